Background: an optimization exercise with open tools, aiming at small area, a short achievable clock period and few clock cycles per item. Do not read the settings as production practice.
In this exercise RTL edits were held to simulation tests only and were not proved equivalent to the original.
Runs are listed by start time; runs that overlapped did not see each other's results, and the first one shown may already differ from the original design.
Not every run is shown, and edits may drop behaviour that the tests do not exercise.

==> flow/design.v <==
package exp_pkg;
  typedef enum logic [1:0] {
    IDLE  = 2'd0,
    MUL_Z = 2'd1,
    MUL_R = 2'd2,
    DONE  = 2'd3
  } exp_state_e;
  function automatic logic signed [63:0] one_f(input integer frac);
    one_f = 64'sd1 << frac;
  endfunction
  function automatic logic signed [63:0] recip_f(input integer k, input integer frac, input integer width);
    logic signed [63:0] r;
    if (k <= 0) begin
      r = 64'sd0;
    end else begin
      r = ((64'sd1 << frac) + k / 2) / k;
      if (width < 64) r = r & ((64'sd1 << width) - 64'sd1);
    end
    recip_f = r;
  endfunction
endpackage
module exp_fx_mul #(
  parameter int WIDTH = 32,
  parameter int FRAC  = 16
) (
  input  logic signed [WIDTH-1:0] a,
  input  logic signed [WIDTH-1:0] b,
  input  logic                    add_one,
  output logic signed [WIDTH-1:0] y
);
  localparam int PW = 2 * WIDTH;
  localparam logic signed [PW-1:0]    UNIT_P = PW'(1);
  localparam logic signed [PW-1:0]    HALF_P = UNIT_P <<< (FRAC - 1);
  localparam logic signed [WIDTH-1:0] ONE_W  = WIDTH'(exp_pkg::one_f(FRAC));
  logic signed [PW-1:0] prod_p;
  assign prod_p = PW'(a) * PW'(b);
  function automatic logic signed [PW-1:0] rnd_f(input logic signed [PW-1:0] p);
    rnd_f = (p + HALF_P) >>> FRAC;
  endfunction
  logic signed [WIDTH-1:0] r_w;
  always_comb begin
    r_w = WIDTH'(rnd_f(prod_p));
    y   = add_one ? r_w + ONE_W : r_w;
  end
endmodule
module exp_taylor_seq #(
  parameter int WIDTH   = 32,
  parameter int FRAC    = 16,
  parameter int N_TERMS = 21
) (
  input  logic                    clk,
  input  logic                    rst_n,
  input  logic                    in_valid,
  output logic                    in_ready,
  input  logic signed [WIDTH-1:0] in_data,
  output logic                    out_valid,
  input  logic                    out_ready,
  output logic signed [WIDTH-1:0] out_data
);
  localparam int KW = $clog2(N_TERMS);
  localparam logic signed [WIDTH-1:0] ONE = WIDTH'(exp_pkg::one_f(FRAC));
  if (N_TERMS < 2) begin : g_bad_terms
    $error("exp_taylor_seq: N_TERMS must be at least 2");
  end
  if (FRAC < 1 || FRAC > WIDTH - 2) begin : g_bad_frac
    $error("exp_taylor_seq: FRAC must lie in 1..WIDTH-2");
  end
  logic signed [WIDTH-1:0] recip_tbl [N_TERMS];
  for (genvar i = 0; i < N_TERMS; i++) begin : g_recip
    assign recip_tbl[i] = WIDTH'(exp_pkg::recip_f(i, FRAC, WIDTH));
  end
  exp_pkg::exp_state_e              state;
  logic signed [WIDTH-1:0] z_q;
  logic signed [WIDTH-1:0] acc;
  logic [KW-1:0]           k;
  logic                    mul_r_sel;
  logic signed [WIDTH-1:0] mul_b;
  logic signed [WIDTH-1:0] mul_y;
  assign in_ready  = rst_n && (state == exp_pkg::IDLE);
  assign mul_r_sel = (state == exp_pkg::MUL_R);
  assign mul_b     = mul_r_sel ? recip_tbl[k] : z_q;
  exp_fx_mul #(
    .WIDTH (WIDTH),
    .FRAC  (FRAC)
  ) u_mul (
    .a       (acc),
    .b       (mul_b),
    .add_one (mul_r_sel),
    .y       (mul_y)
  );
  always_ff @(posedge clk or negedge rst_n) begin
    if (!rst_n) begin
      state     <= exp_pkg::IDLE;
      z_q       <= '0;
      acc       <= '0;
      k         <= '0;
      out_valid <= 1'b0;
      out_data  <= '0;
    end else begin
      unique case (state)
        exp_pkg::IDLE: begin
          if (in_valid) begin
            z_q   <= in_data;
            acc   <= ONE;
            k     <= KW'(N_TERMS - 1);
            state <= exp_pkg::MUL_Z;
          end
        end
        exp_pkg::MUL_Z: begin
          acc   <= mul_y;
          state <= exp_pkg::MUL_R;
        end
        exp_pkg::MUL_R: begin
          acc <= mul_y;
          if (k == KW'(1)) begin
            out_data  <= mul_y;
            out_valid <= 1'b1;
            state     <= exp_pkg::DONE;
          end else begin
            k     <= k - KW'(1);
            state <= exp_pkg::MUL_Z;
          end
        end
        exp_pkg::DONE: begin
          if (out_ready) begin
            out_valid <= 1'b0;
            state     <= exp_pkg::IDLE;
          end
        end
        default: state <= exp_pkg::IDLE;
      endcase
    end
  end
endmodule
==> flow/run.sh <==
#!/bin/bash
# synth_recipe.tcl (not shown) runs the flow's synth.tcl, then flattens the netlist and writes it again
# the make line also repeats each setting of config.mk as NAME=value (left out here)
make -C /OpenROAD-flow-scripts/flow DESIGN_CONFIG=/design/flow/config.mk WORK_HOME=/design/flow/orfs CLKGATE_MAP_FILE= SYNTH_SCRIPT=/design/flow/synth_recipe.tcl finish
==> flow/config.mk <==
export PLATFORM = sky130hd
export DESIGN_NAME = exp_taylor_seq
export DESIGN_NICKNAME = exp_taylor_seq
export VERILOG_FILES = /design/flow/design.v
export SDC_FILE = /design/flow/constraint.sdc
export NUM_CORES = 4
export LEC_CHECK = 0
export CAP_MARGIN = 20
export CORE_MARGIN = 2
export CORE_UTILIZATION = 40
export SLEW_MARGIN = 20
==> flow/constraint.sdc <==
create_clock -name core_clock -period 11.0 [get_ports {clk}]
set_input_delay 2.2000 -clock core_clock [delete_from_list [all_inputs] [get_ports {clk}]]
set_output_delay 2.2000 -clock core_clock [all_outputs]
set_load 0.01 [all_outputs]
==> results of run 1 <==
[cell families after synthesis]
kind of cell | Yosys count
compound gates | 256
xor+xnor | 86
fa+ha+maj | 1009
buf+inv | 1016
flops | 104
mux | 57
simple gates | 1171
[per-layer routing]
layer  vias up  share of wire, %
li1      10860                 -
met1     13030                38
met2       584                52
met3       188               3.4
met4         0               6.5
met5         -                 0
[area by class of cell]
type	instances	share of cell area, %
Timing Repair Buffer	192	4.515
Inverter	792	7.965
Clock buffer	9	0.6034
Clock inverter	7	0.2078
Multi-Input combinational cell	2579	75.89
Tap cell	1144	3.835
Sequential cell	104	6.986
[tightest hold or removal path, delay by kind of cell, from the launching register on]
family | cells | cell delay [ns]
DFF | 1 | 0.34
AOI/OAI and AO/OA | 1 | 0.06
and+or+nand+nor | 1 | 0.04
[worst max-delay path by stage]
stage	startpoint	endpoint	slack [ns]	cells after the start
2_1_floorplan	k[1]	out_data[31]	0.26	40
3_3_place_gp	k[1]	out_data[31]	0.25	40
3_5_place_dp	k[1]	acc[31]	0.10	40
4_1_cts	k[1]	acc[31]	0.09	40
5_1_grt	k[1]	acc[31]	-0.09	40
6_report	k[0]	acc[31]	0.39	38
[through the flow]
step           area [um2]  hold slack, ns  TNS, ns  utilization (%)  worst slack (ns)
2_1_floorplan       34450          0.4706        0                -            0.2605
3_3_place_gp        36750          0.4625        0            43.09            0.2539
3_5_place_dp        36750          0.4722        0            43.10            0.1040
4_1_cts             37060          0.4877        0            43.45           0.08807
5_1_grt             37330          0.5157  -0.1836            43.77          -0.09361
6_report            37330          0.4800        0            43.77            0.3878
[sequential cells by signal, summed over array words and instances (netlist names)]
signal and flops:
acc 32, k 5, out_data 32, out_valid 1, state 2, z_q 32
[cells in the mapped netlist (4+ instances only)]
cell / count / area share (%)
a211oi_1: 4 / 0.087
a21o_1: 14 / 0.31
a21oi_1: 62 / 0.90
a221oi_1: 6 / 0.15
a22o_1: 22 / 0.56
a31oi_1: 5 / 0.091
and2_1: 438 / 8.0
and3_1: 34 / 0.62
and4_1: 7 / 0.18
buf_1: 4 / 0.044
clkbuf_1: 213 / 2.3
dfrtp_1: 104 / 7.6
fa_1: 839 / 49
ha_1: 170 / 6.2
inv_1: 792 / 8.6
mux2_2: 52 / 1.7
mux2i_1: 5 / 0.15
nand2_1: 513 / 5.6
nand2b_1: 25 / 0.45
nand3_1: 20 / 0.29
nand4_1: 17 / 0.31
nor2_1: 43 / 0.47
nor2b_1: 28 / 0.51
nor3_1: 15 / 0.22
nor4_1: 7 / 0.13
o21a_1: 4 / 0.087
o21ai_0: 45 / 0.65
o21ai_1: 17 / 0.25
o21bai_1: 10 / 0.22
o221ai_1: 8 / 0.20
o22ai_1: 15 / 0.27
o31ai_1: 4 / 0.087
or2_2: 7 / 0.13
xnor2_1: 62 / 1.6
xor2_1: 24 / 0.61
[timing repair]
item,in CTS,in global routing
setup endpoints to repair,0,22
endpoints found under the hold margin,0,0
gates resized for setup,0,43
setup buffers,0,7
==> results.txt, run 1 <==
CTS clk-pin slew, worst paths=roughly 0.080 ns; largest net degree at the start of global routing=72; post-synthesis simple-gate area fraction=~17%; Pre-antenna DRT Iters=5; crit path time final=about 11 ns; dominant synthesized flop cell=dfrtp_1; most frequent cells in the layout=fa_1, inv_1, nand2_1; Ys Warns=3; die area=slightly below 0.09 mm2; Clock Sinks=roughly 100; compound-cell area share of the yosys netlist=approximately 5.0%; Placed Cells=around 4,800; worst min path class=register to register; WL final=94.58 mm; multiplexer share of the synthesized area=between 1.5 and 2%; Worst Path Max Fanout=15; CTS tree=done; worst skew pair latency=0.37 ns; register area=0.002608 mm2; ys async rst share=100.0%; area grow syn2layout=8.362%; actual slew at the worst max-slew pin=1.115 ns; Unique masters post-synth=between 70 and 80; area of the multi-input gates=about 0.028 mm2; WHS Endpoint=out_data[16]; Chip Width=297.5 um; CTS root buffer=clkbuf_16; outcome=timing/DRC/antenna clean; total number of vias=between 20,000 and 25,000; final setup fails=0; GRT Util Overall=between 20% and 30%; Max stage delay on crit path=between 0.6 and 0.7 ns; CP Capture Type=register; most common cell after layout, fill and taps aside=fa_1; GR Util met1=around 27%; Crit path required time=about 11 ns; Mapped Area=0.03445 mm2; XOR/XNOR share of the synthesized area=about 2.2%; H-tree levels=3; Initial Util=40.39%; Worst R2R Start=k[0]; met3 usage=between 1.5 and 2%; IO Count=70; syn nets=roughly 4,700; WP buf/inv=10; WHS Path Cells=2; FF+latch count, synth=104; initial antenna violation count=1; sequential area share after synthesis=7.555%; vias in the first global route=between 20,000 and 30,000; Slowest-stage cell, CP=or4_4; Setup CP Type=register to register; Final Hold Fails=0; FF-to-FF path depth=38; EDFF count, synth=0; fin cells=4,827; Largest delay share family, worst path=adder cells; WL per Instance=between 15 and 20 um; Remaining DRCs=0; Setup crit start kind=register; CTS Buffer Depth=2; grt ovf=0; Vias per Instance=a little over 5; NumNets Final=around 4,700; GRT met2 Usage=39.74%; Final ANT Viol Nets=0; Avg Cell Area, Syn=between 9 and 10 um2; hold path start=out_data[16]; combinational family with the most area after synthesis=adder cells; Final Cycle Share=96.47%; max-slew violations=0; slew margin rel.=between 20 and 30%; Buffers on Ports=69; # rows=107; Max Fclk=about 94 MHz; maxcap violations=0; Num CTS Buffers=9; Cells after Synth=3,699; CP most frequent cell=fa_1; Filler cells=approximately 8,400; global route hottest layer=met2; share of cells above drive strength 1=about 7.2%; Ant. Diodes=0; clk_skew=0.01536 ns; global-route wire length before repair=153.6 mm; DPL Wire Length=slightly above 80 mm; Iteration-0 DRC Markers=about 1,300; Core ar.=0.08528 mm2; FF-to-FF setup slack=0.39 ns; CP arrival=around 11 ns; R2R Path End=acc[31]; Adder-Cell Fraction of Synth Area=54.94%; Final GP Congestion=about 0.94; DIE HEIGHT=slightly below 300 um; hold buffer count at cts=0
Testbench counts, summed over its fixed seeds: cycles 13,440, items 320.
Power of run 1 is left out: the tool's default activity adds up to more than one toggle a clock period on the data nets, which glitch-free logic cannot reach.
==> run 2: too many edits to list; what changed since run 1 <==
flow/design.v: 134 -> 4299 lines; modules unchanged: 1
  exp_taylor_seq: edited, 89 -> 4254 lines, shown in part
==> module exp_taylor_seq, changes in run 2, first 59 of 4335 lines <==
@@ -1,89 +1,4254 @@
-module exp_taylor_seq #(
-  parameter int WIDTH   = 32,
-  parameter int FRAC    = 16,
-  parameter int N_TERMS = 21
-) (
-  input  logic                    clk,
-  input  logic                    rst_n,
-  input  logic                    in_valid,
-  output logic                    in_ready,
-  input  logic signed [WIDTH-1:0] in_data,
-  output logic                    out_valid,
-  input  logic                    out_ready,
-  output logic signed [WIDTH-1:0] out_data
+module exp_taylor_seq (
+  input  logic        clk,
+  input  logic        rst_n,
+  input  logic        in_valid,
+  output logic        in_ready,
+  input  logic [31:0] in_data,
+  output logic        out_valid,
+  input  logic        out_ready,
+  output logic [31:0] out_data
 );
-  localparam int KW = $clog2(N_TERMS);
-  localparam logic signed [WIDTH-1:0] ONE = WIDTH'(exp_pkg::one_f(FRAC));
-  if (N_TERMS < 2) begin : g_bad_terms
-    $error("exp_taylor_seq: N_TERMS must be at least 2");
+  logic [31:0] x0, y2;
+  logic [31:0] z0, z1, z2, z3;
+  logic [4:0]  k0, k1, k2, k3;
+  logic [1:0]  t0, t1, t2, t3;
+  logic        v0, v1, v2, v3;
+  logic        d0, d1, d2, d3;
+  logic        fin3;
+  logic [47:0] rr0_q, rr0_d;
+  logic [47:0] rr1_q, rr1_d;
+  logic [47:0] zr0_q, zr0_d;
+  logic [47:0] zr1_q, zr1_d;
+  logic [47:0] zr2_q, zr2_d;
+  logic [1:0]  ein, eout;
+  logic        ov1;
+  logic [31:0] q1;
+  logic [7:0]  r_one, r_two, r_neg;
+  logic [15:0] z_one, z_two, z_neg;
+  logic        fin2;
+  logic [47:0] rsum, zsum;
+  logic [31:0] xr, res;
+  logic        has_res, do_exit, hold_q0, ov0_n, ov1_n, in_ready_n;
+  logic [1:0]  eout_n;
+  logic rpp1;
+  logic rpp2;
+  logic rpp3;
+  logic rpp4;
+  logic rpp5;
+  logic rpp6;
+  logic rpp7;
+  logic rpp8;
+  logic rpp9;
==> run 2 against run 1 <==
Clock skew increased by 0.045 ns; utilization decreased by 1.0 points; still clean on timing, DRC and antenna; global-route usage increased by 7.4 points; critical path type unchanged; die area increased by 62%; critical path depth decreased by 25; first-iteration DRC count increased to 5.0 times the previous value; register-to-register slack improved by 5.4 ns.
==> results.txt, run 2 <==
most common cell in the synthesized netlist=inv_1; Buffers on Ports=69 (unchanged); WL final=215.3 mm (+130%); Chip Width=378.2 um (+27%); setup TNS=0 ns (unchanged); Iteration-0 DRC Markers=6,412 (+400%); Final ANT Viol Nets=0 (unchanged); actual slew at the worst max-slew pin=1.171 ns (+0.05641 ns); total number of vias=50,940 (+110%); WL per Instance=25.58 um (+31%); Avg Cell Area, Syn=8.004 um2 (-14%); NumNets Final=7,270 (+54%); # rows=137 (+28%); share of cells above drive strength 1=5.536% (-1.7 points); post-cts resize count=0 (unchanged); Num CTS Buffers=66 (+57); hold buffer count at cts=0 (unchanged); Filler cells=13,960 (+66%); RSZ-0062 raised after global routing=no; XOR/XNOR share of the synthesized area=6.051% (+3.9 points); compound-cell area share of the yosys netlist=24.50% (+19 points); die area=0.1430 mm2 (+62%); setup bufs post-CTS=0 (unchanged); worst hold-check slack=0.3043 ns (-0.1757 ns); multiplexer share of the synthesized area=0.7930% (-1.1 points); outcome=timing/DRC/antenna clean; post-synth top area share=20.23% (-29 points); global-route wire length before repair=319.3 mm (+110%); syn nets=7,782 (+64%); Worst Path Max Fanout=54 (+39); final setup fails=0 (unchanged); register area=0.01192 mm2 (+360%); area grow syn2layout=6.232%; ys async rst share=1.982% (-98 points); finished layout cell area=0.05950 mm2 (+59%); Core ar.=0.1392 mm2 (+63%); Crit path required time=11.54 ns (+0.30 ns); maxcap violations=0 (unchanged); Top reg by flops=zr0_q; Worst R2R Start=z2[9]; Remaining DRCs=0 (unchanged); max-slew violations=0 (unchanged); CTS clk-pin slew, worst paths=0.06 ns (-0.02 ns); critical path startpoint=z2[9]; PnR worst setup slack=5.792 ns (+5.405 ns); Setup crit start kind=register; CP arrival=5.75 ns (-5.10 ns); area of the multi-input gates=0.03867 mm2 (+37%); worst min path class=register to register; most common cell after layout, fill and taps aside=inv_1; grt ovf=0 (unchanged); Pre-antenna DRT Iters=7 (+2); DIE HEIGHT=378.2 um (+27%); FF-to-FF setup slack=5.79 ns (+5.40 ns); dominant synthesized flop cell=dfxtp_1; Yosys top cell by area=fa_1; Setup CP Type=register to register; CTS root buffer=clkbuf_16; IO Count=70 (unchanged); R2R Path End=zr0_q[35]; Placed Area=0.05725 mm2 (+56%); Max Fclk=192.0 MHz (+100%); most instantiated cells after synthesis=inv_1, clkbuf_1, nand2_1; post-synthesis simple-gate area fraction=10.99% (-6.3 points); combinational family with the most area after synthesis=adder cells; FF-to-FF path depth=13 (-66%); largest net degree at the start of global routing=103 (+43%); largest cells by area after synthesis=fa_1, dfxtp_1, o21ai_0; Final Cycle Share=47.34% (-49 points); Clock Sinks=555 (+430%); vias in the first global route=48,240 (+78%); Final GP Congestion=0.9600 (+2.0%); slew margin rel.=21.67% (-3.7 points); Final Hold Fails=0 (unchanged); crit path time final=5.208 ns (-5.405 ns); Adder-Cell Fraction of Synth Area=26.65% (-28 points); CP Capture Type=register; worst skew pair latency=0.69 ns (+0.32 ns); Ys Warns=1 (-2); Cells after Synth=6,998 (+89%); Vias per Instance=6.052 (+18%); Mapped Area=0.05601 mm2 (+63%); most frequent cells in the layout=inv_1, nand2_1, o21ai_0; Initial Util=40.24% (-0.15 points); Unique masters post-synth=79 (+5.3%); pre-CTS setup slack=5.950 ns (+5.846 ns); GRT Util Overall=29.72% (+7.4 points); initial antenna violation count=5 (+4); H-tree levels=3 (unchanged); FF+latch count, synth=555 (+430%); DPL Wire Length=149.6 mm (+85%); CTS tree=done; crit path to=zr0_q[35]; EDFF count, synth=64 (+64); CTS Buffer Depth=3 (+1); sequential area share after synthesis=21.08% (+14 points); clk_skew=0.06085 ns (+0.04550 ns); max FFs per register=48
-- run 2: changes by cell type in the layout (fill, tap and decap cells not counted), sizes merged, moves of 176 or more --
cell / change
a21oi: +458
a22oi: +350
and2: -405
dfxtp: +480
fa: -273
nor2: +516
o21ai: +531
xor2: +176
-- run 2: worst min-delay path by stage --
stage	end	slack, ns	cells after the start	from
after floorplan	d1	0.31	0	d0
after global routing	z1[5]	0.33	0	z0[5]
after global placement	k2[0]	0.31	0	k1[0]
after CTS	z2[10]	0.31	0	z1[10]
final	k1[2]	0.30	0	k0[2]
after detailed placement	z2[7]	0.31	0	z1[7]
-- run 2: metrics by stage --
step / util [%] / std cells
2_1_floorplan: - / 6998
3_3_place_gp: 41.13 / 8294
3_5_place_dp: 41.13 / 8294
4_1_cts: 42.74 / 8415
5_1_grt: 42.74 / 8415
6_report: 42.75 / 8418
-- run 2: worst max-delay path, stage by stage, from the launching register on --
cell and delay (ns):
dfxtp_2 0.79, buf_4 0.59, inv_1 0.42, nor2_1 0.35, nand2_1 0.09, o211ai_1 0.12, o21ai_0 0.10, o21ai_0 0.22
fa_1 0.54, inv_1 0.11, fa_1 0.42, fa_1 0.52, fa_1 0.39, fa_1 0.44
-- run 2: kinds of logic (layout without fill, tap and decap cells) --
logic type / after synthesis / in the layout
adder cells (fa/ha/maj): 880 / 880
flip-flops: 555 / 555
AND/OR/NAND/NOR: 1470 / 1470
buffers and inverters: 1481 / 1022
multiplexers: 40 / 40
XOR/XNOR: 387 / 387
other: 0 / 3
AO/OA/AOI/OAI: 2185 / 2185
-- run 2: final cells by class --
class,instances,area share (%)
Antenna cell,3,0.01262
Clock buffer,92,3.179
Clock inverter,29,0.5972
Inverter,703,4.435
Multi-Input combinational cell,4962,64.99
Sequential cell,555,20.03
Tap cell,1876,3.945
Timing Repair Buffer,198,2.809
-- run 2: metal layers --
layer  global-route usage [%]  up-vias  wire length [um]
met2                    44.64     2956             93260
met3                    5.337      654             20860
met1                    39.14    24660             84980
met4                    19.53        0             16240
met5                        0        -                 0
li1                         -    22670                 -
Testbench counts for the RTL of run 2, summed over its fixed seeds: cycles 6,120, items 320.
Power of run 2 is left out for the same reason.
==> run 3: changes to the inputs <==
--- a/flow/design.v
+++ b/flow/design.v
@@ -54,7 +54,7 @@
   output logic [31:0] out_data
 );
   logic [31:0] x0, y2;
-  logic [31:0] z0, z1, z2, z3;
+  logic [31:0] z0, z1, z3;
   logic [4:0]  k0, k1, k2, k3;
   logic [1:0]  t0, t1, t2, t3;
   logic        v0, v1, v2, v3;
@@ -69,7 +69,9 @@
   logic        ov1;
   logic [31:0] q1;
   logic [7:0]  r_one, r_two, r_neg;
-  logic [15:0] z_one, z_two, z_neg;
+  logic [15:0] z_one, z_two, z_neg, zo_d, zt_d, zn_d;
+  logic [31:0] z2dec;
+  logic        free;
   logic        fin2;
   logic [47:0] rsum, zsum;
   logic [31:0] xr, res;
@@ -2171,10 +2173,12 @@
   always_comb begin
     for (int j = 0; j < 16; j++) begin
       logic lo;
-      lo = (j == 0) ? 1'b0 : z2[2*j-1];
-      z_one[j] = z2[2*j] ^ lo;
-      z_two[j] = (z2[2*j+1] & ~z2[2*j] & ~lo) | (~z2[2*j+1] & z2[2*j] & lo);
-      z_neg[j] = z2[2*j+1];
+      lo = (j == 0) ? 1'b0 : z1[2*j-1];
+      zo_d[j] = z1[2*j] ^ lo;
+      zt_d[j] = (z1[2*j+1] & ~z1[2*j] & ~lo) | (~z1[2*j+1] & z1[2*j] & lo);
+      zn_d[j] = z1[2*j+1];
+      z2dec[2*j+1] = z_neg[j];
+      z2dec[2*j]   = z_one[j] ^ ((j == 0) ? 1'b0 : z_neg[j-1]);
     end
   end
   assign fin2 = (k2 == 5'd2);
@@ -4257,6 +4261,7 @@
   assign has_res = v3 & (d3 | fin3);
   assign do_exit = has_res & (t3 == eout) & ~(out_valid & ov1);
   assign res     = d3 ? z3 : xr;
+  assign free    = ~v3 | do_exit;   
   assign hold_q0 = out_valid & ~out_ready;
   assign ov0_n   = hold_q0 | ov1 | do_exit;
   assign ov1_n   = hold_q0 ? (ov1 | do_exit) : (ov1 & do_exit);
@@ -4279,20 +4284,20 @@
     end
   end
   always_ff @(posedge clk) begin
-    x0 <= in_ready ? in_data : xr;
-    z0 <= in_ready ? in_data : ((fin3 & ~d3) ? xr : z3);
-    k0 <= in_ready ? 5'd20 : k3 - 5'd1;
-    t0 <= in_ready ? ein : t3;
-    d0 <= in_ready ? 1'b0 : (d3 | fin3);
+    x0 <= free ? in_data : xr;
+    z0 <= free ? in_data : ((fin3 & ~d3) ? xr : z3);
+    k0 <= free ? 5'd20 : k3 - 5'd1;
+    t0 <= free ? ein : t3;
+    d0 <= free ? 1'b0 : (d3 | fin3);
     rr0_q <= rr0_d;
     rr1_q <= rr1_d;
     z1 <= z0; k1 <= k0; t1 <= t0; d1 <= d0;
     y2 <= rsum[47:16];
-    z2 <= z1; k2 <= k1; t2 <= t1; d2 <= d1;
+    z_one <= zo_d; z_two <= zt_d; z_neg <= zn_d; k2 <= k1; t2 <= t1; d2 <= d1;
     zr0_q <= zr0_d;
     zr1_q <= zr1_d;
     zr2_q <= zr2_d;
-    z3 <= z2; k3 <= k2; t3 <= t2; d3 <= d2; fin3 <= fin2;
+    z3 <= z2dec; k3 <= k2; t3 <= t2; d3 <= d2; fin3 <= fin2;
     if (!hold_q0) out_data <= ov1 ? q1 : res;
     if (do_exit) q1 <= res;
   end
==> run 3 against run 2 <==
Utilization rose by 0.83 points; still clean on timing, DRC and antenna; area after synthesis down 15%; critical path type unchanged; first-iteration DRC count is 37% lower; non-clock buffer count decreased by 37; cell area fell by 14%; clock skew fell by 0.017 ns.
==> results.txt, run 3 <==
sequential area share after synthesis=25.45% (+4.4 points); # rows=126 (-8.0%); Final Hold Fails=0 (unchanged); Clock Sinks=571 (+2.9%); CTS tree=done; dominant synthesized flop cell=dfxtp_1; EDFF count, synth=64 (unchanged); CTS clk-pin slew, worst paths=0.06 ns (about the same); DPL Wire Length=108.3 mm (-28%); Final GP Congestion=0.9085 (-5.4%); Pre-antenna DRT Iters=6 (-1); fin cells=6,252 (-26%); FF+latch count, synth=571 (+2.9%); Placed Area=0.04933 mm2 (-14%); most frequent cells in the layout=a22oi_1, inv_1, fa_1; finished layout cell area=0.05146 mm2 (-14%); IO Count=70 (unchanged); final setup fails=0 (unchanged); Setup CP Type=register to register; Remaining DRCs=0 (unchanged); most common cell in the synthesized netlist=a22oi_1; Initial Util=40.36% (+0.12 points); DIE HEIGHT=349.2 um (-7.7%); Yosys top cell by area=fa_1; H-tree levels=2 (-1); Unique masters post-synth=75 (-5.1%); largest cells by area after synthesis=fa_1, dfxtp_1, a22oi_1; Max Fclk=218.1 MHz (+14%); NumNets Final=5,449 (-25%); maxcap violations=0 (unchanged); Buffers on Ports=69 (unchanged); syn nets=5,673 (-27%); vias in the first global route=37,370 (-23%); Ys Warns=1 (unchanged); most common cell after layout, fill and taps aside=a22oi_1; Chip Width=349.2 um (-7.7%); Core ar.=0.1181 mm2 (-15%); actual slew at the worst max-slew pin=1.240 ns (+0.06926 ns); ys async rst share=1.926% (-0.056 points); WL final=165.1 mm (-23%); post-cts resize count=0 (unchanged); Avg Cell Area, Syn=9.747 um2 (+22%); CTS root buffer=clkbuf_16; initial antenna violation count=3 (-2); post-synth top area share=23.78% (+3.5 points); Crit path required time=11.43 ns (-0.11 ns); setup TNS=0 ns (unchanged); Final ANT Viol Nets=0 (unchanged); total number of vias=36,760 (-28%); global-route wire length before repair=246.2 mm (-23%); setup bufs post-CTS=0 (unchanged); Cells after Synth=4,889 (-30%); WL per Instance=26.41 um (+3.3%); area grow syn2layout=7.995%; die area=0.1219 mm2 (-15%); most instantiated cells after synthesis=a22oi_1, inv_1, fa_1; GRT Util Overall=26.88% (-2.8 points); hold buffer count at cts=0 (unchanged); max-slew violations=0 (unchanged); Final Cycle Share=41.68% (-5.7 points); Filler cells=11,280 (-19%); worst skew pair latency=0.70 ns (about the same); largest net degree at the start of global routing=72 (-30%); Vias per Instance=5.879 (-2.9%); worst min path class=register to register; grt ovf=0 (unchanged); Mapped Area=0.04765 mm2 (-15%); Worst Path Max Fanout=14 (-74%); max FFs per register=48 (unchanged); Num CTS Buffers=60 (-9.1%); clk_skew=0.04352 ns (-0.01733 ns); CP Capture Type=register; Setup crit start kind=register; share of cells above drive strength 1=5.642% (+0.11 points); Final Core Density=43.58% (+0.83 points); slew margin rel.=17.31% (-4.4 points); Top reg by flops=zr0_q; crit path time final=4.585 ns (-0.6228 ns); CP arrival=5.02 ns (-0.73 ns); Placed Cells=6,139 (-26%); Iteration-0 DRC Markers=4,044 (-37%); RSZ-0062 raised after global routing=no; outcome=timing/DRC/antenna clean; CTS Buffer Depth=3 (unchanged)
-- run 3: changes by cell type in the layout (fill, tap and decap cells not counted), sizes merged, moves of 123 or more --
| cell | before | now |
|---|---|---|
| nor2 | 560 | 81 |
| maj3 | 132 | 1 |
| o21ai | 595 | 156 |
| nand2 | 618 | 190 |
| a22oi | 353 | 667 |
| a211oi | 155 | 17 |
| o22ai | 133 | 10 |
| a21oi | 521 | 108 |
| xor2 | 200 | 371 |
| xnor2 | 187 | 443 |
-- run 3: kinds of logic (layout without fill, tap and decap cells) --
logic type	Yosys count	count (layout)	share of synthesized area, %
compound gates	1138	1138	16.85
xor+xnor	814	814	14.96
fa+ha+maj	749	749	28.58
buf+inv	1116	942	8.827
flops	571	571	25.45
mux	26	26	0.5960
other cells	0	1	0
simple gates	475	475	4.744
-- run 3: per-stage QoR --
stage	hold WS (ns)	setup WS, ns
floorplan	0.3096	6.942
global placement	0.3097	5.969
detailed placement	0.3121	6.445
CTS	0.3046	6.420
global route	0.3021	6.343
finish	0.3164	6.415
-- run 3: worst max-delay path, cell delays in order (launching register included) --
cell      delay [ns]
dfxtp_1         0.32
fa_1            0.48
ha_1            0.57
nand4_1         0.20
nor4_2          0.75
nand2_1         0.18
a211oi_2        0.68
o311ai_4        0.22
a31oi_4         0.28
xnor2_1         0.22
mux2i_1         0.14
mux2_2          0.29
-- run 3: worst paths after layout --
kind                       startpoint           end  slack [ns]  depth (start not counted)
min in group asynchronous       rst_n      in_ready        1.84                          1
hold reg to reg                z0[18]        z1[18]        0.32                          0
setup reg to reg            zr0_q[32]  out_data[27]        6.42                         11
setup / recovery            zr0_q[32]  out_data[27]        6.42                         11
max in group asynchronous       rst_n       eout[0]        8.82                          1
hold / removal                 z0[18]        z1[18]        0.32                          0
-- run 3: area by class of cell --
type | count | area (um2) | share of cell area, %
well taps | 1536 | 1922 | 3.734
clock inverters | 26 | 424.2 | 0.8242
clock buffers | 86 | 1700 | 3.304
repair buffers | 161 | 1381 | 2.684
flip-flops and latches | 571 | 12170 | 23.65
diodes | 1 | 2.502 | 0.004862
multi-input cells | 3202 | 31350 | 60.92
inverters | 669 | 2511 | 4.879
-- run 3: metal layers --
layer  share of wire (%)  routed length [um]  track usage [%]  vias to the layer above
met5                   0                   0                0                        -
met1                  40               65350            35.33                    18380
met4                 5.1                8447            12.15                        0
met2                  45               73700            42.06                     2238
met3                  11               17640            6.148                      472
li1                    -                   -                -                    15660
Testbench counts for the RTL of run 3, summed over its fixed seeds: cycles 6,120, items 320.
Power of run 3 is left out for the same reason.
## Run 4: large edit since run 3, in outline
flow/design.v: 4304 -> 3642 lines; modules unchanged: 1
  exp_taylor_seq: edited, 4259 -> 3597 lines, shown in part
==> module exp_taylor_seq as of run 4, first 89 of 3597 lines <==
module exp_taylor_seq (
  input  logic        clk,
  input  logic        rst_n,
  input  logic        in_valid,
  output logic        in_ready,
  input  logic [31:0] in_data,
  output logic        out_valid,
  input  logic        out_ready,
  output logic [31:0] out_data
);
  logic [31:0] x0, y2;
  logic [31:0] z0, z1, z3;
  logic [4:0]  k0, k1, k2, k3;
  logic [1:0]  t0, t1, t2, t3;
  logic        v0, v1, v2, v3;
  logic        d0, d1, d2, d3;
  logic        fin3;
  logic [47:0] rr0_q, rr0_d;
  logic [47:0] rr1_q, rr1_d;
  logic [47:0] zr0_q, zr0_d;
  logic [47:0] zr1_q, zr1_d;
  logic [47:0] zr2_q, zr2_d;
  logic [1:0]  ein, eout;
  logic        ov1;
  logic [31:0] q1;
  logic [7:0]  r_one, r_two, r_neg;
  logic [15:0] z_one, z_two, z_neg, zo_d, zt_d, zn_d;
  logic [31:0] z2dec;
  logic        free;
  logic        fin2;
  logic [47:0] rsum, zsum;
  logic [31:0] xr, res;
  logic        has_res, do_exit, hold_q0, ov0_n, ov1_n, in_ready_n;
  logic [1:0]  eout_n;
  logic rpp1;
  logic rpp2;
  logic rpp3;
  logic rpp4;
  logic rpp5;
  logic rpp6;
  logic rpp7;
  logic rpp8;
  logic rpp9;
  logic rpp10;
  logic rpp11;
  logic rpp12;
  logic rpp13;
  logic rpp14;
  logic rpp15;
  logic rpp16;
  logic rpp17;
  logic rpp18;
  logic rpp19;
  logic rpp20;
  logic rpp21;
  logic rpp22;
  logic rpp23;
  logic rpp24;
  logic rpp25;
  logic rpp26;
  logic rpp27;
  logic rpp28;
  logic rpp29;
  logic rpp30;
  logic rpp31;
  logic rpp32;
  logic rpp33;
  logic rpp34;
  logic rpp35;
  logic rpp36;
  logic rpp37;
  logic rpp38;
  logic rpp39;
  logic rpp40;
  logic rpp41;
  logic rpp42;
  logic rpp43;
  logic rpp44;
  logic rpp45;
  logic rpp46;
  logic rpp47;
  logic rpp48;
  logic rpp49;
  logic rpp50;
  logic rpp51;
  logic rpp52;
  logic rpp53;
  logic rpp54;
  logic rpp55;
removed: flow/run.sh
==> flow/flow/run.sh (new file) <==
#!/bin/bash
set -euo pipefail
MARGIN=$(cat flow/margin.txt)
bash standard.sh SETUP_SLACK_MARGIN=$MARGIN finish > flow_make.log 2>&1
==> flow/flow/margin.txt (new file) <==
7.0
==> flow/standard.sh (new file) <==
#!/bin/bash
# synth_recipe.tcl (not shown) runs the flow's synth.tcl, then flattens the netlist and writes it again
# the make line also repeats each setting of config.mk as NAME=value (left out here)
make -C /OpenROAD-flow-scripts/flow DESIGN_CONFIG=/design/flow/config.mk WORK_HOME=/design/flow/orfs CLKGATE_MAP_FILE= SYNTH_SCRIPT=/design/flow/synth_recipe.tcl "${@:-finish}"
==> run 4 against run 3 <==
Area after synthesis decreased by 3.3%; clock skew decreased by 0.011 ns; first-iteration DRC count increased by 5.6%; critical path depth decreased by 10; global-route usage decreased by 0.81 points; cell count decreased by 5.2%; cell area decreased by 1.7%; setup slack improved by 0.60 ns; non-clock buffer count increased by 6; die area decreased by 3.3%; still clean.
==> results.txt, run 4 <==
IO Count=70 (unchanged); max FFs per register=48 (unchanged); multiplexer share of the synthesized area=0.6706% (+0.075 points); worst hold-check slack=0.3035 ns (-0.01289 ns); Mapped Area=0.04609 mm2 (-3.3%); Slowest-stage cell, CP=clkdlybuf4s50_1; Cells after Synth=4,554 (-6.9%); Adder-Cell Fraction of Synth Area=29.50% (+0.92 points); most common cell after layout, fill and taps aside=a22oi_1; Chip Width=343.4 um (-1.6%); most common cell in the synthesized netlist=a22oi_1; post-synthesis simple-gate area fraction=3.839% (-0.91 points); initial antenna violation count=11 (+8); DIE HEIGHT=343.4 um (-1.6%); area grow syn2layout=9.747%; Num CTS Buffers=69 (+15%); Ys Warns=1 (unchanged); actual slew at the worst max-slew pin=1.139 ns (-0.1011 ns); Iteration-0 DRC Markers=4,272 (+5.6%); Core ar.=0.1143 mm2 (-3.2%); worst min path class=register to register; Top reg by flops=zr0_q; Buffers on Ports=69 (unchanged); Max Fclk=251.2 MHz (+15%); Vias per Instance=5.813 (-1.1%); largest cells by area after synthesis=fa_1, dfxtp_1, a22oi_1; Setup crit start kind=register; outcome=timing/DRC/antenna clean; Final Hold Fails=0 (unchanged); CTS clk-pin slew, worst paths=0.06 ns (about the same); WL final=153.6 mm (-7.0%); CP arrival=1.78 ns (-3.24 ns); largest net degree at the start of global routing=66 (-8.3%); FF+latch count, synth=571 (unchanged); H-tree levels=3 (+1); EDFF count, synth=64 (unchanged); grt ovf=0 (unchanged); GRT Util Overall=26.07% (-0.81 points); CP Capture Type=primary output; total number of vias=34,460 (-6.2%); syn nets=5,336 (-5.9%); vias in the first global route=35,830 (-4.1%); DPL Wire Length=99.96 mm (-7.7%); # rows=124 (-1.6%); crit-path cells=clkdlybuf4s50_1; combinational family with the most area after synthesis=adder cells; slew margin rel.=24.06% (+6.7 points); clk_skew=0.03289 ns (-0.01064 ns); post-synth top area share=24.59% (+0.81 points); dominant synthesized flop cell=dfxtp_1; Unique masters post-synth=69 (-8.0%); share of cells above drive strength 1=7.269% (+1.6 points); NumNets Final=5,143 (-5.6%); RSZ-0062 raised after global routing=yes; Remaining DRCs=0 (unchanged); compound-cell area share of the yosys netlist=16.77% (-0.075 points); CTS tree=done; CTS Buffer Depth=3 (unchanged); CTS root buffer=clkbuf_16; Yosys top cell by area=fa_1; Setup CP Type=register to primary output; WP buf/inv=1 (+1); die area=0.1179 mm2 (-3.3%); final setup fails=0 (unchanged); Final Cycle Share=36.19% (-5.5 points); global-route wire length before repair=230.4 mm (-6.4%); most instantiated cells after synthesis=a22oi_1, fa_1, xor2_1; Final ANT Viol Nets=0 (unchanged); sequential area share after synthesis=26.31% (+0.87 points); maxcap violations=0 (unchanged); WL per Instance=25.91 um (-1.9%); Avg Cell Area, Syn=10.12 um2 (+3.8%); Crit path required time=8.80 ns (-2.63 ns); ys async rst share=1.926% (unchanged); Max stage delay on crit path=0.61 ns (-0.14 ns); most frequent cells in the layout=a22oi_1, fa_1, xor2_1; Clock Sinks=571 (unchanged); setup TNS=0 ns (unchanged); XOR/XNOR share of the synthesized area=15.37% (+0.41 points); Worst Path Max Fanout=1 (-13); worst skew pair latency=0.65 ns (-0.05 ns); Pre-antenna DRT Iters=6 (unchanged); Final GP Congestion=0.9314 (+2.5%); Initial Util=40.30% (-0.054 points); crit path time final=3.981 ns (-0.6040 ns); Largest delay share family, worst path=buffers and inverters; max-slew violations=0 (unchanged)
-- run 4: cell types whose count changed in the layout (fill, tap and decap cells not counted), sizes merged, moves of 10 or more --
cell	delta
inv	-178
xnor2	-159
xor2	+154
nand2	-26
a21oi	-21
nand4	-18
nor2	-16
clkdlybuf4s50	-12
dlygate4sd2	+12
nor3	-11
a21o	+10
-- run 4: repair_timing --
| item | 4_1_cts | 5_1_grt |
|---|---|---|
| pin swaps | 1 | 6 |
| gates resized for setup | 31 | 58 |
| cloned | 0 | 1 |
| hold buffers | 0 | 0 |
| setup buffers | 3 | 3 |
| endpoints found under the setup margin | 89 | 87 |
-- run 4: cell families (layout without fill, tap and decap cells) --
| logic type | count (synthesis) | in the layout |
|---|---|---|
| and+or+nand+nor | 379 | 380 |
| AOI/OAI and AO/OA | 1096 | 1096 |
| DFF | 571 | 571 |
| other | 0 | 1 |
| muxes | 28 | 28 |
| adders and majority gates | 747 | 747 |
| xor gates and xnor gates | 809 | 809 |
| buffers and inverters | 924 | 785 |
-- run 4: cell type report --
cell class	instances	area (um2)
multi-input cells	3060	30650
clock inverters	39	518.0
well taps	1512	1892
clock buffers	87	1939
repair buffers	167	1518
fillers	10780	63770
inverters	492	1851
diodes	1	2.502
flip-flops and latches	571	12210
-- run 4: path summary, 6_finish.rpt --
| path | cells after the start | slack, ns | endpoint | start |
|---|---|---|---|---|
| worst max-delay path | 1 | 7.02 | out_data[17] | out_data[17] |
| max in group asynchronous | 1 | 8.78 | in_ready | rst_n |
| worst min register to register | 0 | 0.30 | k2[3] | k1[3] |
| worst max register to register | 13 | 7.10 | out_data[21] | zr0_q[18] |
| worst min-delay path | 0 | 0.30 | k2[3] | k1[3] |
| min in group asynchronous | 1 | 1.88 | eout[1] | rst_n |
-- run 4: worst reg2reg max path, cell delays in order (launching register included) --
cell      delay, ns
dfxtp_1        0.32
fa_1           0.49
ha_1           0.39
nand4_1        0.23
a211oi_2       0.26
nand2_1        0.11
a21oi_2        0.31
nor3_4         0.12
o31ai_2        0.39
a221oi_2       0.12
buf_4          0.18
o21ai_0        0.35
xnor2_2        0.22
o21ai_0        0.14
-- run 4: through the flow --
step | std cells | cell area [um2] | worst slack (ns) | util (%)
final | 5929 | 50580 | 7.019 | 44.23
after global routing | 5928 | 50570 | 6.976 | 44.23
after CTS | 5924 | 50340 | 6.859 | 44.03
after detailed placement | 5795 | 47810 | 6.561 | 41.81
after global placement | 5795 | 47810 | 6.609 | 41.81
after floorplan | 4554 | 46100 | 7.019 | -
-- run 4: per-layer routing --
| metal | part of all wire [%] | GRT usage, % | routed length (um) | up-vias |
|---|---|---|---|---|
| met5 | 0.019 | 0 | 29 | - |
| met4 | 5.8 | 13.28 | 8876 | 4 |
| met3 | 10 | 6.355 | 15500 | 476 |
| met2 | 44 | 39.87 | 67490 | 1944 |
| met1 | 40 | 34.35 | 61710 | 17270 |
| li1 | - | - | - | 14770 |
Testbench counts for the RTL of run 4, summed over its fixed seeds: cycles 6,120, items 320.
Power of run 4 is left out for the same reason.
==> run 5: changes to the inputs <==
--- a/flow/design.v
+++ b/flow/design.v
@@ -2145,28 +2145,31 @@
   logic fc2066;
   logic fs2067;
   logic fc2068;
+  logic [4:0] k_dec;
+  logic [7:0] rd_one, rd_two, rd_neg;
+  assign k_dec = k3 - 5'd1;
   always_comb begin
-    r_one = 8'd0; r_two = 8'd0; r_neg = 8'd0;
-    unique case (k0)
-      5'd2: begin r_one = 8'h00; r_two = 8'h80; r_neg = 8'h00; end
-      5'd3: begin r_one = 8'hff; r_two = 8'h00; r_neg = 8'h00; end
-      5'd4: begin r_one = 8'h80; r_two = 8'h00; r_neg = 8'h00; end
-      5'd5: begin r_one = 8'hff; r_two = 8'h00; r_neg = 8'h55; end
-      5'd6: begin r_one = 8'hff; r_two = 8'h00; r_neg = 8'h7f; end
-      5'd7: begin r_one = 8'hb6; r_two = 8'h49; r_neg = 8'h49; end
-      5'd8: begin r_one = 8'h80; r_two = 8'h40; r_neg = 8'h40; end
-      5'd9: begin r_one = 8'h26; r_two = 8'h49; r_neg = 8'h25; end
-      5'd10: begin r_one = 8'h02; r_two = 8'h7d; r_neg = 8'h2b; end
-      5'd11: begin r_one = 8'h58; r_two = 8'h23; r_neg = 8'h11; end
-      5'd12: begin r_one = 8'h7f; r_two = 8'h00; r_neg = 8'h00; end
-      5'd13: begin r_one = 8'h6d; r_two = 8'h00; r_neg = 8'h0c; end
-      5'd14: begin r_one = 8'h6d; r_two = 8'h12; r_neg = 8'h12; end
-      5'd15: begin r_one = 8'h55; r_two = 8'h00; r_neg = 8'h00; end
-      5'd16: begin r_one = 8'h40; r_two = 8'h00; r_neg = 8'h00; end
-      5'd17: begin r_one = 8'h55; r_two = 8'h00; r_neg = 8'h11; end
-      5'd18: begin r_one = 8'h49; r_two = 8'h12; r_neg = 8'h12; end
-      5'd19: begin r_one = 8'h71; r_two = 8'h0a; r_neg = 8'h22; end
-      5'd20: begin r_one = 8'h7f; r_two = 8'h00; r_neg = 8'h2a; end
+    rd_one = 8'd0; rd_two = 8'd0; rd_neg = 8'd0;
+    unique case (k_dec)
+      5'd2: begin rd_one = 8'h00; rd_two = 8'h80; rd_neg = 8'h00; end
+      5'd3: begin rd_one = 8'hff; rd_two = 8'h00; rd_neg = 8'h00; end
+      5'd4: begin rd_one = 8'h80; rd_two = 8'h00; rd_neg = 8'h00; end
+      5'd5: begin rd_one = 8'hff; rd_two = 8'h00; rd_neg = 8'h55; end
+      5'd6: begin rd_one = 8'hff; rd_two = 8'h00; rd_neg = 8'h7f; end
+      5'd7: begin rd_one = 8'hb6; rd_two = 8'h49; rd_neg = 8'h49; end
+      5'd8: begin rd_one = 8'h80; rd_two = 8'h40; rd_neg = 8'h40; end
+      5'd9: begin rd_one = 8'h26; rd_two = 8'h49; rd_neg = 8'h25; end
+      5'd10: begin rd_one = 8'h02; rd_two = 8'h7d; rd_neg = 8'h2b; end
+      5'd11: begin rd_one = 8'h58; rd_two = 8'h23; rd_neg = 8'h11; end
+      5'd12: begin rd_one = 8'h7f; rd_two = 8'h00; rd_neg = 8'h00; end
+      5'd13: begin rd_one = 8'h6d; rd_two = 8'h00; rd_neg = 8'h0c; end
+      5'd14: begin rd_one = 8'h6d; rd_two = 8'h12; rd_neg = 8'h12; end
+      5'd15: begin rd_one = 8'h55; rd_two = 8'h00; rd_neg = 8'h00; end
+      5'd16: begin rd_one = 8'h40; rd_two = 8'h00; rd_neg = 8'h00; end
+      5'd17: begin rd_one = 8'h55; rd_two = 8'h00; rd_neg = 8'h11; end
+      5'd18: begin rd_one = 8'h49; rd_two = 8'h12; rd_neg = 8'h12; end
+      5'd19: begin rd_one = 8'h71; rd_two = 8'h0a; rd_neg = 8'h22; end
+      5'd20: begin rd_one = 8'h7f; rd_two = 8'h00; rd_neg = 8'h2a; end
       default: ;
     endcase
   end
@@ -3624,7 +3627,10 @@
   always_ff @(posedge clk) begin
     x0 <= free ? in_data : xr;
     z0 <= free ? in_data : ((fin3 & ~d3) ? xr : z3);
-    k0 <= free ? 5'd20 : k3 - 5'd1;
+    k0 <= free ? 5'd20 : k_dec;
+    r_one <= free ? 8'h7f : rd_one;
+    r_two <= free ? 8'h00 : rd_two;
+    r_neg <= free ? 8'h2a : rd_neg;
     t0 <= free ? ein : t3;
     d0 <= free ? 1'b0 : (d3 | fin3);
     rr0_q <= rr0_d;
==> flow/flow/margin.txt (replaced) <==
7.5
==> run 5 against run 4 <==
Die area increased by 3.9%; still clean; non-clock buffer count up 125; count of clock-buffer cells in the layout fell by 5; global-route usage is 2.2 points higher; largest cell class unchanged.
==> results.txt, run 5 <==
Crit path required time=11.39 ns (+2.59 ns); CP arrival=4.01 ns (+2.23 ns); Chip Width=350.0 um (+1.9%); Unique masters post-synth=93 (+35%); pre-CTS setup slack=6.871 ns (+0.3105 ns); final setup fails=0 (unchanged); Slowest-stage cell, CP=ha_2; most common cell in the synthesized netlist=a22oi_1; total number of vias=38,480 (+12%); Iteration-0 DRC Markers=4,250 (-0.51%); setup TNS=0 ns (unchanged); Largest delay share family, worst path=compound AO/OA/AOI/OAI gates; WP buf/inv=0 (-1); EDFF count, synth=64 (unchanged); global-route wire length before repair=258.3 mm (+12%); Remaining DRCs=0 (unchanged); worst min path class=register to register; Clock Sinks=571 (unchanged); CTS root buffer=clkbuf_16; WHS Path Cells=0 (unchanged); Initial Util=40.45% (+0.15 points); IO Count=70 (unchanged); Final ANT Viol Nets=0 (unchanged); largest cells by area after synthesis=fa_1, dfxtp_1, a22oi_1; outcome=timing/DRC/antenna clean; Yosys top cell by area=fa_1; worst skew pair latency=0.68 ns (+0.03 ns); NumNets Final=5,523 (+7.4%); maxcap violations=0 (unchanged); R2R Path End=out_data[5]; WHS Endpoint=k2[4]; crit-path cells=fa_1 -> ha_2 -> nand4_1 -> o211ai_1 -> o31ai_4 -> a211o_1 -> a21oi_2 -> nand2b_4 -> o21ai_1 -> mux2_2; CP Capture Type=register; DPL Wire Length=109.6 mm (+9.6%); Setup CP Type=register to register; most common cell after layout, fill and taps aside=a22oi_1; finished layout cell area=0.05550 mm2 (+9.7%); Core ar.=0.1184 mm2 (+3.5%); Avg Cell Area, Syn=9.902 um2 (-2.2%); hold buffer count at cts=0 (unchanged); FF+latch count, synth=571 (unchanged); GRT Util Overall=28.25% (+2.2 points); dominant synthesized flop cell=dfxtp_1; Ys Warns=1 (unchanged); vias in the first global route=39,320 (+9.7%); H-tree levels=3 (unchanged); CTS tree=done; grt ovf=0 (unchanged); DIE HEIGHT=350.0 um (+1.9%); ys async rst share=1.926% (unchanged); Max stage delay on crit path=0.52 ns (-0.09 ns); crit path time final=3.625 ns (-0.3562 ns); Worst Path Max Fanout=8 (+7); slew margin rel.=34.69% (+11 points); WL per Instance=27.78 um (+7.2%); most frequent cells in the layout=a22oi_1, fa_1, xor2_1; Num CTS Buffers=68 (-1.4%); Vias per Instance=6.018 (+3.5%); WL final=177.6 mm (+16%); Final GP Congestion=0.9865 (+5.9%); largest net degree at the start of global routing=82 (+24%); Top reg by flops=zr0_q; CTS Buffer Depth=3 (unchanged); Buffers on Ports=69 (unchanged); die area=0.1225 mm2 (+3.9%); FF-to-FF path depth=10 (-3); max-slew violations=0 (unchanged); most instantiated cells after synthesis=a22oi_1, fa_1, xor2_1; Cells after Synth=4,837 (+6.2%); Placed Area=0.04968 mm2 (+3.9%); actual slew at the worst max-slew pin=0.9797 ns (-0.1595 ns); FF-to-FF setup slack=7.38 ns (+0.28 ns); CTS clk-pin slew, worst paths=0.06 ns (about the same); syn nets=5,623 (+5.4%); Mapped Area=0.04789 mm2 (+3.9%); sequential area share after synthesis=25.32% (-0.99 points); Setup crit start kind=register; initial antenna violation count=12 (+1); Final Core Density=46.88% (+2.6 points); area grow syn2layout=15.88%; post-synth top area share=23.66% (-0.93 points); Final Cycle Share=32.95% (-3.2 points); share of cells above drive strength 1=14.64% (+7.4 points); hold path start=k1[4]; clk_skew=0.04932 ns (+0.01643 ns); # rows=126 (+1.6%); RSZ-0062 raised after global routing=yes; max FFs per register=48 (unchanged); Max Fclk=275.9 MHz (+9.8%); PnR worst setup slack=7.375 ns (+0.3562 ns); Pre-antenna DRT Iters=6 (unchanged); Final Hold Fails=0 (unchanged); Worst R2R Start=zr0_q[19]
-- run 5: cell count changes after synthesis, sizes merged, moves of 15 or more --
cell / change
o21ai: +15
clkbuf: +25
nor2: +25
nor3: +16
a21oi: +29
nand2: +38
-- run 5: metrics by stage --
stage	instances	hold WS, ns
4_1_cts	6324	0.3212
3_5_place_dp	6144	0.3121
5_1_grt	6391	0.3319
3_3_place_gp	6144	0.3102
6_report	6393	0.3193
2_1_floorplan	4837	0.3096
-- run 5: routing by layer --
metal / part of all wire [%] / global-route usage [%] / vias up / wire length (um)
met4: 6.5 / 15.57 / 6 / 11520
met2: 44 / 43.96 / 2453 / 78980
met1: 37 / 34.66 / 19320 / 66030
met3: 12 / 9.076 / 624 / 21010
met5: 0.023 / 0 / - / 40
li1: - / - / 16080 / -
-- run 5: layout make-up --
type / count / area [um2]
fill: 10890 / 62900
multi-input combinational: 3319 / 33320
sequential: 571 / 12370
timing repair buffer: 292 / 3706
tap: 1600 / 2002
clock buffer: 82 / 1887
inverter: 485 / 1824
clock inverter: 40 / 389.1
antenna: 4 / 10.01
-- run 5: cells by family (layout without fill, tap and decap cells) --
| kind of cell | count (synthesis) | count (layout) | share of synthesized area, % |
|---|---|---|---|
| AO/OA/AOI/OAI | 1193 | 1193 | 17.79 |
| buffers and inverters | 947 | 899 | 7.458 |
| XOR/XNOR | 808 | 808 | 14.78 |
| adder cells (fa/ha/maj) | 751 | 751 | 28.49 |
| flip-flops | 571 | 571 | 25.32 |
| AND/OR/NAND/NOR | 539 | 539 | 5.536 |
| multiplexers | 28 | 28 | 0.6374 |
| other | 0 | 4 | 0 |
-- run 5: how the worst max path moves through the flow --
stage	endpoint	slack, ns	startpoint	cells after the start
finish	out_data[5]	7.38	zr0_q[19]	10
global route	zr0_q[38]	7.29	z_one[2]	12
CTS	zr0_q[38]	7.35	z_one[2]	12
detailed placement	zr0_q[33]	6.87	k2[3]	9
global placement	zr0_q[33]	6.90	k2[3]	9
floorplan	zr0_q[33]	7.46	z_neg[1]	9
-- run 5: timing repair --
item / in CTS / in global routing
cloned: 25 / 9
resized for setup: 431 / 196
endpoints found under the hold margin: 0 / 0
endpoints found under the setup margin: 219 / 158
setup buffers: 33 / 56
pin swaps: 38 / 99
Testbench counts for the RTL of run 5, summed over its fixed seeds: cycles 6,120, items 320.
Power of run 5 is left out for the same reason.
==> run 6: changes to the inputs <==
==> flow/flow/margin.txt (replaced) <==
8.0
==> run 6 against run 5 <==
Still clean on timing, DRC and antenna; first-iteration DRC count increased by 25%; sequential cell count stayed put; setup slack worse by 0.018 ns; area after synthesis stayed put; count of clock-buffer cells in the layout up 8; clock skew grew 0.0019 ns; utilization rose by 5.8 points; cell area grew 12%; register-to-register slack is essentially flat; hold slack better by 0.0057 ns; cell count increased by 5.0%; largest cell class unchanged; highest routed layer unchanged.
==> results.txt, run 6 <==
met1 WL=68.91 mm (+4.4%); outcome=timing/DRC/antenna clean; max FFs per register=48 (unchanged); maxcap violations=0 (unchanged); RSZ-0062 raised after global routing=yes; Final ANT Viol Nets=0 (unchanged); share of cells above drive strength 1=31.37% (+17 points); syn nets=5,623 (unchanged); initial antenna violation count=6 (-6); WP buf/inv=1 (+1); largest cells by area after synthesis=fa_1, dfxtp_1, a22oi_1; Crit path required time=8.80 ns (-2.59 ns); Mapped Area=0.04789 mm2 (unchanged); die area=0.1225 mm2 (unchanged); Max Fclk=274.5 MHz (-0.50%); worst min path class=register to register; DIE HEIGHT=350.0 um (unchanged); FF-to-FF setup slack=7.38 ns (about the same); setup TNS=0 ns (unchanged); EDFF count, synth=64 (unchanged); Iteration-0 DRC Markers=5,315 (+25%); Num CTS Buffers=68 (unchanged); Largest delay share family, worst path=flip-flops; actual slew at the worst max-slew pin=1.159 ns (+0.1789 ns); GRT Util Overall=30.71% (+2.5 points); area grow syn2layout=30.16%; CTS Buffer Depth=3 (unchanged); Buffers on Ports=69 (unchanged); worst skew pair latency=0.67 ns (about the same); most common cell in the synthesized netlist=a22oi_1; CTS tree=done; Levels on crit path=1 (-9); Final Cycle Share=33.12% (+0.17 points); CP Capture Type=primary output; most frequent cells in the layout=xor2_1, a22oi_1, inv_1; hold buffer count at cts=0 (unchanged); most common cell after layout, fill and taps aside=xor2_1; FF-to-FF path depth=14 (+4); WHS Endpoint=z1[5]; Setup CP Type=register to primary output; Avg Cell Area, Syn=9.902 um2 (unchanged); clk_skew=0.05122 ns (+0.001901 ns); # rows=126 (unchanged); hold path start=z0[5]; post-synth top area share=23.66% (unchanged); vias in the first global route=41,710 (+6.1%); Pre-antenna DRT Iters=8 (+2); slew margin rel.=22.76% (-12 points); Unique masters post-synth=93 (unchanged); max-slew violations=0 (unchanged); H-tree levels=3 (unchanged); R2R Path End=out_data[27]; CTS root buffer=clkbuf_16; WL per Instance=28.77 um (+3.6%); Max stage delay on crit path=0.58 ns (+0.06 ns); CP arrival=1.44 ns (-2.57 ns); Chip Width=350.0 um (unchanged); ys async rst share=1.926% (unchanged); Initial Util=40.45% (unchanged); max layer used=met5; most instantiated cells after synthesis=a22oi_1, fa_1, xor2_1; Setup crit start kind=register; final setup fails=0 (unchanged); Final Hold Fails=0 (unchanged); largest net degree at the start of global routing=72 (-12%); sequential area share after synthesis=25.32% (unchanged); WL met3=26.38 mm (+26%); Vias per Instance=6.071 (+0.87%); Ys Warns=1 (unchanged); Core ar.=0.1184 mm2 (unchanged); Top reg by flops=zr0_q; routed wl met2=82.19 mm (+4.1%); grt ovf=0 (unchanged); Final GP Congestion=0.9168 (-7.1%); Remaining DRCs=0 (unchanged); Cells after Synth=4,837 (unchanged); FF+latch count, synth=571 (unchanged); global-route wire length before repair=278.4 mm (+7.8%); IO Count=70 (unchanged); Slowest-stage cell, CP=edfxtp_1; Worst R2R Start=zr2_q[5]; crit path time final=3.643 ns (+0.01827 ns); DPL Wire Length=104.6 mm (-4.6%); NumNets Final=5,835 (+5.6%); dominant synthesized flop cell=dfxtp_1; WL final=193.1 mm (+8.7%); Clock Sinks=571 (unchanged); WHS Path Cells=0 (unchanged); CTS clk-pin slew, worst paths=0.06 ns (about the same); Worst Path Max Fanout=2 (-6); Yosys top cell by area=fa_1; crit-path cells=buf_2; total number of vias=40,740 (+5.9%)
run 6: cell count changes in the layout (fill, tap and decap cells not counted), sizes merged, moves of 3 or more:
cell / before / now
bufbuf: 25 / 9
diode: 4 / 7
clkdlybuf4s15: 9 / 0
buf: 211 / 547
clkinv: 24 / 18
clkbuf: 94 / 102
run 6: cell families after synthesis:
group,count (synthesis),share of synthesized area (%)
simple gates,539,5.536
mux,28,0.6374
flops,571,25.32
compound gates,1193,17.79
buf+inv,947,7.458
xor+xnor,808,14.78
fa+ha+maj,751,28.49
run 6: worst max path at each step:
stage / start / end / slack, ns
floorplan: z_one[4] / zr0_q[38] / 7.59
global placement: z_one[2] / zr0_q[38] / 6.73
detailed placement: z_one[2] / zr0_q[38] / 6.76
CTS: out_data[29] / out_data[29] / 7.41
global route: z_one[5] / zr0_q[33] / 7.31
finish: out_data[25] / out_data[25] / 7.36
run 6: per-stage QoR:
stage,cells,util (%),worst slack (ns),area [um2],hold slack [ns]
detailed placement,6139,42.22,6.759,49990,0.3121
global route,6706,52.64,7.314,62330,0.3281
floorplan,4837,-,7.595,49230,0.3096
CTS,6615,50.54,7.414,59840,0.3252
finish,6711,52.65,7.357,62340,0.3249
global placement,6139,42.22,6.730,49990,0.3097
run 6: cell type report:
type | instances | area [um2]
timing repair inverter | 1 | 7.507
clock buffer | 90 | 1958
fill | 9986 | 56060
timing repair buffer | 603 | 7477
antenna | 7 | 17.52
multi-input combinational | 3319 | 36090
sequential | 571 | 12510
tap | 1600 | 2002
inverter | 485 | 1832
clock inverter | 35 | 452.9
run 6: timing repair:
item / CTS / global route
setup buffers: 311 / 78
cloned: 40 / 10
gates resized for setup: 1136 / 365
endpoints found under the setup margin: 359 / 304
pin swaps: 375 / 284
run 6: routing by layer:
| metal | GRT usage [%] | up-vias |
|---|---|---|
| met3 | 10.74 | 895 |
| met5 | 0 | - |
| met1 | 37.60 | 20140 |
| met2 | 46.28 | 2984 |
| li1 | - | 16720 |
| met4 | 19.01 | 6 |
Power of run 6 is left out for the same reason.
==> run 7: changes to the inputs <==
--- a/flow/design.v
+++ b/flow/design.v
@@ -64,7 +64,6 @@
   logic [47:0] rr1_q, rr1_d;
   logic [47:0] zr0_q, zr0_d;
   logic [47:0] zr1_q, zr1_d;
-  logic [47:0] zr2_q, zr2_d;
   logic [1:0]  ein, eout;
   logic        ov1;
   logic [31:0] q1;
@@ -2053,98 +2052,98 @@
   logic zc1974;
   logic zs1975;
   logic zc1976;
-  logic fs1977;
-  logic fc1978;
-  logic fs1979;
-  logic fc1980;
-  logic fs1981;
-  logic fc1982;
-  logic fs1983;
-  logic fc1984;
-  logic fs1985;
-  logic fc1986;
-  logic fs1987;
-  logic fc1988;
-  logic fs1989;
-  logic fc1990;
-  logic fs1991;
-  logic fc1992;
-  logic fs1993;
-  logic fc1994;
-  logic fs1995;
-  logic fc1996;
-  logic fs1997;
-  logic fc1998;
-  logic fs1999;
-  logic fc2000;
-  logic fs2001;
-  logic fc2002;
-  logic fs2003;
-  logic fc2004;
-  logic fs2005;
-  logic fc2006;
-  logic fs2007;
-  logic fc2008;
-  logic fs2009;
-  logic fc2010;
-  logic fs2011;
-  logic fc2012;
-  logic fs2013;
-  logic fc2014;
-  logic fs2015;
-  logic fc2016;
-  logic fs2017;
-  logic fc2018;
-  logic fs2019;
-  logic fc2020;
-  logic fs2021;
-  logic fc2022;
-  logic fs2023;
-  logic fc2024;
-  logic fs2025;
-  logic fc2026;
-  logic fs2027;
-  logic fc2028;
-  logic fs2029;
-  logic fc2030;
-  logic fs2031;
-  logic fc2032;
-  logic fs2033;
-  logic fc2034;
-  logic fs2035;
-  logic fc2036;
-  logic fs2037;
-  logic fc2038;
-  logic fs2039;
-  logic fc2040;
-  logic fs2041;
-  logic fc2042;
-  logic fs2043;
-  logic fc2044;
-  logic fs2045;
-  logic fc2046;
-  logic fs2047;
-  logic fc2048;
-  logic fs2049;
-  logic fc2050;
-  logic fs2051;
-  logic fc2052;
-  logic fs2053;
-  logic fc2054;
-  logic fs2055;
-  logic fc2056;
-  logic fs2057;
-  logic fc2058;
-  logic fs2059;
-  logic fc2060;
-  logic fs2061;
-  logic fc2062;
-  logic fs2063;
-  logic fc2064;
-  logic fs2065;
-  logic fc2066;
-  logic fs2067;
-  logic fc2068;
+  logic zs1977;
+  logic zc1978;
+  logic zs1979;
+  logic zc1980;
+  logic zs1981;
+  logic zc1982;
+  logic zs1983;
+  logic zc1984;
+  logic zs1985;
+  logic zc1986;
+  logic zs1987;
+  logic zc1988;
+  logic zs1989;
+  logic zc1990;
+  logic zs1991;
+  logic zc1992;
+  logic zs1993;
+  logic zc1994;
+  logic zs1995;
+  logic zc1996;
+  logic zs1997;
+  logic zc1998;
+  logic zs1999;
+  logic zc2000;
+  logic zs2001;
+  logic zc2002;
+  logic zs2003;
+  logic zc2004;
+  logic zs2005;
+  logic zc2006;
+  logic zs2007;
+  logic zc2008;
+  logic zs2009;
+  logic zc2010;
+  logic zs2011;
+  logic zc2012;
+  logic zs2013;
+  logic zc2014;
+  logic zs2015;
+  logic zc2016;
+  logic zs2017;
+  logic zc2018;
+  logic zs2019;
+  logic zc2020;
+  logic zs2021;
+  logic zc2022;
+  logic zs2023;
+  logic zc2024;
+  logic zs2025;
+  logic zc2026;
+  logic zs2027;
+  logic zc2028;
+  logic zs2029;
+  logic zc2030;
+  logic zs2031;
+  logic zc2032;
+  logic zs2033;
+  logic zc2034;
+  logic zs2035;
+  logic zc2036;
+  logic zs2037;
+  logic zc2038;
+  logic zs2039;
+  logic zc2040;
+  logic zs2041;
+  logic zc2042;
+  logic zs2043;
+  logic zc2044;
+  logic zs2045;
+  logic zc2046;
+  logic zs2047;
+  logic zc2048;
+  logic zs2049;
+  logic zc2050;
+  logic zs2051;
+  logic zc2052;
+  logic zs2053;
+  logic zc2054;
+  logic zs2055;
+  logic zc2056;
+  logic zs2057;
+  logic zc2058;
+  logic zs2059;
+  logic zc2060;
+  logic zs2061;
+  logic zc2062;
+  logic zs2063;
+  logic zc2064;
+  logic zs2065;
+  logic zc2066;
+  logic zs2067;
+  logic zc2068;
   logic [4:0] k_dec;
   logic [7:0] rd_one, rd_two, rd_neg;
   assign k_dec = k3 - 5'd1;
@@ -3548,56 +3547,55 @@
   assign {zc1972, zs1971} = {1'b0, zc1874} + zs1877 + zc1876;
   assign {zc1974, zs1973} = {1'b0, zs1881} + zc1878 + zc1880;
   assign {zc1976, zs1975} = {1'b0, zs1885} + zc1882 + zc1884;
-  assign zr0_d = {zs1975, zs1973, zs1971, zs1969, zs1967, zs1965, zs1963, zs1961, zs1959, zs1957, zs1955, zs1953, zs1951, zs1949, zs1947, zs1945, zs1943, zs1941, zs1939, zs1937, zs1935, zs1933, zs1931, zs1929, zs1927, zs1925, zs1923, zs1921, zs1919, zs1917, zs1915, zs1913, zs1911, zs1909, zs1907, zs1905, zs1903, zs1901, zs1899, zs1897, zs1895, zs1893, zs1891, zs1889, zpp738, z_neg[1], zpp736, z_neg[0]};
-  assign zr1_d = {zs1887, zs1883, zs1879, zs1875, zc1868, zc1864, zc1860, zc1856, zs1855, zc1848, zs1847, zs1843, zs1839, zs1835, zs1831, zs1827, zs1823, zs1819, zs1815, zs1811, zs1807, zs1803, zs1799, zs1795, zs1791, zs1787, zs1783, zs1779, zs1775, zs1771, zs1767, zs1763, zs1759, zs1755, zs1751, zs1747, zs1743, zs1739, zs1733, zs1729, zc1726, zs1725, zpp804, zpp771, zpp770, zpp737, 1'b0, zpp735};
-  assign zr2_d = {zc1974, zc1972, zc1970, zc1968, zc1966, zc1964, zc1962, zc1960, zc1958, zc1956, zc1954, zc1952, zc1950, zc1948, zc1946, zc1944, zc1942, zc1940, zc1938, zc1936, zc1934, zc1932, zc1930, zc1928, zc1926, zc1924, zc1922, zc1920, zc1918, zc1916, zc1914, zc1912, zc1910, zc1908, zc1906, zc1904, zc1902, zc1900, zc1898, zc1896, zc1894, zc1892, zc1890, zpp803, 1'b0, zpp769, 1'b0, 1'b0};
-  assign {fc1978, fs1977} = {1'b0, zr0_q[2]} + zr1_q[2];
-  assign {fc1980, fs1979} = {1'b0, zr0_q[3]} + zr1_q[3];
-  assign {fc1982, fs1981} = {1'b0, zr0_q[4]} + zr1_q[4] + zr2_q[4];
-  assign {fc1984, fs1983} = {1'b0, zr0_q[5]} + zr1_q[5] + zr2_q[5];
-  assign {fc1986, fs1985} = {1'b0, zr0_q[6]} + zr1_q[6] + zr2_q[6];
-  assign {fc1988, fs1987} = {1'b0, zr0_q[7]} + zr1_q[7] + zr2_q[7];
-  assign {fc1990, fs1989} = {1'b0, zr0_q[8]} + zr1_q[8] + zr2_q[8];
-  assign {fc1992, fs1991} = {1'b0, zr0_q[9]} + zr1_q[9] + zr2_q[9];
-  assign {fc1994, fs1993} = {1'b0, zr0_q[10]} + zr1_q[10] + zr2_q[10];
-  assign {fc1996, fs1995} = {1'b0, zr0_q[11]} + zr1_q[11] + zr2_q[11];
-  assign {fc1998, fs1997} = {1'b0, zr0_q[12]} + zr1_q[12] + zr2_q[12];
-  assign {fc2000, fs1999} = {1'b0, zr0_q[13]} + zr1_q[13] + zr2_q[13];
-  assign {fc2002, fs2001} = {1'b0, zr0_q[14]} + zr1_q[14] + zr2_q[14];
-  assign {fc2004, fs2003} = {1'b0, zr0_q[15]} + zr1_q[15] + zr2_q[15];
-  assign {fc2006, fs2005} = {1'b0, zr0_q[16]} + zr1_q[16] + zr2_q[16];
-  assign {fc2008, fs2007} = {1'b0, zr0_q[17]} + zr1_q[17] + zr2_q[17];
-  assign {fc2010, fs2009} = {1'b0, zr0_q[18]} + zr1_q[18] + zr2_q[18];
-  assign {fc2012, fs2011} = {1'b0, zr0_q[19]} + zr1_q[19] + zr2_q[19];
-  assign {fc2014, fs2013} = {1'b0, zr0_q[20]} + zr1_q[20] + zr2_q[20];
-  assign {fc2016, fs2015} = {1'b0, zr0_q[21]} + zr1_q[21] + zr2_q[21];
-  assign {fc2018, fs2017} = {1'b0, zr0_q[22]} + zr1_q[22] + zr2_q[22];
-  assign {fc2020, fs2019} = {1'b0, zr0_q[23]} + zr1_q[23] + zr2_q[23];
-  assign {fc2022, fs2021} = {1'b0, zr0_q[24]} + zr1_q[24] + zr2_q[24];
-  assign {fc2024, fs2023} = {1'b0, zr0_q[25]} + zr1_q[25] + zr2_q[25];
-  assign {fc2026, fs2025} = {1'b0, zr0_q[26]} + zr1_q[26] + zr2_q[26];
-  assign {fc2028, fs2027} = {1'b0, zr0_q[27]} + zr1_q[27] + zr2_q[27];
-  assign {fc2030, fs2029} = {1'b0, zr0_q[28]} + zr1_q[28] + zr2_q[28];
-  assign {fc2032, fs2031} = {1'b0, zr0_q[29]} + zr1_q[29] + zr2_q[29];
-  assign {fc2034, fs2033} = {1'b0, zr0_q[30]} + zr1_q[30] + zr2_q[30];
-  assign {fc2036, fs2035} = {1'b0, zr0_q[31]} + zr1_q[31] + zr2_q[31];
-  assign {fc2038, fs2037} = {1'b0, zr0_q[32]} + zr1_q[32] + zr2_q[32];
-  assign {fc2040, fs2039} = {1'b0, zr0_q[33]} + zr1_q[33] + zr2_q[33];
-  assign {fc2042, fs2041} = {1'b0, zr0_q[34]} + zr1_q[34] + zr2_q[34];
-  assign {fc2044, fs2043} = {1'b0, zr0_q[35]} + zr1_q[35] + zr2_q[35];
-  assign {fc2046, fs2045} = {1'b0, zr0_q[36]} + zr1_q[36] + zr2_q[36];
-  assign {fc2048, fs2047} = {1'b0, zr0_q[37]} + zr1_q[37] + zr2_q[37];
-  assign {fc2050, fs2049} = {1'b0, zr0_q[38]} + zr1_q[38] + zr2_q[38];
-  assign {fc2052, fs2051} = {1'b0, zr0_q[39]} + zr1_q[39] + zr2_q[39];
-  assign {fc2054, fs2053} = {1'b0, zr0_q[40]} + zr1_q[40] + zr2_q[40];
-  assign {fc2056, fs2055} = {1'b0, zr0_q[41]} + zr1_q[41] + zr2_q[41];
-  assign {fc2058, fs2057} = {1'b0, zr0_q[42]} + zr1_q[42] + zr2_q[42];
-  assign {fc2060, fs2059} = {1'b0, zr0_q[43]} + zr1_q[43] + zr2_q[43];
-  assign {fc2062, fs2061} = {1'b0, zr0_q[44]} + zr1_q[44] + zr2_q[44];
-  assign {fc2064, fs2063} = {1'b0, zr0_q[45]} + zr1_q[45] + zr2_q[45];
-  assign {fc2066, fs2065} = {1'b0, zr0_q[46]} + zr1_q[46] + zr2_q[46];
-  assign {fc2068, fs2067} = {1'b0, zr0_q[47]} + zr1_q[47] + zr2_q[47];
-  assign zsum = {fs2067 , fs2065 , fs2063 , fs2061 , fs2059 , fs2057 , fs2055 , fs2053 , fs2051 , fs2049 , fs2047 , fs2045 , fs2043 , fs2041 , fs2039 , fs2037 , fs2035 , fs2033 , fs2031 , fs2029 , fs2027 , fs2025 , fs2023 , fs2021 , fs2019 , fs2017 , fs2015 , fs2013 , fs2011 , fs2009 , fs2007 , fs2005 , fs2003 , fs2001 , fs1999 , fs1997 , fs1995 , fs1993 , fs1991 , fs1989 , fs1987 , fs1985 , fs1983 , fs1981 , fs1979 , fs1977 , zr0_q[1] , zr0_q[0]} + {fc2066 , fc2064 , fc2062 , fc2060 , fc2058 , fc2056 , fc2054 , fc2052 , fc2050 , fc2048 , fc2046 , fc2044 , fc2042 , fc2040 , fc2038 , fc2036 , fc2034 , fc2032 , fc2030 , fc2028 , fc2026 , fc2024 , fc2022 , fc2020 , fc2018 , fc2016 , fc2014 , fc2012 , fc2010 , fc2008 , fc2006 , fc2004 , fc2002 , fc2000 , fc1998 , fc1996 , fc1994 , fc1992 , fc1990 , fc1988 , fc1986 , fc1984 , fc1982 , fc1980 , fc1978 , zr2_q[2] , 1'b0 , zr1_q[0]};
+  assign {zc1978, zs1977} = {1'b0, z_neg[1]} + zpp737;
+  assign {zc1980, zs1979} = {1'b0, zpp738} + zpp770;
+  assign {zc1982, zs1981} = {1'b0, zpp771} + zpp803 + zs1889;
+  assign {zc1984, zs1983} = {1'b0, zpp804} + zs1891 + zc1890;
+  assign {zc1986, zs1985} = {1'b0, zs1725} + zc1892 + zs1893;
+  assign {zc1988, zs1987} = {1'b0, zc1726} + zc1894 + zs1895;
+  assign {zc1990, zs1989} = {1'b0, zs1729} + zc1896 + zs1897;
+  assign {zc1992, zs1991} = {1'b0, zs1733} + zc1898 + zs1899;
+  assign {zc1994, zs1993} = {1'b0, zs1739} + zc1900 + zs1901;
+  assign {zc1996, zs1995} = {1'b0, zs1743} + zc1902 + zs1903;
+  assign {zc1998, zs1997} = {1'b0, zs1747} + zc1904 + zs1905;
+  assign {zc2000, zs1999} = {1'b0, zs1751} + zc1906 + zs1907;
+  assign {zc2002, zs2001} = {1'b0, zs1755} + zc1908 + zs1909;
+  assign {zc2004, zs2003} = {1'b0, zs1759} + zc1910 + zs1911;
+  assign {zc2006, zs2005} = {1'b0, zs1763} + zc1912 + zs1913;
+  assign {zc2008, zs2007} = {1'b0, zs1767} + zc1914 + zs1915;
+  assign {zc2010, zs2009} = {1'b0, zs1771} + zc1916 + zs1917;
+  assign {zc2012, zs2011} = {1'b0, zs1775} + zc1918 + zs1919;
+  assign {zc2014, zs2013} = {1'b0, zs1779} + zc1920 + zs1921;
+  assign {zc2016, zs2015} = {1'b0, zs1783} + zc1922 + zs1923;
+  assign {zc2018, zs2017} = {1'b0, zs1787} + zc1924 + zs1925;
+  assign {zc2020, zs2019} = {1'b0, zs1791} + zc1926 + zs1927;
+  assign {zc2022, zs2021} = {1'b0, zs1795} + zc1928 + zs1929;
+  assign {zc2024, zs2023} = {1'b0, zs1799} + zc1930 + zs1931;
+  assign {zc2026, zs2025} = {1'b0, zs1803} + zc1932 + zs1933;
+  assign {zc2028, zs2027} = {1'b0, zs1807} + zc1934 + zs1935;
+  assign {zc2030, zs2029} = {1'b0, zs1811} + zc1936 + zs1937;
+  assign {zc2032, zs2031} = {1'b0, zs1815} + zc1938 + zs1939;
+  assign {zc2034, zs2033} = {1'b0, zs1819} + zc1940 + zs1941;
+  assign {zc2036, zs2035} = {1'b0, zs1823} + zc1942 + zs1943;
+  assign {zc2038, zs2037} = {1'b0, zs1827} + zc1944 + zs1945;
+  assign {zc2040, zs2039} = {1'b0, zs1831} + zc1946 + zs1947;
+  assign {zc2042, zs2041} = {1'b0, zs1835} + zc1948 + zs1949;
+  assign {zc2044, zs2043} = {1'b0, zs1839} + zc1950 + zs1951;
+  assign {zc2046, zs2045} = {1'b0, zs1843} + zc1952 + zs1953;
+  assign {zc2048, zs2047} = {1'b0, zs1847} + zc1954 + zs1955;
+  assign {zc2050, zs2049} = {1'b0, zc1848} + zc1956 + zs1957;
+  assign {zc2052, zs2051} = {1'b0, zs1855} + zs1959 + zc1958;
+  assign {zc2054, zs2053} = {1'b0, zc1856} + zc1960 + zs1961;
+  assign {zc2056, zs2055} = {1'b0, zc1860} + zs1963 + zc1962;
+  assign {zc2058, zs2057} = {1'b0, zc1864} + zs1965 + zc1964;
+  assign {zc2060, zs2059} = {1'b0, zc1868} + zs1967 + zc1966;
+  assign {zc2062, zs2061} = {1'b0, zs1875} + zs1969 + zc1968;
+  assign {zc2064, zs2063} = {1'b0, zs1879} + zc1970 + zs1971;
+  assign {zc2066, zs2065} = {1'b0, zs1883} + zc1972 + zs1973;
+  assign {zc2068, zs2067} = {1'b0, zs1887} + zc1974 + zs1975;
+  assign zr0_d = {zs2067, zs2065, zs2063, zs2061, zs2059, zs2057, zs2055, zs2053, zs2051, zs2049, zs2047, zs2045, zs2043, zs2041, zs2039, zs2037, zs2035, zs2033, zs2031, zs2029, zs2027, zs2025, zs2023, zs2021, zs2019, zs2017, zs2015, zs2013, zs2011, zs2009, zs2007, zs2005, zs2003, zs2001, zs1999, zs1997, zs1995, zs1993, zs1991, zs1989, zs1987, zs1985, zs1983, zs1981, zs1979, zs1977, zpp736, z_neg[0]};
+  assign zr1_d = {zc2066, zc2064, zc2062, zc2060, zc2058, zc2056, zc2054, zc2052, zc2050, zc2048, zc2046, zc2044, zc2042, zc2040, zc2038, zc2036, zc2034, zc2032, zc2030, zc2028, zc2026, zc2024, zc2022, zc2020, zc2018, zc2016, zc2014, zc2012, zc2010, zc2008, zc2006, zc2004, zc2002, zc2000, zc1998, zc1996, zc1994, zc1992, zc1990, zc1988, zc1986, zc1984, zc1982, zc1980, zc1978, zpp769, 1'b0, zpp735};
+  assign zsum = {zr0_q[47] , zr0_q[46] , zr0_q[45] , zr0_q[44] , zr0_q[43] , zr0_q[42] , zr0_q[41] , zr0_q[40] , zr0_q[39] , zr0_q[38] , zr0_q[37] , zr0_q[36] , zr0_q[35] , zr0_q[34] , zr0_q[33] , zr0_q[32] , zr0_q[31] , zr0_q[30] , zr0_q[29] , zr0_q[28] , zr0_q[27] , zr0_q[26] , zr0_q[25] , zr0_q[24] , zr0_q[23] , zr0_q[22] , zr0_q[21] , zr0_q[20] , zr0_q[19] , zr0_q[18] , zr0_q[17] , zr0_q[16] , zr0_q[15] , zr0_q[14] , zr0_q[13] , zr0_q[12] , zr0_q[11] , zr0_q[10] , zr0_q[9] , zr0_q[8] , zr0_q[7] , zr0_q[6] , zr0_q[5] , zr0_q[4] , zr0_q[3] , zr0_q[2] , zr0_q[1] , zr0_q[0]} + {zr1_q[47] , zr1_q[46] , zr1_q[45] , zr1_q[44] , zr1_q[43] , zr1_q[42] , zr1_q[41] , zr1_q[40] , zr1_q[39] , zr1_q[38] , zr1_q[37] , zr1_q[36] , zr1_q[35] , zr1_q[34] , zr1_q[33] , zr1_q[32] , zr1_q[31] , zr1_q[30] , zr1_q[29] , zr1_q[28] , zr1_q[27] , zr1_q[26] , zr1_q[25] , zr1_q[24] , zr1_q[23] , zr1_q[22] , zr1_q[21] , zr1_q[20] , zr1_q[19] , zr1_q[18] , zr1_q[17] , zr1_q[16] , zr1_q[15] , zr1_q[14] , zr1_q[13] , zr1_q[12] , zr1_q[11] , zr1_q[10] , zr1_q[9] , zr1_q[8] , zr1_q[7] , zr1_q[6] , zr1_q[5] , zr1_q[4] , zr1_q[3] , zr1_q[2] , 1'b0 , zr1_q[0]};
   assign xr = zsum[47:16];
   assign has_res = v3 & (d3 | fin3);
   assign do_exit = has_res & (t3 == eout) & ~(out_valid & ov1);
@@ -3640,7 +3638,6 @@
     z_one <= zo_d; z_two <= zt_d; z_neg <= zn_d; k2 <= k1; t2 <= t1; d2 <= d1;
     zr0_q <= zr0_d;
     zr1_q <= zr1_d;
-    zr2_q <= zr2_d;
     z3 <= z2dec; k3 <= k2; t3 <= t2; d3 <= d2; fin3 <= fin2;
     if (!hold_q0) out_data <= ov1 ? q1 : res;
     if (do_exit) q1 <= res;
==> flow/flow/margin.txt (replaced) <==
7.0
==> run 7 against run 6 <==
Still clean; clock skew fell by 0.027 ns; synthesized cell count is 8.9% lower; register-to-register slack got worse by 0.40 ns; first-iteration DRC count down 20%; routed wire length fell by 19%; cell area down 17%; critical path type is now register to register; highest routed layer unchanged.
==> results.txt, run 7 <==
maxcap violations=0 (unchanged); share of cells above drive strength 1=12.08% (-19 points); outcome=timing/DRC/antenna clean; Iteration-0 DRC Markers=4,251 (-20%); most frequent cells in the layout=a22oi_1, xor2_1, fa_1; grt ovf=0 (unchanged); CP arrival=4.60 ns (+3.16 ns); FF-to-FF setup slack=6.98 ns (-0.40 ns); H-tree levels=2 (-1); GRT Util Overall=26.25% (-4.5 points); Max stage delay on crit path=0.55 ns (-0.03 ns); met1 WL=61.38 mm (-11%); Max Fclk=248.5 MHz (-9.5%); area of the multi-input gates=0.03101 mm2 (-14%); worst skew pair latency=0.69 ns (+0.02 ns); Cells after Synth=4,406 (-8.9%); hold buffer count at cts=0 (unchanged); die area=0.1147 mm2 (-6.4%); Vias per Instance=5.896 (-2.9%); Pre-antenna DRT Iters=8 (unchanged); largest net degree at the start of global routing=52 (-28%); FF+latch count, synth=527 (-7.7%); ys async rst share=2.087% (+0.16 points); Setup crit start kind=register; CTS clk-pin slew, worst paths=0.07 ns (about the same); Filler cells=10,350 (+3.6%); slew margin rel.=23.66% (+0.90 points); Yosys top cell by area=fa_1; Clock Sinks=527 (-7.7%); Final ANT Viol Nets=0 (unchanged); WL final=155.9 mm (-19%); WP buf/inv=3 (+2); routed wl met2=67.00 mm (-18%); Slowest-stage cell, CP=fa_1; Unique masters post-synth=76 (-18%); Num CTS Buffers=59 (-13%); max layer used=met5; Setup CP Type=register to register; Mapped Area=0.04479 mm2 (-6.5%); CTS root buffer=clkbuf_16; WL per Instance=26.63 um (-7.4%); # rows=122 (-3.2%); IO Count=70 (unchanged); register area=0.01140 mm2 (-8.9%); setup TNS=0 ns (unchanged); Largest delay share family, worst path=adder cells; dominant synthesized flop cell=dfxtp_1; clk_skew=0.02419 ns (-0.02703 ns); DIE HEIGHT=338.6 um (-3.3%); syn nets=5,192 (-7.7%); most instantiated cells after synthesis=a22oi_1, xor2_1, fa_1; most common cell in the synthesized netlist=a22oi_1; Final Hold Fails=0 (unchanged); vias in the first global route=35,240 (-16%); CP most frequent cell=fa_1; worst min path class=register to register; post-synth top area share=25.30% (+1.6 points); Final GP Congestion=0.9213 (+0.49%); Final Core Density=46.54% (-6.1 points); actual slew at the worst max-slew pin=1.136 ns (-0.02226 ns); CP Capture Type=register; Final Cycle Share=36.58% (+3.5 points); Avg Cell Area, Syn=10.17 um2 (+2.7%); max FFs per register=48 (unchanged); RSZ-0062 raised after global routing=yes; Worst Path Max Fanout=16 (+14); NumNets Final=5,100 (-13%); final setup fails=0 (unchanged); worst hold-check slack=0.3206 ns (-0.004338 ns); Remaining DRCs=0 (unchanged); max-slew violations=0 (unchanged); global-route wire length before repair=228.2 mm (-18%); CTS Buffer Depth=3 (unchanged); sequential area share after synthesis=25.11% (-0.21 points); Chip Width=338.6 um (-3.3%); WL met3=17.11 mm (-35%); Initial Util=40.42% (about the same); most common cell after layout, fill and taps aside=a22oi_1; Core ar.=0.1108 mm2 (-6.4%); total number of vias=34,510 (-15%); crit-path cells=buf_12 -> o21ai_2 -> xnor2_2 -> inv_1 -> fa_1 -> fa_1 -> fa_1 -> fa_2 -> fa_1 -> fa_1 -> inv_1; DPL Wire Length=98.16 mm (-6.2%); largest cells by area after synthesis=fa_1, dfxtp_1, a22oi_1; Ys Warns=1 (unchanged); crit path time final=4.024 ns (+0.3812 ns); initial antenna violation count=5 (-1); CTS tree=done; area grow syn2layout=15.14%; Top reg by flops=zr0_q; EDFF count, synth=64 (unchanged); Buffers on Ports=69 (unchanged); Crit path required time=11.58 ns (+2.78 ns)
==> run 7: cell count changes in the layout (fill, tap and decap cells not counted), sizes merged, moves of 13 or more <==
cell / delta
buf: -370
inv: -93
dfxtp: -44
nand2: -43
clkdlybuf4s50: +34
a21oi: -31
xor2: +30
nor3: -21
xnor2: -21
a21o: -19
clkbuf: -16
and3: -13
nor2: -13
==> run 7: cell type report <==
class	count	area share [%]
Multi-Input combinational cell	3053	60.12
Clock inverter	35	1.024
Clock buffer	75	3.159
Antenna cell	2	0.009704
Tap cell	1488	3.610
Timing Repair Buffer	278	7.104
Sequential cell	527	22.10
Inverter	395	2.875
==> run 7: cells by family (layout without fill, tap and decap cells) <==
logic type	after synthesis	after routing	share of synthesized area (%)
other	0	2	0
xor gates and xnor gates	817	817	15.99
buffers and inverters	826	783	6.930
muxes	23	23	0.5810
AOI/OAI and AO/OA	1084	1084	17.02
adders and majority gates	751	751	30.46
DFF	527	527	25.11
and+or+nand+nor	378	378	3.914
==> run 7: repair_timing <==
item | 4_1_cts | 5_1_grt
pin swaps | 27 | 75
gates resized for setup | 206 | 132
endpoints found under the setup margin | 49 | 44
cloned | 21 | 11
setup buffers | 26 | 33
==> run 7: final timing paths <==
kind                              to  cells past startpoint      from
min in group asynchronous  out_valid                      1     rst_n
max reg2reg                zr0_q[33]                     11  z_two[0]
min reg2reg                    k1[0]                      0     k0[0]
min                            k1[0]                      0     k0[0]
max in group asynchronous         v0                      1     rst_n
max                        zr0_q[33]                     11  z_two[0]
==> run 7: routing by layer <==
metal	track usage (%)	up-vias
li1	-	14620
met1	34.49	17290
met2	39.60	2041
met3	6.847	554
met4	13.92	2
met5	0.1250	-
==> run 7: worst register-to-register path: stages (launching register included) <==
cell,delay (ns)
dfxtp_2,0.35
buf_12,0.16
o21ai_2,0.18
xnor2_2,0.14
inv_1,0.08
fa_1,0.53
fa_1,0.55
fa_1,0.55
fa_2,0.38
fa_1,0.46
fa_1,0.51
inv_1,0.04
==> run 7: through the flow <==
stage | area (um2) | std cells | setup slack [ns]
after floorplan | 44960 | 4406 | 6.954
after CTS | 50500 | 5807 | 6.914
after detailed placement | 46670 | 5650 | 6.475
final | 51570 | 5853 | 6.976
after global routing | 51570 | 5851 | 6.858
after global placement | 46670 | 5650 | 6.509
Testbench counts for the RTL of run 7, summed over its fixed seeds: cycles 6,120, items 320.
Power of run 7 is left out for the same reason.
==> run 8: changes to the inputs <==
==> flow/design.v: back to that of run 5 <==
==> flow/flow/run.sh (replaced) <==
#!/bin/bash
set -euo pipefail
MARGIN=$(cat flow/margin.txt)
R=$PWD/orfs/results/$FLOW_PLATFORM/exp_taylor_seq/base
bash standard.sh "$R/1_2_yosys.v" > flow_synth.log 2>&1
python3 flow/polar.py "$R/1_2_yosys.v" > flow_polar.log 2>&1
bash standard.sh SETUP_SLACK_MARGIN=$MARGIN finish > flow_make.log 2>&1
==> flow/flow/polar.py (new file) <==
#!/usr/bin/env python3
"""Removes inverters around full-adder cells in a Yosys netlist (in place).

A full adder is self-dual: FA(~a, ~b, ~c) = (~sum, ~cout). Yosys maps the design with
`abc -fast` before it extracts adders, so many sky130 fa cells end up with inverters on
their inputs or outputs. This pass flips an adder (takes its inputs from the other side
of their inverters and lets its outputs carry the complement) whenever that removes more
inverters than it adds, and repeats until no flip helps. Registers are not touched.
Usage: polar.py netlist.v
"""
import re
import sys

path = sys.argv[1]
text = open(path).read()

m_first = re.search(r"^\s*sky130_fd_sc_hd__\w+\s+\S+\s*\(", text, re.M)
head = text[: m_first.start()]
body = text[m_first.start():]
end = body.rindex("endmodule")
tail = body[end:]
body = body[:end]

cell_re = re.compile(r"\s*(sky130_fd_sc_hd__\w+)\s+(\S+)\s*\((.*?)\);", re.S)
pin_re = re.compile(r"\.(\w+)\(\s*([^()]*?)\s*\)")

cells = {}
order = []
pos = 0
for m in cell_re.finditer(body):
    assert body[pos:m.start()].strip() == "", body[pos:m.start()][:200]
    pos = m.end()
    typ, name, pins = m.group(1), m.group(2), m.group(3)
    pd = {}
    for p, n in pin_re.findall(pins):
        assert "{" not in n and "," not in n, n
        pd[p] = n.strip()
    cells[name] = [typ, pd]
    order.append(name)
assert body[pos:].strip() == ""

OUTP = {"X", "Y", "Q", "Q_N", "SUM", "COUT", "HI", "LO"}
ports = set()
for m in re.finditer(r"^\s*output\s+(\[(\d+):(\d+)\]\s+)?(\w+);", head, re.M):
    if m.group(1):
        for i in range(int(m.group(3)), int(m.group(2)) + 1):
            ports.add(f"{m.group(4)}[{i}]")
    else:
        ports.add(m.group(4))

driver = {}
loads = {}
for c, (t, pd) in cells.items():
    for p, n in pd.items():
        if p in OUTP:
            driver[n] = (c, p)
        else:
            loads.setdefault(n, set()).add((c, p))


def is_inv(c):
    return c in cells and re.match(r"sky130_fd_sc_hd__(clk)?inv_\d+$", cells[c][0]) is not None


def connect(c, p, n):
    old = cells[c][1][p]
    if p in OUTP:
        if driver.get(old) == (c, p):
            del driver[old]
        driver[n] = (c, p)
    else:
        loads[old].discard((c, p))
        loads.setdefault(n, set()).add((c, p))
    cells[c][1][p] = n


def remove(c):
    for p, n in cells[c][1].items():
        if p in OUTP:
            if driver.get(n) == (c, p):
                del driver[n]
        else:
            loads[n].discard((c, p))
    del cells[c]


uid = [0]
new_nets = []


def new_net():
    uid[0] += 1
    n = f"_polar_n{uid[0]}_"
    new_nets.append(n)
    return n


def add_inv(a, y):
    uid[0] += 1
    c = f"_polar_i{uid[0]}_"
    cells[c] = ["sky130_fd_sc_hd__inv_1", {"A": a, "Y": y}]
    order.append(c)
    loads.setdefault(a, set()).add((c, "A"))
    driver[y] = (c, "Y")
    return c


def inv_of(n):
    """An existing inverter whose input is n."""
    for c, p in loads.get(n, ()):
        if is_inv(c) and p == "A":
            return c
    return None


def gain(f):
    pd = cells[f][1]
    g = 0
    need_new = set()
    ins = [pd[p] for p in ("A", "B", "CIN")]
    for n in set(ins):
        k = ins.count(n)
        d = driver.get(n)
        if d and is_inv(d[0]):
            others = [l for l in loads.get(n, ()) if l[0] != f]
            if not others and n not in ports:
                g += 1
        elif inv_of(n) is None:
            need_new.add(n)
    g -= len(need_new)
    for p in ("SUM", "COUT"):
        o = pd[p]
        inv_l = [c for c, q in loads.get(o, ()) if is_inv(c)]
        other = [l for l in loads.get(o, ()) if not is_inv(l[0])]
        g += len(inv_l)
        if other or o in ports:
            g -= 1
    return g


def flip(f):
    pd = cells[f][1]
    for p in ("A", "B", "CIN"):
        n = pd[p]
        d = driver.get(n)
        if d and is_inv(d[0]):
            inv = d[0]
            m = cells[inv][1]["A"]
            connect(f, p, m)
            if not loads.get(n) and n not in ports:
                remove(inv)
        else:
            inv = inv_of(n)
            if inv is None:
                y = new_net()
                add_inv(n, y)
                connect(f, p, y)
            else:
                connect(f, p, cells[inv][1]["Y"])
    for p in ("SUM", "COUT"):
        o = pd[p]
        inv_l = [c for c, q in list(loads.get(o, ())) if is_inv(c)]
        other = [l for l in loads.get(o, ()) if not is_inv(l[0])]
        if inv_l:
            keep = inv_l[0]
            u = cells[keep][1]["Y"]
            remove(keep)
            connect(f, p, u)
            for c in inv_l[1:]:
                uk = cells[c][1]["Y"]
                remove(c)
                for (lc, lp) in list(loads.get(uk, ())):
                    connect(lc, lp, u)
                if uk in ports:
                    raise Exception("inverter drives a port")
            if other or o in ports:
                add_inv(u, o)
        else:
            if other or o in ports:
                nn = new_net()
                connect(f, p, nn)
                add_inv(nn, o)


before = sum(1 for c in cells if is_inv(c))
total = 0
for it in range(20):
    changed = 0
    for f in list(order):
        if f in cells and cells[f][0].startswith("sky130_fd_sc_hd__fa_"):
            if gain(f) > 0:
                flip(f)
                changed += 1
    total += changed
    if not changed:
        break
# an inverter behind a lone xor2/xnor2 output: swap the gate for its complement instead
COMP = {"sky130_fd_sc_hd__xor2_1": "sky130_fd_sc_hd__xnor2_1", "sky130_fd_sc_hd__xnor2_1": "sky130_fd_sc_hd__xor2_1"}
swapped = 0
for c in list(order):
    if c not in cells or not is_inv(c):
        continue
    n = cells[c][1]["A"]
    d = driver.get(n)
    if not d or cells[d[0]][0] not in COMP or n in ports:
        continue
    if loads.get(n) != {(c, "A")}:
        continue
    g = d[0]
    y = cells[c][1]["Y"]
    remove(c)
    newpin = "Y" if d[1] == "X" else "X"
    del driver[n]
    pd = cells[g][1]
    del pd[d[1]]
    pd[newpin] = y
    driver[y] = (g, newpin)
    cells[g][0] = COMP[cells[g][0]]
    swapped += 1
print(f"polar: swapped {swapped} xor/xnor gates for their inverters")
after = sum(1 for c in cells if is_inv(c))
print(f"polar: flipped {total} adders, inverters {before} -> {after}")

used = set()
for c, (t, pd) in cells.items():
    used.update(pd.values())


def fmt(n):
    return n + " " if n.startswith("\\") else n


hl = []
for line in head.rstrip("\n").split("\n"):
    mw = re.match(r"^\s*wire\s+(\\\S+\s|\w+)\s*;\s*$", line)
    if mw and mw.group(1).strip() not in used and mw.group(1).strip() not in ports:
        continue
    hl.append(line)
out = ["\n".join(hl)]
for n in new_nets:
    if n in used:
        out.append(f"  wire {n};")
for c in order:
    if c not in cells:
        continue
    t, pd = cells[c]
    pins = ",\n".join(f"    .{p}({fmt(n)})" for p, n in pd.items())
    out.append(f"  {t} {c} (\n{pins}\n  );")
out.append(tail)
open(path, "w").write("\n".join(out))
==> run 8 against run 7 <==
Synthesized cell count is 6.1% higher; register-to-register slack better by 0.099 ns; non-clock buffer count is 103 lower; sequential share of layout area rose by 1.6 points.
==> results.txt, run 8 <==
FF-to-FF setup slack=7.08 ns (+0.10 ns); # rows=126 (+3.3%); Avg Cell Area, Syn=10.12 um2 (-0.48%); hold path start=z0[15]; worst min path class=register to register; CP Capture Type=register; area grow syn2layout=8.659%; GRT met2 Usage=41.98% (+2.4 points); Largest delay share family, worst path=adder cells; WHS Path Cells=0 (unchanged); Top reg by flops=zr0_q; R2R Path End=zr0_q[34]; CP most frequent cell=fa_1; CTS Buffer Depth=3 (unchanged); total number of vias=36,400 (+5.5%); setup TNS=0 ns (unchanged); Setup CP Type=register to register; met3 usage=5.824% (-1.0 points); global-route wire length before repair=244.3 mm (+7.1%); Chip Width=347.8 um (+2.7%); hold buffer count at cts=0 (unchanged); WP buf/inv=2 (-1); CTS clk-pin slew, worst paths=0.07 ns (about the same); crit path time final=3.925 ns (-0.09928 ns); syn nets=5,459 (+5.1%); worst hold-check slack=0.3218 ns (+0.001196 ns); worst skew pair latency=0.65 ns (-0.04 ns); Final GP Congestion=0.9608 (+4.3%); final setup fails=0 (unchanged); Ys Warns=1 (unchanged); Pre-antenna DRT Iters=6 (-2); Final Hold Fails=0 (unchanged); Slowest-stage cell, CP=fa_1; DPL Wire Length=107.6 mm (+9.6%); Max Fclk=254.8 MHz (+2.5%); share of cells above drive strength 1=7.249% (-4.8 points); FF-to-FF path depth=9 (-2); Num CTS Buffers=68 (+15%); slew margin rel.=17.20% (-6.5 points); CP arrival=4.47 ns (-0.13 ns); crit-path cells=buf_4 -> a22oi_1 -> xor2_1 -> fa_1 -> fa_1 -> fa_1 -> fa_1 -> fa_1 -> inv_1; vias in the first global route=37,720 (+7.0%); CTS root buffer=clkbuf_16; WL final=162.4 mm (+4.2%); most common cell after layout, fill and taps aside=a22oi_1; Final ANT Viol Nets=0 (unchanged); Cells after Synth=4,673 (+6.1%); grt ovf=0 (unchanged); RSZ-0062 raised after global routing=yes; H-tree levels=3 (+1); largest net degree at the start of global routing=72 (+38%); IO Count=70 (unchanged); Vias per Instance=6.018 (+2.1%); die area=0.1210 mm2 (+5.5%); clk_skew=0.02739 ns (+0.003197 ns); Mapped Area=0.04728 mm2 (+5.6%); global route hottest layer=met2; Max stage delay on crit path=0.54 ns (about the same); most frequent cells in the layout=a22oi_1, fa_1, xor2_1; initial antenna violation count=3 (-2); Worst Path Max Fanout=32 (+16); max-slew violations=0 (unchanged); WL per Instance=26.84 um (+0.80%); Final Cycle Share=35.68% (-0.90 points); max FFs per register=48 (unchanged); Clock Sinks=571 (+8.3%); GR Util met1=34.50% (about the same); NumNets Final=5,242 (+2.8%); Buffers on Ports=69 (unchanged); actual slew at the worst max-slew pin=1.240 ns (+0.1041 ns); Initial Util=40.20% (-0.22 points); Setup crit start kind=register; Iteration-0 DRC Markers=3,776 (-11%); CTS tree=done; Crit path required time=11.54 ns (-0.04 ns); GRT Util Overall=26.66% (+0.41 points); Remaining DRCs=0 (unchanged); maxcap violations=0 (unchanged); Core ar.=0.1176 mm2 (+6.1%); DIE HEIGHT=347.8 um (+2.7%); WHS Endpoint=z1[15]; outcome=timing/DRC/antenna clean; Worst R2R Start=y2[15]
==> run 8: stage by stage <==
step                std cells  setup slack (ns)  instance area (um2)  util (%)
floorplan                4673             7.027                47280         -
global placement         5919             6.801                48980     41.65
detailed placement       5919             6.790                48990     41.65
CTS                      6047             7.003                51280     43.60
global route             6047             6.994                51370     43.68
finish                   6049             7.075                51370     43.68
==> run 8: how the worst max path moves through the flow <==
stage / from / endpoint / slack [ns] / cells after the start
2_1_floorplan: eout[0] / x0[27] / 7.03 / 7
3_3_place_gp: z_neg[4] / zr0_q[38] / 6.80 / 10
4_1_cts: z_neg[10] / zr0_q[34] / 7.00 / 8
3_5_place_dp: z_neg[4] / zr0_q[32] / 6.79 / 10
5_1_grt: zr0_q[17] / out_data[9] / 6.99 / 10
6_report: y2[15] / zr0_q[34] / 7.08 / 9
==> run 8: area by class of cell <==
cell class / count / area (um2)
Fill cell: 11210 / 66230
Multi-Input combinational cell: 3319 / 32270
Sequential cell: 571 / 12180
Tap cell: 1536 / 1922
Clock buffer: 89 / 1913
Timing Repair Buffer: 175 / 1550
Inverter: 321 / 1209
Clock inverter: 36 / 326.6
Antenna cell: 2 / 5.005
==> run 8: worst register-to-register path: stages, from the launching register on <==
cell     delay, ns
dfxtp_1       0.32
buf_4         0.50
a22oi_1       0.25
xor2_1        0.20
fa_1          0.54
fa_1          0.53
fa_1          0.51
fa_1          0.43
fa_1          0.52
inv_1         0.04
==> run 8: layer usage <==
layer,up-vias,part of all wire (%)
li1,15500,-
met1,18370,39
met2,2064,46
met3,471,9.7
met4,4,5.4
met5,-,0.014
==> run 8: timing repair <==
item                       in CTS  in global routing
setup endpoints to repair      23                 46
hold endpoints to repair        0                  0
resized for setup              12                 29
pin swaps                       1                  0
setup buffers                   3                  0
Testbench counts for the RTL of run 8, summed over its fixed seeds: cycles 6,120, items 320.
Power of run 8 is left out for the same reason.
==> run 9: changes to the inputs <==
--- a/flow/config.mk
+++ b/flow/config.mk
@@ -7,5 +7,7 @@
 export LEC_CHECK = 0
 export CAP_MARGIN = 20
 export CORE_MARGIN = 2
-export CORE_UTILIZATION = 40
+export CORE_UTILIZATION = 55
+export CTS_BUF_LIST = sky130_fd_sc_hd__clkbuf_8
+export CTS_CLUSTER_SIZE = 20
 export SLEW_MARGIN = 20
==> run 9 against run 8 <==
Clock skew increased by 0.022 ns; sequential share of layout area increased by 0.30 points; die area decreased by 27%; synthesized cell count unchanged; hold slack got worse by 0.021 ns; cell area decreased by 1.2%; area after synthesis unchanged; still clean; first-iteration DRC count decreased by 3.0%; non-clock buffer count decreased by 11; critical path depth unchanged.
==> results.txt, run 9 <==
outcome=timing/DRC/antenna clean; DIE HEIGHT=297.2 um (-15%); maxcap violations=0 (unchanged); Vias per Instance=6.293 (+4.6%); vias in the first global route=37,420 (-0.78%); GRT Util Overall=36.01% (+9.4 points); crit-path cells=buf_4 -> xnor2_1 -> fa_1 -> inv_1 -> fa_1 -> fa_1 -> fa_1 -> fa_1 -> inv_1; CP Capture Type=register; setup TNS=0 ns (unchanged); max FFs per register=48 (unchanged); Clock Sinks=571 (unchanged); CTS Buffer Depth=3 (unchanged); Cells after Synth=4,673 (unchanged); CTS clk-pin slew, worst paths=0.06 ns (about the same); routed wl met2=73.67 mm (-0.75%); Avg Cell Area, Syn=10.12 um2 (unchanged); Final Cycle Share=35.70% (about the same); R2R Path End=zr0_q[35]; area of the multi-input gates=0.03226 mm2 (about the same); Remaining DRCs=0 (unchanged); Final GP Congestion=0.9512 (-1.0%); WL per Instance=27.79 um (+3.6%); final setup fails=0 (unchanged); CTS root buffer=clkbuf_8; Worst Path Max Fanout=36 (+13%); slew margin rel.=14.84% (-2.4 points); global-route wire length before repair=241.3 mm (-1.3%); CP arrival=4.59 ns (+0.12 ns); largest net degree at the start of global routing=73 (+1.4%); Iteration-0 DRC Markers=3,664 (-3.0%); Final Hold Fails=0 (unchanged); register area=0.01218 mm2 (about the same); most frequent cells in the layout=a22oi_1, fa_1, xor2_1; Ys Warns=1 (unchanged); max layer used=met5; WL met3=14.40 mm (-8.4%); DPL Wire Length=105.7 mm (-1.8%); die area=0.08832 mm2 (-27%); Core ar.=0.08515 mm2 (-28%); crit path time final=3.927 ns (+0.001840 ns); FF-to-FF setup slack=7.07 ns (about the same); Crit path required time=11.66 ns (+0.12 ns); initial antenna violation count=3 (unchanged); CTS tree=done; H-tree levels=3 (unchanged); hold path start=z0[5]; hold buffer count at cts=0 (unchanged); Chip Width=297.2 um (-15%); Final ANT Viol Nets=0 (unchanged); Max stage delay on crit path=0.56 ns (+0.02 ns); Mapped Area=0.04728 mm2 (unchanged); FF-to-FF path depth=9 (unchanged); Num CTS Buffers=101 (+49%); max-slew violations=0 (unchanged); Worst R2R Start=z_neg[5]; Filler cells=7,492 (-33%); Max Fclk=254.7 MHz (about the same); WHS Endpoint=z1[5]; Pre-antenna DRT Iters=9 (+3); WL final=158.6 mm (-2.3%); Top reg by flops=zr0_q; total number of vias=35,910 (-1.3%); WHS Path Cells=0 (unchanged); Placed Area=0.04842 mm2 (-1.2%); grt ovf=0 (unchanged); actual slew at the worst max-slew pin=1.276 ns (+0.03531 ns); Slowest-stage cell, CP=fa_1; finished layout cell area=0.05076 mm2 (-1.2%); IO Count=70 (unchanged); Setup crit start kind=register; Setup CP Type=register to register; area grow syn2layout=7.362%; RSZ-0062 raised after global routing=yes; Initial Util=55.53% (+15 points); worst min path class=register to register; worst skew pair latency=0.77 ns (+0.12 ns); CP most frequent cell=fa_1; # rows=107 (-15%); most common cell after layout, fill and taps aside=a22oi_1; share of cells above drive strength 1=8.092% (+0.84 points); syn nets=5,459 (unchanged); clk_skew=0.04928 ns (+0.02189 ns); Buffers on Ports=69 (unchanged); NumNets Final=5,264 (+0.42%); met1 WL=62.13 mm (-2.4%)
==> run 9: cell count changes in the layout (fill, tap and decap cells not counted), moves of 10 or more <==
| cell | previous run | this run |
|---|---|---|
| buf_4 | 94 | 81 |
| clkbuf_1 | 10 | 0 |
| clkbuf_16 | 70 | 0 |
| clkbuf_8 | 10 | 125 |
| dfxtp_2 | 35 | 46 |
| inv_1 | 320 | 348 |
==> run 9: per-layer routing <==
metal	global-route usage, %	vias up
met5	0	-
met4	18.73	2
met3	7.778	447
met2	57.24	1946
met1	46.32	17950
li1	-	15570
==> run 9: what timing repair did <==
action                                  in CTS  in global routing
gates resized for setup                      9                 20
setup buffers                                1                  1
endpoints found under the setup margin      15                 17
gates cloned                                 0                  0
==> run 9: worst max path at each step <==
stage,startpoint,end,cells after the start
6_report,z_neg[5],zr0_q[35],9
5_1_grt,z_neg[5],zr0_q[35],9
4_1_cts,y2[27],zr0_q[35],9
3_5_place_dp,y2[24],zr0_q[35],9
3_3_place_gp,y2[20],zr0_q[34],8
2_1_floorplan,eout[0],x0[27],7
==> run 9: critical path, delay by kind of cell (launching register included) <==
family	cells	cell delay, ns
xor gates and xnor gates	1	0.21
adders and majority gates	5	2.57
buffers and inverters	3	0.64
DFF	1	0.31
==> run 9: cell type report <==
| cell class | instances | share of cell area, % |
|---|---|---|
| Timing Repair Buffer | 164 | 2.918 |
| Inverter | 321 | 2.374 |
| Sequential cell | 571 | 24.00 |
| Antenna cell | 3 | 0.01479 |
| Tap cell | 1144 | 2.820 |
| Clock inverter | 60 | 0.9268 |
| Clock buffer | 125 | 3.389 |
| Multi-Input combinational cell | 3319 | 63.55 |
==> run 9: per-stage QoR <==
step	hold WS, ns	util [%]	setup WS, ns	instances
after CTS	0.3073	59.48	6.956	5702
final	0.3005	59.61	7.073	5707
after global routing	0.3199	59.61	6.981	5705
after global placement	0.3101	56.86	6.844	5516
after detailed placement	0.3121	56.87	6.802	5516
after floorplan	0.3096	-	7.027	4673
Power of run 9 is left out for the same reason.
==> run 10: changes to the inputs <==
--- a/flow/design.v
+++ b/flow/design.v
@@ -62,6 +62,8 @@
   logic        fin3;
   logic [47:0] rr0_q, rr0_d;
   logic [47:0] rr1_q, rr1_d;
+  logic [15:0] rlo_s;
+  logic        rlo_c, rlo_q;
   logic [47:0] zr0_q, zr0_d;
   logic [47:0] zr1_q, zr1_d;
   logic [47:0] zr2_q, zr2_d;
@@ -2690,7 +2692,8 @@
   assign {rc734, rs733} = {1'b0, 1'b1} + rpp271;
   assign rr0_d = {rpp272, rs733, rs731, rs729, rs727, rs725, rs723, rs721, rs719, rs717, rs715, rs713, rs711, rs709, rs707, rs705, rs703, rs701, rs699, rs697, rs695, rs693, rs691, rs689, rs687, rs685, rs683, rs681, rs679, rs677, rs675, rs673, rs671, rs669, rs667, rs665, rs663, rs661, rs659, rs657, rs655, rs653, rs651, rs649, rs647, rs645, rpp2, r_neg[0]};
   assign rr1_d = {rc734, rc732, rc730, rc728, rc726, rc724, rc722, rc720, rc718, rc716, rc714, rc712, rc710, rc708, rc706, rc704, rc702, rc700, rc698, rc696, rc694, rc692, rc690, rc688, rc686, rc684, rc682, rc680, rc678, rc676, rc674, rc672, rc670, rc668, rc666, rc664, rc662, rc660, rc658, rc656, rc654, rc652, rc650, rc648, rc646, rpp35, 1'b0, rpp1};
-  assign rsum = rr0_q + rr1_q;
+  assign {rlo_c, rlo_s} = {1'b0, rr0_d[15:0]} + rr1_d[15:0];
+  assign rsum = {rr0_q[47:16] + rr1_q[47:16] + {31'd0, rlo_q}, 16'd0};
   assign zpp735 = ((z_one[0] & y2[0]) ^ z_neg[0]);
   assign zpp736 = (((z_one[0] & y2[1]) | (z_two[0] & y2[0])) ^ z_neg[0]);
   assign zpp737 = (((z_one[0] & y2[2]) | (z_two[0] & y2[1])) ^ z_neg[0]);
@@ -3633,8 +3636,9 @@
     r_neg <= free ? 8'h2a : rd_neg;
     t0 <= free ? ein : t3;
     d0 <= free ? 1'b0 : (d3 | fin3);
-    rr0_q <= rr0_d;
-    rr1_q <= rr1_d;
+    rr0_q[47:16] <= rr0_d[47:16];
+    rr1_q[47:16] <= rr1_d[47:16];
+    rlo_q <= rlo_c;
     z1 <= z0; k1 <= k0; t1 <= t0; d1 <= d0;
     y2 <= rsum[47:16];
     z_one <= zo_d; z_two <= zt_d; z_neg <= zn_d; k2 <= k1; t2 <= t1; d2 <= d1;
--- a/flow/config.mk
+++ b/flow/config.mk
@@ -7,7 +7,5 @@
 export LEC_CHECK = 0
 export CAP_MARGIN = 20
 export CORE_MARGIN = 2
-export CORE_UTILIZATION = 55
-export CTS_BUF_LIST = sky130_fd_sc_hd__clkbuf_8
-export CTS_CLUSTER_SIZE = 20
+export CORE_UTILIZATION = 40
 export SLEW_MARGIN = 20
==> run 10 against run 9 <==
Synthesized cell count shrank 4.6%; setup slack lost 0.039 ns; global-route usage shrank 11 points; routed wire length shrank 9.5%; largest cell class unchanged; area after synthesis shrank 3.8%; non-clock buffer count grew 7; register-to-register slack lost 0.04 ns; count of clock-buffer cells in the layout shrank 34; first-iteration DRC count shrank 8.4%; cell area shrank 2.0%; highest routed layer is now met4; utilization shrank 15 points; fmax shrank 0.98%.
==> results.txt, run 10 <==
Buffers on Ports=69 (unchanged); fin cells=5,805 (+1.7%); share of cells above drive strength 1=7.252% (-0.84 points); CTS tree=done; Remaining DRCs=0 (unchanged); CP Capture Type=register; crit path time final=3.965 ns (+0.03871 ns); Chip Width=341.2 um (+15%); # rows=123 (+15%); CTS root buffer=clkbuf_16; crit-path cells=buf_8 -> xor2_1 -> fa_1 -> fa_1 -> fa_1 -> fa_1 -> fa_1 -> inv_1; vias in the first global route=35,050 (-6.3%); NumNets Final=5,037 (-4.3%); global-route wire length before repair=219.4 mm (-9.0%); Core ar.=0.1127 mm2 (+32%); Max Fclk=252.2 MHz (-0.98%); Crit path required time=11.58 ns (-0.08 ns); Initial Util=40.38% (-15 points); DIE HEIGHT=341.2 um (+15%); setup TNS=0 ns (unchanged); most common cell after layout, fill and taps aside=a22oi_1; outcome=timing/DRC/antenna clean; max FFs per register=48 (unchanged); CP most frequent cell=fa_1; area grow syn2layout=9.290%; most frequent cells in the layout=a22oi_1, fa_1, xor2_1; CTS Buffer Depth=3 (unchanged); largest net degree at the start of global routing=83 (+14%); initial antenna violation count=0 (-3); DPL Wire Length=97.79 mm (-7.5%); Final GP Congestion=0.9069 (-4.7%); maxcap violations=0 (unchanged); WL per Instance=24.73 um (-11%); GRT Util Overall=24.53% (-11 points); Setup CP Type=register to register; hold buffer count at cts=0 (unchanged); grt ovf=0 (unchanged); Max stage delay on crit path=0.66 ns (+0.10 ns); Iteration-0 DRC Markers=3,357 (-8.4%); Mapped Area=0.04549 mm2 (-3.8%); final setup fails=0 (unchanged); syn nets=5,243 (-4.0%); die area=0.1164 mm2 (+32%); Setup crit start kind=register; CP arrival=4.54 ns (-0.05 ns); CTS clk-pin slew, worst paths=0.06 ns (about the same); clk_skew=0.04521 ns (-0.004067 ns); Avg Cell Area, Syn=10.21 um2 (+0.91%); Pre-antenna DRT Iters=8 (-1); IO Count=70 (unchanged); Vias per Instance=5.845 (-7.1%); Final ANT Viol Nets=0 (unchanged); Clock Sinks=541 (-5.3%); total number of vias=33,930 (-5.5%); FF-to-FF setup slack=7.03 ns (-0.04 ns); Slowest-stage cell, CP=dfxtp_2; worst min path class=register to register; WL final=143.6 mm (-9.5%); Cells after Synth=4,456 (-4.6%); Ys Warns=1 (unchanged); max-slew violations=0 (unchanged); actual slew at the worst max-slew pin=1.123 ns (-0.1527 ns); Num CTS Buffers=61 (-40%); top flop regs=zr0_q (48), zr1_q (47), zr2_q (45); slew margin rel.=25.03% (+10 points); Placed Cells=5,683 (+3.0%); worst skew pair latency=0.68 ns (-0.09 ns); Top reg by flops=zr0_q; H-tree levels=2 (-1); RSZ-0062 raised after global routing=yes; Final Cycle Share=36.05% (+0.35 points); Final Hold Fails=0 (unchanged); Worst Path Max Fanout=25 (-31%)
-- run 10: final timing paths --
check | cells past startpoint | endpoint | from
max | 8 | zr0_q[34] | z_neg[7]
min | 0 | k1[0] | k0[0]
max reg2reg | 8 | zr0_q[34] | z_neg[7]
min reg2reg | 0 | k1[0] | k0[0]
max in group asynchronous | 1 | eout[0] | rst_n
min in group asynchronous | 1 | out_valid | rst_n
-- run 10: cell type report --
cell class	count	area, um2
tap	1500	1877
fill	10680	62930
sequential	541	11590
inverter	315	1182
clock inverter	24	335.3
timing repair buffer	171	1693
clock buffer	91	1810
multi-input combinational	3160	31220
antenna	3	7.507
-- run 10: critical path, delay by kind of cell (launching register included) --
family / cells / cell delay, ns
DFF: 1 / 0.66
adders and majority gates: 5 / 2.52
buffers and inverters: 2 / 0.43
xor gates and xnor gates: 1 / 0.24
-- run 10: what timing repair did --
action,in CTS,in global routing
pin swaps,2,5
gates cloned,2,0
hold endpoints to repair,0,0
gates resized for setup,46,50
setup buffers,1,1
endpoints found under the setup margin,31,32
-- run 10: metal layers --
metal	GRT usage (%)	part of all wire [%]	routed length [um]
met5	0	0	0
met4	12.81	6.2	8891
met3	4.311	8.8	12670
met1	32.78	40	57590
met2	38.07	45	64420
-- run 10: per-stage QoR --
step / util, % / instance area [um2] / hold WS [ns] / worst slack, ns
after floorplan: - / 45520 / 0.3096 / 6.989
after global placement: 41.88 / 47180 / 0.3103 / 6.645
after detailed placement: 41.88 / 47180 / 0.3121 / 6.621
after CTS: 43.96 / 49520 / 0.3190 / 6.933
after global routing: 44.13 / 49710 / 0.3215 / 6.853
final: 44.14 / 49720 / 0.3182 / 7.035
Testbench counts for the RTL of run 10, summed over its fixed seeds: cycles 6,120, items 320.
Power of run 10 is left out for the same reason.
==> run 11: changes to the inputs <==
==> flow/flow/margin.txt (replaced) <==
7.25
--- a/flow/config.mk
+++ b/flow/config.mk
@@ -7,5 +7,7 @@
 export LEC_CHECK = 0
 export CAP_MARGIN = 20
 export CORE_MARGIN = 2
-export CORE_UTILIZATION = 40
+export CORE_UTILIZATION = 55
+export CTS_BUF_LIST = sky130_fd_sc_hd__clkbuf_8
+export CTS_CLUSTER_SIZE = 20
 export SLEW_MARGIN = 20
==> run 11 against run 10 <==
Sequential cell count did not move; still clean; sequential share of layout area fell by 0.30 points; clock skew rose by 0.0080 ns; largest cell class unchanged; fmax rose by 4.5%.
==> results.txt, run 11 <==
Setup CP Type=register to register; hold path start=z0[20]; largest net degree at the start of global routing=67 (-19%); outcome=timing/DRC/antenna clean; die area=0.08503 mm2 (-27%); crit path time final=3.794 ns (-0.1709 ns); CTS Buffer Depth=3 (unchanged); H-tree levels=3 (+1); Filler cells=6,867 (-36%); DIE HEIGHT=291.6 um (-15%); clk_skew=0.05322 ns (+0.008006 ns); CTS tree=done; Slowest-stage cell, CP=fa_1; FF-to-FF setup slack=7.21 ns (+0.17 ns); Mapped Area=0.04549 mm2 (unchanged); Setup crit start kind=register; maxcap violations=0 (unchanged); slew margin rel.=22.45% (-2.6 points); final setup fails=0 (unchanged); CP most frequent cell=fa_1; finished layout cell area=0.05080 mm2 (+2.2%); Max Fclk=263.5 MHz (+4.5%); worst min path class=register to register; max-slew violations=0 (unchanged); max FFs per register=48 (unchanged); Core ar.=0.08198 mm2 (-27%); CTS root buffer=clkbuf_8; CP arrival=4.45 ns (-0.09 ns); DPL Wire Length=100.9 mm (+3.1%); Largest delay share family, worst path=adder cells; grt ovf=0 (unchanged); Ys Warns=1 (unchanged); Chip Width=291.6 um (-15%); IO Count=70 (unchanged); Buffers on Ports=69 (unchanged); CP Capture Type=register; hold buffer count at cts=0 (unchanged); Final GP Congestion=0.9414 (+3.8%); most common cell after layout, fill and taps aside=a22oi_1; syn nets=5,243 (unchanged); WL per Instance=27.94 um (+13%); Num CTS Buffers=96 (+57%); Clock Sinks=541 (unchanged); Crit path required time=11.65 ns (+0.07 ns); RSZ-0062 raised after global routing=yes; Worst Path Max Fanout=33 (+32%); crit-path cells=buf_8 -> a22oi_2 -> xor2_1 -> fa_1 -> fa_1 -> fa_1 -> fa_1 -> inv_1 -> ha_1 -> nand2_1 -> nor2_4 -> a221oi_2 -> o21ai_1; Max stage delay on crit path=0.56 ns (-0.10 ns); Cells after Synth=4,456 (unchanged); Final ANT Viol Nets=0 (unchanged); GRT Util Overall=35.20% (+11 points); most frequent cells in the layout=a22oi_1, fa_1, xor2_1; WHS Endpoint=z1[20]; worst skew pair latency=0.77 ns (+0.09 ns); Placed Area=0.04675 mm2 (-0.91%); Final Cycle Share=34.50% (-1.6 points); WP buf/inv=2 (unchanged); Levels on crit path=13 (+5); WL final=153.5 mm (+6.9%); vias in the first global route=35,340 (+0.84%); actual slew at the worst max-slew pin=1.151 ns (+0.02809 ns); Iteration-0 DRC Markers=3,830 (+14%); total number of vias=34,760 (+2.4%); R2R Path End=rlo_q; Top reg by flops=zr0_q; Remaining DRCs=0 (unchanged); setup TNS=0 ns (unchanged); global-route wire length before repair=225.5 mm (+2.8%); area grow syn2layout=11.66%; share of cells above drive strength 1=11.12% (+3.9 points); CTS clk-pin slew, worst paths=0.08 ns (+0.02 ns); Initial Util=55.49% (+15 points); Avg Cell Area, Syn=10.21 um2 (unchanged); WHS Path Cells=0 (unchanged); Worst R2R Start=r_one[2]; FF-to-FF path depth=13 (+5); initial antenna violation count=8 (+8); Vias per Instance=6.328 (+8.2%); top flop regs=zr0_q (48), zr1_q (47), zr2_q (45); # rows=105 (-15%); NumNets Final=5,129 (+1.8%); Final Hold Fails=0 (unchanged); Pre-antenna DRT Iters=7 (-1)
run 11: worst max-delay path by stage:
stage	start	end
after floorplan	r_neg[1]	rlo_q
after global placement	x0[13]	rlo_q
after detailed placement	x0[13]	rlo_q
after CTS	r_one[0]	rlo_q
after global routing	r_one[2]	rlo_q
final	r_one[2]	rlo_q
run 11: through the flow:
stage,setup slack [ns],std cells,hold slack (ns),utilization [%]
2_1_floorplan,6.989,4456,0.3096,-
3_3_place_gp,6.541,5266,0.3097,57.02
3_5_place_dp,6.526,5266,0.3121,57.02
4_1_cts,7.047,5457,0.3168,60.46
5_1_grt,7.051,5494,0.3268,61.96
6_report,7.206,5494,0.3090,61.96
run 11: metal layers:
layer  track usage [%]  vias up  wire [um]  part of all wire (%)
li1                  -    14890          -                     -
met4             20.74       12      10450                   6.8
met1             45.50    17400      58790                    38
met5                 0        -         71                 0.046
met2             54.50     1985      68750                    45
met3             7.741      476      15420                    10
run 11: final cells by class:
class | count | area [um2] | area share, %
Antenna cell | 1 | 2.502 | 0.004926
Clock buffer | 115 | 1583 | 3.116
Clock inverter | 64 | 636.9 | 1.254
Inverter | 315 | 1186 | 2.335
Multi-Input combinational cell | 3160 | 31540 | 62.08
Sequential cell | 541 | 11690 | 23.02
Tap cell | 1070 | 1339 | 2.636
Timing Repair Buffer | 228 | 2820 | 5.552
run 11: timing repair:
item	CTS	global route
gates cloned	5	11
gates resized for setup	163	178
pin swaps	3	23
setup buffers	7	25
setup endpoints to repair	115	81
Power of run 11 is left out for the same reason.
==> run 12: changes to the inputs <==
==> flow/flow/margin.txt (replaced) <==
7.0
--- a/flow/config.mk
+++ b/flow/config.mk
@@ -7,7 +7,7 @@
 export LEC_CHECK = 0
 export CAP_MARGIN = 20
 export CORE_MARGIN = 2
-export CORE_UTILIZATION = 55
+export CORE_UTILIZATION = 60
 export CTS_BUF_LIST = sky130_fd_sc_hd__clkbuf_8
 export CTS_CLUSTER_SIZE = 20
 export SLEW_MARGIN = 20
==> run 12 against run 11 <==
Area after synthesis unchanged; die area decreased by 8.2%; non-clock buffer count decreased by 51; cell count decreased by 3.0%; still clean; via count decreased by 1.4%; cell area decreased by 3.5%.
==> results.txt, run 12 <==
outcome=timing/DRC/antenna clean; CTS clk-pin slew, worst paths=0.06 ns (-0.02 ns); maxcap violations=0 (unchanged); Remaining DRCs=0 (unchanged); setup TNS=0 ns (unchanged); crit path time final=3.962 ns (+0.1680 ns); WHS Path Cells=0 (unchanged); Final Cycle Share=36.02% (+1.5 points); GRT Util Overall=36.49% (+1.3 points); final setup fails=0 (unchanged); CTS tree=done; DPL Wire Length=97.10 mm (-3.7%); largest net degree at the start of global routing=67 (unchanged); NumNets Final=5,073 (-1.1%); WL final=141.8 mm (-7.6%); Final ANT Viol Nets=0 (unchanged); Worst Path Max Fanout=16 (-52%); Placed Cells=5,156 (-2.1%); R2R Path End=rlo_q; worst skew pair latency=0.74 ns (-0.03 ns); Pre-antenna DRT Iters=9 (+2); max-slew violations=0 (unchanged); fin cells=5,327 (-3.0%); Initial Util=60.90% (+5.4 points); Setup crit start kind=register; RSZ-0062 raised after global routing=yes; DIE HEIGHT=279.4 um (-4.2%); Avg Cell Area, Syn=10.21 um2 (unchanged); Max Fclk=252.4 MHz (-4.2%); share of cells above drive strength 1=8.540% (-2.6 points); CP arrival=4.60 ns (+0.15 ns); area grow syn2layout=7.767%; Chip Width=279.4 um (-4.2%); Final Core Density=65.63% (+3.7 points); # rows=100 (-4.8%); CP Capture Type=register; clk_skew=0.04233 ns (-0.01089 ns); Iteration-0 DRC Markers=3,698 (-3.4%); CTS root buffer=clkbuf_8; initial antenna violation count=4 (-4); Crit path required time=11.64 ns (about the same); worst min path class=register to register; global-route wire length before repair=216.4 mm (-4.0%); Clock Sinks=541 (unchanged); Num CTS Buffers=91 (-5.2%); Top reg by flops=zr0_q; slew margin rel.=19.26% (-3.2 points); total number of vias=34,280 (-1.4%); Buffers on Ports=69 (unchanged); syn nets=5,243 (unchanged); most common cell after layout, fill and taps aside=a22oi_1; most frequent cells in the layout=a22oi_1, fa_1, xor2_1; CTS Buffer Depth=3 (unchanged); FF-to-FF setup slack=7.04 ns (-0.17 ns); actual slew at the worst max-slew pin=1.198 ns (+0.04737 ns); Mapped Area=0.04549 mm2 (unchanged); Setup CP Type=register to register; FF-to-FF path depth=11 (-2); Final GP Congestion=0.9334 (-0.85%); IO Count=70 (unchanged); hold path start=z0[26]; top flop regs=zr0_q (48), zr1_q (47), zr2_q (45); Vias per Instance=6.434 (+1.7%); grt ovf=0 (unchanged); Ys Warns=1 (unchanged); Cells after Synth=4,456 (unchanged); vias in the first global route=35,230 (-0.31%); Core ar.=0.07470 mm2 (-8.9%); WHS Endpoint=z1[26]; Worst R2R Start=x0[15]; die area=0.07804 mm2 (-8.2%); Final Hold Fails=0 (unchanged); WL per Instance=26.62 um (-4.7%); max FFs per register=48 (unchanged); H-tree levels=3 (unchanged)
==> run 12: critical path, cell delays in order (launching register included) <==
cell and delay [ns]:
dfxtp_1 1.03, a22oi_1 0.23, xor2_1 0.28, ha_1 0.30
fa_1 0.54, fa_1 0.56, inv_1 0.05, ha_1 0.31
nand2_1 0.07, nor2_2 0.17, o211ai_1 0.17, o21ai_1 0.17
==> run 12: how the worst max path moves through the flow <==
stage	start	to	slack [ns]	cells after the start
2_1_floorplan	r_neg[1]	rlo_q	6.99	15
3_5_place_dp	x0[10]	rlo_q	6.59	14
6_report	x0[15]	rlo_q	7.04	11
5_1_grt	r_one[0]	rlo_q	6.84	15
3_3_place_gp	x0[10]	rlo_q	6.71	14
4_1_cts	r_two[1]	rlo_q	6.85	15
==> run 12: layout make-up <==
cell class	count	area [um2]
multi-input cells	3160	31320
fillers	6081	25670
flip-flops and latches	541	11630
repair buffers	177	1784
clock buffers	109	1500
well taps	969	1212
inverters	315	1186
clock inverters	54	391.6
diodes	2	5.005
==> run 12: per-layer routing <==
| metal | vias to the layer above | global-route usage, % | wire length, um |
|---|---|---|---|
| li1 | 14780 | - | - |
| met1 | 17170 | 48.10 | 55300 |
| met2 | 1923 | 57.28 | 64970 |
| met3 | 400 | 7.531 | 13880 |
| met4 | 8 | 18.54 | 7573 |
| met5 | - | 0 | 59 |
==> run 12: metrics by stage <==
step / area (um2) / setup WS, ns / hold slack (ns)
finish: 49030 / 7.038 / 0.2965
floorplan: 45520 / 6.989 / 0.3096
global placement: 46550 / 6.709 / 0.3099
CTS: 48560 / 6.852 / 0.2944
detailed placement: 46550 / 6.593 / 0.3121
global route: 49020 / 6.839 / 0.3057
==> run 12: repair_timing <==
action,4_1_cts,5_1_grt
gates resized for setup,39,97
cloned,0,2
setup endpoints to repair,46,29
hold buffers,0,0
pin swaps,1,7
setup buffers,2,2
Power of run 12 is left out for the same reason.
==> run 13: changes to the inputs <==
==> flow/flow/margin.txt (replaced) <==
7.4
--- a/flow/config.mk
+++ b/flow/config.mk
@@ -8,6 +8,6 @@
 export CAP_MARGIN = 20
 export CORE_MARGIN = 2
 export CORE_UTILIZATION = 60
-export CTS_BUF_LIST = sky130_fd_sc_hd__clkbuf_8
+export CTS_BUF_LIST = sky130_fd_sc_hd__clkbuf_4 sky130_fd_sc_hd__clkbuf_8
 export CTS_CLUSTER_SIZE = 20
 export SLEW_MARGIN = 20
==> run 13 against run 12 <==
Still clean; sequential cell count unchanged; cell area increased by 6.1%; area after synthesis unchanged; hold slack improved by 0.017 ns; setup slack improved by 0.16 ns; clock skew increased by 0.013 ns; routed wire length increased by 7.5%; critical path depth increased by 4; sequential share of layout area decreased by 1.2 points; via count increased by 3.3%; global-route usage increased by 2.0 points; critical endpoint unchanged; largest cell class unchanged.
==> results.txt, run 13 <==
outcome=timing/DRC/antenna clean; WL final=152.5 mm (+7.5%); WHS Path Cells=0 (unchanged); Setup crit start kind=register; Ys Warns=1 (unchanged); Final GP Congestion=0.9076 (-2.8%); Vias per Instance=6.504 (+1.1%); Initial Util=60.90% (unchanged); global route hottest layer=met2; Iteration-0 DRC Markers=4,524 (+22%); vias in the first global route=35,520 (+0.81%); Buffers on Ports=69 (unchanged); Final Cycle Share=34.58% (-1.4 points); WL per Instance=28.00 um (+5.2%); FF-to-FF path depth=15 (+4); met3 usage=10.03% (+2.5 points); Final Core Density=69.62% (+4.0 points); GRT Util Overall=38.51% (+2.0 points); total number of vias=35,410 (+3.3%); CTS root buffer=clkbuf_8; most common cell after layout, fill and taps aside=a22oi_1; CTS clk-pin slew, worst paths=0.08 ns (+0.02 ns); initial antenna violation count=8 (+4); Slowest-stage cell, CP=fa_1; Crit path required time=11.62 ns (-0.02 ns); worst hold-check slack=0.3137 ns (+0.01720 ns); max-slew violations=0 (unchanged); Max Fclk=262.9 MHz (+4.2%); Remaining DRCs=0 (unchanged); top flop regs=zr0_q (48), zr1_q (47), zr2_q (45); Top reg by flops=zr0_q; CP arrival=4.42 ns (-0.18 ns); clk_skew=0.05538 ns (+0.01304 ns); hold buffer count at cts=0 (unchanged); setup TNS=0 ns (unchanged); Cells after Synth=4,456 (unchanged); crit path time final=3.803 ns (-0.1592 ns); share of cells above drive strength 1=15.25% (+6.7 points); GR Util met1=51.43% (+3.3 points); Core ar.=0.07470 mm2 (unchanged); syn nets=5,243 (unchanged); WP buf/inv=3 (+2); H-tree levels=3 (unchanged); Mapped Area=0.04549 mm2 (unchanged); CTS Buffer Depth=3 (unchanged); Final ANT Viol Nets=0 (unchanged); # rows=100 (unchanged); IO Count=70 (unchanged); global-route wire length before repair=224.8 mm (+3.9%); most frequent cells in the layout=a22oi_1, fa_1, xor2_1; Max stage delay on crit path=0.49 ns (-0.54 ns); max FFs per register=48 (unchanged); slew margin rel.=24.72% (+5.5 points); GRT met2 Usage=55.74% (-1.5 points); Avg Cell Area, Syn=10.21 um2 (unchanged); FF-to-FF setup slack=7.20 ns (+0.16 ns); Chip Width=279.4 um (unchanged); Pre-antenna DRT Iters=6 (-3); final setup fails=0 (unchanged); CP Capture Type=register; crit-path cells=buf_12 -> a22oi_2 -> xnor2_2 -> fa_1 -> fa_2 -> inv_2 -> fa_1 -> fa_1 -> inv_1 -> ha_1 -> nor2b_1 -> o21ai_1 -> nand2b_1 -> a221oi_2 -> o21ai_1; Worst Path Max Fanout=6 (-10); largest net degree at the start of global routing=83 (+24%); NumNets Final=5,181 (+2.1%); grt ovf=0 (unchanged); actual slew at the worst max-slew pin=1.117 ns (-0.08096 ns); CTS tree=done; RSZ-0062 raised after global routing=yes; worst min path class=register to register; Levels on crit path=15 (+4); Clock Sinks=541 (unchanged); Setup CP Type=register to register; CP most frequent cell=fa_1; DPL Wire Length=93.77 mm (-3.4%); area grow syn2layout=14.30%; maxcap violations=0 (unchanged); DIE HEIGHT=279.4 um (unchanged); Num CTS Buffers=93 (+2.2%); die area=0.07804 mm2 (unchanged); worst skew pair latency=0.76 ns (+0.02 ns); Final Hold Fails=0 (unchanged); Largest delay share family, worst path=adder cells
run 13: layer usage:
| layer | up-vias | share of wire, % |
|---|---|---|
| met5 | - | 0.035 |
| met4 | 8 | 7.4 |
| met3 | 578 | 12 |
| met2 | 2387 | 42 |
| met1 | 17430 | 38 |
| li1 | 15010 | - |
run 13: repair_timing:
| item | 4_1_cts | 5_1_grt |
|---|---|---|
| setup endpoints to repair | 147 | 98 |
| gates cloned | 22 | 10 |
| endpoints found under the hold margin | 0 | 0 |
| setup buffers | 34 | 50 |
| resized for setup | 346 | 190 |
| pin swaps | 30 | 105 |
run 13: stage by stage:
step	instance area, um2	setup slack, ns	instances
finish	52000	7.197	5445
global route	51990	7.008	5442
CTS	50600	7.124	5381
detailed placement	46520	6.642	5152
global placement	46520	6.731	5152
floorplan	45580	6.989	4456
run 13: worst paths after layout:
check                             to      from
setup / recovery               rlo_q  r_one[0]
hold / removal                z1[16]    z0[16]
setup reg to reg               rlo_q  r_one[0]
hold reg to reg               z1[16]    z0[16]
max in group asynchronous  out_valid     rst_n
min in group asynchronous        ov1     rst_n
run 13: final cells by class:
cell class | instances | area [um2]
multi-input combinational | 3160 | 31980
fill | 5714 | 22700
sequential | 541 | 11730
timing repair buffer | 283 | 3774
clock buffer | 127 | 1617
tap | 969 | 1212
inverter | 315 | 1186
clock inverter | 46 | 493.0
antenna | 4 | 10.01
run 13: worst register-to-register path: stages (launching register included):
cell	delay, ns
dfxtp_4	0.36
buf_12	0.14
a22oi_2	0.23
xnor2_2	0.15
fa_1	0.46
fa_2	0.38
inv_2	0.07
fa_1	0.42
fa_1	0.49
inv_1	0.04
ha_1	0.28
nor2b_1	0.13
o21ai_1	0.12
nand2b_1	0.08
a221oi_2	0.25
o21ai_1	0.10
Power of run 13 is left out for the same reason.
==> run 14: changes to the inputs <==
--- a/flow/design.v
+++ b/flow/design.v
@@ -2693,7 +2693,276 @@
   assign rr0_d = {rpp272, rs733, rs731, rs729, rs727, rs725, rs723, rs721, rs719, rs717, rs715, rs713, rs711, rs709, rs707, rs705, rs703, rs701, rs699, rs697, rs695, rs693, rs691, rs689, rs687, rs685, rs683, rs681, rs679, rs677, rs675, rs673, rs671, rs669, rs667, rs665, rs663, rs661, rs659, rs657, rs655, rs653, rs651, rs649, rs647, rs645, rpp2, r_neg[0]};
   assign rr1_d = {rc734, rc732, rc730, rc728, rc726, rc724, rc722, rc720, rc718, rc716, rc714, rc712, rc710, rc708, rc706, rc704, rc702, rc700, rc698, rc696, rc694, rc692, rc690, rc688, rc686, rc684, rc682, rc680, rc678, rc676, rc674, rc672, rc670, rc668, rc666, rc664, rc662, rc660, rc658, rc656, rc654, rc652, rc650, rc648, rc646, rpp35, 1'b0, rpp1};
   assign {rlo_c, rlo_s} = {1'b0, rr0_d[15:0]} + rr1_d[15:0];
-  assign rsum = {rr0_q[47:16] + rr1_q[47:16] + {31'd0, rlo_q}, 16'd0};
+  logic bkg0, bkp0;
+  assign bkg0 = (rr0_q[16] & rr1_q[16]);
+  assign bkp0 = (rr0_q[16] ^ rr1_q[16]);
+  logic bkg1, bkp1;
+  assign bkg1 = (rr0_q[17] & rr1_q[17]);
+  assign bkp1 = (rr0_q[17] ^ rr1_q[17]);
+  logic bkg2, bkp2;
+  assign bkg2 = (rr0_q[18] & rr1_q[18]);
+  assign bkp2 = (rr0_q[18] ^ rr1_q[18]);
+  logic bkg3, bkp3;
+  assign bkg3 = (rr0_q[19] & rr1_q[19]);
+  assign bkp3 = (rr0_q[19] ^ rr1_q[19]);
+  logic bkg4, bkp4;
+  assign bkg4 = (rr0_q[20] & rr1_q[20]);
+  assign bkp4 = (rr0_q[20] ^ rr1_q[20]);
+  logic bkg5, bkp5;
+  assign bkg5 = (rr0_q[21] & rr1_q[21]);
+  assign bkp5 = (rr0_q[21] ^ rr1_q[21]);
+  logic bkg6, bkp6;
+  assign bkg6 = (rr0_q[22] & rr1_q[22]);
+  assign bkp6 = (rr0_q[22] ^ rr1_q[22]);
+  logic bkg7, bkp7;
+  assign bkg7 = (rr0_q[23] & rr1_q[23]);
+  assign bkp7 = (rr0_q[23] ^ rr1_q[23]);
+  logic bkg8, bkp8;
+  assign bkg8 = (rr0_q[24] & rr1_q[24]);
+  assign bkp8 = (rr0_q[24] ^ rr1_q[24]);
+  logic bkg9, bkp9;
+  assign bkg9 = (rr0_q[25] & rr1_q[25]);
+  assign bkp9 = (rr0_q[25] ^ rr1_q[25]);
+  logic bkg10, bkp10;
+  assign bkg10 = (rr0_q[26] & rr1_q[26]);
+  assign bkp10 = (rr0_q[26] ^ rr1_q[26]);
+  logic bkg11, bkp11;
+  assign bkg11 = (rr0_q[27] & rr1_q[27]);
+  assign bkp11 = (rr0_q[27] ^ rr1_q[27]);
+  logic bkg12, bkp12;
+  assign bkg12 = (rr0_q[28] & rr1_q[28]);
+  assign bkp12 = (rr0_q[28] ^ rr1_q[28]);
+  logic bkg13, bkp13;
+  assign bkg13 = (rr0_q[29] & rr1_q[29]);
+  assign bkp13 = (rr0_q[29] ^ rr1_q[29]);
+  logic bkg14, bkp14;
+  assign bkg14 = (rr0_q[30] & rr1_q[30]);
+  assign bkp14 = (rr0_q[30] ^ rr1_q[30]);
+  logic bkg15, bkp15;
+  assign bkg15 = (rr0_q[31] & rr1_q[31]);
+  assign bkp15 = (rr0_q[31] ^ rr1_q[31]);
+  logic bkg16, bkp16;
+  assign bkg16 = (rr0_q[32] & rr1_q[32]);
+  assign bkp16 = (rr0_q[32] ^ rr1_q[32]);
+  logic bkg17, bkp17;
+  assign bkg17 = (rr0_q[33] & rr1_q[33]);
+  assign bkp17 = (rr0_q[33] ^ rr1_q[33]);
+  logic bkg18, bkp18;
+  assign bkg18 = (rr0_q[34] & rr1_q[34]);
+  assign bkp18 = (rr0_q[34] ^ rr1_q[34]);
+  logic bkg19, bkp19;
+  assign bkg19 = (rr0_q[35] & rr1_q[35]);
+  assign bkp19 = (rr0_q[35] ^ rr1_q[35]);
+  logic bkg20, bkp20;
+  assign bkg20 = (rr0_q[36] & rr1_q[36]);
+  assign bkp20 = (rr0_q[36] ^ rr1_q[36]);
+  logic bkg21, bkp21;
+  assign bkg21 = (rr0_q[37] & rr1_q[37]);
+  assign bkp21 = (rr0_q[37] ^ rr1_q[37]);
+  logic bkg22, bkp22;
+  assign bkg22 = (rr0_q[38] & rr1_q[38]);
+  assign bkp22 = (rr0_q[38] ^ rr1_q[38]);
+  logic bkg23, bkp23;
+  assign bkg23 = (rr0_q[39] & rr1_q[39]);
+  assign bkp23 = (rr0_q[39] ^ rr1_q[39]);
+  logic bkg24, bkp24;
+  assign bkg24 = (rr0_q[40] & rr1_q[40]);
+  assign bkp24 = (rr0_q[40] ^ rr1_q[40]);
+  logic bkg25, bkp25;
+  assign bkg25 = (rr0_q[41] & rr1_q[41]);
+  assign bkp25 = (rr0_q[41] ^ rr1_q[41]);
+  logic bkg26, bkp26;
+  assign bkg26 = (rr0_q[42] & rr1_q[42]);
+  assign bkp26 = (rr0_q[42] ^ rr1_q[42]);
+  logic bkg27, bkp27;
+  assign bkg27 = (rr0_q[43] & rr1_q[43]);
+  assign bkp27 = (rr0_q[43] ^ rr1_q[43]);
+  logic bkg28, bkp28;
+  assign bkg28 = (rr0_q[44] & rr1_q[44]);
+  assign bkp28 = (rr0_q[44] ^ rr1_q[44]);
+  logic bkg29, bkp29;
+  assign bkg29 = (rr0_q[45] & rr1_q[45]);
+  assign bkp29 = (rr0_q[45] ^ rr1_q[45]);
+  logic bkg30, bkp30;
+  assign bkg30 = (rr0_q[46] & rr1_q[46]);
+  assign bkp30 = (rr0_q[46] ^ rr1_q[46]);
+  logic bkg31, bkp31;
+  assign bkg31 = (rr0_q[47] & rr1_q[47]);
+  assign bkp31 = (rr0_q[47] ^ rr1_q[47]);
+  logic bkg0c;
+  assign bkg0c = bkg0 | (bkp0 & rlo_q);
+  logic bkG1, bkP1;
+  assign bkG1 = bkg1 | (bkp1 & bkg0c);
+  assign bkP1 = bkp1 & bkp0;
+  logic bkG2, bkP2;
+  assign bkG2 = bkg3 | (bkp3 & bkg2);
+  assign bkP2 = bkp3 & bkp2;
+  logic bkG3, bkP3;
+  assign bkG3 = bkg5 | (bkp5 & bkg4);
+  assign bkP3 = bkp5 & bkp4;
+  logic bkG4, bkP4;
+  assign bkG4 = bkg7 | (bkp7 & bkg6);
+  assign bkP4 = bkp7 & bkp6;
+  logic bkG5, bkP5;
+  assign bkG5 = bkg9 | (bkp9 & bkg8);
+  assign bkP5 = bkp9 & bkp8;
+  logic bkG6, bkP6;
+  assign bkG6 = bkg11 | (bkp11 & bkg10);
+  assign bkP6 = bkp11 & bkp10;
+  logic bkG7, bkP7;
+  assign bkG7 = bkg13 | (bkp13 & bkg12);
+  assign bkP7 = bkp13 & bkp12;
+  logic bkG8, bkP8;
+  assign bkG8 = bkg15 | (bkp15 & bkg14);
+  assign bkP8 = bkp15 & bkp14;
+  logic bkG9, bkP9;
+  assign bkG9 = bkg17 | (bkp17 & bkg16);
+  assign bkP9 = bkp17 & bkp16;
+  logic bkG10, bkP10;
+  assign bkG10 = bkg19 | (bkp19 & bkg18);
+  assign bkP10 = bkp19 & bkp18;
+  logic bkG11, bkP11;
+  assign bkG11 = bkg21 | (bkp21 & bkg20);
+  assign bkP11 = bkp21 & bkp20;
+  logic bkG12, bkP12;
+  assign bkG12 = bkg23 | (bkp23 & bkg22);
+  assign bkP12 = bkp23 & bkp22;
+  logic bkG13, bkP13;
+  assign bkG13 = bkg25 | (bkp25 & bkg24);
+  assign bkP13 = bkp25 & bkp24;
+  logic bkG14, bkP14;
+  assign bkG14 = bkg27 | (bkp27 & bkg26);
+  assign bkP14 = bkp27 & bkp26;
+  logic bkG15, bkP15;
+  assign bkG15 = bkg29 | (bkp29 & bkg28);
+  assign bkP15 = bkp29 & bkp28;
+  logic bkG16, bkP16;
+  assign bkG16 = bkg31 | (bkp31 & bkg30);
+  assign bkP16 = bkp31 & bkp30;
+  logic bkG17, bkP17;
+  assign bkG17 = bkG2 | (bkP2 & bkG1);
+  assign bkP17 = bkP2 & bkP1;
+  logic bkG18, bkP18;
+  assign bkG18 = bkG4 | (bkP4 & bkG3);
+  assign bkP18 = bkP4 & bkP3;
+  logic bkG19, bkP19;
+  assign bkG19 = bkG6 | (bkP6 & bkG5);
+  assign bkP19 = bkP6 & bkP5;
+  logic bkG20, bkP20;
+  assign bkG20 = bkG8 | (bkP8 & bkG7);
+  assign bkP20 = bkP8 & bkP7;
+  logic bkG21, bkP21;
+  assign bkG21 = bkG10 | (bkP10 & bkG9);
+  assign bkP21 = bkP10 & bkP9;
+  logic bkG22, bkP22;
+  assign bkG22 = bkG12 | (bkP12 & bkG11);
+  assign bkP22 = bkP12 & bkP11;
+  logic bkG23, bkP23;
+  assign bkG23 = bkG14 | (bkP14 & bkG13);
+  assign bkP23 = bkP14 & bkP13;
+  logic bkG24, bkP24;
+  assign bkG24 = bkG16 | (bkP16 & bkG15);
+  assign bkP24 = bkP16 & bkP15;
+  logic bkG25, bkP25;
+  assign bkG25 = bkG18 | (bkP18 & bkG17);
+  assign bkP25 = bkP18 & bkP17;
+  logic bkG26, bkP26;
+  assign bkG26 = bkG20 | (bkP20 & bkG19);
+  assign bkP26 = bkP20 & bkP19;
+  logic bkG27, bkP27;
+  assign bkG27 = bkG22 | (bkP22 & bkG21);
+  assign bkP27 = bkP22 & bkP21;
+  logic bkG28, bkP28;
+  assign bkG28 = bkG24 | (bkP24 & bkG23);
+  assign bkP28 = bkP24 & bkP23;
+  logic bkG29, bkP29;
+  assign bkG29 = bkG26 | (bkP26 & bkG25);
+  assign bkP29 = bkP26 & bkP25;
+  logic bkG30, bkP30;
+  assign bkG30 = bkG28 | (bkP28 & bkG27);
+  assign bkP30 = bkP28 & bkP27;
+  logic bkG31, bkP31;
+  assign bkG31 = bkG30 | (bkP30 & bkG29);
+  assign bkP31 = bkP30 & bkP29;
+  logic bkG32, bkP32;
+  assign bkG32 = bkG27 | (bkP27 & bkG29);
+  assign bkP32 = bkP27 & bkP29;
+  logic bkG33, bkP33;
+  assign bkG33 = bkG19 | (bkP19 & bkG25);
+  assign bkP33 = bkP19 & bkP25;
+  logic bkG34, bkP34;
+  assign bkG34 = bkG21 | (bkP21 & bkG29);
+  assign bkP34 = bkP21 & bkP29;
+  logic bkG35, bkP35;
+  assign bkG35 = bkG23 | (bkP23 & bkG32);
+  assign bkP35 = bkP23 & bkP32;
+  logic bkG36, bkP36;
+  assign bkG36 = bkG3 | (bkP3 & bkG17);
+  assign bkP36 = bkP3 & bkP17;
+  logic bkG37, bkP37;
+  assign bkG37 = bkG5 | (bkP5 & bkG25);
+  assign bkP37 = bkP5 & bkP25;
+  logic bkG38, bkP38;
+  assign bkG38 = bkG7 | (bkP7 & bkG33);
+  assign bkP38 = bkP7 & bkP33;
+  logic bkG39, bkP39;
+  assign bkG39 = bkG9 | (bkP9 & bkG29);
+  assign bkP39 = bkP9 & bkP29;
+  logic bkG40, bkP40;
+  assign bkG40 = bkG11 | (bkP11 & bkG34);
+  assign bkP40 = bkP11 & bkP34;
+  logic bkG41, bkP41;
+  assign bkG41 = bkG13 | (bkP13 & bkG32);
+  assign bkP41 = bkP13 & bkP32;
+  logic bkG42, bkP42;
+  assign bkG42 = bkG15 | (bkP15 & bkG35);
+  assign bkP42 = bkP15 & bkP35;
+  logic bkG43, bkP43;
+  assign bkG43 = bkg2 | (bkp2 & bkG1);
+  assign bkP43 = bkp2 & bkP1;
+  logic bkG44, bkP44;
+  assign bkG44 = bkg4 | (bkp4 & bkG17);
+  assign bkP44 = bkp4 & bkP17;
+  logic bkG45, bkP45;
+  assign bkG45 = bkg6 | (bkp6 & bkG36);
+  assign bkP45 = bkp6 & bkP36;
+  logic bkG46, bkP46;
+  assign bkG46 = bkg8 | (bkp8 & bkG25);
+  assign bkP46 = bkp8 & bkP25;
+  logic bkG47, bkP47;
+  assign bkG47 = bkg10 | (bkp10 & bkG37);
+  assign bkP47 = bkp10 & bkP37;
+  logic bkG48, bkP48;
+  assign bkG48 = bkg12 | (bkp12 & bkG33);
+  assign bkP48 = bkp12 & bkP33;
+  logic bkG49, bkP49;
+  assign bkG49 = bkg14 | (bkp14 & bkG38);
+  assign bkP49 = bkp14 & bkP38;
+  logic bkG50, bkP50;
+  assign bkG50 = bkg16 | (bkp16 & bkG29);
+  assign bkP50 = bkp16 & bkP29;
+  logic bkG51, bkP51;
+  assign bkG51 = bkg18 | (bkp18 & bkG39);
+  assign bkP51 = bkp18 & bkP39;
+  logic bkG52, bkP52;
+  assign bkG52 = bkg20 | (bkp20 & bkG34);
+  assign bkP52 = bkp20 & bkP34;
+  logic bkG53, bkP53;
+  assign bkG53 = bkg22 | (bkp22 & bkG40);
+  assign bkP53 = bkp22 & bkP40;
+  logic bkG54, bkP54;
+  assign bkG54 = bkg24 | (bkp24 & bkG32);
+  assign bkP54 = bkp24 & bkP32;
+  logic bkG55, bkP55;
+  assign bkG55 = bkg26 | (bkp26 & bkG41);
+  assign bkP55 = bkp26 & bkP41;
+  logic bkG56, bkP56;
+  assign bkG56 = bkg28 | (bkp28 & bkG35);
+  assign bkP56 = bkp28 & bkP35;
+  logic bkG57, bkP57;
+  assign bkG57 = bkg30 | (bkp30 & bkG42);
+  assign bkP57 = bkp30 & bkP42;
+  assign rsum = {(bkp31 ^ bkG57), (bkp30 ^ bkG42), (bkp29 ^ bkG56), (bkp28 ^ bkG35), (bkp27 ^ bkG55), (bkp26 ^ bkG41), (bkp25 ^ bkG54), (bkp24 ^ bkG32), (bkp23 ^ bkG53), (bkp22 ^ bkG40), (bkp21 ^ bkG52), (bkp20 ^ bkG34), (bkp19 ^ bkG51), (bkp18 ^ bkG39), (bkp17 ^ bkG50), (bkp16 ^ bkG29), (bkp15 ^ bkG49), (bkp14 ^ bkG38), (bkp13 ^ bkG48), (bkp12 ^ bkG33), (bkp11 ^ bkG47), (bkp10 ^ bkG37), (bkp9 ^ bkG46), (bkp8 ^ bkG25), (bkp7 ^ bkG45), (bkp6 ^ bkG36), (bkp5 ^ bkG44), (bkp4 ^ bkG17), (bkp3 ^ bkG43), (bkp2 ^ bkG1), (bkp1 ^ bkg0c), (bkp0 ^ rlo_q), 16'd0};
   assign zpp735 = ((z_one[0] & y2[0]) ^ z_neg[0]);
   assign zpp736 = (((z_one[0] & y2[1]) | (z_two[0] & y2[0])) ^ z_neg[0]);
   assign zpp737 = (((z_one[0] & y2[2]) | (z_two[0] & y2[1])) ^ z_neg[0]);
==> flow/flow/margin.txt (replaced) <==
7.25
--- a/flow/config.mk
+++ b/flow/config.mk
@@ -7,7 +7,7 @@
 export LEC_CHECK = 0
 export CAP_MARGIN = 20
 export CORE_MARGIN = 2
-export CORE_UTILIZATION = 60
-export CTS_BUF_LIST = sky130_fd_sc_hd__clkbuf_4 sky130_fd_sc_hd__clkbuf_8
+export CORE_UTILIZATION = 55
+export CTS_BUF_LIST = sky130_fd_sc_hd__clkbuf_8
 export CTS_CLUSTER_SIZE = 20
 export SLEW_MARGIN = 20
==> run 14 against run 13 <==
Routed wire length decreased by 0.54%; utilization decreased by 7.3 points; fmax decreased by 0.68%; die area increased by 7.8%; cell area decreased by 3.1%; area after synthesis decreased by 1.1%; sequential share of layout area increased by 0.66 points; critical endpoint unchanged; synthesized cell count decreased by 2.5%; non-clock buffer count decreased by 66; count of clock-buffer cells in the layout decreased by 5; cell count decreased by 1.6%.
==> results.txt, run 14 <==
worst skew pair latency=0.75 ns (about the same); Remaining DRCs=0 (unchanged); WL per Instance=28.30 um (+1.1%); top flop regs=zr0_q (48), zr1_q (47), zr2_q (45); WP buf/inv=3 (unchanged); Chip Width=290.1 um (+3.8%); share of cells above drive strength 1=11.99% (-3.3 points); setup TNS=0 ns (unchanged); max-slew violations=0 (unchanged); Final Cycle Share=34.81% (+0.24 points); Cells after Synth=4,344 (-2.5%); pre-CTS setup slack=6.577 ns (-0.06563 ns); clk_skew=0.06370 ns (+0.008323 ns); RSZ-0062 raised after global routing=yes; crit-path cells=buf_12 -> a22oi_2 -> xnor2_2 -> fa_1 -> fa_2 -> inv_2 -> fa_1 -> fa_1 -> inv_1 -> ha_4 -> nand4_1 -> o31a_1 -> o21ai_2; CP most frequent cell=fa_1; Largest delay share family, worst path=adder cells; max FFs per register=48 (unchanged); syn nets=5,143 (-1.9%); Avg Cell Area, Syn=10.36 um2 (+1.5%); NumNets Final=5,016 (-3.2%); WL final=151.6 mm (-0.54%); crit path time final=3.829 ns (+0.02585 ns); vias in the first global route=35,280 (-0.66%); final setup fails=0 (unchanged); total number of vias=33,980 (-4.1%); global-route wire length before repair=224.3 mm (-0.20%); # rows=104 (+4.0%); Setup crit start kind=register; die area=0.08413 mm2 (+7.8%); Ys Warns=1 (unchanged); Final Hold Fails=0 (unchanged); IO Count=70 (unchanged); DIE HEIGHT=290.1 um (+3.8%); most frequent cells in the layout=a22oi_1, fa_1, xor2_1; Top reg by flops=zr0_q; CTS Buffer Depth=3 (unchanged); initial antenna violation count=6 (-2); actual slew at the worst max-slew pin=1.137 ns (+0.02001 ns); grt ovf=0 (unchanged); Slowest-stage cell, CP=fa_1; Max stage delay on crit path=0.52 ns (+0.03 ns); H-tree levels=3 (unchanged); Mapped Area=0.04500 mm2 (-1.1%); CTS root buffer=clkbuf_8; fin cells=5,359 (-1.6%); finished layout cell area=0.05038 mm2 (-3.1%); Worst Path Max Fanout=16 (+10); slew margin rel.=23.37% (-1.3 points); GRT Util Overall=35.21% (-3.3 points); Initial Util=55.69% (-5.2 points); Core ar.=0.08081 mm2 (+8.2%); Setup CP Type=register to register; CTS tree=done; largest net degree at the start of global routing=79 (-4.8%); Final GP Congestion=0.9455 (+4.2%); Final ANT Viol Nets=0 (unchanged); area grow syn2layout=11.94%; Placed Area=0.04613 mm2 (-0.83%); hold buffer count at cts=0 (unchanged); Pre-antenna DRT Iters=6 (unchanged); Max Fclk=261.2 MHz (-0.68%); outcome=timing/DRC/antenna clean; CTS clk-pin slew, worst paths=0.06 ns (-0.02 ns); worst min path class=register to register; Placed Cells=5,127 (-0.49%); DPL Wire Length=96.40 mm (+2.8%); Crit path required time=11.63 ns (about the same); maxcap violations=0 (unchanged); Vias per Instance=6.340 (-2.5%); Buffers on Ports=69 (unchanged); Clock Sinks=541 (unchanged); most common cell after layout, fill and taps aside=a22oi_1; Num CTS Buffers=96 (+3.2%); CP arrival=4.46 ns (+0.04 ns); Iteration-0 DRC Markers=3,764 (-17%); PnR worst setup slack=7.171 ns (-0.02585 ns); CP Capture Type=register
[run 14: cell count changes in the layout (fill, tap and decap cells not counted), moves of 25 or more]
cell,previous run,this run
buf_4,99,64
a22oi_1,631,663
inv_1,308,338
nor2_1,83,53
fa_1,542,571
dlygate4sd2_1,6,34
a22oi_2,35,10
[run 14: metal layers]
metal  vias to the layer above  part of all wire [%]  track usage (%)
li1                      14440                     -                -
met1                     17120                    38            45.79
met2                      1982                    47            56.57
met3                       438                   9.1            7.207
met4                         0                   5.8            16.62
met5                         -                     0                0
[run 14: area by class of cell]
cell class                 count  area, um2
antenna                        2      5.005
clock buffer                 122       1679
clock inverter                56      538.0
fill                        6721      30430
inverter                     323       1224
multi-input combinational   3038      31130
sequential                   541      11700
tap                         1060       1326
timing repair buffer         217       2776
[run 14: worst paths after layout]
path | startpoint | end | slack [ns] | cells after the start
setup / recovery | r_two[1] | rlo_q | 7.17 | 13
hold reg to reg | z0[13] | z1[13] | 0.31 | 0
min in group asynchronous | rst_n | v1 | 1.80 | 1
hold / removal | z0[13] | z1[13] | 0.31 | 0
setup reg to reg | r_two[1] | rlo_q | 7.17 | 13
max in group asynchronous | rst_n | v3 | 8.84 | 1
[run 14: worst reg2reg max path, cell delays in order (launching register included)]
cell	delay, ns
dfxtp_4	0.37
buf_12	0.16
a22oi_2	0.24
xnor2_2	0.15
fa_1	0.47
fa_2	0.40
inv_2	0.07
fa_1	0.43
fa_1	0.52
inv_1	0.08
ha_4	0.27
nand4_1	0.08
o31a_1	0.36
o21ai_2	0.15
[run 14: timing repair]
| action | in CTS | in global routing |
|---|---|---|
| endpoints found under the hold margin | 0 | 0 |
| cloned | 5 | 10 |
| pin swaps | 7 | 22 |
| setup buffers | 13 | 24 |
| resized for setup | 188 | 219 |
| endpoints found under the setup margin | 126 | 88 |
[run 14: metrics by stage]
step	hold slack (ns)	util, %
floorplan	0.3096	-
global placement	0.3098	57.09
detailed placement	0.3121	57.09
CTS	0.3093	60.84
global route	0.3140	62.34
finish	0.3098	62.34
Testbench counts for the RTL of run 14, summed over its fixed seeds: cycles 6,120, items 320.
Power of run 14 is left out for the same reason.
==> run 15: changes to the inputs <==
--- a/flow/design.v
+++ b/flow/design.v
@@ -64,6 +64,7 @@
   logic [47:0] rr1_q, rr1_d;
   logic [15:0] rlo_s;
   logic        rlo_c, rlo_q;
+  logic [3:0]  rlo_g, rlo_p, rlo_gq, rlo_pq;
   logic [47:0] zr0_q, zr0_d;
   logic [47:0] zr1_q, zr1_d;
   logic [47:0] zr2_q, zr2_d;
@@ -2692,7 +2693,19 @@
   assign {rc734, rs733} = {1'b0, 1'b1} + rpp271;
   assign rr0_d = {rpp272, rs733, rs731, rs729, rs727, rs725, rs723, rs721, rs719, rs717, rs715, rs713, rs711, rs709, rs707, rs705, rs703, rs701, rs699, rs697, rs695, rs693, rs691, rs689, rs687, rs685, rs683, rs681, rs679, rs677, rs675, rs673, rs671, rs669, rs667, rs665, rs663, rs661, rs659, rs657, rs655, rs653, rs651, rs649, rs647, rs645, rpp2, r_neg[0]};
   assign rr1_d = {rc734, rc732, rc730, rc728, rc726, rc724, rc722, rc720, rc718, rc716, rc714, rc712, rc710, rc708, rc706, rc704, rc702, rc700, rc698, rc696, rc694, rc692, rc690, rc688, rc686, rc684, rc682, rc680, rc678, rc676, rc674, rc672, rc670, rc668, rc666, rc664, rc662, rc660, rc658, rc656, rc654, rc652, rc650, rc648, rc646, rpp35, 1'b0, rpp1};
-  assign {rlo_c, rlo_s} = {1'b0, rr0_d[15:0]} + rr1_d[15:0];
+  always_comb begin
+    for (int q = 0; q < 4; q++) begin
+      logic [3:0] gg, pp4;
+      gg  = rr0_d[4*q +: 4] & rr1_d[4*q +: 4];
+      pp4 = rr0_d[4*q +: 4] ^ rr1_d[4*q +: 4];
+      rlo_g[q] = gg[3] | (pp4[3] & gg[2]) | (pp4[3] & pp4[2] & gg[1]) | (pp4[3] & pp4[2] & pp4[1] & gg[0]);
+      rlo_p[q] = &pp4;
+    end
+  end
+  assign rlo_c = rlo_gq[3] | (rlo_pq[3] & rlo_gq[2]) | (rlo_pq[3] & rlo_pq[2] & rlo_gq[1])
+               | (rlo_pq[3] & rlo_pq[2] & rlo_pq[1] & rlo_gq[0]);
+  assign rlo_s = 16'd0;
+  assign rlo_q = rlo_c;
   logic bkg0, bkp0;
   assign bkg0 = (rr0_q[16] & rr1_q[16]);
   assign bkp0 = (rr0_q[16] ^ rr1_q[16]);
@@ -3907,7 +3920,7 @@
     d0 <= free ? 1'b0 : (d3 | fin3);
     rr0_q[47:16] <= rr0_d[47:16];
     rr1_q[47:16] <= rr1_d[47:16];
-    rlo_q <= rlo_c;
+    rlo_gq <= rlo_g; rlo_pq <= rlo_p;
     z1 <= z0; k1 <= k0; t1 <= t0; d1 <= d0;
     y2 <= rsum[47:16];
     z_one <= zo_d; z_two <= zt_d; z_neg <= zn_d; k2 <= k1; t2 <= t1; d2 <= d1;
==> run 15 against run 14 <==
Non-clock buffer count shrank 4; first-iteration DRC count decreased by 8.2%; hold slack improved by 0.0060 ns; clock skew decreased by 0.030 ns; cell area down 1.3%; count of clock-buffer cells in the layout fell by 12; critical endpoint is now y2[30].
==> results.txt, run 15 <==
area grow syn2layout=10.25%; worst min path class=register to register; CTS clk-pin slew, worst paths=0.06 ns (about the same); total number of vias=33,520 (-1.3%); Setup CP Type=register to register; global-route wire length before repair=225.1 mm (+0.35%); Final ANT Viol Nets=0 (unchanged); worst skew pair latency=0.74 ns (about the same); Remaining DRCs=0 (unchanged); CP Capture Type=register; Chip Width=290.3 um (about the same); DPL Wire Length=96.32 mm (about the same); clk_skew=0.03331 ns (-0.03039 ns); maxcap violations=0 (unchanged); most frequent cells in the layout=a22oi_1, fa_1, xor2_1; Ys Warns=1 (unchanged); Final Cycle Share=35.82% (+1.0 points); top flop regs=zr0_q (48), zr1_q (47), zr2_q (45); Vias per Instance=6.267 (-1.2%); crit path time final=3.940 ns (+0.1111 ns); syn nets=5,135 (-0.16%); setup TNS=0 ns (unchanged); hold path start=z0[13]; Crit path required time=11.66 ns (+0.03 ns); initial antenna violation count=5 (-1); max-slew violations=0 (unchanged); Iteration-0 DRC Markers=3,457 (-8.2%); share of cells above drive strength 1=10.81% (-1.2 points); grt ovf=0 (unchanged); Final GP Congestion=0.8814 (-6.8%); Core ar.=0.08081 mm2 (unchanged); most common cell after layout, fill and taps aside=a22oi_1; slew margin rel.=17.03% (-6.3 points); vias in the first global route=35,140 (-0.41%); DIE HEIGHT=290.3 um (about the same); H-tree levels=3 (unchanged); WL per Instance=27.70 um (-2.1%); Worst R2R Start=rlo_pq[1]; CTS root buffer=clkbuf_8; Final Hold Fails=0 (unchanged); Max Fclk=253.8 MHz (-2.8%); Top reg by flops=zr0_q; max FFs per register=48 (unchanged); outcome=timing/DRC/antenna clean; CTS Buffer Depth=3 (unchanged); CP arrival=4.60 ns (+0.14 ns); Initial Util=55.79% (+0.098 points); WL final=148.2 mm (-2.3%); # rows=104 (unchanged); NumNets Final=5,006 (-0.20%); Avg Cell Area, Syn=10.40 um2 (+0.38%); Worst Path Max Fanout=2 (-14); Mapped Area=0.04508 mm2 (+0.18%); actual slew at the worst max-slew pin=1.232 ns (+0.09414 ns); Num CTS Buffers=94 (-2.1%); die area=0.08427 mm2 (+0.17%); Buffers on Ports=69 (unchanged); Pre-antenna DRT Iters=6 (unchanged); IO Count=70 (unchanged); critical path startpoint=rlo_pq[1]; GRT Util Overall=35.37% (+0.16 points); RSZ-0062 raised after global routing=yes; Clock Sinks=547 (+1.1%); largest net degree at the start of global routing=60 (-24%); Setup crit start kind=register; CTS tree=done; Cells after Synth=4,335 (-0.21%); final setup fails=0 (unchanged)
[run 15: metrics by stage]
step                      std cells  utilization, %  hold WS (ns)  cell area [um2]  setup WS (ns)
after global routing           5347           61.50        0.3226            49700          6.878
after CTS                      5320           60.71        0.3049            49050          6.982
final                          5349           61.51        0.3157            49700          7.060
after floorplan                4335               -        0.3096            45120          7.254
after detailed placement       5132           57.32        0.3121            46320          6.503
after global placement         5132           57.31        0.3097            46310          6.514
[run 15: layout make-up]
| class | instances | area (um2) |
|---|---|---|
| antenna | 4 | 10.01 |
| clock buffer | 110 | 1514 |
| clock inverter | 65 | 555.5 |
| fill | 6811 | 31110 |
| inverter | 319 | 1202 |
| multi-input combinational | 3031 | 31030 |
| sequential | 547 | 11790 |
| tap | 1060 | 1326 |
| timing repair buffer | 213 | 2273 |
[run 15: critical path, stage by stage, from the launching register on]
cell and delay [ns]:
dfxtp_2 0.32, a21oi_2 0.12, nor2b_1 0.05, o21ai_1 0.15, nand2b_1 0.17, fa_2 0.38
fa_2 0.36, a21oi_2 0.12, nor2b_1 0.06, a311o_1 0.32, a211oi_4 0.23, buf_6 0.17
nand2_4 0.05, a311o_1 0.31, a21o_1 0.19, a21o_1 0.17, a31o_1 0.19, fa_2 0.52
[run 15: worst paths after layout]
| path | slack (ns) | endpoint | cells after the start |
|---|---|---|---|
| max | 7.06 | y2[30] | 17 |
| min | 0.32 | z1[13] | 0 |
| max reg2reg | 7.06 | y2[30] | 17 |
| min reg2reg | 0.32 | z1[13] | 0 |
| max in group asynchronous | 8.83 | v1 | 1 |
| min in group asynchronous | 1.81 | out_valid | 1 |
[run 15: what timing repair did]
item | in CTS | in global routing
setup buffers | 10 | 25
cloned | 3 | 0
resized for setup | 177 | 97
endpoints found under the hold margin | 0 | 0
hold buffers | 0 | 0
setup endpoints to repair | 132 | 93
pin swaps | 14 | 23
[run 15: metal layers]
metal | track usage, % | vias up | part of all wire [%]
li1 | - | 14380 | -
met1 | 45.55 | 16880 | 39
met2 | 56.47 | 1815 | 47
met3 | 7.747 | 445 | 9.2
met4 | 17.67 | 4 | 5.3
met5 | 0 | - | 0.014
Testbench counts for the RTL of run 15, summed over its fixed seeds: cycles 6,120, items 320.
Power of run 15 is left out for the same reason.
==> run 16: changes to the inputs <==
--- a/flow/design.v
+++ b/flow/design.v
@@ -2706,276 +2706,7 @@
                | (rlo_pq[3] & rlo_pq[2] & rlo_pq[1] & rlo_gq[0]);
   assign rlo_s = 16'd0;
   assign rlo_q = rlo_c;
-  logic bkg0, bkp0;
-  assign bkg0 = (rr0_q[16] & rr1_q[16]);
-  assign bkp0 = (rr0_q[16] ^ rr1_q[16]);
-  logic bkg1, bkp1;
-  assign bkg1 = (rr0_q[17] & rr1_q[17]);
-  assign bkp1 = (rr0_q[17] ^ rr1_q[17]);
-  logic bkg2, bkp2;
-  assign bkg2 = (rr0_q[18] & rr1_q[18]);
-  assign bkp2 = (rr0_q[18] ^ rr1_q[18]);
-  logic bkg3, bkp3;
-  assign bkg3 = (rr0_q[19] & rr1_q[19]);
-  assign bkp3 = (rr0_q[19] ^ rr1_q[19]);
-  logic bkg4, bkp4;
-  assign bkg4 = (rr0_q[20] & rr1_q[20]);
-  assign bkp4 = (rr0_q[20] ^ rr1_q[20]);
-  logic bkg5, bkp5;
-  assign bkg5 = (rr0_q[21] & rr1_q[21]);
-  assign bkp5 = (rr0_q[21] ^ rr1_q[21]);
-  logic bkg6, bkp6;
-  assign bkg6 = (rr0_q[22] & rr1_q[22]);
-  assign bkp6 = (rr0_q[22] ^ rr1_q[22]);
-  logic bkg7, bkp7;
-  assign bkg7 = (rr0_q[23] & rr1_q[23]);
-  assign bkp7 = (rr0_q[23] ^ rr1_q[23]);
-  logic bkg8, bkp8;
-  assign bkg8 = (rr0_q[24] & rr1_q[24]);
-  assign bkp8 = (rr0_q[24] ^ rr1_q[24]);
-  logic bkg9, bkp9;
-  assign bkg9 = (rr0_q[25] & rr1_q[25]);
-  assign bkp9 = (rr0_q[25] ^ rr1_q[25]);
-  logic bkg10, bkp10;
-  assign bkg10 = (rr0_q[26] & rr1_q[26]);
-  assign bkp10 = (rr0_q[26] ^ rr1_q[26]);
-  logic bkg11, bkp11;
-  assign bkg11 = (rr0_q[27] & rr1_q[27]);
-  assign bkp11 = (rr0_q[27] ^ rr1_q[27]);
-  logic bkg12, bkp12;
-  assign bkg12 = (rr0_q[28] & rr1_q[28]);
-  assign bkp12 = (rr0_q[28] ^ rr1_q[28]);
-  logic bkg13, bkp13;
-  assign bkg13 = (rr0_q[29] & rr1_q[29]);
-  assign bkp13 = (rr0_q[29] ^ rr1_q[29]);
-  logic bkg14, bkp14;
-  assign bkg14 = (rr0_q[30] & rr1_q[30]);
-  assign bkp14 = (rr0_q[30] ^ rr1_q[30]);
-  logic bkg15, bkp15;
-  assign bkg15 = (rr0_q[31] & rr1_q[31]);
-  assign bkp15 = (rr0_q[31] ^ rr1_q[31]);
-  logic bkg16, bkp16;
-  assign bkg16 = (rr0_q[32] & rr1_q[32]);
-  assign bkp16 = (rr0_q[32] ^ rr1_q[32]);
-  logic bkg17, bkp17;
-  assign bkg17 = (rr0_q[33] & rr1_q[33]);
-  assign bkp17 = (rr0_q[33] ^ rr1_q[33]);
-  logic bkg18, bkp18;
-  assign bkg18 = (rr0_q[34] & rr1_q[34]);
-  assign bkp18 = (rr0_q[34] ^ rr1_q[34]);
-  logic bkg19, bkp19;
-  assign bkg19 = (rr0_q[35] & rr1_q[35]);
-  assign bkp19 = (rr0_q[35] ^ rr1_q[35]);
-  logic bkg20, bkp20;
-  assign bkg20 = (rr0_q[36] & rr1_q[36]);
-  assign bkp20 = (rr0_q[36] ^ rr1_q[36]);
-  logic bkg21, bkp21;
-  assign bkg21 = (rr0_q[37] & rr1_q[37]);
-  assign bkp21 = (rr0_q[37] ^ rr1_q[37]);
-  logic bkg22, bkp22;
-  assign bkg22 = (rr0_q[38] & rr1_q[38]);
-  assign bkp22 = (rr0_q[38] ^ rr1_q[38]);
-  logic bkg23, bkp23;
-  assign bkg23 = (rr0_q[39] & rr1_q[39]);
-  assign bkp23 = (rr0_q[39] ^ rr1_q[39]);
-  logic bkg24, bkp24;
-  assign bkg24 = (rr0_q[40] & rr1_q[40]);
-  assign bkp24 = (rr0_q[40] ^ rr1_q[40]);
-  logic bkg25, bkp25;
-  assign bkg25 = (rr0_q[41] & rr1_q[41]);
-  assign bkp25 = (rr0_q[41] ^ rr1_q[41]);
-  logic bkg26, bkp26;
-  assign bkg26 = (rr0_q[42] & rr1_q[42]);
-  assign bkp26 = (rr0_q[42] ^ rr1_q[42]);
-  logic bkg27, bkp27;
-  assign bkg27 = (rr0_q[43] & rr1_q[43]);
-  assign bkp27 = (rr0_q[43] ^ rr1_q[43]);
-  logic bkg28, bkp28;
-  assign bkg28 = (rr0_q[44] & rr1_q[44]);
-  assign bkp28 = (rr0_q[44] ^ rr1_q[44]);
-  logic bkg29, bkp29;
-  assign bkg29 = (rr0_q[45] & rr1_q[45]);
-  assign bkp29 = (rr0_q[45] ^ rr1_q[45]);
-  logic bkg30, bkp30;
-  assign bkg30 = (rr0_q[46] & rr1_q[46]);
-  assign bkp30 = (rr0_q[46] ^ rr1_q[46]);
-  logic bkg31, bkp31;
-  assign bkg31 = (rr0_q[47] & rr1_q[47]);
-  assign bkp31 = (rr0_q[47] ^ rr1_q[47]);
-  logic bkg0c;
-  assign bkg0c = bkg0 | (bkp0 & rlo_q);
-  logic bkG1, bkP1;
-  assign bkG1 = bkg1 | (bkp1 & bkg0c);
-  assign bkP1 = bkp1 & bkp0;
-  logic bkG2, bkP2;
-  assign bkG2 = bkg3 | (bkp3 & bkg2);
-  assign bkP2 = bkp3 & bkp2;
-  logic bkG3, bkP3;
-  assign bkG3 = bkg5 | (bkp5 & bkg4);
-  assign bkP3 = bkp5 & bkp4;
-  logic bkG4, bkP4;
-  assign bkG4 = bkg7 | (bkp7 & bkg6);
-  assign bkP4 = bkp7 & bkp6;
-  logic bkG5, bkP5;
-  assign bkG5 = bkg9 | (bkp9 & bkg8);
-  assign bkP5 = bkp9 & bkp8;
-  logic bkG6, bkP6;
-  assign bkG6 = bkg11 | (bkp11 & bkg10);
-  assign bkP6 = bkp11 & bkp10;
-  logic bkG7, bkP7;
-  assign bkG7 = bkg13 | (bkp13 & bkg12);
-  assign bkP7 = bkp13 & bkp12;
-  logic bkG8, bkP8;
-  assign bkG8 = bkg15 | (bkp15 & bkg14);
-  assign bkP8 = bkp15 & bkp14;
-  logic bkG9, bkP9;
-  assign bkG9 = bkg17 | (bkp17 & bkg16);
-  assign bkP9 = bkp17 & bkp16;
-  logic bkG10, bkP10;
-  assign bkG10 = bkg19 | (bkp19 & bkg18);
-  assign bkP10 = bkp19 & bkp18;
-  logic bkG11, bkP11;
-  assign bkG11 = bkg21 | (bkp21 & bkg20);
-  assign bkP11 = bkp21 & bkp20;
-  logic bkG12, bkP12;
-  assign bkG12 = bkg23 | (bkp23 & bkg22);
-  assign bkP12 = bkp23 & bkp22;
-  logic bkG13, bkP13;
-  assign bkG13 = bkg25 | (bkp25 & bkg24);
-  assign bkP13 = bkp25 & bkp24;
-  logic bkG14, bkP14;
-  assign bkG14 = bkg27 | (bkp27 & bkg26);
-  assign bkP14 = bkp27 & bkp26;
-  logic bkG15, bkP15;
-  assign bkG15 = bkg29 | (bkp29 & bkg28);
-  assign bkP15 = bkp29 & bkp28;
-  logic bkG16, bkP16;
-  assign bkG16 = bkg31 | (bkp31 & bkg30);
-  assign bkP16 = bkp31 & bkp30;
-  logic bkG17, bkP17;
-  assign bkG17 = bkG2 | (bkP2 & bkG1);
-  assign bkP17 = bkP2 & bkP1;
-  logic bkG18, bkP18;
-  assign bkG18 = bkG4 | (bkP4 & bkG3);
-  assign bkP18 = bkP4 & bkP3;
-  logic bkG19, bkP19;
-  assign bkG19 = bkG6 | (bkP6 & bkG5);
-  assign bkP19 = bkP6 & bkP5;
-  logic bkG20, bkP20;
-  assign bkG20 = bkG8 | (bkP8 & bkG7);
-  assign bkP20 = bkP8 & bkP7;
-  logic bkG21, bkP21;
-  assign bkG21 = bkG10 | (bkP10 & bkG9);
-  assign bkP21 = bkP10 & bkP9;
-  logic bkG22, bkP22;
-  assign bkG22 = bkG12 | (bkP12 & bkG11);
-  assign bkP22 = bkP12 & bkP11;
-  logic bkG23, bkP23;
-  assign bkG23 = bkG14 | (bkP14 & bkG13);
-  assign bkP23 = bkP14 & bkP13;
-  logic bkG24, bkP24;
-  assign bkG24 = bkG16 | (bkP16 & bkG15);
-  assign bkP24 = bkP16 & bkP15;
-  logic bkG25, bkP25;
-  assign bkG25 = bkG18 | (bkP18 & bkG17);
-  assign bkP25 = bkP18 & bkP17;
-  logic bkG26, bkP26;
-  assign bkG26 = bkG20 | (bkP20 & bkG19);
-  assign bkP26 = bkP20 & bkP19;
-  logic bkG27, bkP27;
-  assign bkG27 = bkG22 | (bkP22 & bkG21);
-  assign bkP27 = bkP22 & bkP21;
-  logic bkG28, bkP28;
-  assign bkG28 = bkG24 | (bkP24 & bkG23);
-  assign bkP28 = bkP24 & bkP23;
-  logic bkG29, bkP29;
-  assign bkG29 = bkG26 | (bkP26 & bkG25);
-  assign bkP29 = bkP26 & bkP25;
-  logic bkG30, bkP30;
-  assign bkG30 = bkG28 | (bkP28 & bkG27);
-  assign bkP30 = bkP28 & bkP27;
-  logic bkG31, bkP31;
-  assign bkG31 = bkG30 | (bkP30 & bkG29);
-  assign bkP31 = bkP30 & bkP29;
-  logic bkG32, bkP32;
-  assign bkG32 = bkG27 | (bkP27 & bkG29);
-  assign bkP32 = bkP27 & bkP29;
-  logic bkG33, bkP33;
-  assign bkG33 = bkG19 | (bkP19 & bkG25);
-  assign bkP33 = bkP19 & bkP25;
-  logic bkG34, bkP34;
-  assign bkG34 = bkG21 | (bkP21 & bkG29);
-  assign bkP34 = bkP21 & bkP29;
-  logic bkG35, bkP35;
-  assign bkG35 = bkG23 | (bkP23 & bkG32);
-  assign bkP35 = bkP23 & bkP32;
-  logic bkG36, bkP36;
-  assign bkG36 = bkG3 | (bkP3 & bkG17);
-  assign bkP36 = bkP3 & bkP17;
-  logic bkG37, bkP37;
-  assign bkG37 = bkG5 | (bkP5 & bkG25);
-  assign bkP37 = bkP5 & bkP25;
-  logic bkG38, bkP38;
-  assign bkG38 = bkG7 | (bkP7 & bkG33);
-  assign bkP38 = bkP7 & bkP33;
-  logic bkG39, bkP39;
-  assign bkG39 = bkG9 | (bkP9 & bkG29);
-  assign bkP39 = bkP9 & bkP29;
-  logic bkG40, bkP40;
-  assign bkG40 = bkG11 | (bkP11 & bkG34);
-  assign bkP40 = bkP11 & bkP34;
-  logic bkG41, bkP41;
-  assign bkG41 = bkG13 | (bkP13 & bkG32);
-  assign bkP41 = bkP13 & bkP32;
-  logic bkG42, bkP42;
-  assign bkG42 = bkG15 | (bkP15 & bkG35);
-  assign bkP42 = bkP15 & bkP35;
-  logic bkG43, bkP43;
-  assign bkG43 = bkg2 | (bkp2 & bkG1);
-  assign bkP43 = bkp2 & bkP1;
-  logic bkG44, bkP44;
-  assign bkG44 = bkg4 | (bkp4 & bkG17);
-  assign bkP44 = bkp4 & bkP17;
-  logic bkG45, bkP45;
-  assign bkG45 = bkg6 | (bkp6 & bkG36);
-  assign bkP45 = bkp6 & bkP36;
-  logic bkG46, bkP46;
-  assign bkG46 = bkg8 | (bkp8 & bkG25);
-  assign bkP46 = bkp8 & bkP25;
-  logic bkG47, bkP47;
-  assign bkG47 = bkg10 | (bkp10 & bkG37);
-  assign bkP47 = bkp10 & bkP37;
-  logic bkG48, bkP48;
-  assign bkG48 = bkg12 | (bkp12 & bkG33);
-  assign bkP48 = bkp12 & bkP33;
-  logic bkG49, bkP49;
-  assign bkG49 = bkg14 | (bkp14 & bkG38);
-  assign bkP49 = bkp14 & bkP38;
-  logic bkG50, bkP50;
-  assign bkG50 = bkg16 | (bkp16 & bkG29);
-  assign bkP50 = bkp16 & bkP29;
-  logic bkG51, bkP51;
-  assign bkG51 = bkg18 | (bkp18 & bkG39);
-  assign bkP51 = bkp18 & bkP39;
-  logic bkG52, bkP52;
-  assign bkG52 = bkg20 | (bkp20 & bkG34);
-  assign bkP52 = bkp20 & bkP34;
-  logic bkG53, bkP53;
-  assign bkG53 = bkg22 | (bkp22 & bkG40);
-  assign bkP53 = bkp22 & bkP40;
-  logic bkG54, bkP54;
-  assign bkG54 = bkg24 | (bkp24 & bkG32);
-  assign bkP54 = bkp24 & bkP32;
-  logic bkG55, bkP55;
-  assign bkG55 = bkg26 | (bkp26 & bkG41);
-  assign bkP55 = bkp26 & bkP41;
-  logic bkG56, bkP56;
-  assign bkG56 = bkg28 | (bkp28 & bkG35);
-  assign bkP56 = bkp28 & bkP35;
-  logic bkG57, bkP57;
-  assign bkG57 = bkg30 | (bkp30 & bkG42);
-  assign bkP57 = bkp30 & bkP42;
-  assign rsum = {(bkp31 ^ bkG57), (bkp30 ^ bkG42), (bkp29 ^ bkG56), (bkp28 ^ bkG35), (bkp27 ^ bkG55), (bkp26 ^ bkG41), (bkp25 ^ bkG54), (bkp24 ^ bkG32), (bkp23 ^ bkG53), (bkp22 ^ bkG40), (bkp21 ^ bkG52), (bkp20 ^ bkG34), (bkp19 ^ bkG51), (bkp18 ^ bkG39), (bkp17 ^ bkG50), (bkp16 ^ bkG29), (bkp15 ^ bkG49), (bkp14 ^ bkG38), (bkp13 ^ bkG48), (bkp12 ^ bkG33), (bkp11 ^ bkG47), (bkp10 ^ bkG37), (bkp9 ^ bkG46), (bkp8 ^ bkG25), (bkp7 ^ bkG45), (bkp6 ^ bkG36), (bkp5 ^ bkG44), (bkp4 ^ bkG17), (bkp3 ^ bkG43), (bkp2 ^ bkG1), (bkp1 ^ bkg0c), (bkp0 ^ rlo_q), 16'd0};
+  assign rsum = {rr0_q[47:16] + rr1_q[47:16] + {31'd0, rlo_q}, 16'd0};
   assign zpp735 = ((z_one[0] & y2[0]) ^ z_neg[0]);
   assign zpp736 = (((z_one[0] & y2[1]) | (z_two[0] & y2[0])) ^ z_neg[0]);
   assign zpp737 = (((z_one[0] & y2[2]) | (z_two[0] & y2[1])) ^ z_neg[0]);
==> run 16 against run 15 <==
Synthesized cell count is 1.4% higher; routed wire length rose by 0.61%; global-route usage fell by 0.84 points; hold slack gained 0.0088 ns; fmax is 6.3% higher; critical endpoint is now out_data[26]; cell area rose by 0.83%; still clean on timing, DRC and antenna.
==> results.txt, run 16 <==
crit path time final=3.705 ns (-0.2348 ns); grt ovf=0 (unchanged); CTS root buffer=clkbuf_8; Top reg by flops=zr0_q; initial antenna violation count=4 (-1); global route hottest layer=met2; Final Cycle Share=33.69% (-2.1 points); clk_skew=0.05316 ns (+0.01985 ns); worst skew pair latency=0.76 ns (+0.02 ns); outcome=timing/DRC/antenna clean; finished layout cell area=0.05012 mm2 (+0.83%); Avg Cell Area, Syn=10.30 um2 (-0.97%); IO Count=70 (unchanged); Setup crit start kind=register; hold buffer count at cts=0 (unchanged); Placed Area=0.04639 mm2 (+0.16%); GRT met2 Usage=54.84% (-1.6 points); CP Capture Type=register; Setup CP Type=register to register; total number of vias=33,850 (+0.99%); slew margin rel.=17.66% (+0.64 points); Final ANT Viol Nets=0 (unchanged); Buffers on Ports=69 (unchanged); Final Hold Fails=0 (unchanged); die area=0.08463 mm2 (+0.42%); worst min path class=register to register; area grow syn2layout=10.69%; Crit path required time=11.47 ns (-0.19 ns); DIE HEIGHT=290.9 um (+0.21%); setup TNS=0 ns (unchanged); Pre-antenna DRT Iters=8 (+2); Worst Path Max Fanout=5 (+3); H-tree levels=3 (unchanged); CTS Buffer Depth=3 (unchanged); Vias per Instance=6.277 (+0.17%); share of cells above drive strength 1=10.69% (-0.12 points); Initial Util=55.32% (-0.47 points); most frequent cells in the layout=a22oi_1, fa_1, xor2_1; Core ar.=0.08185 mm2 (+1.3%); Remaining DRCs=0 (unchanged); GRT Util Overall=34.54% (-0.84 points); Iteration-0 DRC Markers=3,514 (+1.6%); maxcap violations=0 (unchanged); Chip Width=290.9 um (+0.21%); CTS clk-pin slew, worst paths=0.07 ns (about the same); GR Util met1=45.03% (-0.51 points); global-route wire length before repair=221.8 mm (-1.5%); max FFs per register=48 (unchanged); NumNets Final=5,027 (+0.42%); WL final=149.1 mm (+0.61%); vias in the first global route=35,020 (-0.33%); Ys Warns=1 (unchanged); most common cell after layout, fill and taps aside=a22oi_1; top flop regs=zr0_q (48), zr1_q (47), zr2_q (45); CP arrival=4.17 ns (-0.43 ns); RSZ-0062 raised after global routing=yes; Num CTS Buffers=97 (+3.2%); syn nets=5,183 (+0.93%); CTS tree=done; WL per Instance=27.65 um (-0.21%); Clock Sinks=547 (unchanged); Max Fclk=269.9 MHz (+6.3%); Final GP Congestion=0.9046 (+2.6%); max-slew violations=0 (unchanged); final setup fails=0 (unchanged); Mapped Area=0.04527 mm2 (+0.43%); largest net degree at the start of global routing=67 (+12%); DPL Wire Length=96.78 mm (+0.48%); actual slew at the worst max-slew pin=1.222 ns (-0.009484 ns); met3 usage=6.757% (-0.99 points); # rows=105 (+0.96%); Cells after Synth=4,396 (+1.4%)
-- run 16: metal layers --
metal / part of all wire, % / wire (um) / up-vias
met2: 46 / 68610 / 1789
met5: 0 / 0 / -
met4: 6.2 / 9204 / 0
li1: - / - / 14560
met3: 8.7 / 12940 / 449
met1: 39 / 58340 / 17060
-- run 16: worst paths after layout --
| kind | startpoint | end | slack, ns | cells past startpoint |
|---|---|---|---|---|
| setup / recovery | zr0_q[14] | out_data[26] | 7.29 | 11 |
| hold / removal | z0[14] | z1[14] | 0.32 | 0 |
| setup reg to reg | zr0_q[14] | out_data[26] | 7.29 | 11 |
| hold reg to reg | z0[14] | z1[14] | 0.32 | 0 |
| max in group asynchronous | rst_n | out_valid | 8.84 | 1 |
| min in group asynchronous | rst_n | ein[0] | 1.81 | 1 |
-- run 16: layout make-up --
class | count | area, um2
sequential | 547 | 11790
clock inverter | 56 | 523.0
timing repair buffer | 192 | 2354
clock buffer | 125 | 1720
tap | 1070 | 1339
inverter | 309 | 1160
antenna | 1 | 2.502
multi-input combinational | 3093 | 31230
fill | 6914 | 31730
-- run 16: metrics by stage --
step / std cells / setup slack, ns / hold WS, ns / utilization (%)
after global placement: 5185 / 6.724 / 0.3097 / 56.68
after floorplan: 4396 / 7.215 / 0.3096 / -
final: 5393 / 7.295 / 0.3245 / 61.23
after global routing: 5393 / 7.135 / 0.3316 / 61.23
after detailed placement: 5185 / 6.739 / 0.3121 / 56.68
after CTS: 5373 / 7.189 / 0.3230 / 59.92
-- run 16: critical path, stage by stage, from the launching register on --
cell      delay, ns
dfxtp_1        0.32
fa_1           0.53
ha_2           0.37
a21oi_4        0.23
o211ai_1       0.15
a21boi_2       0.23
o211ai_1       0.23
or4b_1         0.59
nand3_2        0.13
xor2_2         0.19
o21ai_1        0.13
mux2_2         0.31
-- run 16: timing repair --
item | CTS | global route
setup endpoints to repair | 118 | 83
resized for setup | 143 | 204
pin swaps | 7 | 24
setup buffers | 7 | 7
gates cloned | 0 | 11
hold endpoints to repair | 0 | 0
Testbench counts for the RTL of run 16, summed over its fixed seeds: cycles 6,120, items 320.
Power of run 16 is left out for the same reason.
==> run 17: changes to the inputs <==
--- a/flow/design.v
+++ b/flow/design.v
@@ -2706,7 +2706,276 @@
                | (rlo_pq[3] & rlo_pq[2] & rlo_pq[1] & rlo_gq[0]);
   assign rlo_s = 16'd0;
   assign rlo_q = rlo_c;
-  assign rsum = {rr0_q[47:16] + rr1_q[47:16] + {31'd0, rlo_q}, 16'd0};
+  logic bkg0, bkp0;
+  assign bkg0 = (rr0_q[16] & rr1_q[16]);
+  assign bkp0 = (rr0_q[16] ^ rr1_q[16]);
+  logic bkg1, bkp1;
+  assign bkg1 = (rr0_q[17] & rr1_q[17]);
+  assign bkp1 = (rr0_q[17] ^ rr1_q[17]);
+  logic bkg2, bkp2;
+  assign bkg2 = (rr0_q[18] & rr1_q[18]);
+  assign bkp2 = (rr0_q[18] ^ rr1_q[18]);
+  logic bkg3, bkp3;
+  assign bkg3 = (rr0_q[19] & rr1_q[19]);
+  assign bkp3 = (rr0_q[19] ^ rr1_q[19]);
+  logic bkg4, bkp4;
+  assign bkg4 = (rr0_q[20] & rr1_q[20]);
+  assign bkp4 = (rr0_q[20] ^ rr1_q[20]);
+  logic bkg5, bkp5;
+  assign bkg5 = (rr0_q[21] & rr1_q[21]);
+  assign bkp5 = (rr0_q[21] ^ rr1_q[21]);
+  logic bkg6, bkp6;
+  assign bkg6 = (rr0_q[22] & rr1_q[22]);
+  assign bkp6 = (rr0_q[22] ^ rr1_q[22]);
+  logic bkg7, bkp7;
+  assign bkg7 = (rr0_q[23] & rr1_q[23]);
+  assign bkp7 = (rr0_q[23] ^ rr1_q[23]);
+  logic bkg8, bkp8;
+  assign bkg8 = (rr0_q[24] & rr1_q[24]);
+  assign bkp8 = (rr0_q[24] ^ rr1_q[24]);
+  logic bkg9, bkp9;
+  assign bkg9 = (rr0_q[25] & rr1_q[25]);
+  assign bkp9 = (rr0_q[25] ^ rr1_q[25]);
+  logic bkg10, bkp10;
+  assign bkg10 = (rr0_q[26] & rr1_q[26]);
+  assign bkp10 = (rr0_q[26] ^ rr1_q[26]);
+  logic bkg11, bkp11;
+  assign bkg11 = (rr0_q[27] & rr1_q[27]);
+  assign bkp11 = (rr0_q[27] ^ rr1_q[27]);
+  logic bkg12, bkp12;
+  assign bkg12 = (rr0_q[28] & rr1_q[28]);
+  assign bkp12 = (rr0_q[28] ^ rr1_q[28]);
+  logic bkg13, bkp13;
+  assign bkg13 = (rr0_q[29] & rr1_q[29]);
+  assign bkp13 = (rr0_q[29] ^ rr1_q[29]);
+  logic bkg14, bkp14;
+  assign bkg14 = (rr0_q[30] & rr1_q[30]);
+  assign bkp14 = (rr0_q[30] ^ rr1_q[30]);
+  logic bkg15, bkp15;
+  assign bkg15 = (rr0_q[31] & rr1_q[31]);
+  assign bkp15 = (rr0_q[31] ^ rr1_q[31]);
+  logic bkg16, bkp16;
+  assign bkg16 = (rr0_q[32] & rr1_q[32]);
+  assign bkp16 = (rr0_q[32] ^ rr1_q[32]);
+  logic bkg17, bkp17;
+  assign bkg17 = (rr0_q[33] & rr1_q[33]);
+  assign bkp17 = (rr0_q[33] ^ rr1_q[33]);
+  logic bkg18, bkp18;
+  assign bkg18 = (rr0_q[34] & rr1_q[34]);
+  assign bkp18 = (rr0_q[34] ^ rr1_q[34]);
+  logic bkg19, bkp19;
+  assign bkg19 = (rr0_q[35] & rr1_q[35]);
+  assign bkp19 = (rr0_q[35] ^ rr1_q[35]);
+  logic bkg20, bkp20;
+  assign bkg20 = (rr0_q[36] & rr1_q[36]);
+  assign bkp20 = (rr0_q[36] ^ rr1_q[36]);
+  logic bkg21, bkp21;
+  assign bkg21 = (rr0_q[37] & rr1_q[37]);
+  assign bkp21 = (rr0_q[37] ^ rr1_q[37]);
+  logic bkg22, bkp22;
+  assign bkg22 = (rr0_q[38] & rr1_q[38]);
+  assign bkp22 = (rr0_q[38] ^ rr1_q[38]);
+  logic bkg23, bkp23;
+  assign bkg23 = (rr0_q[39] & rr1_q[39]);
+  assign bkp23 = (rr0_q[39] ^ rr1_q[39]);
+  logic bkg24, bkp24;
+  assign bkg24 = (rr0_q[40] & rr1_q[40]);
+  assign bkp24 = (rr0_q[40] ^ rr1_q[40]);
+  logic bkg25, bkp25;
+  assign bkg25 = (rr0_q[41] & rr1_q[41]);
+  assign bkp25 = (rr0_q[41] ^ rr1_q[41]);
+  logic bkg26, bkp26;
+  assign bkg26 = (rr0_q[42] & rr1_q[42]);
+  assign bkp26 = (rr0_q[42] ^ rr1_q[42]);
+  logic bkg27, bkp27;
+  assign bkg27 = (rr0_q[43] & rr1_q[43]);
+  assign bkp27 = (rr0_q[43] ^ rr1_q[43]);
+  logic bkg28, bkp28;
+  assign bkg28 = (rr0_q[44] & rr1_q[44]);
+  assign bkp28 = (rr0_q[44] ^ rr1_q[44]);
+  logic bkg29, bkp29;
+  assign bkg29 = (rr0_q[45] & rr1_q[45]);
+  assign bkp29 = (rr0_q[45] ^ rr1_q[45]);
+  logic bkg30, bkp30;
+  assign bkg30 = (rr0_q[46] & rr1_q[46]);
+  assign bkp30 = (rr0_q[46] ^ rr1_q[46]);
+  logic bkg31, bkp31;
+  assign bkg31 = (rr0_q[47] & rr1_q[47]);
+  assign bkp31 = (rr0_q[47] ^ rr1_q[47]);
+  logic bkg0c;
+  assign bkg0c = bkg0;
+  logic bkG1, bkP1;
+  assign bkG1 = bkg1 | (bkp1 & bkg0c);
+  assign bkP1 = bkp1 & bkp0;
+  logic bkG2, bkP2;
+  assign bkG2 = bkg3 | (bkp3 & bkg2);
+  assign bkP2 = bkp3 & bkp2;
+  logic bkG3, bkP3;
+  assign bkG3 = bkg5 | (bkp5 & bkg4);
+  assign bkP3 = bkp5 & bkp4;
+  logic bkG4, bkP4;
+  assign bkG4 = bkg7 | (bkp7 & bkg6);
+  assign bkP4 = bkp7 & bkp6;
+  logic bkG5, bkP5;
+  assign bkG5 = bkg9 | (bkp9 & bkg8);
+  assign bkP5 = bkp9 & bkp8;
+  logic bkG6, bkP6;
+  assign bkG6 = bkg11 | (bkp11 & bkg10);
+  assign bkP6 = bkp11 & bkp10;
+  logic bkG7, bkP7;
+  assign bkG7 = bkg13 | (bkp13 & bkg12);
+  assign bkP7 = bkp13 & bkp12;
+  logic bkG8, bkP8;
+  assign bkG8 = bkg15 | (bkp15 & bkg14);
+  assign bkP8 = bkp15 & bkp14;
+  logic bkG9, bkP9;
+  assign bkG9 = bkg17 | (bkp17 & bkg16);
+  assign bkP9 = bkp17 & bkp16;
+  logic bkG10, bkP10;
+  assign bkG10 = bkg19 | (bkp19 & bkg18);
+  assign bkP10 = bkp19 & bkp18;
+  logic bkG11, bkP11;
+  assign bkG11 = bkg21 | (bkp21 & bkg20);
+  assign bkP11 = bkp21 & bkp20;
+  logic bkG12, bkP12;
+  assign bkG12 = bkg23 | (bkp23 & bkg22);
+  assign bkP12 = bkp23 & bkp22;
+  logic bkG13, bkP13;
+  assign bkG13 = bkg25 | (bkp25 & bkg24);
+  assign bkP13 = bkp25 & bkp24;
+  logic bkG14, bkP14;
+  assign bkG14 = bkg27 | (bkp27 & bkg26);
+  assign bkP14 = bkp27 & bkp26;
+  logic bkG15, bkP15;
+  assign bkG15 = bkg29 | (bkp29 & bkg28);
+  assign bkP15 = bkp29 & bkp28;
+  logic bkG16, bkP16;
+  assign bkG16 = bkg31 | (bkp31 & bkg30);
+  assign bkP16 = bkp31 & bkp30;
+  logic bkG17, bkP17;
+  assign bkG17 = bkG2 | (bkP2 & bkG1);
+  assign bkP17 = bkP2 & bkP1;
+  logic bkG18, bkP18;
+  assign bkG18 = bkG4 | (bkP4 & bkG3);
+  assign bkP18 = bkP4 & bkP3;
+  logic bkG19, bkP19;
+  assign bkG19 = bkG6 | (bkP6 & bkG5);
+  assign bkP19 = bkP6 & bkP5;
+  logic bkG20, bkP20;
+  assign bkG20 = bkG8 | (bkP8 & bkG7);
+  assign bkP20 = bkP8 & bkP7;
+  logic bkG21, bkP21;
+  assign bkG21 = bkG10 | (bkP10 & bkG9);
+  assign bkP21 = bkP10 & bkP9;
+  logic bkG22, bkP22;
+  assign bkG22 = bkG12 | (bkP12 & bkG11);
+  assign bkP22 = bkP12 & bkP11;
+  logic bkG23, bkP23;
+  assign bkG23 = bkG14 | (bkP14 & bkG13);
+  assign bkP23 = bkP14 & bkP13;
+  logic bkG24, bkP24;
+  assign bkG24 = bkG16 | (bkP16 & bkG15);
+  assign bkP24 = bkP16 & bkP15;
+  logic bkG25, bkP25;
+  assign bkG25 = bkG18 | (bkP18 & bkG17);
+  assign bkP25 = bkP18 & bkP17;
+  logic bkG26, bkP26;
+  assign bkG26 = bkG20 | (bkP20 & bkG19);
+  assign bkP26 = bkP20 & bkP19;
+  logic bkG27, bkP27;
+  assign bkG27 = bkG22 | (bkP22 & bkG21);
+  assign bkP27 = bkP22 & bkP21;
+  logic bkG28, bkP28;
+  assign bkG28 = bkG24 | (bkP24 & bkG23);
+  assign bkP28 = bkP24 & bkP23;
+  logic bkG29, bkP29;
+  assign bkG29 = bkG26 | (bkP26 & bkG25);
+  assign bkP29 = bkP26 & bkP25;
+  logic bkG30, bkP30;
+  assign bkG30 = bkG28 | (bkP28 & bkG27);
+  assign bkP30 = bkP28 & bkP27;
+  logic bkG31, bkP31;
+  assign bkG31 = bkG30 | (bkP30 & bkG29);
+  assign bkP31 = bkP30 & bkP29;
+  logic bkG32, bkP32;
+  assign bkG32 = bkG27 | (bkP27 & bkG29);
+  assign bkP32 = bkP27 & bkP29;
+  logic bkG33, bkP33;
+  assign bkG33 = bkG19 | (bkP19 & bkG25);
+  assign bkP33 = bkP19 & bkP25;
+  logic bkG34, bkP34;
+  assign bkG34 = bkG21 | (bkP21 & bkG29);
+  assign bkP34 = bkP21 & bkP29;
+  logic bkG35, bkP35;
+  assign bkG35 = bkG23 | (bkP23 & bkG32);
+  assign bkP35 = bkP23 & bkP32;
+  logic bkG36, bkP36;
+  assign bkG36 = bkG3 | (bkP3 & bkG17);
+  assign bkP36 = bkP3 & bkP17;
+  logic bkG37, bkP37;
+  assign bkG37 = bkG5 | (bkP5 & bkG25);
+  assign bkP37 = bkP5 & bkP25;
+  logic bkG38, bkP38;
+  assign bkG38 = bkG7 | (bkP7 & bkG33);
+  assign bkP38 = bkP7 & bkP33;
+  logic bkG39, bkP39;
+  assign bkG39 = bkG9 | (bkP9 & bkG29);
+  assign bkP39 = bkP9 & bkP29;
+  logic bkG40, bkP40;
+  assign bkG40 = bkG11 | (bkP11 & bkG34);
+  assign bkP40 = bkP11 & bkP34;
+  logic bkG41, bkP41;
+  assign bkG41 = bkG13 | (bkP13 & bkG32);
+  assign bkP41 = bkP13 & bkP32;
+  logic bkG42, bkP42;
+  assign bkG42 = bkG15 | (bkP15 & bkG35);
+  assign bkP42 = bkP15 & bkP35;
+  logic bkG43, bkP43;
+  assign bkG43 = bkg2 | (bkp2 & bkG1);
+  assign bkP43 = bkp2 & bkP1;
+  logic bkG44, bkP44;
+  assign bkG44 = bkg4 | (bkp4 & bkG17);
+  assign bkP44 = bkp4 & bkP17;
+  logic bkG45, bkP45;
+  assign bkG45 = bkg6 | (bkp6 & bkG36);
+  assign bkP45 = bkp6 & bkP36;
+  logic bkG46, bkP46;
+  assign bkG46 = bkg8 | (bkp8 & bkG25);
+  assign bkP46 = bkp8 & bkP25;
+  logic bkG47, bkP47;
+  assign bkG47 = bkg10 | (bkp10 & bkG37);
+  assign bkP47 = bkp10 & bkP37;
+  logic bkG48, bkP48;
+  assign bkG48 = bkg12 | (bkp12 & bkG33);
+  assign bkP48 = bkp12 & bkP33;
+  logic bkG49, bkP49;
+  assign bkG49 = bkg14 | (bkp14 & bkG38);
+  assign bkP49 = bkp14 & bkP38;
+  logic bkG50, bkP50;
+  assign bkG50 = bkg16 | (bkp16 & bkG29);
+  assign bkP50 = bkp16 & bkP29;
+  logic bkG51, bkP51;
+  assign bkG51 = bkg18 | (bkp18 & bkG39);
+  assign bkP51 = bkp18 & bkP39;
+  logic bkG52, bkP52;
+  assign bkG52 = bkg20 | (bkp20 & bkG34);
+  assign bkP52 = bkp20 & bkP34;
+  logic bkG53, bkP53;
+  assign bkG53 = bkg22 | (bkp22 & bkG40);
+  assign bkP53 = bkp22 & bkP40;
+  logic bkG54, bkP54;
+  assign bkG54 = bkg24 | (bkp24 & bkG32);
+  assign bkP54 = bkp24 & bkP32;
+  logic bkG55, bkP55;
+  assign bkG55 = bkg26 | (bkp26 & bkG41);
+  assign bkP55 = bkp26 & bkP41;
+  logic bkG56, bkP56;
+  assign bkG56 = bkg28 | (bkp28 & bkG35);
+  assign bkP56 = bkp28 & bkP35;
+  logic bkG57, bkP57;
+  assign bkG57 = bkg30 | (bkp30 & bkG42);
+  assign bkP57 = bkp30 & bkP42;
+  assign rsum = {(bkp31 ^ (bkG57 | (bkP57 & rlo_q))), (bkp30 ^ (bkG42 | (bkP42 & rlo_q))), (bkp29 ^ (bkG56 | (bkP56 & rlo_q))), (bkp28 ^ (bkG35 | (bkP35 & rlo_q))), (bkp27 ^ (bkG55 | (bkP55 & rlo_q))), (bkp26 ^ (bkG41 | (bkP41 & rlo_q))), (bkp25 ^ (bkG54 | (bkP54 & rlo_q))), (bkp24 ^ (bkG32 | (bkP32 & rlo_q))), (bkp23 ^ (bkG53 | (bkP53 & rlo_q))), (bkp22 ^ (bkG40 | (bkP40 & rlo_q))), (bkp21 ^ (bkG52 | (bkP52 & rlo_q))), (bkp20 ^ (bkG34 | (bkP34 & rlo_q))), (bkp19 ^ (bkG51 | (bkP51 & rlo_q))), (bkp18 ^ (bkG39 | (bkP39 & rlo_q))), (bkp17 ^ (bkG50 | (bkP50 & rlo_q))), (bkp16 ^ (bkG29 | (bkP29 & rlo_q))), (bkp15 ^ (bkG49 | (bkP49 & rlo_q))), (bkp14 ^ (bkG38 | (bkP38 & rlo_q))), (bkp13 ^ (bkG48 | (bkP48 & rlo_q))), (bkp12 ^ (bkG33 | (bkP33 & rlo_q))), (bkp11 ^ (bkG47 | (bkP47 & rlo_q))), (bkp10 ^ (bkG37 | (bkP37 & rlo_q))), (bkp9 ^ (bkG46 | (bkP46 & rlo_q))), (bkp8 ^ (bkG25 | (bkP25 & rlo_q))), (bkp7 ^ (bkG45 | (bkP45 & rlo_q))), (bkp6 ^ (bkG36 | (bkP36 & rlo_q))), (bkp5 ^ (bkG44 | (bkP44 & rlo_q))), (bkp4 ^ (bkG17 | (bkP17 & rlo_q))), (bkp3 ^ (bkG43 | (bkP43 & rlo_q))), (bkp2 ^ (bkG1 | (bkP1 & rlo_q))), (bkp1 ^ (bkg0c | (bkp0 & rlo_q))), (bkp0 ^ rlo_q), 16'd0};
   assign zpp735 = ((z_one[0] & y2[0]) ^ z_neg[0]);
   assign zpp736 = (((z_one[0] & y2[1]) | (z_two[0] & y2[0])) ^ z_neg[0]);
   assign zpp737 = (((z_one[0] & y2[2]) | (z_two[0] & y2[1])) ^ z_neg[0]);
==> run 17 against run 16 <==
Area after synthesis grew 0.41%; cell area grew 0.18%; first-iteration DRC count grew 8.0%.
==> results.txt, run 17 <==
CP arrival=4.32 ns (+0.15 ns); most frequent cells in the layout=a22oi_1, fa_1, xor2_1; Worst R2R Start=zr0_q[34]; area of the multi-input gates=0.03117 mm2 (-0.17%); Clock Sinks=547 (unchanged); Initial Util=55.45% (+0.14 points); Final Cycle Share=33.79% (+0.10 points); Filler cells=6,976 (+0.90%); die area=0.08497 mm2 (+0.40%); Buffers on Ports=69 (unchanged); Iteration-0 DRC Markers=3,794 (+8.0%); NumNets Final=5,095 (+1.4%); setup TNS=0 ns (unchanged); register area=0.01178 mm2 (about the same); IO Count=70 (unchanged); DIE HEIGHT=291.5 um (+0.20%); Final GP Congestion=0.9478 (+4.8%); WL per Instance=28.23 um (+2.1%); final setup fails=0 (unchanged); grt ovf=0 (unchanged); most common cell after layout, fill and taps aside=a22oi_1; hold path start=z0[3]; max-slew violations=0 (unchanged); Remaining DRCs=0 (unchanged); worst hold-check slack=0.2999 ns (-0.02456 ns); CTS Buffer Depth=3 (unchanged); WL final=154.3 mm (+3.5%); Top reg by flops=zr0_q; R2R Path End=out_data[24]; area grow syn2layout=10.44%; H-tree levels=3 (unchanged); max FFs per register=48 (unchanged); WHS Endpoint=z1[3]; Chip Width=291.5 um (+0.20%); largest net degree at the start of global routing=75 (+12%); Final Hold Fails=0 (unchanged); total number of vias=34,530 (+2.0%); worst min path class=register to register; Core ar.=0.08198 mm2 (+0.16%); Vias per Instance=6.316 (+0.62%); vias in the first global route=35,900 (+2.5%); CP Capture Type=register; Cells after Synth=4,445 (+1.1%); crit path time final=3.717 ns (+0.01112 ns); Placed Cells=5,250 (+1.3%); outcome=timing/DRC/antenna clean; actual slew at the worst max-slew pin=1.168 ns (-0.05450 ns); WHS Path Cells=0 (unchanged); Worst Path Max Fanout=9 (+4); Crit path required time=11.60 ns (+0.13 ns); Avg Cell Area, Syn=10.23 um2 (-0.70%); Ys Warns=1 (unchanged); CTS root buffer=clkbuf_8; Max Fclk=269.1 MHz (-0.30%); fin cells=5,467 (+1.4%); CTS clk-pin slew, worst paths=0.07 ns (about the same); RSZ-0062 raised after global routing=yes; share of cells above drive strength 1=9.925% (-0.76 points); slew margin rel.=21.34% (+3.7 points); DPL Wire Length=100.2 mm (+3.6%); Num CTS Buffers=99 (+2.1%); syn nets=5,232 (+0.95%); Setup crit start kind=register; Mapped Area=0.04546 mm2 (+0.41%); FF-to-FF setup slack=7.28 ns (about the same); maxcap violations=0 (unchanged); Final ANT Viol Nets=0 (unchanged); Pre-antenna DRT Iters=6 (-2); CTS tree=done; initial antenna violation count=4 (unchanged); FF-to-FF path depth=10 (-1); global-route wire length before repair=228.7 mm (+3.1%); # rows=105 (unchanged); top flop regs=zr0_q (48), zr1_q (47), zr2_q (45); GRT Util Overall=35.87% (+1.3 points); clk_skew=0.04828 ns (-0.004880 ns); Setup CP Type=register to register; worst skew pair latency=0.78 ns (+0.02 ns)
[run 17: cell type report]
class,count,share of cell area [%]
Clock inverter,60,0.9396
Tap cell,1070,2.667
Clock buffer,126,3.454
Inverter,324,2.430
Sequential cell,547,23.47
Antenna cell,4,0.01994
Multi-Input combinational cell,3129,62.09
Timing Repair Buffer,207,4.930
[run 17: worst max path at each step]
stage / from / slack (ns) / to / cells after the start
finish: zr0_q[34] / 7.28 / out_data[24] / 10
global route: zr0_q[34] / 7.17 / out_data[24] / 10
CTS: z_neg[6] / 7.21 / zr0_q[36] / 8
detailed placement: z_two[6] / 6.89 / zr0_q[36] / 9
global placement: z_two[6] / 6.94 / zr0_q[36] / 9
floorplan: z_neg[5] / 7.26 / zr0_q[36] / 9
[run 17: per-stage QoR]
step / util [%] / area (um2) / setup WS (ns)
2_1_floorplan: - / 45490 / 7.255
3_3_place_gp: 56.96 / 46690 / 6.938
3_5_place_dp: 56.96 / 46690 / 6.893
4_1_cts: 60.00 / 49190 / 7.206
5_1_grt: 61.23 / 50200 / 7.172
6_report: 61.24 / 50200 / 7.283
[run 17: timing repair]
action / CTS / global route
setup buffers: 4 / 13
resized for setup: 118 / 168
endpoints found under the hold margin: 0 / 0
pin swaps: 1 / 15
hold buffers: 0 / 0
endpoints found under the setup margin: 80 / 85
gates cloned: 0 / 10
[run 17: routing by layer]
| layer | wire (um) | up-vias | track usage, % |
|---|---|---|---|
| met4 | 9553 | 4 | 19.29 |
| met5 | 26 | - | 0 |
| met1 | 58330 | 17270 | 44.59 |
| met2 | 72760 | 1897 | 58.72 |
| li1 | - | 14830 | - |
| met3 | 13650 | 533 | 7.429 |
[run 17: critical path: stages (launching register included)]
cell	delay, ns
dfxtp_1	0.32
fa_1	0.49
ha_1	0.50
and4_1	0.32
nand2_1	0.17
or3_1	0.41
a211oi_1	0.41
a21oi_2	0.15
mux2i_1	0.15
or3_4	0.45
o21ai_1	0.15
Testbench counts for the RTL of run 17, summed over its fixed seeds: cycles 6,120, items 320.
Power of run 17 is left out for the same reason.
==> run 18: changes to the inputs <==
==> flow/design.v: back to that of run 16 <==
==> flow/flow/margin.txt (replaced) <==
7.4
==> run 18 against run 17 <==
Highest routed layer is now met4; first-iteration DRC count up 4.4%; still clean; sequential share of layout area shrank 0.33 points; critical path type unchanged; cell area up 2.6%.
==> results.txt, run 18 <==
Initial Util=55.32% (-0.14 points); Core ar.=0.08185 mm2 (-0.16%); die area=0.08463 mm2 (-0.40%); Num CTS Buffers=97 (-2.0%); actual slew at the worst max-slew pin=1.067 ns (-0.1008 ns); WL per Instance=28.86 um (+2.2%); WL final=157.3 mm (+1.9%); WP buf/inv=3 (+3); Final Cycle Share=33.20% (-0.59 points); Setup CP Type=register to register; Ys Warns=1 (unchanged); GRT Util Overall=35.99% (+0.12 points); Crit path required time=11.61 ns (about the same); Final Hold Fails=0 (unchanged); worst skew pair latency=0.77 ns (about the same); Remaining DRCs=0 (unchanged); Avg Cell Area, Syn=10.30 um2 (+0.70%); Cells after Synth=4,396 (-1.1%); crit path to=zr0_q[36]; slew margin rel.=28.13% (+6.8 points); most frequent cells in the layout=a22oi_1, fa_1, xor2_1; DIE HEIGHT=290.9 um (-0.20%); Chip Width=290.9 um (-0.20%); crit path time final=3.652 ns (-0.06499 ns); Setup crit start kind=register; Vias per Instance=6.366 (+0.79%); Final GP Congestion=0.9063 (-4.4%); Mapped Area=0.04527 mm2 (-0.41%); Pre-antenna DRT Iters=9 (+3); DPL Wire Length=96.56 mm (-3.7%); outcome=timing/DRC/antenna clean; final setup fails=0 (unchanged); initial antenna violation count=8 (+4); Iteration-0 DRC Markers=3,962 (+4.4%); Filler cells=6,743 (-3.3%); Largest delay share family, worst path=adder cells; crit-path cells=buf_12 -> o21ai_1 -> xor2_1 -> inv_1 -> fa_1 -> fa_1 -> fa_1 -> fa_2 -> fa_1 -> inv_1; RSZ-0062 raised after global routing=yes; CP Capture Type=register; Max Fclk=273.9 MHz (+1.8%); critical path startpoint=z_two[1]; H-tree levels=3 (unchanged); vias in the first global route=35,650 (-0.69%); Final ANT Viol Nets=0 (unchanged); share of cells above drive strength 1=15.06% (+5.1 points); CP most frequent cell=fa_1; FF-to-FF path depth=10 (unchanged); Levels on crit path=10 (unchanged); FF-to-FF setup slack=7.35 ns (+0.06 ns); CP arrival=4.26 ns (-0.06 ns); Max stage delay on crit path=0.57 ns (+0.07 ns); Worst Path Max Fanout=16 (+7); CTS root buffer=clkbuf_8; grt ovf=0 (unchanged); # rows=105 (unchanged); worst min path class=register to register; clk_skew=0.06936 ns (+0.02108 ns); Final Core Density=62.95% (+1.7 points); CTS Buffer Depth=3 (unchanged); NumNets Final=5,081 (-0.27%); max-slew violations=0 (unchanged); IO Count=70 (unchanged); largest net degree at the start of global routing=85 (+13%); global-route wire length before repair=228.9 mm (about the same); Top reg by flops=zr0_q; area grow syn2layout=13.79%; max FFs per register=48 (unchanged); CTS tree=done; R2R Path End=zr0_q[36]; Worst R2R Start=z_two[1]; maxcap violations=0 (unchanged); syn nets=5,183 (-0.94%); most common cell after layout, fill and taps aside=a22oi_1; setup TNS=0 ns (unchanged); top flop regs=zr0_q (48), zr1_q (47), zr2_q (45); Clock Sinks=547 (unchanged); Slowest-stage cell, CP=fa_1; Buffers on Ports=69 (unchanged); total number of vias=34,690 (+0.46%); CTS clk-pin slew, worst paths=0.06 ns (about the same)
run 18: stage by stage:
| step | setup WS, ns | area [um2] | instances | hold slack (ns) |
|---|---|---|---|---|
| detailed placement | 6.830 | 46320 | 5175 | 0.3121 |
| finish | 7.348 | 51520 | 5449 | 0.3190 |
| global placement | 6.840 | 46320 | 5175 | 0.3098 |
| floorplan | 7.357 | 45390 | 4396 | 0.3096 |
| CTS | 7.271 | 49950 | 5384 | 0.3138 |
| global route | 7.233 | 51510 | 5447 | 0.3242 |
run 18: timing repair:
action,4_1_cts,5_1_grt
setup buffers,17,45
gates resized for setup,396,215
cloned,11,16
hold buffers,0,0
pin swaps,26,77
endpoints found under the setup margin,190,117
run 18: layout make-up:
class,count,area (um2),area share (%)
diodes,3,7.507,0.01457
repair buffers,246,3262,6.331
flip-flops and latches,547,11920,23.14
inverters,309,1161,2.254
clock buffers,118,1624,3.152
well taps,1070,1339,2.599
clock inverters,63,491.7,0.9544
multi-input cells,3093,31710,61.56
run 18: how the worst min path moves through the flow:
stage,start,to,slack (ns),cells past startpoint
after floorplan,d0,d1,0.31,0
after global placement,t0[0],t1[0],0.31,0
after detailed placement,d1,d2,0.31,0
after CTS,t1[0],t2[0],0.31,0
after global routing,k1[4],k2[4],0.32,0
final,z0[9],z1[9],0.32,0
run 18: layer usage:
metal / track usage [%] / wire [um] / up-vias
li1: - / - / 14700
met1: 45.58 / 58060 / 17300
met2: 56.26 / 71650 / 2166
met3: 7.803 / 16280 / 525
met4: 22.67 / 11260 / 0
met5: 0 / 0 / -
Testbench counts for the RTL of run 18, summed over its fixed seeds: cycles 6,120, items 320.
Power of run 18 is left out for the same reason.
==> run 19: changes to the inputs <==
==> flow/flow/margin.txt (replaced) <==
7.1
==> run 19 against run 18 <==
Routed wire length fell by 8.4%; global-route usage is 1.6 points lower; clock skew down 0.021 ns; highest routed layer unchanged; largest cell class unchanged; hold slack worse by 0.0049 ns; critical endpoint is now out_data[18].
==> results.txt, run 19 <==
Filler cells=7,017 (+4.1%); Pre-antenna DRT Iters=6 (-3); GRT Util Overall=34.37% (-1.6 points); Largest delay share family, worst path=buffers and inverters; most common cell after layout, fill and taps aside=a22oi_1; Max stage delay on crit path=0.54 ns (-0.03 ns); Cells after Synth=4,396 (unchanged); CTS tree=done; WL per Instance=26.80 um (-7.1%); WL final=144.0 mm (-8.4%); Crit path required time=8.80 ns (-2.81 ns); clk_skew=0.04864 ns (-0.02072 ns); CTS root buffer=clkbuf_8; syn nets=5,183 (unchanged); crit-path cells=clkdlybuf4s50_1; Max Fclk=260.6 MHz (-4.8%); Remaining DRCs=0 (unchanged); Buffers on Ports=69 (unchanged); Slowest-stage cell, CP=clkdlybuf4s50_1; Setup crit start kind=register; DIE HEIGHT=290.9 um (unchanged); global-route wire length before repair=220.1 mm (-3.8%); RSZ-0062 raised after global routing=yes; worst hold-check slack=0.3141 ns (-0.004926 ns); # rows=105 (unchanged); CTS Buffer Depth=3 (unchanged); setup TNS=0 ns (unchanged); actual slew at the worst max-slew pin=1.231 ns (+0.1638 ns); share of cells above drive strength 1=9.161% (-5.9 points); Final ANT Viol Nets=0 (unchanged); H-tree levels=3 (unchanged); Iteration-0 DRC Markers=3,383 (-15%); grt ovf=0 (unchanged); slew margin rel.=17.37% (-11 points); WHS Endpoint=t2[0]; worst min path class=register to register; Core ar.=0.08185 mm2 (unchanged); Num CTS Buffers=96 (-1.0%); die area=0.08463 mm2 (unchanged); crit path time final=3.837 ns (+0.1851 ns); Placed Area=0.04636 mm2 (+0.11%); NumNets Final=5,007 (-1.5%); IO Count=70 (unchanged); Final Cycle Share=34.88% (+1.7 points); max FFs per register=48 (unchanged); top flop regs=zr0_q (48), zr1_q (47), zr2_q (45); Clock Sinks=547 (unchanged); FF-to-FF setup slack=7.19 ns (-0.16 ns); CP Capture Type=primary output; worst skew pair latency=0.79 ns (+0.02 ns); Chip Width=290.9 um (unchanged); register area=0.01175 mm2 (-1.5%); WP buf/inv=1 (-2); DPL Wire Length=97.01 mm (+0.47%); Final Hold Fails=0 (unchanged); Final GP Congestion=0.9213 (+1.7%); Worst Path Max Fanout=1 (-15); largest net degree at the start of global routing=69 (-19%); total number of vias=33,440 (-3.6%); initial antenna violation count=4 (-4); hold buffer count at cts=0 (unchanged); maxcap violations=0 (unchanged); pre-CTS setup slack=6.704 ns (-0.1266 ns); Vias per Instance=6.224 (-2.2%); vias in the first global route=34,750 (-2.5%); Mapped Area=0.04527 mm2 (unchanged); FF-to-FF path depth=7 (-3); hold path start=t1[0]; Setup CP Type=register to primary output; R2R Path End=rr0_q[22]; WHS Path Cells=0 (unchanged); Initial Util=55.32% (unchanged); max-slew violations=0 (unchanged); CP arrival=1.64 ns (-2.62 ns); CTS clk-pin slew, worst paths=0.06 ns (about the same); Worst R2R Start=x0[21]; final setup fails=0 (unchanged); finished layout cell area=0.04907 mm2 (-4.8%); Ys Warns=1 (unchanged); area of the multi-input gates=0.03098 mm2 (-2.3%); Avg Cell Area, Syn=10.30 um2 (unchanged); most frequent cells in the layout=a22oi_1, fa_1, xor2_1; outcome=timing/DRC/antenna clean; Top reg by flops=zr0_q; PnR worst setup slack=7.163 ns (-0.1851 ns); area grow syn2layout=8.376%
run 19: stage by stage:
step | instances | utilization [%]
CTS | 5363 | 59.39
global placement | 5182 | 56.65
detailed placement | 5182 | 56.65
finish | 5372 | 59.95
global route | 5372 | 59.95
floorplan | 4396 | -
run 19: worst max path at each step:
| stage | from | end | slack, ns | cells after the start |
|---|---|---|---|---|
| after floorplan | r_neg[1] | rlo_gq[3] | 7.15 | 14 |
| after global placement | r_two[0] | rlo_gq[3] | 6.71 | 13 |
| after detailed placement | r_two[0] | rlo_gq[3] | 6.70 | 13 |
| after CTS | z_two[1] | zr0_q[36] | 7.10 | 10 |
| after global routing | zr0_q[12] | out_data[16] | 7.02 | 12 |
| final | out_data[18] | out_data[18] | 7.16 | 1 |
run 19: per-layer routing:
metal	routed length (um)	global-route usage, %	part of all wire [%]
met5	0	0	0
met2	66790	54.73	46
met3	12420	6.421	8.6
met1	56970	45.32	40
met4	7785	16.68	5.4
run 19: layout make-up:
| class | count | area share, % |
|---|---|---|
| Clock buffer | 119 | 3.338 |
| Multi-Input combinational cell | 3093 | 63.14 |
| Timing Repair Buffer | 173 | 3.511 |
| Tap cell | 1070 | 2.728 |
| Inverter | 309 | 2.364 |
| Antenna cell | 1 | 0.005100 |
| Sequential cell | 547 | 23.94 |
| Clock inverter | 60 | 0.9741 |
run 19: timing repair:
| action | in CTS | in global routing |
|---|---|---|
| setup endpoints to repair | 52 | 59 |
| pin swaps | 2 | 7 |
| setup buffers | 2 | 8 |
| gates resized for setup | 49 | 117 |
| hold endpoints to repair | 0 | 0 |
Power of run 19 is left out for the same reason.

-- separate check: timing with driven ports --
Ports are ideal in the flow. The routed layouts listed here were re-timed in OpenROAD. Step 1, drivers: a clkbuf_16 drives clk and a buf_2 each remaining input, both assumed. Step 2, shift: input delay + t, output delay - t, t = (earliest + latest rising clock arrival at the registers) / 2. This alone moves slack from input paths to output paths. Three values: ideal ports, drivers, drivers and shift; two values: the first two.
run	t (ns)	slack for setup (ns)	pins driven straight from the clock port
run 1	0.399	0.388 / 0.388 / 0.388	1
run 2	0.738	5.792 / 5.792 / 5.792	1
run 3	0.752	6.415 / 6.415 / 6.415	1
run 4	0.700	7.019 / 6.952 / 7.099	1
run 5	0.731	7.375 / 7.375 / 7.375	1
run 6	0.714	7.357 / 7.284 / 7.375	1
run 7	0.750	6.976 / 6.976 / 6.976	1
run 8	0.706	7.075 / 7.043 / 7.075	1
run 9	0.814	7.073 / 7.026 / 7.073	1
run 10	0.730	7.035 / 6.993 / 7.035	1
run 11	0.803	7.206 / 7.206 / 7.206	1
run 12	0.782	7.038 / 7.010 / 7.038	1
run 13	0.798	7.197 / 7.197 / 7.197	1
run 14	0.788	7.171 / 7.171 / 7.171	1
run 15	0.792	7.060 / 7.060 / 7.060	1
run 16	0.797	7.295 / 7.295 / 7.295	1
run 17	0.821	7.283 / 7.283 / 7.283	1
run 18	0.796	7.348 / 7.348 / 7.348	1
run 19	0.819	7.163 / 7.107 / 7.194	1
After both steps setup and hold are still met in every run listed.
